Context: an optimization exercise on an open-source flow, tuned for small area, a short achievable clock period and few clock cycles. The choices shown serve that exercise and are no tape-out recipe. In this exercise RTL edits were held to simulation tests only and were not proved equivalent to the original. The runs stand in the order in which they began. Some may have run side by side, so a run need not build on the results above it, and the first need not be the original design. The series may have gaps, and a smaller design here may also do less where the tests do not look. Power and IR drop assume default switching activity.

==> design/flow/design.v <==
package isa_pkg;
    typedef enum logic [6:0] {
        OPC_OP     = 7'b0110011,     
        OPC_OP_IMM = 7'b0010011,
        OPC_BRANCH = 7'b1100011,
        OPC_JAL    = 7'b1101111
    } opcode_e;
    typedef enum logic [2:0] {
        F3_ADD = 3'b000,             
        F3_SLT = 3'b010,
        F3_XOR = 3'b100,
        F3_OR  = 3'b110,
        F3_AND = 3'b111
    } alu_f3_e;
    typedef enum logic [2:0] {
        F3_BEQ = 3'b000,
        F3_BNE = 3'b001
    } br_f3_e;
    typedef enum logic [6:0] {
        F7_BASE = 7'b0000000,
        F7_ALT  = 7'b0100000         
    } funct7_e;
    typedef struct packed {
        logic [6:0] funct7;
        logic [4:0] rs2;
        logic [4:0] rs1;
        logic [2:0] funct3;
        logic [4:0] rd;
        opcode_e    opcode;
    } r_fmt_t;
    typedef struct packed {
        logic [11:0] imm;
        logic [4:0]  rs1;
        logic [2:0]  funct3;
        logic [4:0]  rd;
        opcode_e     opcode;
    } i_fmt_t;
    typedef struct packed {
        logic       imm12;
        logic [5:0] imm10_5;
        logic [4:0] rs2;
        logic [4:0] rs1;
        logic [2:0] funct3;
        logic [3:0] imm4_1;
        logic       imm11;
        opcode_e    opcode;
    } b_fmt_t;
    typedef struct packed {
        logic       imm20;
        logic [9:0] imm10_1;
        logic       imm11;
        logic [7:0] imm19_12;
        logic [4:0] rd;
        opcode_e    opcode;
    } j_fmt_t;
    typedef union packed {
        r_fmt_t r;
        i_fmt_t i;
        b_fmt_t b;
        j_fmt_t j;
    } inst_u;
endpackage
package core_pkg;
    typedef enum logic [2:0] {
        ALU_ADD,
        ALU_SUB,
        ALU_AND,
        ALU_OR,
        ALU_XOR,
        ALU_SLT,                 
        ALU_PASS_B               
    } alu_op_e;
    typedef enum logic [1:0] {
        BR_NONE,
        BR_BEQ,
        BR_BNE,
        BR_JAL
    } br_kind_e;
    typedef enum logic [1:0] {
        FWD_REG,                 
        FWD_EX,                  
        FWD_WB                   
    } fwd_sel_e;
endpackage
`timescale 1ns/100ps
import isa_pkg::*;
module fetch_unit (
    input  logic                clk,
    input  logic                rst_n_i,
    input  logic                redirect_i,
    input  logic [32-1:0] redirect_pc_i,
    input  logic [32-1:0] inst_i,
    output logic [32-1:0] pc_o,
    output isa_pkg::inst_u      id_inst_o,
    output logic [32-1:0] id_pc_o,
    output logic                id_valid_o
);
    logic [32-1:0] pc_q;
    logic [32-1:0] pc_next;
    assign pc_next = redirect_i ? redirect_pc_i : pc_q + 32'(4);
    assign pc_o    = pc_q;                       
    always_ff @(posedge clk or negedge rst_n_i) begin
        if (!rst_n_i) begin
            pc_q       <= 32'h0000_0000;
            id_valid_o <= 1'b0;
        end else begin
            pc_q       <= pc_next;
            id_valid_o <= !redirect_i;           
        end
    end
    always_ff @(posedge clk) begin
        id_inst_o <= inst_i;
        id_pc_o   <= pc_q;
    end
endmodule
`timescale 1ns/100ps
import isa_pkg::*;
import core_pkg::*;
module inst_decoder (
    input  isa_pkg::inst_u               inst_i,
    output logic [5-1:0] rs1_o,
    output logic [5-1:0] rs2_o,
    output logic [5-1:0] rd_o,
    output logic [32-1:0]   imm_o,
    output core_pkg::alu_op_e alu_op_o,
    output logic                  use_imm_o,
    output logic                  rd_en_o,
    output core_pkg::br_kind_e br_kind_o
);
    always_comb begin
        rs1_o     = inst_i.r.rs1;                 
        rs2_o     = inst_i.r.rs2;
        rd_o      = inst_i.r.rd;
        imm_o     = '0;
        alu_op_o  = ALU_PASS_B;
        use_imm_o = 1'b0;
        rd_en_o   = 1'b0;
        br_kind_o = BR_NONE;
        case (inst_i.r.opcode)
            OPC_OP: begin
                rd_en_o = 1'b1;
                case ({inst_i.r.funct7, inst_i.r.funct3})
                    {F7_BASE, F3_ADD}: alu_op_o = ALU_ADD;
                    {F7_ALT,  F3_ADD}: alu_op_o = ALU_SUB;
                    {F7_BASE, F3_SLT}: alu_op_o = ALU_SLT;
                    {F7_BASE, F3_XOR}: alu_op_o = ALU_XOR;
                    {F7_BASE, F3_OR}:  alu_op_o = ALU_OR;
                    {F7_BASE, F3_AND}: alu_op_o = ALU_AND;
                    default:           rd_en_o  = 1'b0;   
                endcase
            end
            OPC_OP_IMM: begin
                imm_o     = {{(32-12){inst_i.i.imm[11]}}, inst_i.i.imm};
                use_imm_o = 1'b1;
                rd_en_o   = 1'b1;
                case (inst_i.i.funct3)
                    F3_ADD:  alu_op_o = ALU_ADD;
                    F3_XOR:  alu_op_o = ALU_XOR;
                    F3_OR:   alu_op_o = ALU_OR;
                    F3_AND:  alu_op_o = ALU_AND;
                    default: rd_en_o  = 1'b0;             
                endcase
            end
            OPC_BRANCH: begin
                imm_o = {{(32-13){inst_i.b.imm12}}, inst_i.b.imm12, inst_i.b.imm11,
                         inst_i.b.imm10_5, inst_i.b.imm4_1, 1'b0};
                case (inst_i.b.funct3)
                    F3_BEQ:  br_kind_o = BR_BEQ;
                    F3_BNE:  br_kind_o = BR_BNE;
                    default: br_kind_o = BR_NONE;         
                endcase
            end
            OPC_JAL: begin
                imm_o     = {{(32-21){inst_i.j.imm20}}, inst_i.j.imm20,
                             inst_i.j.imm19_12, inst_i.j.imm11, inst_i.j.imm10_1, 1'b0};
                rd_en_o   = 1'b1;                         
                br_kind_o = BR_JAL;
            end
            default: ;                                    
        endcase
    end
endmodule
`timescale 1ns/100ps
module regfile (
    input  logic                  clk,
    input  logic                  rst_n_i,
    input  logic [5-1:0] rs1_i,
    input  logic [5-1:0] rs2_i,
    output logic [32-1:0]   rs1_data_o,
    output logic [32-1:0]   rs2_data_o,
    input  logic                  we_i,
    input  logic [5-1:0] wd_idx_i,
    input  logic [32-1:0]   wd_data_i
);
    logic [32-1:0] regs_q [32];
    function automatic logic [32-1:0] read_port(input logic [5-1:0] idx);
        if (idx == '0)
            read_port = '0;
        else if (we_i && idx == wd_idx_i)
            read_port = wd_data_i;
        else
            read_port = regs_q[idx];
    endfunction
    always_ff @(posedge clk or negedge rst_n_i) begin
        if (!rst_n_i) begin
            for (int i = 0; i < 32; i++) begin
                regs_q[i] <= '0;
            end
        end else if (we_i && wd_idx_i != '0) begin
            regs_q[wd_idx_i] <= wd_data_i;
        end
    end
    always_comb begin
        rs1_data_o = read_port(rs1_i);
        rs2_data_o = read_port(rs2_i);
    end
endmodule
`timescale 1ns/100ps
import core_pkg::*;
module issue_stage (
    input  logic                  clk,
    input  logic                  rst_n_i,
    input  logic                  id_valid_i,
    input  logic [32-1:0]   id_pc_i,
    input  logic [5-1:0] rs1_i,
    input  logic [5-1:0] rs2_i,
    input  logic [32-1:0]   rs1_data_i,
    input  logic [32-1:0]   rs2_data_i,
    input  logic [32-1:0]   imm_i,
    input  core_pkg::alu_op_e alu_op_i,
    input  logic                  use_imm_i,
    input  logic [5-1:0] rd_i,
    input  logic                  rd_en_i,
    input  core_pkg::br_kind_e br_kind_i,
    input  logic                  flush_i,
    input  logic [5-1:0] ex_rd_i,
    input  logic                  ex_rd_en_i,
    input  logic [32-1:0]   ex_result_i,
    input  logic [5-1:0] wb_rd_i,
    input  logic                  wb_rd_en_i,
    input  logic [32-1:0]   wb_result_i,
    output logic                  ex_valid_o,
    output logic [32-1:0]   ex_pc_o,
    output logic [32-1:0]   ex_a_o,
    output logic [32-1:0]   ex_b_o,
    output logic [32-1:0]   ex_imm_o,
    output core_pkg::alu_op_e ex_alu_op_o,
    output logic                  ex_use_imm_o,
    output logic [5-1:0] ex_rd_o,
    output logic                  ex_rd_en_o,
    output core_pkg::br_kind_e ex_br_kind_o
);
    core_pkg::fwd_sel_e sel_a;
    core_pkg::fwd_sel_e sel_b;
    logic [32-1:0] opnd_a;
    logic [32-1:0] opnd_b;
    function automatic core_pkg::fwd_sel_e pick_src(input logic [5-1:0] idx);
        if (idx != '0 && ex_rd_en_i && idx == ex_rd_i)
            pick_src = FWD_EX;
        else if (idx != '0 && wb_rd_en_i && idx == wb_rd_i)
            pick_src = FWD_WB;
        else
            pick_src = FWD_REG;
    endfunction
    function automatic logic [32-1:0] fwd_mux(input core_pkg::fwd_sel_e sel,
                                                    input logic [32-1:0] reg_data);
        case (sel)
            FWD_EX:  fwd_mux = ex_result_i;
            FWD_WB:  fwd_mux = wb_result_i;
            default: fwd_mux = reg_data;
        endcase
    endfunction
    always_comb begin
        sel_a  = pick_src(rs1_i);
        sel_b  = pick_src(rs2_i);
        opnd_a = fwd_mux(sel_a, rs1_data_i);
        opnd_b = fwd_mux(sel_b, rs2_data_i);
    end
    always_ff @(posedge clk or negedge rst_n_i) begin
        if (!rst_n_i) begin
            ex_valid_o   <= 1'b0;
            ex_rd_en_o   <= 1'b0;
            ex_br_kind_o <= BR_NONE;
        end else begin
            ex_valid_o   <= id_valid_i && !flush_i;    
            ex_rd_en_o   <= rd_en_i;
            ex_br_kind_o <= br_kind_i;
        end
    end
    always_ff @(posedge clk) begin
        ex_pc_o      <= id_pc_i;
        ex_a_o       <= opnd_a;
        ex_b_o       <= opnd_b;
        ex_imm_o     <= imm_i;
        ex_alu_op_o  <= alu_op_i;
        ex_use_imm_o <= use_imm_i;
        ex_rd_o      <= rd_i;
    end
endmodule
`timescale 1ns/100ps
import core_pkg::*;
module exec_unit (
    input  logic                  clk,
    input  logic                  rst_n_i,
    input  logic                  ex_valid_i,
    input  logic [32-1:0]   ex_pc_i,
    input  logic [32-1:0]   ex_a_i,
    input  logic [32-1:0]   ex_b_i,
    input  logic [32-1:0]   ex_imm_i,
    input  core_pkg::alu_op_e ex_alu_op_i,
    input  logic                  ex_use_imm_i,
    input  logic [5-1:0] ex_rd_i,
    input  logic                  ex_rd_en_i,
    input  core_pkg::br_kind_e ex_br_kind_i,
    output logic                  redirect_o,
    output logic [32-1:0]   redirect_pc_o,
    output logic [32-1:0]   ex_result_o,
    output logic                  ex_fwd_en_o,
    output logic                  wb_valid_o,
    output logic [5-1:0] wb_rd_o,
    output logic [32-1:0]   wb_result_o
);
    logic [32-1:0] opnd_b;
    logic [32-1:0] alu_out;
    logic [32-1:0] link_pc;
    logic                taken;
    assign opnd_b = ex_use_imm_i ? ex_imm_i : ex_b_i;
    always_comb begin
        case (ex_alu_op_i)
            ALU_ADD:    alu_out = ex_a_i + opnd_b;
            ALU_SUB:    alu_out = ex_a_i - opnd_b;
            ALU_AND:    alu_out = ex_a_i & opnd_b;
            ALU_OR:     alu_out = ex_a_i | opnd_b;
            ALU_XOR:    alu_out = ex_a_i ^ opnd_b;
            ALU_SLT:    alu_out = {{(32-1){1'b0}}, $signed(ex_a_i) < $signed(opnd_b)};
            ALU_PASS_B: alu_out = opnd_b;
            default:    alu_out = '0;
        endcase
    end
    always_comb begin
        case (ex_br_kind_i)
            BR_BEQ:  taken = (ex_a_i == ex_b_i);
            BR_BNE:  taken = (ex_a_i != ex_b_i);
            BR_JAL:  taken = 1'b1;
            default: taken = 1'b0;
        endcase
    end
    assign link_pc       = ex_pc_i + 32'(4);
    assign redirect_o    = ex_valid_i && taken;
    assign redirect_pc_o = ex_pc_i + ex_imm_i;            
    assign ex_result_o   = (ex_br_kind_i == BR_JAL) ? link_pc : alu_out;
    assign ex_fwd_en_o   = ex_valid_i && ex_rd_en_i && (ex_rd_i != '0);
    always_ff @(posedge clk or negedge rst_n_i) begin
        if (!rst_n_i) begin
            wb_valid_o <= 1'b0;
        end else begin
            wb_valid_o <= ex_fwd_en_o;                    
        end
    end
    always_ff @(posedge clk) begin
        wb_rd_o     <= ex_rd_i;
        wb_result_o <= ex_result_o;
    end
endmodule
`timescale 1ns/100ps
import isa_pkg::*;
import core_pkg::*;
module rv_core_top (
    input  logic                  clk,
    input  logic                  rst_n_i,
    input  logic [32-1:0]   inst_i,
    output logic [32-1:0]   pc_o,
    output logic                  wb_valid_o,
    output logic [5-1:0] wb_rd_o,
    output logic [32-1:0]   wb_data_o
);
    logic                  redirect;
    logic [32-1:0]   redirect_pc;
    isa_pkg::inst_u id_inst;
    logic [32-1:0]   id_pc;
    logic                  id_valid;
    logic [5-1:0] id_rs1;
    logic [5-1:0] id_rs2;
    logic [5-1:0] id_rd;
    logic [32-1:0]   id_imm;
    core_pkg::alu_op_e id_alu_op;
    logic                  id_use_imm;
    logic                  id_rd_en;
    core_pkg::br_kind_e id_br_kind;
    logic [32-1:0]   rs1_data;
    logic [32-1:0]   rs2_data;
    logic                  ex_valid;
    logic [32-1:0]   ex_pc;
    logic [32-1:0]   ex_a;
    logic [32-1:0]   ex_b;
    logic [32-1:0]   ex_imm;
    core_pkg::alu_op_e ex_alu_op;
    logic                  ex_use_imm;
    logic [5-1:0] ex_rd;
    logic                  ex_rd_en;
    core_pkg::br_kind_e ex_br_kind;
    logic [32-1:0]   ex_result;
    logic                  ex_fwd_en;
    fetch_unit u_fetch_unit (
        .clk           (clk         ),
        .rst_n_i       (rst_n_i     ),
        .redirect_i    (redirect    ),
        .redirect_pc_i (redirect_pc ),
        .inst_i        (inst_i      ),
        .pc_o          (pc_o        ),
        .id_inst_o     (id_inst     ),
        .id_pc_o       (id_pc       ),
        .id_valid_o    (id_valid    )
    );
    inst_decoder u_inst_decoder (
        .inst_i        (id_inst     ),
        .rs1_o         (id_rs1      ),
        .rs2_o         (id_rs2      ),
        .rd_o          (id_rd       ),
        .imm_o         (id_imm      ),
        .alu_op_o      (id_alu_op   ),
        .use_imm_o     (id_use_imm  ),
        .rd_en_o       (id_rd_en    ),
        .br_kind_o     (id_br_kind  )
    );
    regfile u_regfile (
        .clk           (clk         ),
        .rst_n_i       (rst_n_i     ),
        .rs1_i         (id_rs1      ),
        .rs2_i         (id_rs2      ),
        .rs1_data_o    (rs1_data    ),
        .rs2_data_o    (rs2_data    ),
        .we_i          (wb_valid_o  ),
        .wd_idx_i      (wb_rd_o     ),
        .wd_data_i     (wb_data_o   )
    );
    issue_stage u_issue_stage (
        .clk           (clk         ),
        .rst_n_i       (rst_n_i     ),
        .id_valid_i    (id_valid    ),
        .id_pc_i       (id_pc       ),
        .rs1_i         (id_rs1      ),
        .rs2_i         (id_rs2      ),
        .rs1_data_i    (rs1_data    ),
        .rs2_data_i    (rs2_data    ),
        .imm_i         (id_imm      ),
        .alu_op_i      (id_alu_op   ),
        .use_imm_i     (id_use_imm  ),
        .rd_i          (id_rd       ),
        .rd_en_i       (id_rd_en    ),
        .br_kind_i     (id_br_kind  ),
        .flush_i       (redirect    ),
        .ex_rd_i       (ex_rd       ),
        .ex_rd_en_i    (ex_fwd_en   ),
        .ex_result_i   (ex_result   ),
        .wb_rd_i       (wb_rd_o     ),
        .wb_rd_en_i    (wb_valid_o  ),
        .wb_result_i   (wb_data_o   ),
        .ex_valid_o    (ex_valid    ),
        .ex_pc_o       (ex_pc       ),
        .ex_a_o        (ex_a        ),
        .ex_b_o        (ex_b        ),
        .ex_imm_o      (ex_imm      ),
        .ex_alu_op_o   (ex_alu_op   ),
        .ex_use_imm_o  (ex_use_imm  ),
        .ex_rd_o       (ex_rd       ),
        .ex_rd_en_o    (ex_rd_en    ),
        .ex_br_kind_o  (ex_br_kind  )
    );
    exec_unit u_exec_unit (
        .clk           (clk         ),
        .rst_n_i       (rst_n_i     ),
        .ex_valid_i    (ex_valid    ),
        .ex_pc_i       (ex_pc       ),
        .ex_a_i        (ex_a        ),
        .ex_b_i        (ex_b        ),
        .ex_imm_i      (ex_imm      ),
        .ex_alu_op_i   (ex_alu_op   ),
        .ex_use_imm_i  (ex_use_imm  ),
        .ex_rd_i       (ex_rd       ),
        .ex_rd_en_i    (ex_rd_en    ),
        .ex_br_kind_i  (ex_br_kind  ),
        .redirect_o    (redirect    ),
        .redirect_pc_o (redirect_pc ),
        .ex_result_o   (ex_result   ),
        .ex_fwd_en_o   (ex_fwd_en   ),
        .wb_valid_o    (wb_valid_o  ),
        .wb_rd_o       (wb_rd_o     ),
        .wb_result_o   (wb_data_o   )
    );
endmodule
==> design/flow/run.sh <==
#!/bin/bash
# synth_recipe.tcl (not shown) runs the flow's synth.tcl, then flattens the netlist and writes it again
# the make line also repeats each setting of config.mk as NAME=value (left out here)
make -C /OpenROAD-flow-scripts/flow DESIGN_CONFIG=/design/flow/config.mk WORK_HOME=/design/flow/orfs CLKGATE_MAP_FILE= SYNTH_SCRIPT=/design/flow/synth_recipe.tcl finish
==> design/flow/config.mk <==
export PLATFORM = sky130hd
export DESIGN_NAME = rv_core_top
export DESIGN_NICKNAME = rv_core_top
export VERILOG_FILES = /design/flow/design.v
export SDC_FILE = /design/flow/constraint.sdc
export NUM_CORES = 4
export LEC_CHECK = 0
export CAP_MARGIN = 20
export CORE_MARGIN = 2
export CORE_UTILIZATION = 40
export SLEW_MARGIN = 20
==> design/flow/constraint.sdc <==
create_clock -name core_clock -period 5.0 [get_ports {clk}]
set_input_delay 1.0000 -clock core_clock [delete_from_list [all_inputs] [get_ports {clk}]]
set_output_delay 1.0000 -clock core_clock [all_outputs]
set_load 0.01 [all_outputs]
==> reports/qor.txt, run 1 <==
Reg-to-Reg End -> u_issue_stage.ex_b_o[23]
kind of critical path -> reg2reg
top_reg_cell synth -> dfrtp_1
synth-to-layout area growth -> 16.0%
Final nets -> 6,068
fin. max-slew vios -> 0
Setup-failing EPs final -> 0
Initial Util -> 40.3%
final worst path period need -> 4.63 ns
Max transition margin -> 10.0%
worst path cell trace -> buf_12, mux2i_1, ha_1, nand2b_1, nor3_1, a31oi_1, o41ai_2, a21oi_1, o211ai_1, mux2i_1, o31ai_1, a21boi_1, o21ai_1
overall routing resource usage -> 37.9%
first-pass GRT wire length -> 440,000 um
Cell Rows -> 147
Remaining DRCs -> 0
DP Worst Slack -> 0.450 ns
Fin. Hold Viols -> 0
drt first pass iters -> 12
setup ws final -> 0.369 ns
max_cap viols -> 0
clock slew at reported path FFs -> 0.06 ns
Mapped Area -> 64,600 um2
clock root buffer -> clkbuf_16
Syn Area/Cell -> 11.1 um2
post-synth cell types -> 109
CP startpoint kind -> register
deepest clock path buffer count -> 3
drt wl/cell -> 39.1 um
crit path to -> u_issue_stage.ex_b_o[23]
vias -> 58,400
gpl congestion -> 1.00
Final period util -> 92.6%
cell family with most CP delay -> compound AO/OA/AOI/OAI gates
total length of routed met2 wires -> 126,000 um
HP Class -> in2async
Req. time, crit path -> 5.68 ns
Area contributors post-synth -> dfrtp_1 40%, mux2_2 17%, dfxtp_1 7.0%, a22oi_1 4.4%, a22o_1 3.2%
number of synthesized register bits -> 1,257
core area -> 160,000 um2
wl on met1 -> 119,000 um
Power Dens Cells -> 320 nW/um2
most numerous cell in the Yosys netlist -> dfrtp_1
Die W -> 406 um
num ports -> 104
Critical path buffers and inverters -> 1
post-synthesis sequential area ratio -> 46.9%
outcome -> finished clean
height of the die -> 406 um
Critical Path Start -> u_issue_stage.ex_use_imm_o
worst skew pair latency -> 0.84 ns
drt total wl -> 319,000 um
vias per inst -> 7.15
dominant cell type by area after synthesis -> dfrtp_1
Cells after Synth -> 5,811
Worst Tran Pin Value -> 1.35 ns
top cell type's share of synthesized area -> 39.9%
Levels on crit path -> 13
Critical Path AT -> 5.31 ns
FF-to-FF Start -> u_issue_stage.ex_use_imm_o
Port Buffers -> 103
Post-synth ARST share -> 81.9%
CP endpoint kind -> register
Reg2Reg Setup Slack -> 0.37 ns
CTS tree -> done
RSZ-0062 raised after global routing -> no
Yosys warnings -> 6
fmax -> 216 MHz
critical path's slowest cell -> o41ai_2
static leakage -> 34.0 nW
highest layer used for signal routing -> met5
initial antenna violation count -> 23
CTS buffer count -> 141
final total negative setup slack -> 0 ns
DIE AREA -> 165,000 um2
Worst IR Drop VDD -> 0.310 mV
FF-to-FF path depth -> 13
clock sink count -> 1,257
post-DP HPWL -> 202,000 um
Remaining Overflow, GRT -> 0
layout cell share with drive strength beyond 1 -> 28.5%
CTS H-Tree Depth -> 4
clk_skew -> 0.0468 ns
crit-path max FO -> 11
Post-synth EDFFs -> 0
drt first-iter violations -> 11,200
Fill cells -> 14,900
largest net degree at the start of global routing -> 106
CP most frequent cell -> mux2i_1
Max stage delay on crit path -> 0.86 ns
register area -> 30,300 um2
DR WL met3 -> 47,600 um
Post-DRT Antenna Nets -> 0
vias in the first global route -> 55,800
top cells by count, synth -> 1,030 x dfrtp_1, 992 x mux2_2, 402 x clkbuf_1
multi-input logic area -> 32,400 um2
[report_power, final]
group          switching (W)  total, W  internal (W)  leakage [nW]
registers           0.000333    0.0107        0.0104          16.2
logic                0.00133   0.00199      0.000659          15.3
clock network        0.00466    0.0112       0.00658          2.44
[logic make-up (layout without fill, tap and decap cells)]
logic type      Yosys count  in the layout  share of synthesized area (%)
buf+inv                 645            833                           3.94
other cells               0             12                              0
compound gates         1616           1616                           18.8
xor+xnor                153            153                           2.07
mux                    1029           1029                           17.9
simple gates            959            959                           7.40
fa+ha+maj               152            152                           2.98
flops                  1257           1257                           46.9
[layer usage]
metal	track usage [%]	vias up
met1	48.5	29400
met3	16.5	1553
li1	-	22400
met2	51.6	5073
met4	24.5	30
met5	1.81	-
[worst register-to-register path, stage by stage, from the launching register on]
cell and delay (ns):
dfxtp_1 0.48, buf_12 0.20, mux2i_1 0.48, ha_1 0.39
nand2b_1 0.23, nor3_1 0.21, a31oi_1 0.23, o41ai_2 0.87
a21oi_1 0.21, o211ai_1 0.21, mux2i_1 0.09, o31ai_1 0.22
a21boi_1 0.52, o21ai_1 0.17
[registers in the layout, indices dropped and copies added, names as in the netlist, 21 cells and up]
name / count
u_regfile.regs_q: 992
u_exec_unit.wb_result_o: 32
u_fetch_unit.id_inst_o: 32
u_fetch_unit.id_pc_o: 32
u_fetch_unit.pc_q: 32
u_issue_stage.ex_a_o: 32
u_issue_stage.ex_b_o: 32
u_issue_stage.ex_pc_o: 32
u_issue_stage.ex_imm_o: 21
[timing repair]
action / in CTS / in global routing
setup buffers: 0 / 0
hold buffers: 0 / 0
gates resized for setup: 0 / 1
endpoints found under the setup margin: 0 / 2
[cell type report]
cell class	count	share of cell area, %
diodes	12	0.0401
clock buffers	215	5.77
clock inverters	45	0.855
inverters	144	0.721
multi-input cells	3909	43.3
flip-flops and latches	1257	40.5
well taps	2160	3.61
repair buffers	429	5.28
[placed cells by master, fill, tap and decap left out, types with 13 or more instances in the layout]
master	count
clkbuf_1	28
clkbuf_8	41
a21o_1	30
clkinv_2	14
a221o_1	15
nor2_4	73
o21ai_0	150
dfrtp_1	1030
dfxtp_1	221
a2bb2oi_1	17
nand2_1	162
nor2b_1	20
nor3_1	94
o22ai_1	23
clkdlybuf4s50_1	102
and3_1	18
nor2_1	168
inv_1	141
clkbuf_16	146
nor4_1	26
a21oi_1	227
xnor2_1	76
a31oi_1	30
nand4_1	146
nand2b_1	29
a222oi_1	64
buf_12	34
ha_1	149
xor2_1	77
a22oi_1	379
a221oi_1	237
o21ai_1	22
buf_4	289
a22o_1	238
o21bai_1	13
mux2i_1	28
nand3_1	127
mux2_2	992
o221ai_1	46
o211ai_1	28
[how the worst min path moves through the flow]
stage                                  from                  endpoint  slack (ns)  depth (start not counted)
finish                              rst_n_i  u_regfile.regs_q[30][16]        0.28                          1
global route                        rst_n_i  u_regfile.regs_q[30][16]        0.31                          1
CTS                                 rst_n_i  u_regfile.regs_q[14][14]        0.29                          1
detailed placement  u_fetch_unit.id_pc_o[9]  u_issue_stage.ex_pc_o[9]        0.31                          0
global placement    u_fetch_unit.id_pc_o[3]  u_issue_stage.ex_pc_o[3]        0.31                          0
floorplan           u_fetch_unit.id_pc_o[0]  u_issue_stage.ex_pc_o[0]        0.31                          0
[stage by stage]
stage                     total power (W)  area, um2  instances  hold WS, ns  util [%]
after floorplan                    0.0117      64600       5811        0.310         -
after global placement             0.0128      69800       7896        0.311      43.5
after detailed placement           0.0128      69900       7898        0.312      43.6
after CTS                          0.0239      74800       8158        0.286      46.7
after global routing               0.0245      74900       8160        0.309      46.7
final                              0.0239      74900       8171        0.282      46.7
Testbench counts, summed over its fixed seeds: cycles 49,282.
==> run 2: changes to the inputs <==
==> design/flow/design.v (replaced) <==
package isa_pkg;
    localparam logic [6:0] OPC_OP     = 7'b0110011;    
    localparam logic [6:0] OPC_OP_IMM = 7'b0010011;
    localparam logic [6:0] OPC_BRANCH = 7'b1100011;
    localparam logic [6:0] OPC_JAL    = 7'b1101111;
endpackage
package core_pkg;
    typedef struct packed {
        logic sum;               
        logic sub;               
        logic land;
        logic lor;
        logic lxor;
        logic slt;
        logic link;              
    } alu_ctl_t;
endpackage
`timescale 1ns/100ps
import isa_pkg::*;
module pc_incs (
    input  logic [32-1:0]  pc_i,
    output logic [32-1:0]  pc_inc_o,
    output logic [32-13:0] hi_p1_o,
    output logic [32-13:0] hi_m1_o
);
    assign pc_inc_o[1:0] = pc_i[1:0];
    assign pc_inc_o[2]   = !pc_i[2];
    assign hi_p1_o[0]    = !pc_i[12];
    assign hi_m1_o[0]    = !pc_i[12];
    for (genvar i = 3; i < 32; i++) begin : g_inc
        assign pc_inc_o[i] = pc_i[i] ^ (&pc_i[i-1:2]);
    end
    for (genvar i = 13; i < 32; i++) begin : g_hi
        assign hi_p1_o[i-12] = pc_i[i] ^ (&pc_i[i-1:12]);
        assign hi_m1_o[i-12] = pc_i[i] ^ !(|pc_i[i-1:12]);
    end
endmodule
module pc_lo_add (
    input  logic [11:0]         pc_i,
    input  logic [32-1:0] inst_i,
    output logic [12:0]         low_o,
    output logic                sign_o
);
    logic [12:0] off;
    assign off = inst_i[3] ? {inst_i[12], inst_i[20], inst_i[30:21], 1'b0}
                           : {inst_i[31], inst_i[7], inst_i[30:25], inst_i[11:8], 1'b0};
    assign low_o  = {1'b0, pc_i} + {1'b0, off[11:0]};
    assign sign_o = off[12];
endmodule
module fetch_unit (
    input  logic                clk,
    input  logic                rst_n_i,
    input  logic                redirect_i,
    input  logic [32-1:0] redirect_pc_i,
    input  logic [32-1:0] inst_i,
    output logic [32-1:0] pc_o,
    output logic                pred_o,      
    output logic [32-1:0] alt_o        
);
    logic [32-1:0]  pc_q;
    logic [32-1:0]  pc_next;
    logic [32-1:0]  pc_inc;
    logic [32-1:0]  target;
    logic [12:0]          low;
    logic                 sign;
    logic [32-13:0] hi_p1;
    logic [32-13:0] hi_m1;
    logic [32-13:0] hi;
    logic                 is_br;
    logic                 is_jal;
    logic                 jal_short;
    assign is_br     = (inst_i[6:0] == OPC_BRANCH) && (inst_i[14:13] == 2'b00);
    assign is_jal    = (inst_i[6:0] == OPC_JAL);
    assign jal_short = (inst_i[19:12] == {8{inst_i[31]}});
    assign pred_o    = (is_br && inst_i[31]) || (is_jal && jal_short);
    pc_incs u_pc_incs (
        .pc_i     (pc_q  ),
        .pc_inc_o (pc_inc),
        .hi_p1_o  (hi_p1 ),
        .hi_m1_o  (hi_m1 )
    );
    pc_lo_add u_pc_lo_add (
        .pc_i   (pc_q[11:0]),
        .inst_i (inst_i    ),
        .low_o  (low       ),
        .sign_o (sign      )
    );
    always_comb begin
        case ({sign, low[12]})
            2'b01:   hi = hi_p1;
            2'b10:   hi = hi_m1;
            default: hi = pc_q[32-1:12];
        endcase
    end
    assign target = {hi, low[11:0]};
    assign pc_next = redirect_i ? redirect_pc_i : (pred_o ? target : pc_inc);
    assign alt_o   = (pred_o || is_jal) ? pc_inc : target;
    assign pc_o    = pc_q;
    always_ff @(posedge clk or negedge rst_n_i) begin
        if (!rst_n_i)
            pc_q <= 32'h0000_0000;
        else
            pc_q <= pc_next;
    end
endmodule
`timescale 1ns/100ps
import isa_pkg::*;
import core_pkg::*;
module inst_decoder (
    input  logic [32-1:0]   inst_i,
    output logic [5-1:0] rs1_o,
    output logic [5-1:0] rs2_o,
    output logic [5-1:0] rd_o,
    output logic                  wen_o,       
    output core_pkg::alu_ctl_t    alu_o,
    output logic                  a_reg_o,     
    output logic                  b_reg_o,     
    output logic                  is_opi_o,
    output logic                  is_jal_o,
    output logic                  br_eq_o,
    output logic                  br_ne_o,
    output logic [32-1:0]   imm_i_o,
    output logic [32-1:0]   imm_j_o
);
    logic [6:0] opc;
    logic [2:0] f3;
    logic [6:0] f7;
    logic       is_op;
    logic       is_opi;
    logic       rd_en;
    assign opc = inst_i[6:0];
    assign f3  = inst_i[14:12];
    assign f7  = inst_i[31:25];
    assign is_op    = (opc == OPC_OP);
    assign is_opi   = (opc == OPC_OP_IMM);
    assign is_jal_o = (opc == OPC_JAL);
    assign is_opi_o = is_opi;
    assign br_eq_o  = (opc == OPC_BRANCH) && (f3 == 3'b000);
    assign br_ne_o  = (opc == OPC_BRANCH) && (f3 == 3'b001);
    assign rs1_o = inst_i[19:15];
    assign rs2_o = inst_i[24:20];
    assign rd_o  = inst_i[11:7];
    assign a_reg_o = !is_jal_o;
    assign b_reg_o = !(is_opi || is_jal_o);
    assign imm_i_o = {{(32-12){inst_i[31]}}, inst_i[31:20]};
    assign imm_j_o = {{(32-21){inst_i[31]}}, inst_i[31], inst_i[19:12], inst_i[20],
                      inst_i[30:21], 1'b0};
    always_comb begin
        alu_o = '0;
        rd_en = 1'b0;
        if (is_op) begin
            rd_en = 1'b1;
            case ({f7, f3})
                {7'b0000000, 3'b000}: alu_o.sum = 1'b1;
                {7'b0100000, 3'b000}: begin alu_o.sum = 1'b1; alu_o.sub = 1'b1; end
                {7'b0000000, 3'b010}: begin alu_o.slt = 1'b1; alu_o.sub = 1'b1; end
                {7'b0000000, 3'b100}: alu_o.lxor = 1'b1;
                {7'b0000000, 3'b110}: alu_o.lor  = 1'b1;
                {7'b0000000, 3'b111}: alu_o.land = 1'b1;
                default:              rd_en = 1'b0;    
            endcase
        end else if (is_opi) begin
            rd_en = 1'b1;
            case (f3)
                3'b000:  alu_o.sum  = 1'b1;
                3'b100:  alu_o.lxor = 1'b1;
                3'b110:  alu_o.lor  = 1'b1;
                3'b111:  alu_o.land = 1'b1;
                default: rd_en = 1'b0;                  
            endcase
        end else if (is_jal_o) begin
            rd_en      = 1'b1;
            alu_o.link = 1'b1;
        end
    end
    assign wen_o = rd_en && (rd_o != '0);
endmodule
`timescale 1ns/100ps
module regfile (
    input  logic                  clk,
    input  logic                  rst_n_i,
    input  logic [5-1:0] rs1_i,
    input  logic [5-1:0] rs2_i,
    output logic [32-1:0]   rs1_data_o,
    output logic [32-1:0]   rs2_data_o,
    input  logic                  we_i,
    input  logic [5-1:0] wd_idx_i,
    input  logic [32-1:0]   wd_data_i
);
    logic [32-1:0]  regs_q [1:32-1];
    logic [32-1:1] valid_q;
    always_ff @(posedge clk or negedge rst_n_i) begin
        if (!rst_n_i) begin
            valid_q <= '0;
        end else if (we_i && wd_idx_i != '0) begin
            valid_q[wd_idx_i] <= 1'b1;
        end
    end
    always_ff @(posedge clk) begin
        if (we_i && wd_idx_i != '0) begin
            regs_q[wd_idx_i] <= wd_data_i;
        end
    end
    always_comb begin
        rs1_data_o = '0;
        rs2_data_o = '0;
        for (int i = 1; i < 32; i++) begin
            if (rs1_i == i[5-1:0] && valid_q[i])
                rs1_data_o = rs1_data_o | regs_q[i];
            if (rs2_i == i[5-1:0] && valid_q[i])
                rs2_data_o = rs2_data_o | regs_q[i];
        end
    end
endmodule
`timescale 1ns/100ps
import core_pkg::*;
module issue_stage (
    input  logic                  clk,
    input  logic                  rst_n_i,
    input  logic                  flush_i,
    input  logic [32-1:0]   pc_i,
    input  logic [32-1:0]   rs1_data_i,
    input  logic [32-1:0]   rs2_data_i,
    input  logic [5-1:0] rs1_i,
    input  logic [5-1:0] rs2_i,
    input  logic [5-1:0] rd_i,
    input  logic                  wen_i,
    input  core_pkg::alu_ctl_t    alu_i,
    input  logic                  a_reg_i,
    input  logic                  b_reg_i,
    input  logic                  is_opi_i,
    input  logic                  is_jal_i,
    input  logic                  br_eq_i,
    input  logic                  br_ne_i,
    input  logic [32-1:0]   imm_i_i,
    input  logic [32-1:0]   imm_j_i,
    input  logic                  pred_i,
    input  logic [32-1:0]   alt_i,
    input  logic                  ex_wen_i,
    input  logic [5-1:0] ex_rd_i,
    input  logic                  wb_wen_i,
    input  logic [5-1:0] wb_rd_i,
    input  logic [32-1:0]   wb_data_i,
    output logic                  ex_valid_o,
    output logic                  ex_wen_o,
    output logic [5-1:0] ex_rd_o,
    output core_pkg::alu_ctl_t    ex_alu_o,
    output logic                  ex_jal_o,
    output logic                  ex_br_eq_o,
    output logic                  ex_br_ne_o,
    output logic                  ex_pred_o,
    output logic [32-1:0]   ex_a_o,
    output logic [32-1:0]   ex_b_o,
    output logic [32-1:0]   ex_alt_o,
    output logic                  ex_a_wb_o,    
    output logic                  ex_b_wbp_o,   
    output logic                  ex_b_wbn_o,   
    output logic                  ex_b_oth_o    
);
    logic                a_wb;
    logic                b_wb;
    logic [32-1:0] rs1_val;
    logic [32-1:0] rs2_val;
    logic [32-1:0] b_val;
    assign rs1_val = (wb_wen_i && rs1_i == wb_rd_i) ? wb_data_i : rs1_data_i;
    assign rs2_val = (wb_wen_i && rs2_i == wb_rd_i) ? wb_data_i : rs2_data_i;
    assign b_val   = is_opi_i ? imm_i_i : (is_jal_i ? imm_j_i : rs2_val);
    assign a_wb = a_reg_i && ex_wen_i && (rs1_i == ex_rd_i);
    assign b_wb = b_reg_i && ex_wen_i && (rs2_i == ex_rd_i);
    always_ff @(posedge clk or negedge rst_n_i) begin
        if (!rst_n_i)
            ex_valid_o <= 1'b0;
        else
            ex_valid_o <= !flush_i;
    end
    always_ff @(posedge clk) begin
        ex_wen_o   <= wen_i;
        ex_rd_o    <= rd_i;
        ex_alu_o   <= alu_i;
        ex_jal_o   <= is_jal_i;
        ex_br_eq_o <= br_eq_i;
        ex_br_ne_o <= br_ne_i;
        ex_pred_o  <= pred_i;
        ex_a_o     <= is_jal_i ? pc_i : rs1_val;
        ex_b_o     <= b_val ^ {32{alu_i.sub}};       
        ex_alt_o   <= alt_i;
        ex_a_wb_o  <= a_wb;
        ex_b_wbp_o <= b_wb && !alu_i.sub;
        ex_b_wbn_o <= b_wb && alu_i.sub;
        ex_b_oth_o <= !b_wb;
    end
endmodule
`timescale 1ns/100ps
import core_pkg::*;
module exec_unit (
    input  logic                  clk,
    input  logic                  rst_n_i,
    input  logic                  ex_valid_i,
    input  logic                  ex_wen_i,
    input  logic [5-1:0] ex_rd_i,
    input  core_pkg::alu_ctl_t    ex_alu_i,
    input  logic                  ex_jal_i,
    input  logic                  ex_br_eq_i,
    input  logic                  ex_br_ne_i,
    input  logic                  ex_pred_i,
    input  logic [32-1:0]   ex_a_i,
    input  logic [32-1:0]   ex_b_i,
    input  logic [32-1:0]   ex_alt_i,
    input  logic                  ex_a_wb_i,
    input  logic                  ex_b_wbp_i,
    input  logic                  ex_b_wbn_i,
    input  logic                  ex_b_oth_i,
    output logic                  redirect_o,
    output logic [32-1:0]   redirect_pc_o,
    output logic                  ex_fwd_en_o,
    output logic                  wb_valid_o,
    output logic [5-1:0] wb_rd_o,
    output logic [32-1:0]   wb_result_o
);
    logic [32-1:0] a;
    logic [32-1:0] b;             
    logic [32-1:0] sum;
    logic [32-1:0] jal_target;
    logic [32-1:0] result;
    logic                lt;
    logic                eq;
    logic                taken;
    assign a     = ex_a_wb_i ? wb_result_o : ex_a_i;
    assign b     = ({32{ex_b_wbp_i}} & wb_result_o)
                 | ({32{ex_b_wbn_i}} & ~wb_result_o)
                 | ({32{ex_b_oth_i}} & ex_b_i);
    assign sum   = a + b + 32'(ex_alu_i.sub);
    assign lt    = (a[32-1] ~^ b[32-1]) ? a[32-1] : sum[32-1];
    assign jal_target = ex_a_i + ex_b_i;             
    assign result = ({32{ex_alu_i.sum}}  & sum)
                  | ({32{ex_alu_i.land}} & (a & b))
                  | ({32{ex_alu_i.lor}}  & (a | b))
                  | ({32{ex_alu_i.lxor}} & (a ^ b))
                  | ({32{ex_alu_i.link}} & ex_alt_i)
                  | {{(32-1){1'b0}}, ex_alu_i.slt & lt};
    assign eq    = (a == b);
    assign taken = (ex_br_eq_i && eq) || (ex_br_ne_i && !eq) || ex_jal_i;
    assign redirect_o    = ex_valid_i && (taken != ex_pred_i);
    assign redirect_pc_o = ex_jal_i ? jal_target : ex_alt_i;
    assign ex_fwd_en_o   = ex_valid_i && ex_wen_i;
    always_ff @(posedge clk or negedge rst_n_i) begin
        if (!rst_n_i) begin
            wb_valid_o <= 1'b0;
        end else begin
            wb_valid_o <= ex_fwd_en_o;
        end
    end
    always_ff @(posedge clk) begin
        wb_rd_o     <= ex_rd_i;
        wb_result_o <= result;
    end
endmodule
`timescale 1ns/100ps
import isa_pkg::*;
import core_pkg::*;
module rv_core_top (
    input  logic                  clk,
    input  logic                  rst_n_i,
    input  logic [32-1:0]   inst_i,
    output logic [32-1:0]   pc_o,
    output logic                  wb_valid_o,
    output logic [5-1:0] wb_rd_o,
    output logic [32-1:0]   wb_data_o
);
    logic                  redirect;
    logic [32-1:0]   redirect_pc;
    logic                  f_pred;
    logic [32-1:0]   f_alt;
    logic [5-1:0] id_rs1;
    logic [5-1:0] id_rs2;
    logic [5-1:0] id_rd;
    logic                  id_wen;
    core_pkg::alu_ctl_t    id_alu;
    logic                  id_a_reg;
    logic                  id_b_reg;
    logic                  id_is_opi;
    logic                  id_is_jal;
    logic                  id_br_eq;
    logic                  id_br_ne;
    logic [32-1:0]   id_imm_i;
    logic [32-1:0]   id_imm_j;
    logic [32-1:0]   rs1_data;
    logic [32-1:0]   rs2_data;
    logic                  ex_valid;
    logic                  ex_wen;
    logic [5-1:0] ex_rd;
    core_pkg::alu_ctl_t    ex_alu;
    logic                  ex_jal;
    logic                  ex_br_eq;
    logic                  ex_br_ne;
    logic                  ex_pred;
    logic [32-1:0]   ex_a;
    logic [32-1:0]   ex_b;
    logic [32-1:0]   ex_alt;
    logic                  ex_a_wb;
    logic                  ex_b_wbp;
    logic                  ex_b_wbn;
    logic                  ex_b_oth;
    logic                  ex_fwd_en;
    fetch_unit u_fetch_unit (
        .clk           (clk         ),
        .rst_n_i       (rst_n_i     ),
        .redirect_i    (redirect    ),
        .redirect_pc_i (redirect_pc ),
        .inst_i        (inst_i      ),
        .pc_o          (pc_o        ),
        .pred_o        (f_pred      ),
        .alt_o         (f_alt       )
    );
    inst_decoder u_inst_decoder (
        .inst_i        (inst_i      ),
        .rs1_o         (id_rs1      ),
        .rs2_o         (id_rs2      ),
        .rd_o          (id_rd       ),
        .wen_o         (id_wen      ),
        .alu_o         (id_alu      ),
        .a_reg_o       (id_a_reg    ),
        .b_reg_o       (id_b_reg    ),
        .is_opi_o      (id_is_opi   ),
        .is_jal_o      (id_is_jal   ),
        .br_eq_o       (id_br_eq    ),
        .br_ne_o       (id_br_ne    ),
        .imm_i_o       (id_imm_i    ),
        .imm_j_o       (id_imm_j    )
    );
    regfile u_regfile (
        .clk           (clk         ),
        .rst_n_i       (rst_n_i     ),
        .rs1_i         (id_rs1      ),
        .rs2_i         (id_rs2      ),
        .rs1_data_o    (rs1_data    ),
        .rs2_data_o    (rs2_data    ),
        .we_i          (wb_valid_o  ),
        .wd_idx_i      (wb_rd_o     ),
        .wd_data_i     (wb_data_o   )
    );
    issue_stage u_issue_stage (
        .clk           (clk         ),
        .rst_n_i       (rst_n_i     ),
        .flush_i       (redirect    ),
        .pc_i          (pc_o        ),
        .rs1_data_i    (rs1_data    ),
        .rs2_data_i    (rs2_data    ),
        .rs1_i         (id_rs1      ),
        .rs2_i         (id_rs2      ),
        .rd_i          (id_rd       ),
        .wen_i         (id_wen      ),
        .alu_i         (id_alu      ),
        .a_reg_i       (id_a_reg    ),
        .b_reg_i       (id_b_reg    ),
        .is_opi_i      (id_is_opi   ),
        .is_jal_i      (id_is_jal   ),
        .br_eq_i       (id_br_eq    ),
        .br_ne_i       (id_br_ne    ),
        .imm_i_i       (id_imm_i    ),
        .imm_j_i       (id_imm_j    ),
        .pred_i        (f_pred      ),
        .alt_i         (f_alt       ),
        .ex_wen_i      (ex_fwd_en   ),
        .ex_rd_i       (ex_rd       ),
        .wb_wen_i      (wb_valid_o  ),
        .wb_rd_i       (wb_rd_o     ),
        .wb_data_i     (wb_data_o   ),
        .ex_valid_o    (ex_valid    ),
        .ex_wen_o      (ex_wen      ),
        .ex_rd_o       (ex_rd       ),
        .ex_alu_o      (ex_alu      ),
        .ex_jal_o      (ex_jal      ),
        .ex_br_eq_o    (ex_br_eq    ),
        .ex_br_ne_o    (ex_br_ne    ),
        .ex_pred_o     (ex_pred     ),
        .ex_a_o        (ex_a        ),
        .ex_b_o        (ex_b        ),
        .ex_alt_o      (ex_alt      ),
        .ex_a_wb_o     (ex_a_wb     ),
        .ex_b_wbp_o    (ex_b_wbp    ),
        .ex_b_wbn_o    (ex_b_wbn    ),
        .ex_b_oth_o    (ex_b_oth    )
    );
    exec_unit u_exec_unit (
        .clk           (clk         ),
        .rst_n_i       (rst_n_i     ),
        .ex_valid_i    (ex_valid    ),
        .ex_wen_i      (ex_wen      ),
        .ex_rd_i       (ex_rd       ),
        .ex_alu_i      (ex_alu      ),
        .ex_jal_i      (ex_jal      ),
        .ex_br_eq_i    (ex_br_eq    ),
        .ex_br_ne_i    (ex_br_ne    ),
        .ex_pred_i     (ex_pred     ),
        .ex_a_i        (ex_a        ),
        .ex_b_i        (ex_b        ),
        .ex_alt_i      (ex_alt      ),
        .ex_a_wb_i     (ex_a_wb     ),
        .ex_b_wbp_i    (ex_b_wbp    ),
        .ex_b_wbn_i    (ex_b_wbn    ),
        .ex_b_oth_i    (ex_b_oth    ),
        .redirect_o    (redirect    ),
        .redirect_pc_o (redirect_pc ),
        .ex_fwd_en_o   (ex_fwd_en   ),
        .wb_valid_o    (wb_valid_o  ),
        .wb_rd_o       (wb_rd_o     ),
        .wb_result_o   (wb_data_o   )
    );
endmodule
==> run 2 against run 1 <==
Compared with the run above: routed wire length down 13%; clock skew down 0.0036 ns; still clean; sequential power up 6%; sequential share of layout area up 11 points; synthesized cell count down 21%; via count down 14%; worst setup slack worse by 0.10 ns; synthesized area down 12%; critical path depth up 1.
==> reports/qor.txt, run 2 <==
outcome -> finished clean
max FFs per register -> 992 (unchanged)
post-cts hold buffer count -> 0 (unchanged)
setup bufs post-CTS -> 0 (unchanged)
CTS tree -> done
fmax -> 211 MHz (-2.2%)
clock root buffer -> clkbuf_16
Post-synth EDFFs -> 992 (+992)
num ports -> 104 (unchanged)
CP endpoint kind -> register
Cell Rows -> 138 (-6.1%)
clock slew at reported path FFs -> 0.06 ns (about the same)
static leakage -> 24.5 nW (-28%)
Final nets -> 4,994 (-18%)
most common cell after layout, fill and taps aside -> edfxtp_1
final worst path period need -> 4.73 ns (+0.102 ns)
number of synthesized register bits -> 1,211 (-3.7%)
Syn Area/Cell -> 12.5 um2 (+12%)
Remaining Overflow, GRT -> 0 (unchanged)
first-pass GRT wire length -> 377,000 um (-14%)
clock sink count -> 1,211 (-3.7%)
most numerous cell in the Yosys netlist -> edfxtp_1
Post-synth ARST share -> 5.37% (-77 points)
Adder-Cell Fraction of Synth Area -> 2.93% (-0.046 points)
DIE AREA -> 146,000 um2 (-11%)
vias in the first global route -> 46,500 (-17%)
dominant cell type by area after synthesis -> edfxtp_1
Req. time, crit path -> 5.69 ns (about the same)
CTS H-Tree Depth -> 4 (unchanged)
core area -> 142,000 um2 (-12%)
layout cell share with drive strength beyond 1 -> 15.4% (-13 points)
Initial Util -> 40.3% (+0.046 points)
synth-to-layout area growth -> 18.4%
Cells after Synth -> 4,571 (-21%)
post-synthesis sequential area ratio -> 60.4% (+13 points)
top_reg_cell synth -> edfxtp_1
fin. max-slew vios -> 0 (unchanged)
top cell type's share of synthesized area -> 52.1% (+12 points)
CP startpoint kind -> register
RSZ-0062 raised after global routing -> no
Die W -> 382 um (-5.9%)
HP Class -> in2async
max_cap viols -> 0 (unchanged)
drt first-iter violations -> 11,200 (-0.16%)
Worst IR Drop VDD -> 0.363 mV (+17%)
register with the most flip-flops -> u_regfile.regs_q
largest family of logic cells by synthesized area -> compound AO/OA/AOI/OAI gates
Port Buffers -> 103 (unchanged)
kind of critical path -> reg2reg
Power Dens Cells -> 340 nW/um2 (+6.5%)
vias per inst -> 7.34 (+2.7%)
drt first pass iters -> 10 (-2)
Design Power -> 0.0230 W (-3.8%)
XOR/XNOR Fraction of Synth Area -> 2.16% (+0.086 points)
Critical Path AT -> 5.42 ns (+0.11 ns)
drt wl/cell -> 40.7 um (+4.2%)
drt total wl -> 278,000 um (-13%)
largest net degree at the start of global routing -> 66 (-38%)
Post-DRT Antenna Nets -> 0 (unchanged)
overall routing resource usage -> 36.9% (-1.0 points)
Final period util -> 94.7% (+2.0 points)
worst skew pair latency -> 0.80 ns (-0.04 ns)
Area contributors post-synth -> edfxtp_1 52%, dfxtp_1 5.4%, a22oi_1 4.9%, a221oi_1 4.2%, a22o_1 4.2%
most frequent cells in the layout -> 992 x edfxtp_1, 371 x a22oi_1, 337 x buf_4
simple-gate portion of the synthesized area -> 8.66% (+1.3 points)
crit-path max FO -> 23 (+12)
top cells by count, synth -> 992 x edfxtp_1, 371 x a22oi_1, 276 x a221oi_1
vias -> 50,200 (-14%)
Max transition margin -> 18.5% (+8.5 points)
post-DP HPWL -> 173,000 um (-14%)
Worst Tran Pin Value -> 1.22 ns (-0.128 ns)
Mapped Area -> 57,200 um2 (-12%)
gpl congestion -> 0.988 (-1.6%)
compound-cell area share of the yosys netlist -> 20.8% (+2.0 points)
Yosys warnings -> 5 (-1)
CTS buffer count -> 134 (-5.0%)
Remaining DRCs -> 0 (unchanged)
Placement Cell Area -> 63,200 um2 (-9.6%)
post-synth cell types -> 77 (-29%)
deepest clock path buffer count -> 3 (unchanged)
hold_ws -> 0.398 ns (+0.117 ns)
Fin. Hold Viols -> 0 (unchanged)
post-route design area -> 67,700 um2 (-9.7%)
height of the die -> 382 um (-5.9%)
mux contribution to synthesized area -> 1.67% (-16 points)
Setup-failing EPs final -> 0 (unchanged)
clk_skew -> 0.0432 ns (-0.00364 ns)
initial antenna violation count -> 21 (-8.7%)
-- run 2: power breakdown --
| part | switching, W | leakage [nW] | total, W | internal, W |
|---|---|---|---|---|
| Combinational | 0.000841 | 10.8 | 0.00160 | 0.000761 |
| Clock | 0.00435 | 2.16 | 0.0101 | 0.00575 |
| Sequential | 0.000344 | 11.5 | 0.0113 | 0.0110 |
| Total | 0.00554 | 24.5 | 0.0230 | 0.0175 |
-- run 2: per-stage QoR --
stage	setup TNS, ns	utilization (%)	std cells	setup slack [ns]
global route	0	47.7	6828	0.0233
global placement	-33.38	44.6	6583	-1.25
floorplan	0	-	4571	0.0356
finish	0	47.7	6839	0.267
CTS	0	47.7	6828	0.0888
detailed placement	-32.60	44.6	6583	-1.17
-- run 2: logic make-up after synthesis --
group	Yosys count
compound gates	1549
flops	1211
simple gates	957
buf+inv	490
xor+xnor	141
fa+ha+maj	131
mux	92
-- run 2: what timing repair did --
item / CTS / global route
gates resized for setup: 5 / 4
endpoints found under the setup margin: 23 / 17
gates cloned: 0 / 0
-- run 2: cell type report --
| type | instances | area (um2) |
|---|---|---|
| Sequential cell | 1211 | 34500 |
| Inverter | 108 | 405 |
| Clock inverter | 71 | 796 |
| Tap cell | 1890 | 2360 |
| Timing Repair Buffer | 504 | 4850 |
| Multi-Input combinational cell | 2870 | 21100 |
| Antenna cell | 11 | 27.5 |
| Clock buffer | 174 | 3630 |
| Fill cell | 12400 | 74100 |
-- run 2: worst max-delay path: stages, from the launching register on --
cell and delay [ns]:
dfxtp_1 0.70, buf_4 0.38, a221o_1 0.22, inv_1 0.05, ha_1 0.37, nor4_1 0.54, nand4_1 0.36, nor2_1 0.32
mux2_2 0.41, or3_1 0.33, nand3_2 0.24, buf_4 0.34, o21ai_0 0.15, a21oi_1 0.13, o21bai_1 0.11
-- run 2: final timing paths --
| path | from | end | slack [ns] | cells past startpoint |
|---|---|---|---|---|
| setup / recovery | u_issue_stage.ex_b_wbp_o | u_fetch_unit.pc_q[11] | 0.27 | 14 |
| hold / removal | rst_n_i | u_fetch_unit.pc_q[6] | 0.40 | 1 |
| setup reg to reg | u_issue_stage.ex_b_wbp_o | u_fetch_unit.pc_q[11] | 0.27 | 14 |
| hold reg to reg | u_issue_stage.ex_rd_o[0] | u_exec_unit.wb_rd_o[0] | 0.41 | 0 |
| max in group asynchronous | rst_n_i | u_regfile.valid_q[17] | 3.94 | 1 |
| min in group core_clock | u_issue_stage.ex_rd_o[0] | u_exec_unit.wb_rd_o[0] | 0.41 | 0 |
-- run 2: per-layer routing --
layer	global-route usage (%)	share of wire, %	up-vias
met5	0.132	0.034	-
met3	16.5	17	1590
li1	-	-	19000
met1	44.6	34	24100
met4	24.1	8.3	14
met2	53.0	41	5510
Testbench counts for the RTL of run 2, summed over its fixed seeds: cycles 42,089.
==> run 3: changes to the inputs <==
--- a/design/flow/design.v
+++ b/design/flow/design.v
@@ -16,2 +16,7 @@
     } alu_ctl_t;
+    function automatic int prefix_levels(input int n);
+        prefix_levels = 0;
+        while ((1 << prefix_levels) < n)
+            prefix_levels++;
+    endfunction
 endpackage
@@ -44,5 +49,15 @@
     logic [12:0] off;
+    logic [11:0] g;
+    logic [11:0] p;
+    logic [11:0] gg;
     assign off = inst_i[3] ? {inst_i[12], inst_i[20], inst_i[30:21], 1'b0}
                            : {inst_i[31], inst_i[7], inst_i[30:25], inst_i[11:8], 1'b0};
-    assign low_o  = {1'b0, pc_i} + {1'b0, off[11:0]};
+    assign g = pc_i & off[11:0];
+    assign p = pc_i ^ off[11:0];
+    ks_carry #(.N(12)) u_carry (
+        .g_i  (g ),
+        .p_i  (p ),
+        .gg_o (gg)
+    );
+    assign low_o  = {gg[11], p[11:1] ^ gg[10:0], p[0]};
     assign sign_o = off[12];
@@ -57,2 +72,3 @@
     output logic                pred_o,      
+    output logic                jal_long_o,  
     output logic [32-1:0] alt_o        
@@ -74,3 +90,4 @@
     assign jal_short = (inst_i[19:12] == {8{inst_i[31]}});
-    assign pred_o    = (is_br && inst_i[31]) || (is_jal && jal_short);
+    assign pred_o     = (is_br && inst_i[31]) || (is_jal && jal_short);
+    assign jal_long_o = is_jal && !jal_short;
     pc_incs u_pc_incs (
@@ -178,2 +195,47 @@
 `timescale 1ns/100ps
+module g_nand2 (
+    input  logic a, b,
+    output logic y
+);
+    assign y = !(a & b);
+endmodule
+module g_or2 (
+    input  logic a, b,
+    output logic y
+);
+    assign y = a | b;
+endmodule
+module g_nand4 (
+    input  logic a, b, c, d,
+    output logic y
+);
+    assign y = !(a & b & c & d);
+endmodule
+module g_nor2 (
+    input  logic a, b,
+    output logic y
+);
+    assign y = !(a | b);
+endmodule
+module rf_rd_ao8 (
+    input  logic [7:0] d_i,
+    input  logic [7:0] sel_i,
+    output logic       yn_o
+);
+    assign yn_o = !(|(d_i & sel_i));
+endmodule
+module rf_rd_bit (
+    input  logic [32-1:0] d_i,
+    input  logic [32-1:0] sel_i,
+    output logic                 q_o
+);
+    logic [3:0] u;
+    logic [1:0] v;
+    for (genvar k = 0; k < 4; k++) begin : g_u
+        rf_rd_ao8 u_ao (.d_i(d_i[8*k +: 8]), .sel_i(sel_i[8*k +: 8]), .yn_o(u[k]));
+    end
+    g_nand2 u_v0 (.a(u[0]), .b(u[1]), .y(v[0]));
+    g_nand2 u_v1 (.a(u[2]), .b(u[3]), .y(v[1]));
+    g_or2   u_q  (.a(v[0]), .b(v[1]), .y(q_o));
+endmodule
 module regfile (
@@ -191,2 +253,4 @@
     logic [32-1:1] valid_q;
+    logic [32-1:0] sel1;
+    logic [32-1:0] sel2;
     always_ff @(posedge clk or negedge rst_n_i) begin
@@ -203,11 +267,16 @@
     end
-    always_comb begin
-        rs1_data_o = '0;
-        rs2_data_o = '0;
-        for (int i = 1; i < 32; i++) begin
-            if (rs1_i == i[5-1:0] && valid_q[i])
-                rs1_data_o = rs1_data_o | regs_q[i];
-            if (rs2_i == i[5-1:0] && valid_q[i])
-                rs2_data_o = rs2_data_o | regs_q[i];
+    assign sel1[0] = 1'b0;
+    assign sel2[0] = 1'b0;
+    for (genvar i = 1; i < 32; i++) begin : g_sel
+        assign sel1[i] = (rs1_i == i) && valid_q[i];
+        assign sel2[i] = (rs2_i == i) && valid_q[i];
+    end
+    for (genvar j = 0; j < 32; j++) begin : g_rd
+        logic [32-1:0] col;
+        assign col[0] = 1'b0;
+        for (genvar i = 1; i < 32; i++) begin : g_col
+            assign col[i] = regs_q[i][j];
         end
+        rf_rd_bit u_rd1 (.d_i(col), .sel_i(sel1), .q_o(rs1_data_o[j]));
+        rf_rd_bit u_rd2 (.d_i(col), .sel_i(sel2), .q_o(rs2_data_o[j]));
     end
@@ -216,2 +285,11 @@
 import core_pkg::*;
+module opnd_bit (
+    input  logic rf_i,
+    input  logic alt_i,
+    input  logic sel_rf_i,
+    input  logic inv_i,
+    output logic y_o
+);
+    assign y_o = (sel_rf_i ? rf_i : alt_i) ^ inv_i;
+endmodule
 module issue_stage (
@@ -237,2 +315,3 @@
     input  logic                  pred_i,
+    input  logic                  jal_long_i,
     input  logic [32-1:0]   alt_i,
@@ -248,5 +327,5 @@
     output logic                  ex_jal_o,
-    output logic                  ex_br_eq_o,
-    output logic                  ex_br_ne_o,
-    output logic                  ex_pred_o,
+    output logic                  ex_jal_long_o,
+    output logic                  ex_r_eq_o,    
+    output logic                  ex_r_ne_o,    
     output logic [32-1:0]   ex_a_o,
@@ -261,8 +340,18 @@
     logic                b_wb;
-    logic [32-1:0] rs1_val;
-    logic [32-1:0] rs2_val;
+    logic                sel_rf_a;
+    logic                sel_rf_b;
+    logic [32-1:0] a_alt;
+    logic [32-1:0] b_alt;
+    logic [32-1:0] a_val;
     logic [32-1:0] b_val;
-    assign rs1_val = (wb_wen_i && rs1_i == wb_rd_i) ? wb_data_i : rs1_data_i;
-    assign rs2_val = (wb_wen_i && rs2_i == wb_rd_i) ? wb_data_i : rs2_data_i;
-    assign b_val   = is_opi_i ? imm_i_i : (is_jal_i ? imm_j_i : rs2_val);
+    assign sel_rf_a = !is_jal_i && !(wb_wen_i && rs1_i == wb_rd_i);
+    assign sel_rf_b = !is_jal_i && !is_opi_i && !(wb_wen_i && rs2_i == wb_rd_i);
+    assign a_alt    = is_jal_i ? pc_i : wb_data_i;
+    assign b_alt    = is_opi_i ? imm_i_i : (is_jal_i ? imm_j_i : wb_data_i);
+    for (genvar i = 0; i < 32; i++) begin : g_opnd
+        opnd_bit u_a (.rf_i(rs1_data_i[i]), .alt_i(a_alt[i]), .sel_rf_i(sel_rf_a),
+                      .inv_i(1'b0), .y_o(a_val[i]));
+        opnd_bit u_b (.rf_i(rs2_data_i[i]), .alt_i(b_alt[i]), .sel_rf_i(sel_rf_b),
+                      .inv_i(alu_i.sub), .y_o(b_val[i]));
+    end
     assign a_wb = a_reg_i && ex_wen_i && (rs1_i == ex_rd_i);
@@ -280,7 +369,7 @@
         ex_jal_o   <= is_jal_i;
-        ex_br_eq_o <= br_eq_i;
-        ex_br_ne_o <= br_ne_i;
-        ex_pred_o  <= pred_i;
-        ex_a_o     <= is_jal_i ? pc_i : rs1_val;
-        ex_b_o     <= b_val ^ {32{alu_i.sub}};       
+        ex_jal_long_o <= jal_long_i;
+        ex_a_o     <= a_val;
+        ex_b_o     <= b_val;                               
+        ex_r_eq_o  <= (br_eq_i && !pred_i) || (br_ne_i && pred_i);
+        ex_r_ne_o  <= (br_eq_i && pred_i) || (br_ne_i && !pred_i);
         ex_alt_o   <= alt_i;
@@ -294,2 +383,140 @@
 import core_pkg::*;
+module pfx_dot_n (
+    input  logic gl, pl, gr, pr,
+    output logic gn, pn
+);
+    assign gn = !(gl | (pl & gr));
+    assign pn = !(pl & pr);
+endmodule
+module pfx_dot_p (
+    input  logic gln, pln, grn, prn,
+    output logic g, p
+);
+    assign g = !(gln & (pln | grn));
+    assign p = !(pln | prn);
+endmodule
+module pfx_gdot_n (
+    input  logic gl, pl, gr,
+    output logic gn
+);
+    assign gn = !(gl | (pl & gr));
+endmodule
+module pfx_gdot_p (
+    input  logic gln, pln, grn,
+    output logic g
+);
+    assign g = !(gln & (pln | grn));
+endmodule
+module pfx_inv (
+    input  logic a,
+    output logic y
+);
+    assign y = !a;
+endmodule
+module ks_carry #(
+    parameter int N = 31
+) (
+    input  logic [N-1:0] g_i,
+    input  logic [N-1:0] p_i,
+    output logic [N-1:0] gg_o
+);
+    localparam int L = core_pkg::prefix_levels(N);
+    wire [(L+1)*N-1:0] gv;
+    wire [(L+1)*N-1:0] pv;
+    assign gv[N-1:0] = g_i;
+    assign pv[N-1:0] = p_i;
+    for (genvar k = 1; k <= L; k++) begin : g_lvl
+        localparam int D = 1 << (k - 1);
+        for (genvar i = 0; i < N; i++) begin : g_bit
+            if (i < D) begin : g_pass
+                pfx_inv u_inv (.a(gv[(k-1)*N+i]), .y(gv[k*N+i]));
+                assign pv[k*N+i] = 1'b0;
+            end else if (i < 2 * D) begin : g_gdot
+                if (k % 2 == 1) begin : g_n
+                    pfx_gdot_n u_cell (.gl(gv[(k-1)*N+i]), .pl(pv[(k-1)*N+i]),
+                                       .gr(gv[(k-1)*N+i-D]), .gn(gv[k*N+i]));
+                end else begin : g_p
+                    pfx_gdot_p u_cell (.gln(gv[(k-1)*N+i]), .pln(pv[(k-1)*N+i]),
+                                       .grn(gv[(k-1)*N+i-D]), .g(gv[k*N+i]));
+                end
+                assign pv[k*N+i] = 1'b0;
+            end else begin : g_dot
+                if (k % 2 == 1) begin : g_n
+                    pfx_dot_n u_cell (.gl(gv[(k-1)*N+i]), .pl(pv[(k-1)*N+i]),
+                                      .gr(gv[(k-1)*N+i-D]), .pr(pv[(k-1)*N+i-D]),
+                                      .gn(gv[k*N+i]), .pn(pv[k*N+i]));
+                end else begin : g_p
+                    pfx_dot_p u_cell (.gln(gv[(k-1)*N+i]), .pln(pv[(k-1)*N+i]),
+                                      .grn(gv[(k-1)*N+i-D]), .prn(pv[(k-1)*N+i-D]),
+                                      .g(gv[k*N+i]), .p(pv[k*N+i]));
+                end
+            end
+        end
+    end
+    assign gg_o = gv[L*N +: N];
+endmodule
+module g_nor4 (
+    input  logic a, b, c, d,
+    output logic y
+);
+    assign y = !(a | b | c | d);
+endmodule
+module zero32 (
+    input  logic [31:0] p_i,
+    output logic        z_o
+);
+    logic [7:0] t;
+    logic [1:0] u;
+    for (genvar k = 0; k < 8; k++) begin : g_t
+        g_nor4 u_t (.a(p_i[4*k]), .b(p_i[4*k+1]), .c(p_i[4*k+2]), .d(p_i[4*k+3]), .y(t[k]));
+    end
+    g_nand4 u_u0 (.a(t[0]), .b(t[1]), .c(t[2]), .d(t[3]), .y(u[0]));
+    g_nand4 u_u1 (.a(t[4]), .b(t[5]), .c(t[6]), .d(t[7]), .y(u[1]));
+    g_nor2  u_z  (.a(u[0]), .b(u[1]), .y(z_o));
+endmodule
+module g_mux2 (
+    input  logic s, a1, a0,
+    output logic y
+);
+    assign y = s ? a1 : a0;
+endmodule
+module alu_bit #(
+    parameter bit CIN = 1'b0         
+) (
+    input  logic wb_i,
+    input  logic xa_i,
+    input  logic xb_i,
+    input  logic alt_i,
+    input  logic cin_i,
+    input  logic a_wb_i,
+    input  logic b_wbp_i,
+    input  logic b_wbn_i,
+    input  logic b_oth_i,
+    input  logic land_i,
+    input  logic lor_i,
+    input  logic lxor_i,
+    input  logic link_i,
+    output logic a_o,
+    output logic g_o,
+    output logic p_o,
+    output logic oth_o
+);
+    logic b;
+    assign a_o   = a_wb_i ? wb_i : xa_i;
+    assign b     = (b_wbp_i & wb_i) | (b_wbn_i & !wb_i) | (b_oth_i & xb_i);
+    assign p_o   = a_o ^ b;
+    assign g_o   = CIN ? ((a_o & b) | (p_o & cin_i)) : (a_o & b);
+    assign oth_o = (land_i & a_o & b) | (lor_i & (a_o | b)) | (lxor_i & p_o) | (link_i & alt_i);
+endmodule
+module alu_res (
+    input  logic p_i,
+    input  logic cn_i,
+    input  logic oth_i,
+    input  logic sum_i,
+    output logic s_o,
+    output logic res_o
+);
+    assign s_o   = p_i ^ !cn_i;
+    assign res_o = sum_i ? s_o : oth_i;
+endmodule
 module exec_unit (
@@ -302,5 +529,5 @@
     input  logic                  ex_jal_i,
-    input  logic                  ex_br_eq_i,
-    input  logic                  ex_br_ne_i,
-    input  logic                  ex_pred_i,
+    input  logic                  ex_jal_long_i,
+    input  logic                  ex_r_eq_i,
+    input  logic                  ex_r_ne_i,
     input  logic [32-1:0]   ex_a_i,
@@ -314,2 +541,3 @@
     output logic [32-1:0]   redirect_pc_o,
+    output logic                  flush_o,
     output logic                  ex_fwd_en_o,
@@ -320,26 +548,62 @@
     logic [32-1:0] a;
-    logic [32-1:0] b;             
-    logic [32-1:0] sum;
-    logic [32-1:0] jal_target;
-    logic [32-1:0] result;
+    logic [32-1:0] g;
+    logic [32-1:0] p;
+    logic [32-1:0] oth;
+    logic [32-1:0] s;
+    logic [32-1:0] res;
+    logic [32-2:0] cn;            
+    logic [32-1:0] jt_q;          
+    logic                jl_pend_q;
+    logic                jl_now;
+    logic                redirect_now;
     logic                lt;
     logic                eq;
-    logic                taken;
-    assign a     = ex_a_wb_i ? wb_result_o : ex_a_i;
-    assign b     = ({32{ex_b_wbp_i}} & wb_result_o)
-                 | ({32{ex_b_wbn_i}} & ~wb_result_o)
-                 | ({32{ex_b_oth_i}} & ex_b_i);
-    assign sum   = a + b + 32'(ex_alu_i.sub);
-    assign lt    = (a[32-1] ~^ b[32-1]) ? a[32-1] : sum[32-1];
-    assign jal_target = ex_a_i + ex_b_i;             
-    assign result = ({32{ex_alu_i.sum}}  & sum)
-                  | ({32{ex_alu_i.land}} & (a & b))
-                  | ({32{ex_alu_i.lor}}  & (a | b))
-                  | ({32{ex_alu_i.lxor}} & (a ^ b))
-                  | ({32{ex_alu_i.link}} & ex_alt_i)
-                  | {{(32-1){1'b0}}, ex_alu_i.slt & lt};
-    assign eq    = (a == b);
-    assign taken = (ex_br_eq_i && eq) || (ex_br_ne_i && !eq) || ex_jal_i;
-    assign redirect_o    = ex_valid_i && (taken != ex_pred_i);
-    assign redirect_pc_o = ex_jal_i ? jal_target : ex_alt_i;
+    logic                r_if_eq;
+    logic                r_if_ne;
+    for (genvar i = 0; i < 32; i++) begin : g_bit
+        alu_bit #(.CIN(i == 0)) u_bit (
+            .wb_i    (wb_result_o[i]),
+            .xa_i    (ex_a_i[i]     ),
+            .xb_i    (ex_b_i[i]     ),
+            .alt_i   (ex_alt_i[i]   ),
+            .cin_i   (ex_alu_i.sub  ),
+            .a_wb_i  (ex_a_wb_i     ),
+            .b_wbp_i (ex_b_wbp_i    ),
+            .b_wbn_i (ex_b_wbn_i    ),
+            .b_oth_i (ex_b_oth_i    ),
+            .land_i  (ex_alu_i.land ),
+            .lor_i   (ex_alu_i.lor  ),
+            .lxor_i  (ex_alu_i.lxor ),
+            .link_i  (ex_alu_i.link ),
+            .a_o     (a[i]          ),
+            .g_o     (g[i]          ),
+            .p_o     (p[i]          ),
+            .oth_o   (oth[i]        )
+        );
+    end
+    ks_carry #(.N(32-1)) u_carry (
+        .g_i  (g[32-2:0]),
+        .p_i  (p[32-2:0]),
+        .gg_o (cn             )
+    );
+    for (genvar i = 1; i < 32; i++) begin : g_res
+        alu_res u_res (
+            .p_i   (p[i]         ),
+            .cn_i  (cn[i-1]      ),
+            .oth_i (oth[i]       ),
+            .sum_i (ex_alu_i.sum ),
+            .s_o   (s[i]         ),
+            .res_o (res[i]       )
+        );
+    end
+    assign s[0]   = p[0] ^ ex_alu_i.sub;
+    assign lt     = p[32-1] ? cn[32-2] : a[32-1];
+    assign res[0] = ex_alu_i.slt ? lt : (ex_alu_i.sum ? s[0] : oth[0]);
+    zero32 u_eq (.p_i(p), .z_o(eq));
+    assign jl_now        = ex_valid_i && ex_jal_long_i;
+    assign r_if_eq       = (ex_valid_i && ex_r_eq_i) || jl_pend_q;
+    assign r_if_ne       = (ex_valid_i && ex_r_ne_i) || jl_pend_q;
+    g_mux2 u_redirect (.s(eq), .a1(r_if_eq), .a0(r_if_ne), .y(redirect_o));
+    assign redirect_pc_o = jl_pend_q ? jt_q : ex_alt_i;
+    assign flush_o       = redirect_o || jl_now;
     assign ex_fwd_en_o   = ex_valid_i && ex_wen_i;
@@ -348,4 +612,6 @@
             wb_valid_o <= 1'b0;
+            jl_pend_q  <= 1'b0;
         end else begin
             wb_valid_o <= ex_fwd_en_o;
+            jl_pend_q  <= jl_now;
         end
@@ -354,3 +620,4 @@
         wb_rd_o     <= ex_rd_i;
-        wb_result_o <= result;
+        wb_result_o <= res;
+        jt_q        <= s;
     end
@@ -372,2 +639,4 @@
     logic                  f_pred;
+    logic                  f_jal_long;
+    logic                  flush;
     logic [32-1:0]   f_alt;
@@ -393,5 +662,5 @@
     logic                  ex_jal;
-    logic                  ex_br_eq;
-    logic                  ex_br_ne;
-    logic                  ex_pred;
+    logic                  ex_jal_long;
+    logic                  ex_r_eq;
+    logic                  ex_r_ne;
     logic [32-1:0]   ex_a;
@@ -412,2 +681,3 @@
         .pred_o        (f_pred      ),
+        .jal_long_o    (f_jal_long  ),
         .alt_o         (f_alt       )
@@ -444,3 +714,3 @@
         .rst_n_i       (rst_n_i     ),
-        .flush_i       (redirect    ),
+        .flush_i       (flush       ),
         .pc_i          (pc_o        ),
@@ -462,2 +732,3 @@
         .pred_i        (f_pred      ),
+        .jal_long_i    (f_jal_long  ),
         .alt_i         (f_alt       ),
@@ -473,5 +744,5 @@
         .ex_jal_o      (ex_jal      ),
-        .ex_br_eq_o    (ex_br_eq    ),
-        .ex_br_ne_o    (ex_br_ne    ),
-        .ex_pred_o     (ex_pred     ),
+        .ex_jal_long_o (ex_jal_long ),
+        .ex_r_eq_o     (ex_r_eq     ),
+        .ex_r_ne_o     (ex_r_ne     ),
         .ex_a_o        (ex_a        ),
@@ -492,5 +763,5 @@
         .ex_jal_i      (ex_jal      ),
-        .ex_br_eq_i    (ex_br_eq    ),
-        .ex_br_ne_i    (ex_br_ne    ),
-        .ex_pred_i     (ex_pred     ),
+        .ex_jal_long_i (ex_jal_long ),
+        .ex_r_eq_i     (ex_r_eq     ),
+        .ex_r_ne_i     (ex_r_ne     ),
         .ex_a_i        (ex_a        ),
@@ -504,2 +775,3 @@
         .redirect_pc_o (redirect_pc ),
+        .flush_o       (flush       ),
         .ex_fwd_en_o   (ex_fwd_en   ),
--- a/design/flow/config.mk
+++ b/design/flow/config.mk
@@ -10,2 +10,8 @@
 export CORE_UTILIZATION = 40
+export CTS_CLUSTER_DIAMETER = 100
+export CTS_CLUSTER_SIZE = 20
+export SETUP_SLACK_MARGIN = 2.0
 export SLEW_MARGIN = 20
+export SYNTH_HIERARCHICAL = 1
+export SYNTH_MINIMUM_KEEP_SIZE = 0
+export TNS_END_PERCENT = 0
==> run 3 against run 2 <==
Compared with the run above: synthesized cell count up 5.0%; hold slack worse by 0.058 ns; largest cell class unchanged; non-clock buffer count down 97; highest routed layer unchanged; core utilization down 0.77 points.
==> reports/qor.txt, run 3 <==
outcome -> finished clean
sw frac -> 28.4% (+4.4 points)
Setup-failing EPs final -> 0 (unchanged)
max FFs per register -> 992 (unchanged)
clock root buffer -> clkbuf_16
num ports -> 104 (unchanged)
clock slew at reported path FFs -> 0.09 ns (+0.03 ns)
Max stage delay on crit path -> 0.79 ns (+0.09 ns)
synth-to-layout area growth -> 16.6%
fmax -> 294 MHz (+39%)
Post-DRT Antenna Nets -> 0 (unchanged)
vias -> 47,500 (-5.4%)
fin. max-slew vios -> 0 (unchanged)
Remaining DRCs -> 0 (unchanged)
CTS H-Tree Depth -> 3 (-1)
drt total wl -> 241,000 um (-13%)
post-DP HPWL -> 149,000 um (-14%)
kind of critical path -> in2reg
crit-path max FO -> 24 (+4.3%)
Power Dens Cells -> 313 nW/um2 (-8.1%)
Mapped Area -> 61,200 um2 (+7.0%)
Req. time, crit path -> 5.64 ns (-0.05 ns)
CP startpoint kind -> primary input
Reg-to-Reg End -> u_fetch_unit.pc_q[14]
Worst IR Drop VDD -> 0.325 mV (-11%)
CP endpoint kind -> register
Reg power frac -> 54.0% (+4.8 points)
Fin. Hold Viols -> 0 (unchanged)
critical path's slowest cell -> clkdlybuf4s50_1
Levels on crit path -> 10 (-4)
Max transition margin -> 21.4% (+2.9 points)
initial antenna violation count -> 20 (-4.8%)
largest net degree at the start of global routing -> 67 (+1.5%)
static leakage -> 23.5 nW (-3.9%)
FF-to-FF Start -> u_issue_stage.ex_b_wbn_o
Critical Path Start -> inst_i[15]
crit path to -> u_issue_stage.ex_a_o[20]
drt first-iter violations -> 6,382 (-43%)
Placement Cell Area -> 66,600 um2 (+5.5%)
Port Buffers -> 103 (unchanged)
register with the most flip-flops -> u_regfile.regs_q
worst path cell trace -> clkdlybuf4s50_1, nor3b_1, and3_1, buf_12, a22oi_1, and4_1, nand2_1, or2_1, mux2i_1, xnor2_1
max_cap viols -> 0 (unchanged)
CTS buffer count -> 74 (-45%)
Die W -> 395 um (+3.4%)
RSZ-0062 raised after global routing -> yes
clock sink count -> 1,243 (+2.6%)
final worst path period need -> 3.40 ns (-1.34 ns)
most common cell after layout, fill and taps aside -> a22oi_1
post-route design area -> 71,300 um2 (+5.4%)
Cell Rows -> 143 (+3.6%)
CTS tree -> done
overall routing resource usage -> 30.0% (-6.9 points)
core area -> 152,000 um2 (+7.2%)
Critical Path AT -> 4.03 ns (-1.39 ns)
Reg2Reg Setup Slack -> 1.64 ns (+1.37 ns)
Initial Util -> 40.3% (-0.051 points)
vias per inst -> 6.50 (-11%)
clk_skew -> 0.0426 ns (-0.000579 ns)
net switching power -> 0.00634 W (+14%)
Critical path buffers and inverters -> 2 (-1)
worst skew pair latency -> 0.73 ns (-0.07 ns)
Syn Area/Cell -> 12.7 um2 (+1.9%)
height of the die -> 395 um (+3.4%)
Yosys warnings -> 11 (+6)
Cells after Synth -> 4,800 (+5.0%)
Final nets -> 5,307 (+6.3%)
cell family with most CP delay -> simple AND/OR/NAND/NOR gates
gpl congestion -> 0.954 (-3.5%)
Pint -> 0.0160 W (-8.7%)
vias in the first global route -> 45,400 (-2.2%)
most frequent cells in the layout -> 1,044 x a22oi_1, 992 x edfxtp_1, 321 x nand2_1
layout cell share with drive strength beyond 1 -> 18.5% (+3.1 points)
Remaining Overflow, GRT -> 0 (unchanged)
HP Class -> in2async
first-pass GRT wire length -> 338,000 um (-10%)
drt wl/cell -> 33.1 um (-19%)
DIE AREA -> 156,000 um2 (+6.9%)
Gate power share -> 17.4% (+10 points)
Worst Tran Pin Value -> 1.18 ns (-0.0429 ns)
drt first pass iters -> 8 (-2)
deepest clock path buffer count -> 3 (unchanged)
Clock Power Share -> 28.6% (-15 points)
final total negative setup slack -> 0 ns (unchanged)
FF-to-FF path depth -> 14 (unchanged)
Final period util -> 68.0% (-27 points)
Fill cells -> 13,400 (+8.5%)
## run 3: cell type report
type	instances	area [um2]	area share, %
clock inverters	14	153	0.214
diodes	4	10.0	0.0140
repair buffers	407	4490	6.30
flip-flops and latches	1243	35200	49.4
clock buffers	99	1970	2.76
inverters	107	407	0.570
multi-input cells	3398	26500	37.2
well taps	2030	2540	3.56
## run 3: power by group through the flow
stage          Sequential, W  Clock [W]  Combinational, W
2_1_floorplan         0.0120          0           0.00232
3_3_place_gp          0.0122          0           0.00327
3_5_place_dp          0.0122          0           0.00330
4_1_cts               0.0120    0.00644           0.00375
5_1_grt               0.0121    0.00677           0.00413
6_report              0.0120    0.00638           0.00388
## run 3: stage by stage
step	total power (W)	cells	worst slack, ns	utilization [%]	hold WS [ns]
final	0.0223	7302	1.60	47.0	0.340
after global routing	0.0230	7299	1.54	47.0	0.367
after CTS	0.0222	7292	1.75	46.8	0.387
after detailed placement	0.0155	7086	0.181	43.9	0.382
after global placement	0.0155	7086	0.201	43.9	0.379
after floorplan	0.0143	4959	1.28	-	0.375
## run 3: repair_timing
action,in CTS,in global routing
pin swaps,40,13
gates resized for setup,304,29
hold buffers,0,0
gates cloned,11,0
setup endpoints to repair,586,307
setup buffers,82,5
## run 3: metal layers
metal,routed length (um),global-route usage (%),share of wire [%],up-vias
li1,-,-,-,19900
met1,94200,40.2,39,23900
met2,106000,45.2,44,3095
met3,30000,8.84,12,585
met4,11500,12.4,4.7,20
met5,143,0,0.059,-
## run 3: worst min-delay path by stage
stage / startpoint / to / cells past startpoint
floorplan: u_issue_stage.ex_rd_o[1] / u_exec_unit.wb_rd_o[1] / 0
global placement: u_issue_stage.ex_rd_o[1] / u_exec_unit.wb_rd_o[1] / 0
detailed placement: u_issue_stage.ex_rd_o[2] / u_exec_unit.wb_rd_o[2] / 0
CTS: u_issue_stage.ex_rd_o[2] / u_exec_unit.wb_rd_o[2] / 0
global route: rst_n_i / u_fetch_unit.pc_q[14] / 1
finish: rst_n_i / u_fetch_unit.pc_q[14] / 1
## run 3: worst register-to-register path: stages, from the launching register on
cell	delay (ns)
dfxtp_4	0.41
buf_6	0.17
nor2b_1	0.16
a221oi_4	0.32
xnor2_2	0.13
buf_6	0.15
nor4_4	0.25
nand4_1	0.27
nor2_4	0.22
buf_12	0.14
buf_12	0.12
mux2_4	0.38
nor2b_4	0.07
a22o_1	0.21
a211o_1	0.23
Testbench counts for the RTL of run 3, summed over its fixed seeds: cycles 42,089.
==> run 4: changes to the inputs <==
--- a/design/flow/design.v
+++ b/design/flow/design.v
@@ -90,3 +90,3 @@
     assign jal_short = (inst_i[19:12] == {8{inst_i[31]}});
-    assign pred_o     = (is_br && inst_i[31]) || (is_jal && jal_short);
+    assign pred_o     = (is_br && (inst_i[31] || inst_i[12])) || (is_jal && jal_short);
     assign jal_long_o = is_jal && !jal_short;
@@ -255,12 +255,14 @@
     logic [32-1:0] sel2;
-    always_ff @(posedge clk or negedge rst_n_i) begin
-        if (!rst_n_i) begin
-            valid_q <= '0;
-        end else if (we_i && wd_idx_i != '0) begin
-            valid_q[wd_idx_i] <= 1'b1;
+    for (genvar i = 1; i < 32; i++) begin : g_wr
+        logic we;
+        assign we = we_i && (wd_idx_i == i);
+        always_ff @(posedge clk or negedge rst_n_i) begin
+            if (!rst_n_i)
+                valid_q[i] <= 1'b0;
+            else if (we)
+                valid_q[i] <= 1'b1;
         end
-    end
-    always_ff @(posedge clk) begin
-        if (we_i && wd_idx_i != '0) begin
-            regs_q[wd_idx_i] <= wd_data_i;
+        always_ff @(posedge clk) begin
+            if (we)
+                regs_q[i] <= wd_data_i;
         end
@@ -294,2 +296,9 @@
 endmodule
+module sel_reg (
+    input  logic       clk,
+    input  logic [3:0] d_i,
+    output logic [3:0] q_o
+);
+    always_ff @(posedge clk) q_o <= d_i;
+endmodule
 module issue_stage (
@@ -333,6 +342,6 @@
     output logic [32-1:0]   ex_alt_o,
-    output logic                  ex_a_wb_o,    
-    output logic                  ex_b_wbp_o,   
-    output logic                  ex_b_wbn_o,   
-    output logic                  ex_b_oth_o    
+    output logic [3:0]            ex_a_wb_o,    
+    output logic [3:0]            ex_b_wbp_o,   
+    output logic [3:0]            ex_b_wbn_o,   
+    output logic [3:0]            ex_b_oth_o    
 );
@@ -350,2 +359,9 @@
     assign b_alt    = is_opi_i ? imm_i_i : (is_jal_i ? imm_j_i : wb_data_i);
+    for (genvar k = 0; k < 4; k++) begin : g_sel
+        sel_reg u_sel (
+            .clk (clk),
+            .d_i ({a_wb, b_wb && !alu_i.sub, b_wb && alu_i.sub, !b_wb}),
+            .q_o ({ex_a_wb_o[k], ex_b_wbp_o[k], ex_b_wbn_o[k], ex_b_oth_o[k]})
+        );
+    end
     for (genvar i = 0; i < 32; i++) begin : g_opnd
@@ -375,6 +391,2 @@
         ex_alt_o   <= alt_i;
-        ex_a_wb_o  <= a_wb;
-        ex_b_wbp_o <= b_wb && !alu_i.sub;
-        ex_b_wbn_o <= b_wb && alu_i.sub;
-        ex_b_oth_o <= !b_wb;
     end
@@ -535,6 +547,6 @@
     input  logic [32-1:0]   ex_alt_i,
-    input  logic                  ex_a_wb_i,
-    input  logic                  ex_b_wbp_i,
-    input  logic                  ex_b_wbn_i,
-    input  logic                  ex_b_oth_i,
+    input  logic [3:0]            ex_a_wb_i,    
+    input  logic [3:0]            ex_b_wbp_i,
+    input  logic [3:0]            ex_b_wbn_i,
+    input  logic [3:0]            ex_b_oth_i,
     output logic                  redirect_o,
@@ -569,6 +581,6 @@
             .cin_i   (ex_alu_i.sub  ),
-            .a_wb_i  (ex_a_wb_i     ),
-            .b_wbp_i (ex_b_wbp_i    ),
-            .b_wbn_i (ex_b_wbn_i    ),
-            .b_oth_i (ex_b_oth_i    ),
+            .a_wb_i  (ex_a_wb_i[i/8] ),
+            .b_wbp_i (ex_b_wbp_i[i/8]),
+            .b_wbn_i (ex_b_wbn_i[i/8]),
+            .b_oth_i (ex_b_oth_i[i/8]),
             .land_i  (ex_alu_i.land ),
@@ -668,6 +680,6 @@
     logic [32-1:0]   ex_alt;
-    logic                  ex_a_wb;
-    logic                  ex_b_wbp;
-    logic                  ex_b_wbn;
-    logic                  ex_b_oth;
+    logic [3:0]            ex_a_wb;
+    logic [3:0]            ex_b_wbp;
+    logic [3:0]            ex_b_wbn;
+    logic [3:0]            ex_b_oth;
     logic                  ex_fwd_en;
==> run 4 against run 3 <==
Compared with the run above: still clean; register-to-register slack improved by 0.04 ns; sequential power is essentially flat; combinational power down 2%; die area fell by 1.7%; routed wire length down 5.1%; power grew 0.40%; flip-flop and latch count grew 12; non-clock buffer count is 5 lower; clock-buffer cell count up 14; hold slack lost 0.13 ns; synthesized area shrank 1.7%.
==> reports/qor.txt, run 4 <==
static leakage -> 22.5 nW (-4.4%)
Syn Area/Cell -> 13.1 um2 (+2.5%)
critical path's slowest cell -> dfxtp_4
largest net degree at the start of global routing -> 67 (unchanged)
drt first-iter violations -> 6,345 (-0.58%)
Mapped Area -> 60,200 um2 (-1.7%)
gpl congestion -> 0.949 (-0.56%)
kind of critical path -> reg2reg
CP endpoint kind -> register
Design Power -> 0.0224 W (+0.40%)
CTS buffer count -> 74 (unchanged)
fmax -> 301 MHz (+2.3%)
num ports -> 104 (unchanged)
final total negative setup slack -> 0 ns (unchanged)
deepest clock path buffer count -> 3 (unchanged)
Critical Path AT -> 3.91 ns (-0.12 ns)
max FFs per register -> 992 (unchanged)
layout cell share with drive strength beyond 1 -> 17.9% (-0.61 points)
RSZ-0062 raised after global routing -> yes
max_cap viols -> 0 (unchanged)
Remaining Overflow, GRT -> 0 (unchanged)
clock slew at reported path FFs -> 0.10 ns (about the same)
drt first pass iters -> 8 (unchanged)
crit-path max FO -> 11 (-54%)
Critical path buffers and inverters -> 2 (unchanged)
Final nets -> 5,102 (-3.9%)
Max transition margin -> 22.0% (+0.56 points)
Yosys warnings -> 13 (+2)
vias in the first global route -> 42,900 (-5.6%)
CTS tree -> done
Remaining DRCs -> 0 (unchanged)
Max stage delay on crit path -> 0.55 ns (-0.24 ns)
CTS H-Tree Depth -> 3 (unchanged)
DIE AREA -> 153,000 um2 (-1.7%)
most frequent cells in the layout -> 1,042 x a22oi_1, 992 x edfxtp_1, 261 x nand2_1
CP startpoint kind -> register
overall routing resource usage -> 28.9% (-1.0 points)
Critical Path Start -> u_exec_unit.wb_result_o[14]
Fill cells -> 13,400 (-0.39%)
cell family with most CP delay -> compound AO/OA/AOI/OAI gates
final worst path period need -> 3.32 ns (-0.0770 ns)
clk_skew -> 0.0596 ns (+0.0170 ns)
initial antenna violation count -> 11 (-45%)
Levels on crit path -> 11 (+1)
Req. time, crit path -> 5.59 ns (-0.05 ns)
vias per inst -> 6.43 (-1.2%)
Port Buffers -> 103 (unchanged)
Initial Util -> 40.2% (-0.062 points)
drt total wl -> 229,000 um (-5.1%)
Cell Rows -> 142 (-0.70%)
Final period util -> 66.4% (-1.5 points)
Die W -> 392 um (-0.83%)
register with the most flip-flops -> u_regfile.regs_q
worst skew pair latency -> 0.76 ns (+0.03 ns)
core area -> 150,000 um2 (-1.5%)
Worst IR Drop VDD -> 0.292 mV (-10%)
Cells after Synth -> 4,603 (-4.1%)
first-pass GRT wire length -> 318,000 um (-6.0%)
height of the die -> 392 um (-0.83%)
worst path cell trace -> nor2b_1, a221oi_4, xnor2_2, nor4_2, nand4_1, nor2_2, mux2_4, inv_2, a22o_4, buf_12, a221o_1
post-DP HPWL -> 146,000 um (-1.7%)
FF-to-FF Start -> u_exec_unit.wb_result_o[14]
synth-to-layout area growth -> 16.4%
outcome -> finished clean
most common cell after layout, fill and taps aside -> a22oi_1
fin. max-slew vios -> 0 (unchanged)
clock root buffer -> clkbuf_16
vias -> 45,700 (-3.9%)
FF-to-FF path depth -> 11 (-3)
Worst Tran Pin Value -> 1.17 ns (-0.00564 ns)
drt wl/cell -> 32.2 um (-2.5%)
Post-DRT Antenna Nets -> 0 (unchanged)
Setup-failing EPs final -> 0 (unchanged)
Fin. Hold Viols -> 0 (unchanged)
clock sink count -> 1,255 (+0.97%)
Power Dens Cells -> 320 nW/um2 (+2.3%)
HP Class -> in2async
run 4: power by group:
part	leakage, nW	internal [W]	switching (W)
Clock	1.07	0.00293	0.00362
Sequential	10.8	0.0116	0.000484
Combinational	10.6	0.00163	0.00218
Total	22.5	0.0161	0.00629
run 4: metrics by stage:
stage / instance area (um2) / utilization, % / cells / hold WS (ns) / worst slack (ns)
2_1_floorplan: 60800 / - / 4762 / 0.375 / 1.41
3_3_place_gp: 65600 / 43.9 / 6897 / 0.387 / 0.260
3_5_place_dp: 65600 / 43.9 / 6897 / 0.383 / 0.239
4_1_cts: 69500 / 46.5 / 7075 / 0.200 / 1.73
5_1_grt: 70000 / 46.8 / 7101 / 0.215 / 1.66
6_report: 70000 / 46.8 / 7104 / 0.209 / 1.68
run 4: layer usage:
metal,wire length [um],vias up,track usage (%)
met4,9600,12,10.7
met5,60,-,0
met2,102000,2834,44.7
met1,89600,23100,39.2
met3,27400,473,7.35
li1,-,19200,-
run 4: path summary, 6_finish.rpt:
| check | to | slack (ns) |
|---|---|---|
| min in group core_clock | u_exec_unit.wb_rd_o[0] | 0.40 |
| min | u_fetch_unit.pc_q[8] | 0.21 |
| max | u_fetch_unit.pc_q[7] | 1.68 |
| max reg2reg | u_fetch_unit.pc_q[7] | 1.68 |
| min reg2reg | u_exec_unit.wb_rd_o[0] | 0.40 |
| max in group asynchronous | u_exec_unit.wb_valid_o | 3.75 |
run 4: cell type report:
cell class / instances / area (um2) / share of cell area [%]
Antenna cell: 4 / 10.0 / 0.0143
Clock buffer: 113 / 2080 / 2.97
Clock inverter: 10 / 163 / 0.232
Inverter: 103 / 388 / 0.554
Multi-Input combinational cell: 3201 / 25000 / 35.7
Sequential cell: 1255 / 35500 / 50.7
Tap cell: 2016 / 2520 / 3.60
Timing Repair Buffer: 402 / 4360 / 6.23
run 4: timing repair:
item                       in CTS  in global routing
gates resized for setup       230                 67
hold buffers                    0                  0
setup buffers                  50                 24
cloned                          5                  1
pin swaps                      37                 21
setup endpoints to repair     656                445
Testbench counts for the RTL of run 4, summed over its fixed seeds: cycles 41,846.
==> run 5: changes to the inputs <==
--- a/design/flow/design.v
+++ b/design/flow/design.v
@@ -78,3 +78,2 @@
     logic [32-1:0]  pc_inc;
-    logic [32-1:0]  target;
     logic [12:0]          low;
@@ -83,3 +82,2 @@
     logic [32-13:0] hi_m1;
-    logic [32-13:0] hi;
     logic                 is_br;
@@ -104,12 +102,27 @@
     );
-    always_comb begin
-        case ({sign, low[12]})
-            2'b01:   hi = hi_p1;
-            2'b10:   hi = hi_m1;
-            default: hi = pc_q[32-1:12];
-        endcase
-    end
-    assign target = {hi, low[11:0]};
-    assign pc_next = redirect_i ? redirect_pc_i : (pred_o ? target : pc_inc);
-    assign alt_o   = (pred_o || is_jal) ? pc_inc : target;
+    logic                 use_inc;
+    logic [32-13:0] t0;
+    logic [32-13:0] t1;
+    logic [32-1:0]  n0;
+    logic [32-1:0]  n1;
+    logic [32-1:0]  a0;
+    logic [32-1:0]  a1;
+    logic [32-1:0]  fetch_next;
+    assign use_inc = pred_o || is_jal;
+    assign t0 = sign ? hi_m1 : pc_q[32-1:12];
+    assign t1 = sign ? pc_q[32-1:12] : hi_p1;
+    assign n0 = pred_o  ? {t0, 12'b0} : pc_inc;
+    assign n1 = pred_o  ? {t1, 12'b0} : pc_inc;
+    assign a0 = use_inc ? pc_inc : {t0, 12'b0};
+    assign a1 = use_inc ? pc_inc : {t1, 12'b0};
+    for (genvar i = 0; i < 32; i++) begin : g_next
+        if (i < 12) begin : g_lo
+            g_mux2 u_f (.s(pred_o),  .a1(low[i]),  .a0(pc_inc[i]), .y(fetch_next[i]));
+            g_mux2 u_a (.s(use_inc), .a1(pc_inc[i]), .a0(low[i]), .y(alt_o[i]));
+        end else begin : g_hi
+            g_mux2 u_f (.s(low[12]), .a1(n1[i]), .a0(n0[i]), .y(fetch_next[i]));
+            g_mux2 u_a (.s(low[12]), .a1(a1[i]), .a0(a0[i]), .y(alt_o[i]));
+        end
+        g_mux2 u_n (.s(redirect_i), .a1(redirect_pc_i[i]), .a0(fetch_next[i]), .y(pc_next[i]));
+    end
     assign pc_o    = pc_q;
@@ -533,2 +546,9 @@
 endmodule
+module byp_reg (
+    input  logic        clk,
+    input  logic [31:0] d_i,
+    output logic [31:0] q_o
+);
+    always_ff @(posedge clk) q_o <= d_i;
+endmodule
 module exec_unit (
@@ -560,2 +580,3 @@
     logic [32-1:0] a;
+    logic [32-1:0] byp;
     logic [32-1:0] g;
@@ -576,3 +597,3 @@
         alu_bit #(.CIN(i == 0)) u_bit (
-            .wb_i    (wb_result_o[i]),
+            .wb_i    (byp[i]        ),
             .xa_i    (ex_a_i[i]     ),
@@ -630,2 +651,3 @@
     end
+    byp_reg u_byp (.clk(clk), .d_i(res), .q_o(byp));
     always_ff @(posedge clk) begin
==> run 5 against run 4 <==
Compared with the run above: still clean on timing, DRC and antenna; non-clock buffer count is 101 lower; synthesized area is 3.6% higher; global-route usage is 0.68 points lower; clock power is 0.8% higher; first-iteration DRC count is 1.6% higher; power is 12% higher; critical path type is now in2reg; critical endpoint is now u_issue_stage.ex_a_o[10]; largest power group unchanged.
==> reports/qor.txt, run 5 <==
Fill cells -> 13,800 (+3.4%)
vias -> 45,600 (-0.18%)
num ports -> 104 (unchanged)
DIE AREA -> 159,000 um2 (+3.5%)
Syn Area/Cell -> 13.2 um2 (+1.4%)
overall routing resource usage -> 28.3% (-0.68 points)
max_cap viols -> 0 (unchanged)
Core Util, Final -> 45.6% (-1.1 points)
Cells after Synth -> 4,703 (+2.2%)
most common cell after layout, fill and taps aside -> a22oi_1
drt first-iter violations -> 6,449 (+1.6%)
Remaining Overflow, GRT -> 0 (unchanged)
clock slew at reported path FFs -> 0.10 ns (about the same)
Max transition margin -> 26.6% (+4.6 points)
Non-Filler Instances -> 7,152 (+0.68%)
CTS tree -> done
clock sink count -> 1,287 (+2.5%)
Reg-to-Reg End -> u_fetch_unit.pc_q[28]
gpl congestion -> 0.942 (-0.73%)
vias in the first global route -> 43,300 (+0.93%)
worst skew pair latency -> 0.74 ns (-0.02 ns)
Post-DRT Antenna Nets -> 0 (unchanged)
worst path cell trace -> dlygate4sd2_1, buf_4, buf_4, and3b_1, and3_1, buf_4, a22oi_1, and4_1, nand2_1, or2_1, mux2i_1, xnor2_1
Power Dens Cells -> 355 nW/um2 (+11%)
synth-to-layout area growth -> 13.1%
most frequent cells in the layout -> 1,024 x a22oi_1, 992 x edfxtp_1, 258 x and4_1
deepest clock path buffer count -> 3 (unchanged)
largest net degree at the start of global routing -> 64 (-4.5%)
drt wl/cell -> 32.4 um (+0.43%)
drt first pass iters -> 8 (unchanged)
Mapped Area -> 62,300 um2 (+3.6%)
placed cells -> 7,005 (+1.6%)
DR WL met3 -> 28,300 um (+3.4%)
vias per inst -> 6.37 (-0.85%)
hold_ws -> 0.168 ns (-0.0406 ns)
first-pass GRT wire length -> 321,000 um (+1.1%)
core area -> 154,000 um2 (+3.2%)
sw frac -> 29.5% (+1.4 points)
critical path's slowest cell -> and3_1
outcome -> finished clean
RSZ-0062 raised after global routing -> yes
Gate power share -> 23.5% (+6.5 points)
Cell Rows -> 144 (+1.4%)
register with the most flip-flops -> u_regfile.regs_q
Critical Path AT -> 3.96 ns (+0.05 ns)
Die W -> 399 um (+1.8%)
FF-to-FF path depth -> 8 (-3)
Fin. Hold Viols -> 0 (unchanged)
CP most frequent cell -> buf_4
Reg power frac -> 50.1% (-3.6 points)
Pint -> 0.0176 W (+9.5%)
height of the die -> 399 um (+1.8%)
fmax -> 303 MHz (+0.50%)
wl on met1 -> 93,000 um (+3.8%)
register area -> 36,100 um2 (+1.6%)
post-DP HPWL -> 149,000 um (+2.2%)
CTS buffer count -> 75 (+1.4%)
Initial Util -> 40.3% (+0.14 points)
multi-input logic area -> 25,900 um2 (+3.9%)
Port Buffers -> 103 (unchanged)
final total negative setup slack -> 0 ns (unchanged)
Worst Tran Pin Value -> 1.10 ns (-0.0717 ns)
cell family with most CP delay -> simple AND/OR/NAND/NOR gates
CTS H-Tree Depth -> 3 (unchanged)
layout cell share with drive strength beyond 1 -> 17.7% (-0.25 points)
FF-to-FF Start -> u_issue_stage.g_sel[3].u_sel.q_o[3]
post-cts hold buffer count -> 0 (unchanged)
Worst IR Drop VDD -> 0.248 mV (-15%)
Clock Power Share -> 26.4% (-2.9 points)
max FFs per register -> 992 (unchanged)
Final nets -> 5,114 (+0.24%)
static leakage -> 24.1 nW (+7.0%)
initial antenna violation count -> 29 (+18)
CP startpoint kind -> primary input
Reg2Reg Setup Slack -> 1.72 ns (+0.04 ns)
crit-path max FO -> 11 (unchanged)
Yosys warnings -> 14 (+1)
highest layer used for signal routing -> met5
CP endpoint kind -> register
Final period util -> 66.1% (-0.33 points)
Critical path buffers and inverters -> 4 (+2)
drt total wl -> 232,000 um (+1.1%)
final worst path period need -> 3.30 ns (-0.0164 ns)
Remaining DRCs -> 0 (unchanged)
Req. time, crit path -> 5.66 ns (+0.07 ns)
Setup-failing EPs final -> 0 (unchanged)
clock root buffer -> clkbuf_16
total length of routed met2 wires -> 102,000 um (-0.38%)
fin. max-slew vios -> 0 (unchanged)
Max stage delay on crit path -> 0.68 ns (+0.13 ns)
HP Class -> in2async
kind of critical path -> in2reg
net switching power -> 0.00737 W (+17%)
clk_skew -> 0.0437 ns (-0.0159 ns)
-- run 5: how the worst max path moves through the flow --
stage / startpoint / to / cells past startpoint
2_1_floorplan: inst_i[15] / u_fetch_unit.pc_q[0] / 8
3_3_place_gp: inst_i[15] / u_issue_stage.ex_a_o[28] / 12
3_5_place_dp: inst_i[17] / u_issue_stage.ex_a_o[22] / 11
4_1_cts: u_fetch_unit.pc_q[23] / pc_o[23] / 1
5_1_grt: u_fetch_unit.pc_q[16] / u_fetch_unit.pc_q[30] / 8
6_report: inst_i[18] / u_issue_stage.ex_a_o[10] / 12
-- run 5: worst register-to-register path: cells and delay by family, from the launching register on --
kind          cells  cell delay (ns)
mux               3             1.23
simple gates      3             1.07
flops             1             0.52
xor+xnor          1             0.25
buf+inv           1             0.09
-- run 5: layer usage --
| metal | vias up | global-route usage (%) |
|---|---|---|
| li1 | 19300 | - |
| met1 | 23000 | 38.9 |
| met2 | 2797 | 42.8 |
| met3 | 441 | 7.99 |
| met4 | 8 | 9.70 |
| met5 | - | 0 |
-- run 5: final cells by class --
class                   count  share of cell area, %
repair buffers            301                   4.55
flip-flops and latches   1287                   51.2
inverters                 123                  0.667
well taps                2044                   3.63
clock inverters            11                  0.215
clock buffers             114                   2.91
multi-input cells        3263                   36.8
diodes                      9                 0.0320
-- run 5: what timing repair did --
action	CTS	global route
resized for setup	99	61
pin swaps	5	5
gates cloned	4	1
setup buffers	3	5
setup endpoints to repair	350	556
-- run 5: per-stage QoR --
stage	setup slack [ns]	instance area, um2	power, W
CTS	1.82	70100	0.0250
global placement	0.599	67400	0.0183
finish	1.70	70500	0.0250
global route	1.77	70500	0.0259
floorplan	1.41	62900	0.0168
detailed placement	0.605	67400	0.0183
-- run 5: power by group through the flow --
stage	logic [W]	registers, W	clock network (W)
floorplan	0.00428	0.0125	0
global route	0.00628	0.0126	0.00703
global placement	0.00553	0.0127	0
finish	0.00587	0.0125	0.00661
CTS	0.00577	0.0125	0.00668
detailed placement	0.00560	0.0127	0
Testbench counts for the RTL of run 5, summed over its fixed seeds: cycles 41,846.
==> run 6: changes to the inputs <==
--- a/design/flow/design.v
+++ b/design/flow/design.v
@@ -577,3 +577,4 @@
     output logic [5-1:0] wb_rd_o,
-    output logic [32-1:0]   wb_result_o
+    output logic [32-1:0]   wb_result_o,
+    output logic [32-1:0]   wb_copy_o     
 );
@@ -652,2 +653,3 @@
     byp_reg u_byp (.clk(clk), .d_i(res), .q_o(byp));
+    byp_reg u_wbc (.clk(clk), .d_i(res), .q_o(wb_copy_o));
     always_ff @(posedge clk) begin
@@ -707,2 +709,3 @@
     logic                  ex_fwd_en;
+    logic [32-1:0]   wb_copy;
     fetch_unit u_fetch_unit (
@@ -743,3 +746,3 @@
         .wd_idx_i      (wb_rd_o     ),
-        .wd_data_i     (wb_data_o   )
+        .wd_data_i     (wb_copy     )
     );
@@ -772,3 +775,3 @@
         .wb_rd_i       (wb_rd_o     ),
-        .wb_data_i     (wb_data_o   ),
+        .wb_data_i     (wb_copy     ),
         .ex_valid_o    (ex_valid    ),
@@ -813,3 +816,4 @@
         .wb_rd_o       (wb_rd_o     ),
-        .wb_result_o   (wb_data_o   )
+        .wb_result_o   (wb_data_o   ),
+        .wb_copy_o     (wb_copy     )
     );
==> design/flow/flow/run.sh (new file) <==
#!/bin/bash
set -euo pipefail
export BUFFER_PORTS_ARGS="-buffer_cell sky130_fd_sc_hd__buf_4"
bash standard.sh > standard_flow.log 2>&1
==> design/flow/standard.sh (new file) <==
#!/bin/bash
# synth_recipe.tcl (not shown) runs the flow's synth.tcl, then flattens the netlist and writes it again
# the make line also repeats each setting of config.mk as NAME=value (left out here)
make -C /OpenROAD-flow-scripts/flow DESIGN_CONFIG=/design/flow/config.mk WORK_HOME=/design/flow/orfs CLKGATE_MAP_FILE= SYNTH_SCRIPT=/design/flow/synth_recipe.tcl "${@:-finish}"
removed: design/flow/run.sh
==> run 6 against run 5 <==
Compared with the run above: cell count up 0.35%; hold slack better by 0.087 ns; clock power up 2%; critical path type is now reg2reg; highest routed layer unchanged.
==> reports/qor.txt, run 6 <==
vias in the first global route -> 43,200 (-0.095%)
clk_skew -> 0.0448 ns (+0.00108 ns)
FF-to-FF Start -> u_issue_stage.g_sel[3].u_sel.q_o[3]
clock root buffer -> clkbuf_16
drt wl/cell -> 31.3 um (-3.2%)
CTS H-Tree Depth -> 3 (unchanged)
most common cell after layout, fill and taps aside -> a22oi_1
fmax -> 298 MHz (-1.6%)
Critical Path AT -> 3.94 ns (-0.02 ns)
Yosys warnings -> 14 (unchanged)
kind of critical path -> reg2reg
Worst Tran Pin Value -> 1.12 ns (+0.0167 ns)
Reg2Reg Setup Slack -> 1.64 ns (-0.08 ns)
CTS buffer count -> 76 (+1.3%)
Req. time, crit path -> 5.58 ns (-0.08 ns)
outcome -> finished clean
gpl congestion -> 0.967 (+2.7%)
first-pass GRT wire length -> 315,000 um (-2.1%)
clock slew at reported path FFs -> 0.09 ns (about the same)
Design Power -> 0.0252 W (+0.68%)
fin. max-slew vios -> 0 (unchanged)
Final period util -> 67.2% (+1.1 points)
Reg-to-Reg End -> u_fetch_unit.pc_q[29]
most frequent cells in the layout -> 1,024 x a22oi_1, 992 x edfxtp_1, 265 x buf_4
post-cts hold buffer count -> 0 (unchanged)
static leakage -> 24.1 nW (about the same)
drt first pass iters -> 6 (-2)
max_cap viols -> 0 (unchanged)
final worst path period need -> 3.36 ns (+0.0550 ns)
Fill cells -> 14,100 (+1.9%)
core area -> 156,000 um2 (+1.2%)
Fin. Hold Viols -> 0 (unchanged)
Port Buffers -> 103 (unchanged)
vias -> 45,400 (-0.41%)
vias per inst -> 6.32 (-0.76%)
RSZ-0062 raised after global routing -> yes
Cell Rows -> 145 (+0.69%)
overall routing resource usage -> 27.0% (-1.3 points)
Power Dens Cells -> 360 nW/um2 (+1.5%)
CTS tree -> done
CP startpoint kind -> register
Mapped Area -> 62,900 um2 (+1.0%)
final total negative setup slack -> 0 ns (unchanged)
height of the die -> 401 um (+0.51%)
clock sink count -> 1,319 (+2.5%)
drt first-iter violations -> 5,789 (-10%)
deepest clock path buffer count -> 3 (unchanged)
FF-to-FF path depth -> 8 (unchanged)
Post-DRT Antenna Nets -> 0 (unchanged)
Remaining Overflow, GRT -> 0 (unchanged)
Syn Area/Cell -> 13.3 um2 (+0.35%)
hold_ws -> 0.255 ns (+0.0869 ns)
Final nets -> 5,125 (+0.22%)
Worst IR Drop VDD -> 0.280 mV (+13%)
DIE AREA -> 161,000 um2 (+1.0%)
synth-to-layout area growth -> 11.1%
Max transition margin -> 25.6% (-0.94 points)
HP Class -> in2async
largest net degree at the start of global routing -> 64 (unchanged)
initial antenna violation count -> 21 (-28%)
drt total wl -> 225,000 um (-2.9%)
worst skew pair latency -> 0.74 ns (about the same)
Setup-failing EPs final -> 0 (unchanged)
Cells after Synth -> 4,735 (+0.68%)
layout cell share with drive strength beyond 1 -> 18.0% (+0.31 points)
post-route design area -> 69,900 um2 (-0.78%)
crit-path max FO -> 17 (+6)
Remaining DRCs -> 0 (unchanged)
Placement Cell Area -> 67,300 um2 (-0.17%)
register with the most flip-flops -> u_regfile.regs_q
num ports -> 104 (unchanged)
CP endpoint kind -> register
post-DP HPWL -> 146,000 um (-2.4%)
max FFs per register -> 992 (unchanged)
Initial Util -> 40.3% (-0.054 points)
Die W -> 401 um (+0.51%)
[run 6: changes by cell type in the layout (fill, tap and decap cells not counted), sizes merged, moves of 7 or more]
cell	change
clkbuf	+9
diode	-7
buf	+81
dfxtp	+32
clkdlybuf4s50	-81
dlygate4sd2	-16
[run 6: timing repair]
item                                    in CTS  in global routing
setup buffers                                3                  0
endpoints found under the setup margin     433                523
pin swaps                                    3                  4
cloned                                       2                  0
gates resized for setup                     30                 17
[run 6: per-stage QoR]
stage | util (%) | setup slack [ns] | cells
after floorplan | - | 1.41 | 4894
after global placement | 43.1 | 0.965 | 7037
after detailed placement | 43.1 | 0.988 | 7037
after CTS | 44.7 | 1.72 | 7175
after global routing | 44.8 | 1.63 | 7175
final | 44.8 | 1.64 | 7177
[run 6: critical path, cell delays in order (launching register included)]
cell and delay (ns):
dfxtp_2 0.50, mux2i_1 0.32, inv_1 0.20, xnor2_2 0.29
nor4_2 0.33, nand4_1 0.37, nor2_4 0.33, mux2_8 0.50
mux2_4 0.34
[run 6: layout make-up]
class / instances / area (um2) / area share (%)
diodes: 2 / 5.00 / 0.00716
clock buffers: 126 / 2150 / 3.08
clock inverters: 7 / 123 / 0.175
inverters: 123 / 463 / 0.662
multi-input cells: 3263 / 25700 / 36.7
flip-flops and latches: 1319 / 36700 / 52.4
well taps: 2058 / 2570 / 3.68
repair buffers: 279 / 2270 / 3.25
[run 6: power by group]
part           switching (W)  leakage (nW)  internal [W]
clock                0.00372          1.09       0.00300
sequential          0.000585          12.3        0.0121
combinational        0.00300          10.7       0.00274
[run 6: worst max path at each step]
stage / startpoint / end / slack, ns / cells past startpoint
final: u_issue_stage.g_sel[3].u_sel.q_o[3] / u_fetch_unit.pc_q[29] / 1.64 / 8
after global routing: u_exec_unit.wb_valid_o / u_regfile.regs_q[7][19] / 1.63 / 3
after CTS: u_fetch_unit.pc_q[12] / u_fetch_unit.pc_q[31] / 1.72 / 12
after detailed placement: inst_i[31] / u_fetch_unit.pc_q[31] / 0.99 / 10
after global placement: inst_i[31] / u_fetch_unit.pc_q[31] / 0.96 / 10
after floorplan: inst_i[15] / u_fetch_unit.pc_q[0] / 1.41 / 8
[run 6: layer usage]
metal	up-vias	wire [um]	GRT usage, %	share of wire, %
met2	2581	102000	42.5	45
li1	19300	-	-	-
met5	-	108	0	0.048
met4	18	7840	9.22	3.5
met1	23000	91400	36.5	41
met3	458	23300	6.37	10
Testbench counts for the RTL of run 6, summed over its fixed seeds: cycles 41,846.
==> run 7: changes to the inputs <==
--- a/design/flow/config.mk
+++ b/design/flow/config.mk
@@ -11,3 +11,3 @@
 export CTS_CLUSTER_DIAMETER = 100
-export CTS_CLUSTER_SIZE = 20
+export CTS_CLUSTER_SIZE = 25
 export SETUP_SLACK_MARGIN = 2.0
@@ -16,2 +16,2 @@
 export SYNTH_MINIMUM_KEEP_SIZE = 0
-export TNS_END_PERCENT = 0
+export TNS_END_PERCENT = 30
==> run 7 against run 6 <==
Compared with the run above: still clean on timing, DRC and antenna; worst setup slack improved by 0.045 ns; global-route usage increased by 0.50 points; synthesized cell count did not move; power fell by 0.35%; first-iteration DRC count up 8.1%.
==> reports/qor.txt, run 7 <==
initial antenna violation count -> 13 (-38%)
drt first-iter violations -> 6,260 (+8.1%)
drt total wl -> 229,000 um (+1.8%)
Remaining DRCs -> 0 (unchanged)
clk_skew -> 0.0460 ns (+0.00123 ns)
post-DP HPWL -> 148,000 um (+1.4%)
deepest clock path buffer count -> 3 (unchanged)
setup ws final -> 1.69 ns (+0.0454 ns)
Reg2Reg Setup Slack -> 1.69 ns (+0.05 ns)
fmax -> 302 MHz (+1.4%)
Yosys warnings -> 14 (unchanged)
Syn Area/Cell -> 13.3 um2 (unchanged)
DIE AREA -> 161,000 um2 (unchanged)
CTS H-Tree Depth -> 3 (unchanged)
Final nets -> 5,202 (+1.5%)
crit-path max FO -> 26 (+9)
CTS buffer count -> 66 (-13%)
most frequent cells in the layout -> 1,024 x a22oi_1, 992 x edfxtp_1, 321 x buf_4
Worst IR Drop VDD -> 0.253 mV (-9.7%)
Cell Rows -> 145 (unchanged)
hold_ws -> 0.286 ns (+0.0308 ns)
clock root buffer -> clkbuf_16
Post-DRT Antenna Nets -> 0 (unchanged)
gpl congestion -> 0.939 (-2.9%)
FF-to-FF path depth -> 3 (-5)
fin. max-slew vios -> 0 (unchanged)
Reg-to-Reg End -> u_regfile.regs_q[20][2]
synth-to-layout area growth -> 13.2%
worst skew pair latency -> 0.73 ns (about the same)
HP Class -> in2async
max FFs per register -> 992 (unchanged)
vias -> 45,900 (+1.1%)
vias per inst -> 6.33 (+0.18%)
CTS tree -> done
drt wl/cell -> 31.6 um (+0.85%)
CP endpoint kind -> register
post-cts hold buffer count -> 0 (unchanged)
static leakage -> 24.6 nW (+2.3%)
layout cell share with drive strength beyond 1 -> 20.4% (+2.4 points)
Req. time, crit path -> 5.41 ns (-0.17 ns)
first-pass GRT wire length -> 321,000 um (+2.0%)
outcome -> finished clean
clock sink count -> 1,319 (unchanged)
CP startpoint kind -> register
Die W -> 401 um (unchanged)
Final period util -> 66.3% (-0.91 points)
DP Worst Slack -> 1.03 ns (+0.0411 ns)
overall routing resource usage -> 27.5% (+0.50 points)
Mapped Area -> 62,900 um2 (unchanged)
Fin. Hold Viols -> 0 (unchanged)
largest net degree at the start of global routing -> 64 (unchanged)
Critical Path Start -> u_exec_unit.wb_valid_o
core area -> 156,000 um2 (unchanged)
Power Dens Cells -> 352 nW/um2 (-2.2%)
final worst path period need -> 3.31 ns (-0.0454 ns)
max_cap viols -> 0 (unchanged)
Initial Util -> 40.3% (unchanged)
Worst Tran Pin Value -> 1.09 ns (-0.0305 ns)
final total negative setup slack -> 0 ns (unchanged)
Remaining Overflow, GRT -> 0 (unchanged)
drt first pass iters -> 6 (unchanged)
Cells after Synth -> 4,735 (unchanged)
most common cell after layout, fill and taps aside -> a22oi_1
vias in the first global route -> 43,400 (+0.43%)
FF-to-FF Start -> u_exec_unit.wb_valid_o
Setup-failing EPs final -> 0 (unchanged)
Critical Path AT -> 3.72 ns (-0.22 ns)
register with the most flip-flops -> u_regfile.regs_q
Max transition margin -> 27.5% (+1.9 points)
kind of critical path -> reg2reg
num ports -> 104 (unchanged)
height of the die -> 401 um (unchanged)
RSZ-0062 raised after global routing -> yes
Port Buffers -> 103 (unchanged)
clock slew at reported path FFs -> 0.11 ns (+0.02 ns)
run 7: changes by cell type in the layout (fill, tap and decap cells not counted), moves of 8 or more:
cell,previous run,this run
a221oi_2,26,8
a221oi_4,6,24
buf_12,14,40
buf_4,265,321
clkbuf_1,46,23
clkbuf_16,78,69
mux2i_1,195,177
mux2i_2,6,17
xnor2_1,137,129
run 7: worst max path at each step:
stage / to / slack [ns] / depth (start not counted)
floorplan: u_fetch_unit.pc_q[0] / 1.41 / 8
global placement: u_issue_stage.ex_b_o[16] / 1.01 / 10
detailed placement: u_fetch_unit.pc_q[26] / 1.03 / 10
CTS: u_regfile.regs_q[20][2] / 1.77 / 3
global route: u_regfile.regs_q[20][2] / 1.64 / 3
finish: u_regfile.regs_q[20][2] / 1.69 / 3
run 7: layout make-up:
| class | count | area [um2] |
|---|---|---|
| Antenna cell | 7 | 17.5 |
| Clock inverter | 16 | 241 |
| Inverter | 123 | 470 |
| Tap cell | 2058 | 2570 |
| Clock buffer | 92 | 1810 |
| Timing Repair Buffer | 363 | 3240 |
| Fill cell | 14000 | 85000 |
| Multi-Input combinational cell | 3266 | 26200 |
| Sequential cell | 1319 | 36700 |
run 7: worst max-delay path: stages (launching register included):
cell and delay (ns):
dfrtp_1 0.86, nand4b_1 0.70, nor2_4 1.06, buf_4 0.35
run 7: layer usage:
| metal | GRT usage (%) | vias up | routed length (um) |
|---|---|---|---|
| met1 | 36.7 | 23300 | 91000 |
| met3 | 8.14 | 409 | 26400 |
| met5 | 0 | - | 52 |
| li1 | - | 19500 | - |
| met4 | 9.14 | 8 | 8650 |
| met2 | 42.7 | 2659 | 103000 |
run 7: stage by stage:
step | power [W] | instances | util, % | area, um2
2_1_floorplan | 0.0170 | 4894 | - | 63600
3_5_place_dp | 0.0186 | 7045 | 43.3 | 67600
3_3_place_gp | 0.0185 | 7045 | 43.3 | 67600
5_1_grt | 0.0260 | 7237 | 45.6 | 71200
4_1_cts | 0.0251 | 7187 | 45.3 | 70800
6_report | 0.0251 | 7244 | 45.6 | 71300
run 7: power breakdown:
group          switching [W]  internal [W]  total (W)
clock                0.00371       0.00274    0.00644
combinational        0.00315       0.00284    0.00599
sequential          0.000524        0.0121     0.0127
run 7: repair_timing:
action | 4_1_cts | 5_1_grt
pin swaps | 15 | 8
gates resized for setup | 130 | 7
setup buffers | 29 | 50
setup endpoints to repair | 578 | 518
gates cloned | 5 | 0
==> run 8: changes to the inputs <==
--- a/design/flow/design.v
+++ b/design/flow/design.v
@@ -35,7 +35,7 @@
     for (genvar i = 3; i < 32; i++) begin : g_inc
-        assign pc_inc_o[i] = pc_i[i] ^ (&pc_i[i-1:2]);
+        g_xor2 u_x (.a(pc_i[i]), .b(&pc_i[i-1:2]), .y(pc_inc_o[i]));
     end
     for (genvar i = 13; i < 32; i++) begin : g_hi
-        assign hi_p1_o[i-12] = pc_i[i] ^ (&pc_i[i-1:12]);
-        assign hi_m1_o[i-12] = pc_i[i] ^ !(|pc_i[i-1:12]);
+        g_xor2 u_p (.a(pc_i[i]), .b(&pc_i[i-1:12]), .y(hi_p1_o[i-12]));
+        g_xor2 u_m (.a(pc_i[i]), .b(!(|pc_i[i-1:12])), .y(hi_m1_o[i-12]));
     end
@@ -64,2 +64,8 @@
 endmodule
+module alu_ao3 (
+    input  logic s0, d0, s1, d1, s2, d2,
+    output logic y
+);
+    assign y = (s0 & d0) | (s1 & d1) | (s2 & d2);
+endmodule
 module fetch_unit (
@@ -103,4 +109,2 @@
     logic                 use_inc;
-    logic [32-13:0] t0;
-    logic [32-13:0] t1;
     logic [32-1:0]  n0;
@@ -111,8 +115,28 @@
     assign use_inc = pred_o || is_jal;
-    assign t0 = sign ? hi_m1 : pc_q[32-1:12];
-    assign t1 = sign ? pc_q[32-1:12] : hi_p1;
-    assign n0 = pred_o  ? {t0, 12'b0} : pc_inc;
-    assign n1 = pred_o  ? {t1, 12'b0} : pc_inc;
-    assign a0 = use_inc ? pc_inc : {t0, 12'b0};
-    assign a1 = use_inc ? pc_inc : {t1, 12'b0};
+    logic n_m1;
+    logic n_hi;
+    logic n_p1;
+    logic a_m1;
+    logic a_hi;
+    logic a_p1;
+    assign n_m1 = pred_o && sign;
+    assign n_hi = pred_o && !sign;
+    assign n_p1 = pred_o && sign;
+    assign a_m1 = !use_inc && sign;
+    assign a_hi = !use_inc && !sign;
+    assign a_p1 = !use_inc && sign;
+    assign n0[11:0] = pc_inc[11:0];
+    assign n1[11:0] = pc_inc[11:0];
+    assign a0[11:0] = pc_inc[11:0];
+    assign a1[11:0] = pc_inc[11:0];
+    for (genvar i = 12; i < 32; i++) begin : g_cand
+        alu_ao3 u_n0 (.s0(n_m1), .d0(hi_m1[i-12]), .s1(n_hi), .d1(pc_q[i]),
+                      .s2(!pred_o), .d2(pc_inc[i]), .y(n0[i]));
+        alu_ao3 u_n1 (.s0(n_p1), .d0(pc_q[i]), .s1(n_hi), .d1(hi_p1[i-12]),
+                      .s2(!pred_o), .d2(pc_inc[i]), .y(n1[i]));
+        alu_ao3 u_a0 (.s0(a_m1), .d0(hi_m1[i-12]), .s1(a_hi), .d1(pc_q[i]),
+                      .s2(use_inc), .d2(pc_inc[i]), .y(a0[i]));
+        alu_ao3 u_a1 (.s0(a_p1), .d0(pc_q[i]), .s1(a_hi), .d1(hi_p1[i-12]),
+                      .s2(use_inc), .d2(pc_inc[i]), .y(a1[i]));
+    end
     for (genvar i = 0; i < 32; i++) begin : g_next
@@ -253,2 +277,20 @@
 endmodule
+module rf_dec (
+    input  logic [4:0] idx_i,
+    output logic [7:0] lo_o,
+    output logic [3:0] hi_o
+);
+    for (genvar k = 0; k < 8; k++) begin : g_lo
+        assign lo_o[k] = (idx_i[2:0] == k);
+    end
+    for (genvar k = 0; k < 4; k++) begin : g_hi
+        assign hi_o[k] = (idx_i[4:3] == k);
+    end
+endmodule
+module g_and3 (
+    input  logic a, b, c,
+    output logic y
+);
+    assign y = a & b & c;
+endmodule
 module regfile (
@@ -284,5 +326,11 @@
     assign sel2[0] = 1'b0;
+    logic [7:0] lo1;
+    logic [7:0] lo2;
+    logic [3:0] hi1;
+    logic [3:0] hi2;
+    rf_dec u_dec1 (.idx_i(rs1_i), .lo_o(lo1), .hi_o(hi1));
+    rf_dec u_dec2 (.idx_i(rs2_i), .lo_o(lo2), .hi_o(hi2));
     for (genvar i = 1; i < 32; i++) begin : g_sel
-        assign sel1[i] = (rs1_i == i) && valid_q[i];
-        assign sel2[i] = (rs2_i == i) && valid_q[i];
+        g_and3 u_s1 (.a(hi1[i/8]), .b(lo1[i%8]), .c(valid_q[i]), .y(sel1[i]));
+        g_and3 u_s2 (.a(hi2[i/8]), .b(lo2[i%8]), .c(valid_q[i]), .y(sel2[i]));
     end
@@ -507,2 +555,30 @@
 endmodule
+module alu_bsel (
+    input  logic wb_i, xb_i, wbp_i, wbn_i, oth_i,
+    output logic b_o
+);
+    assign b_o = (wbp_i & wb_i) | (wbn_i & !wb_i) | (oth_i & xb_i);
+endmodule
+module alu_pg #(
+    parameter bit CIN = 1'b0
+) (
+    input  logic a_i, b_i, cin_i,
+    output logic g_o, p_o
+);
+    g_xor2 u_p (.a(a_i), .b(b_i), .y(p_o));
+    assign g_o = CIN ? ((a_i & b_i) | ((a_i | b_i) & cin_i)) : (a_i & b_i);
+endmodule
+module g_xor2 (
+    input  logic a, b,
+    output logic y
+);
+    assign y = a ^ b;
+endmodule
+module alu_oth (
+    input  logic a_i, b_i, alt_i, land_i, lor_i, lxor_i, link_i,
+    output logic oth_o
+);
+    assign oth_o = (land_i & a_i & b_i) | (lor_i & (a_i | b_i)) | (lxor_i & (a_i ^ b_i))
+                 | (link_i & alt_i);
+endmodule
 module alu_bit #(
@@ -529,7 +605,8 @@
     logic b;
-    assign a_o   = a_wb_i ? wb_i : xa_i;
-    assign b     = (b_wbp_i & wb_i) | (b_wbn_i & !wb_i) | (b_oth_i & xb_i);
-    assign p_o   = a_o ^ b;
-    assign g_o   = CIN ? ((a_o & b) | (p_o & cin_i)) : (a_o & b);
-    assign oth_o = (land_i & a_o & b) | (lor_i & (a_o | b)) | (lxor_i & p_o) | (link_i & alt_i);
+    g_mux2   u_a   (.s(a_wb_i), .a1(wb_i), .a0(xa_i), .y(a_o));
+    alu_bsel u_b   (.wb_i(wb_i), .xb_i(xb_i), .wbp_i(b_wbp_i), .wbn_i(b_wbn_i), .oth_i(b_oth_i),
+                    .b_o(b));
+    alu_pg #(.CIN(CIN)) u_pg (.a_i(a_o), .b_i(b), .cin_i(cin_i), .g_o(g_o), .p_o(p_o));
+    alu_oth  u_oth (.a_i(a_o), .b_i(b), .alt_i(alt_i), .land_i(land_i), .lor_i(lor_i),
+                    .lxor_i(lxor_i), .link_i(link_i), .oth_o(oth_o));
 endmodule
==> run 8 against run 7 <==
Compared with the run above: largest power group unchanged; largest cell class unchanged; cell area is 1.3% lower; still clean; global-route usage is 1.2 points lower; clock skew decreased by 0.0016 ns; clock-buffer cell count increased by 13; register-to-register slack gained 0.05 ns.
==> reports/qor.txt, run 8 <==
outcome -> finished clean
final worst path period need -> 3.29 ns (-0.0282 ns)
Critical path buffers and inverters -> 2 (+1)
Reg2Reg Setup Slack -> 1.74 ns (+0.05 ns)
vias in the first global route -> 43,600 (+0.47%)
fin. max-slew vios -> 0 (unchanged)
static leakage -> 24.6 nW (-0.33%)
Core Util, Final -> 45.0% (-0.63 points)
CTS H-Tree Depth -> 2 (-1)
CTS buffer count -> 61 (-7.6%)
Remaining DRCs -> 0 (unchanged)
Power Dens Cells -> 325 nW/um2 (-7.6%)
worst skew pair latency -> 0.75 ns (+0.02 ns)
vias per inst -> 6.37 (+0.58%)
register with the most flip-flops -> u_regfile.regs_q
clock slew at reported path FFs -> 0.10 ns (about the same)
fmax -> 304 MHz (+0.86%)
Yosys warnings -> 14 (unchanged)
deepest clock path buffer count -> 3 (unchanged)
Setup-failing EPs final -> 0 (unchanged)
most common cell after layout, fill and taps aside -> a22oi_1
drt first pass iters -> 11 (+5)
layout cell share with drive strength beyond 1 -> 18.9% (-1.4 points)
CP startpoint kind -> primary input
cell family with most CP delay -> simple AND/OR/NAND/NOR gates
FF-to-FF Start -> u_exec_unit.wb_rd_o[2]
vias -> 46,100 (+0.47%)
synth-to-layout area growth -> 11.6%
CTS tree -> done
Reg-to-Reg End -> u_regfile.regs_q[22][27]
Port Buffers -> 103 (unchanged)
RSZ-0062 raised after global routing -> yes
Worst Tran Pin Value -> 1.15 ns (+0.0602 ns)
Final nets -> 5,202 (unchanged)
initial antenna violation count -> 3 (-10)
Mapped Area -> 63,000 um2 (+0.13%)
final total negative setup slack -> 0 ns (unchanged)
Fill cells -> 14,100 (+0.97%)
first-pass GRT wire length -> 312,000 um (-2.9%)
clk_skew -> 0.0444 ns (-0.00164 ns)
Final period util -> 65.7% (-0.56 points)
FF-to-FF path depth -> 3 (unchanged)
Syn Area/Cell -> 13.3 um2 (-0.25%)
post-cts hold buffer count -> 0 (unchanged)
post-DP HPWL -> 139,000 um (-5.7%)
Max transition margin -> 23.6% (-3.9 points)
Cells after Synth -> 4,753 (+0.38%)
HP Class -> in2async
Design Power -> 0.0229 W (-8.8%)
crit-path max FO -> 15 (-42%)
largest net degree at the start of global routing -> 56 (-13%)
Post-DRT Antenna Nets -> 0 (unchanged)
most frequent cells in the layout -> 1,024 x a22oi_1, 992 x edfxtp_1, 285 x buf_4
core area -> 156,000 um2 (+0.12%)
Remaining Overflow, GRT -> 0 (unchanged)
kind of critical path -> in2reg
drt first-iter violations -> 6,334 (+1.2%)
Req. time, crit path -> 5.59 ns (+0.18 ns)
gpl congestion -> 0.914 (-2.6%)
CP most frequent cell -> buf_4
multi-input logic area -> 25,900 um2 (-1.1%)
DIE AREA -> 161,000 um2 (+0.13%)
Cell Rows -> 145 (unchanged)
max FFs per register -> 992 (unchanged)
register area -> 36,700 um2 (about the same)
Max stage delay on crit path -> 0.63 ns (-0.43 ns)
worst path cell trace -> buf_4, nor3b_1, and3_1, buf_4, a22oi_1, and4_1, nand2_1, or2_1, mux2i_1, xnor2_1
Fin. Hold Viols -> 0 (unchanged)
num ports -> 104 (unchanged)
Initial Util -> 40.3% (about the same)
Critical Path AT -> 3.88 ns (+0.16 ns)
critical path's slowest cell -> nor3b_1
clock sink count -> 1,319 (unchanged)
Die W -> 401 um (about the same)
clock root buffer -> clkbuf_16
drt total wl -> 222,000 um (-3.1%)
drt wl/cell -> 30.6 um (-3.0%)
height of the die -> 401 um (about the same)
max_cap viols -> 0 (unchanged)
overall routing resource usage -> 26.3% (-1.2 points)
CP endpoint kind -> register
Worst IR Drop VDD -> 0.274 mV (+8.3%)
==> run 8: through the flow <==
stage | std cells | hold WS, ns | instance area [um2] | setup slack [ns]
floorplan | 4912 | 0.375 | 63700 | 1.46
global route | 7235 | 0.249 | 70400 | 1.69
global placement | 7054 | 0.387 | 67300 | 1.16
CTS | 7193 | 0.234 | 69800 | 1.72
detailed placement | 7054 | 0.387 | 67300 | 1.05
finish | 7236 | 0.243 | 70400 | 1.71
==> run 8: worst max path at each step <==
stage                           startpoint                    endpoint  slack, ns  cells past startpoint
global placement                inst_i[31]       u_fetch_unit.pc_q[27]       1.16                     11
floorplan                       inst_i[12]  u_issue_stage.ex_alt_o[12]       1.46                      8
detailed placement              inst_i[31]       u_fetch_unit.pc_q[24]       1.05                     11
finish                          inst_i[21]    u_issue_stage.ex_b_o[17]       1.71                     10
CTS                 u_exec_unit.wb_valid_o     u_regfile.regs_q[10][2]       1.72                      2
global route        u_exec_unit.wb_rd_o[2]    u_regfile.regs_q[22][27]       1.69                      3
==> run 8: final cells by class <==
type / instances / area share (%)
diodes: 1 / 0.00356
clock buffers: 105 / 2.45
clock inverters: 11 / 0.189
inverters: 210 / 1.12
multi-input cells: 3228 / 36.8
flip-flops and latches: 1319 / 52.2
well taps: 2058 / 3.66
repair buffers: 304 / 3.55
==> run 8: repair_timing <==
action | 4_1_cts | 5_1_grt
setup buffers | 15 | 39
gates cloned | 8 | 3
setup endpoints to repair | 599 | 552
gates resized for setup | 69 | 43
pin swaps | 22 | 22
==> run 8: power by group <==
| part | internal (W) | switching [W] | total, W |
|---|---|---|---|
| combinational | 0.00204 | 0.00226 | 0.00430 |
| sequential | 0.0120 | 0.000615 | 0.0126 |
| clock | 0.00241 | 0.00357 | 0.00598 |
==> run 8: per-layer routing <==
layer	share of wire [%]	wire [um]	track usage, %	vias up
li1	-	-	-	19600
met1	39	87300	34.8	23300
met2	46	103000	42.8	2723
met3	9.3	20500	4.23	547
met4	4.9	10900	11.2	0
met5	0	0	0	-
Testbench counts for the RTL of run 8, summed over its fixed seeds: cycles 41,846.
==> run 9: changes to the inputs <==
--- a/design/flow/design.v
+++ b/design/flow/design.v
@@ -70,2 +70,32 @@
 endmodule
+module fetch_pred (
+    input  logic [32-1:0] inst_i,
+    output logic                pred_o,
+    output logic                jal_long_o,
+    output logic                n_m1_o,      
+    output logic                n_hi_o,      
+    output logic                n_inc_o,     
+    output logic                a_m1_o,      
+    output logic                a_hi_o,
+    output logic                a_inc_o
+);
+    logic is_br;
+    logic is_jal;
+    logic jal_short;
+    logic sign;
+    logic use_inc;
+    assign is_br     = (inst_i[6:0] == OPC_BRANCH) && (inst_i[14:13] == 2'b00);
+    assign is_jal    = (inst_i[6:0] == OPC_JAL);
+    assign jal_short = (inst_i[19:12] == {8{inst_i[31]}});
+    assign sign      = inst_i[3] ? inst_i[12] : inst_i[31];
+    assign pred_o     = (is_br && (inst_i[31] || inst_i[12])) || (is_jal && jal_short);
+    assign jal_long_o = is_jal && !jal_short;
+    assign use_inc    = pred_o || is_jal;
+    assign n_m1_o     = pred_o && sign;
+    assign n_hi_o     = pred_o && !sign;
+    assign n_inc_o    = !pred_o;
+    assign a_m1_o     = !use_inc && sign;
+    assign a_hi_o     = !use_inc && !sign;
+    assign a_inc_o    = use_inc;
+endmodule
 module fetch_unit (
@@ -88,10 +118,19 @@
     logic [32-13:0] hi_m1;
-    logic                 is_br;
-    logic                 is_jal;
-    logic                 jal_short;
-    assign is_br     = (inst_i[6:0] == OPC_BRANCH) && (inst_i[14:13] == 2'b00);
-    assign is_jal    = (inst_i[6:0] == OPC_JAL);
-    assign jal_short = (inst_i[19:12] == {8{inst_i[31]}});
-    assign pred_o     = (is_br && (inst_i[31] || inst_i[12])) || (is_jal && jal_short);
-    assign jal_long_o = is_jal && !jal_short;
+    logic n_m1;
+    logic n_hi;
+    logic n_inc;
+    logic a_m1;
+    logic a_hi;
+    logic a_inc;
+    fetch_pred u_pred (
+        .inst_i     (inst_i    ),
+        .pred_o     (pred_o    ),
+        .jal_long_o (jal_long_o),
+        .n_m1_o     (n_m1      ),
+        .n_hi_o     (n_hi      ),
+        .n_inc_o    (n_inc     ),
+        .a_m1_o     (a_m1      ),
+        .a_hi_o     (a_hi      ),
+        .a_inc_o    (a_inc     )
+    );
     pc_incs u_pc_incs (
@@ -108,3 +147,2 @@
     );
-    logic                 use_inc;
     logic [32-1:0]  n0;
@@ -114,15 +152,2 @@
     logic [32-1:0]  fetch_next;
-    assign use_inc = pred_o || is_jal;
-    logic n_m1;
-    logic n_hi;
-    logic n_p1;
-    logic a_m1;
-    logic a_hi;
-    logic a_p1;
-    assign n_m1 = pred_o && sign;
-    assign n_hi = pred_o && !sign;
-    assign n_p1 = pred_o && sign;
-    assign a_m1 = !use_inc && sign;
-    assign a_hi = !use_inc && !sign;
-    assign a_p1 = !use_inc && sign;
     assign n0[11:0] = pc_inc[11:0];
@@ -133,9 +158,9 @@
         alu_ao3 u_n0 (.s0(n_m1), .d0(hi_m1[i-12]), .s1(n_hi), .d1(pc_q[i]),
-                      .s2(!pred_o), .d2(pc_inc[i]), .y(n0[i]));
-        alu_ao3 u_n1 (.s0(n_p1), .d0(pc_q[i]), .s1(n_hi), .d1(hi_p1[i-12]),
-                      .s2(!pred_o), .d2(pc_inc[i]), .y(n1[i]));
+                      .s2(n_inc), .d2(pc_inc[i]), .y(n0[i]));
+        alu_ao3 u_n1 (.s0(n_m1), .d0(pc_q[i]), .s1(n_hi), .d1(hi_p1[i-12]),
+                      .s2(n_inc), .d2(pc_inc[i]), .y(n1[i]));
         alu_ao3 u_a0 (.s0(a_m1), .d0(hi_m1[i-12]), .s1(a_hi), .d1(pc_q[i]),
-                      .s2(use_inc), .d2(pc_inc[i]), .y(a0[i]));
-        alu_ao3 u_a1 (.s0(a_p1), .d0(pc_q[i]), .s1(a_hi), .d1(hi_p1[i-12]),
-                      .s2(use_inc), .d2(pc_inc[i]), .y(a1[i]));
+                      .s2(a_inc), .d2(pc_inc[i]), .y(a0[i]));
+        alu_ao3 u_a1 (.s0(a_m1), .d0(pc_q[i]), .s1(a_hi), .d1(hi_p1[i-12]),
+                      .s2(a_inc), .d2(pc_inc[i]), .y(a1[i]));
     end
@@ -143,4 +168,4 @@
         if (i < 12) begin : g_lo
-            g_mux2 u_f (.s(pred_o),  .a1(low[i]),  .a0(pc_inc[i]), .y(fetch_next[i]));
-            g_mux2 u_a (.s(use_inc), .a1(pc_inc[i]), .a0(low[i]), .y(alt_o[i]));
+            g_mux2 u_f (.s(n_inc), .a1(pc_inc[i]), .a0(low[i]), .y(fetch_next[i]));
+            g_mux2 u_a (.s(a_inc), .a1(pc_inc[i]), .a0(low[i]), .y(alt_o[i]));
         end else begin : g_hi
@@ -277,2 +302,11 @@
 endmodule
+module rf_dec_eq #(
+    parameter int W = 3,
+    parameter int K = 0
+) (
+    input  logic [W-1:0] idx_i,
+    output logic         y_o
+);
+    assign y_o = (idx_i == W'(K));
+endmodule
 module rf_dec (
@@ -283,6 +317,6 @@
     for (genvar k = 0; k < 8; k++) begin : g_lo
-        assign lo_o[k] = (idx_i[2:0] == k);
+        rf_dec_eq #(.W(3), .K(k)) u_lo (.idx_i(idx_i[2:0]), .y_o(lo_o[k]));
     end
     for (genvar k = 0; k < 4; k++) begin : g_hi
-        assign hi_o[k] = (idx_i[4:3] == k);
+        rf_dec_eq #(.W(2), .K(k)) u_hi (.idx_i(idx_i[4:3]), .y_o(hi_o[k]));
     end
--- a/design/flow/config.mk
+++ b/design/flow/config.mk
@@ -16,2 +16,2 @@
 export SYNTH_MINIMUM_KEEP_SIZE = 0
-export TNS_END_PERCENT = 30
+export TNS_END_PERCENT = 0
==> run 9 against run 8 <==
Compared with the run above: fmax down 2.7%; register-to-register slack worse by 0.12 ns; flip-flop and latch count unchanged; worst setup slack worse by 0.091 ns; cell count down 1.0%.
==> reports/qor.txt, run 9 <==
Worst Tran Pin Value -> 1.10 ns (-0.0468 ns)
GRT met3 Usage -> 4.51% (+0.28 points)
deepest clock path buffer count -> 3 (unchanged)
Req. time, crit path -> 5.35 ns (-0.24 ns)
gpl congestion -> 0.937 (+2.5%)
overall routing resource usage -> 25.4% (-0.88 points)
Remaining Overflow, GRT -> 0 (unchanged)
CTS buffer count -> 61 (unchanged)
Core Util, Final -> 44.3% (-0.66 points)
static leakage -> 24.2 nW (-1.4%)
placed cells -> 7,054 (unchanged)
Yosys warnings -> 14 (unchanged)
vias -> 44,900 (-2.7%)
outcome -> finished clean
fin. max-slew vios -> 0 (unchanged)
clock slew at reported path FFs -> 0.11 ns (about the same)
Port Buffers -> 103 (unchanged)
drt first-iter violations -> 6,059 (-4.3%)
kind of critical path -> reg2reg
Post-DRT Antenna Nets -> 0 (unchanged)
most common cell after layout, fill and taps aside -> a22oi_1
Cell Rows -> 145 (unchanged)
register with the most flip-flops -> u_regfile.regs_q
Remaining DRCs -> 0 (unchanged)
CP endpoint kind -> register
GR Util met2 -> 41.6% (-1.2 points)
Max transition margin -> 26.6% (+3.0 points)
post-cts hold buffer count -> 0 (unchanged)
first-pass GRT wire length -> 304,000 um (-2.5%)
CP startpoint kind -> register
Fin. Hold Viols -> 0 (unchanged)
vias in the first global route -> 43,600 (-0.018%)
Initial Util -> 40.3% (about the same)
Final period util -> 67.5% (+1.8 points)
most frequent cells in the layout -> 1,024 x a22oi_1, 992 x edfxtp_1, 259 x and4_1
max_cap viols -> 0 (unchanged)
max FFs per register -> 992 (unchanged)
Power Dens Cells -> 325 nW/um2 (-0.16%)
clock sink count -> 1,319 (unchanged)
drt total wl -> 212,000 um (-4.2%)
drt wl/cell -> 29.7 um (-3.2%)
Syn Area/Cell -> 13.3 um2 (about the same)
vias per inst -> 6.26 (-1.7%)
antenna fix cells -> 0 (-1)
initial antenna violation count -> 8 (+5)
FF-to-FF path depth -> 3 (unchanged)
Mapped Area -> 63,100 um2 (about the same)
drt first pass iters -> 9 (-2)
Non-Filler Instances -> 7,163 (-1.0%)
clock root buffer -> clkbuf_16
gr busiest metal -> met2
post-DP HPWL -> 136,000 um (-2.6%)
met1 Resource Use GR -> 33.7% (-1.1 points)
clk_skew -> 0.0700 ns (+0.0257 ns)
crit-path max FO -> 26 (+11)
core area -> 156,000 um2 (unchanged)
Setup-failing EPs final -> 0 (unchanged)
Critical Path AT -> 3.73 ns (-0.15 ns)
layout cell share with drive strength beyond 1 -> 17.0% (-1.9 points)
final worst path period need -> 3.38 ns (+0.0913 ns)
HP Class -> in2async
Cells after Synth -> 4,758 (+0.11%)
worst skew pair latency -> 0.76 ns (about the same)
Final nets -> 5,145 (-1.1%)
final total negative setup slack -> 0 ns (unchanged)
CTS tree -> done
DIE AREA -> 161,000 um2 (about the same)
fmax -> 296 MHz (-2.7%)
RSZ-0062 raised after global routing -> yes
Die W -> 401 um (about the same)
height of the die -> 401 um (about the same)
synth-to-layout area growth -> 9.95%
num ports -> 104 (unchanged)
largest net degree at the start of global routing -> 53 (-5.4%)
CTS H-Tree Depth -> 2 (unchanged)
Worst IR Drop VDD -> 0.350 mV (+28%)
## run 9: critical path: stages (launching register included)
cell and delay (ns):
dfrtp_1 0.96, nand4_1 0.90, nor2_4 0.56, buf_4 0.54
## run 9: routing by layer
metal	vias up	wire, um
li1	19400	-
met1	22500	85700
met2	2415	99600
met3	493	19300
met4	0	7840
met5	-	0
## run 9: power by group
part           internal (W)  switching [W]  leakage, nW
Combinational       0.00187        0.00213         11.0
Clock               0.00241        0.00358        0.880
Sequential           0.0120       0.000556         12.3
Total                0.0163        0.00627         24.2
## run 9: final timing paths
| kind | startpoint | to | slack, ns |
|---|---|---|---|
| setup / recovery | u_exec_unit.wb_valid_o | u_regfile.regs_q[31][20] | 1.62 |
| hold / removal | rst_n_i | u_fetch_unit.pc_q[23] | 0.24 |
| setup reg to reg | u_exec_unit.wb_valid_o | u_regfile.regs_q[31][20] | 1.62 |
| hold reg to reg | u_issue_stage.ex_rd_o[0] | u_exec_unit.wb_rd_o[0] | 0.41 |
| max in group asynchronous | rst_n_i | u_regfile.valid_q[27] | 3.74 |
| min in group core_clock | inst_i[10] | u_issue_stage.ex_rd_o[3] | 0.41 |
## run 9: cell type report
type	count	area (um2)
Fill cell	14100	87100
Sequential cell	1319	36700
Multi-Input combinational cell	3224	25500
Tap cell	2058	2570
Timing Repair Buffer	251	1930
Clock buffer	90	1660
Inverter	210	805
Clock inverter	11	180
## run 9: stage by stage
step	setup slack [ns]	hold slack, ns	area (um2)	power (W)
6_report	1.62	0.245	69300	0.0225
5_1_grt	1.60	0.247	69300	0.0233
4_1_cts	1.70	0.215	69200	0.0226
3_5_place_dp	0.923	0.398	67300	0.0167
3_3_place_gp	0.977	0.398	67300	0.0166
2_1_floorplan	1.22	0.375	63700	0.0156
## run 9: timing repair
item | CTS | global route
pin swaps | 2 | 1
setup buffers | 2 | 5
setup endpoints to repair | 445 | 559
resized for setup | 22 | 8
cloned | 1 | 0
Testbench counts for the RTL of run 9, summed over its fixed seeds: cycles 41,846.
==> run 10: changes to the inputs <==
--- a/design/flow/design.v
+++ b/design/flow/design.v
@@ -169,6 +169,6 @@
             g_mux2 u_f (.s(n_inc), .a1(pc_inc[i]), .a0(low[i]), .y(fetch_next[i]));
-            g_mux2 u_a (.s(a_inc), .a1(pc_inc[i]), .a0(low[i]), .y(alt_o[i]));
+            assign alt_o[i] = a_inc ? pc_inc[i] : low[i];
         end else begin : g_hi
             g_mux2 u_f (.s(low[12]), .a1(n1[i]), .a0(n0[i]), .y(fetch_next[i]));
-            g_mux2 u_a (.s(low[12]), .a1(a1[i]), .a0(a0[i]), .y(alt_o[i]));
+            assign alt_o[i] = low[12] ? a1[i] : a0[i];
         end
@@ -342,4 +342,2 @@
     logic [32-1:1] valid_q;
-    logic [32-1:0] sel1;
-    logic [32-1:0] sel2;
     for (genvar i = 1; i < 32; i++) begin : g_wr
@@ -358,22 +356,27 @@
     end
-    assign sel1[0] = 1'b0;
-    assign sel2[0] = 1'b0;
-    logic [7:0] lo1;
-    logic [7:0] lo2;
-    logic [3:0] hi1;
-    logic [3:0] hi2;
-    rf_dec u_dec1 (.idx_i(rs1_i), .lo_o(lo1), .hi_o(hi1));
-    rf_dec u_dec2 (.idx_i(rs2_i), .lo_o(lo2), .hi_o(hi2));
-    for (genvar i = 1; i < 32; i++) begin : g_sel
-        g_and3 u_s1 (.a(hi1[i/8]), .b(lo1[i%8]), .c(valid_q[i]), .y(sel1[i]));
-        g_and3 u_s2 (.a(hi2[i/8]), .b(lo2[i%8]), .c(valid_q[i]), .y(sel2[i]));
-    end
-    for (genvar j = 0; j < 32; j++) begin : g_rd
-        logic [32-1:0] col;
-        assign col[0] = 1'b0;
-        for (genvar i = 1; i < 32; i++) begin : g_col
-            assign col[i] = regs_q[i][j];
+    localparam int NC = 2;
+    for (genvar c = 0; c < NC; c++) begin : g_copy
+        logic [32-1:0] sel1;
+        logic [32-1:0] sel2;
+        logic [7:0]           lo1;
+        logic [7:0]           lo2;
+        logic [3:0]           hi1;
+        logic [3:0]           hi2;
+        assign sel1[0] = 1'b0;
+        assign sel2[0] = 1'b0;
+        rf_dec u_dec1 (.idx_i(rs1_i), .lo_o(lo1), .hi_o(hi1));
+        rf_dec u_dec2 (.idx_i(rs2_i), .lo_o(lo2), .hi_o(hi2));
+        for (genvar i = 1; i < 32; i++) begin : g_sel
+            g_and3 u_s1 (.a(hi1[i/8]), .b(lo1[i%8]), .c(valid_q[i]), .y(sel1[i]));
+            g_and3 u_s2 (.a(hi2[i/8]), .b(lo2[i%8]), .c(valid_q[i]), .y(sel2[i]));
+        end
+        for (genvar j = c * (32 / NC); j < (c + 1) * (32 / NC); j++) begin : g_rd
+            logic [32-1:0] col;
+            assign col[0] = 1'b0;
+            for (genvar i = 1; i < 32; i++) begin : g_col
+                assign col[i] = regs_q[i][j];
+            end
+            rf_rd_bit u_rd1 (.d_i(col), .sel_i(sel1), .q_o(rs1_data_o[j]));
+            rf_rd_bit u_rd2 (.d_i(col), .sel_i(sel2), .q_o(rs2_data_o[j]));
         end
-        rf_rd_bit u_rd1 (.d_i(col), .sel_i(sel1), .q_o(rs1_data_o[j]));
-        rf_rd_bit u_rd2 (.d_i(col), .sel_i(sel2), .q_o(rs2_data_o[j]));
     end
@@ -611,7 +614,6 @@
 module alu_oth (
-    input  logic a_i, b_i, alt_i, land_i, lor_i, lxor_i, link_i,
+    input  logic g_i, p_i, alt_i, cg_i, cp_i, link_i,
     output logic oth_o
 );
-    assign oth_o = (land_i & a_i & b_i) | (lor_i & (a_i | b_i)) | (lxor_i & (a_i ^ b_i))
-                 | (link_i & alt_i);
+    assign oth_o = (cg_i & g_i) | (cp_i & p_i) | (link_i & alt_i);
 endmodule
@@ -629,5 +631,4 @@
     input  logic b_oth_i,
-    input  logic land_i,
-    input  logic lor_i,
-    input  logic lxor_i,
+    input  logic cg_i,               
+    input  logic cp_i,               
     input  logic link_i,
@@ -643,4 +644,4 @@
     alu_pg #(.CIN(CIN)) u_pg (.a_i(a_o), .b_i(b), .cin_i(cin_i), .g_o(g_o), .p_o(p_o));
-    alu_oth  u_oth (.a_i(a_o), .b_i(b), .alt_i(alt_i), .land_i(land_i), .lor_i(lor_i),
-                    .lxor_i(lxor_i), .link_i(link_i), .oth_o(oth_o));
+    alu_oth  u_oth (.g_i(g_o), .p_i(p_o), .alt_i(alt_i), .cg_i(cg_i), .cp_i(cp_i),
+                    .link_i(link_i), .oth_o(oth_o));
 endmodule
@@ -688,4 +689,3 @@
     output logic [5-1:0] wb_rd_o,
-    output logic [32-1:0]   wb_result_o,
-    output logic [32-1:0]   wb_copy_o     
+    output logic [32-1:0]   wb_result_o
 );
@@ -693,2 +693,4 @@
     logic [32-1:0] byp;
+    logic                cg;
+    logic                cp;
     logic [32-1:0] g;
@@ -707,2 +709,4 @@
     logic                r_if_ne;
+    assign cg = ex_alu_i.land || ex_alu_i.lor;
+    assign cp = ex_alu_i.lor || ex_alu_i.lxor;
     for (genvar i = 0; i < 32; i++) begin : g_bit
@@ -718,5 +722,4 @@
             .b_oth_i (ex_b_oth_i[i/8]),
-            .land_i  (ex_alu_i.land ),
-            .lor_i   (ex_alu_i.lor  ),
-            .lxor_i  (ex_alu_i.lxor ),
+            .cg_i    (cg            ),
+            .cp_i    (cp            ),
             .link_i  (ex_alu_i.link ),
@@ -764,3 +767,2 @@
     byp_reg u_byp (.clk(clk), .d_i(res), .q_o(byp));
-    byp_reg u_wbc (.clk(clk), .d_i(res), .q_o(wb_copy_o));
     always_ff @(posedge clk) begin
@@ -820,3 +822,2 @@
     logic                  ex_fwd_en;
-    logic [32-1:0]   wb_copy;
     fetch_unit u_fetch_unit (
@@ -857,3 +858,3 @@
         .wd_idx_i      (wb_rd_o     ),
-        .wd_data_i     (wb_copy     )
+        .wd_data_i     (wb_data_o   )
     );
@@ -886,3 +887,3 @@
         .wb_rd_i       (wb_rd_o     ),
-        .wb_data_i     (wb_copy     ),
+        .wb_data_i     (wb_data_o   ),
         .ex_valid_o    (ex_valid    ),
@@ -927,4 +928,3 @@
         .wb_rd_o       (wb_rd_o     ),
-        .wb_result_o   (wb_data_o   ),
-        .wb_copy_o     (wb_copy     )
+        .wb_result_o   (wb_data_o   )
     );
==> run 10 against run 9 <==
Compared with the run above: fmax grew 1.8%; power is 2.1% lower; highest routed layer is now met5; critical endpoint is now u_regfile.regs_q[15][3]; critical path type unchanged; combinational power decreased by 2%; largest cell class unchanged; clock skew shrank 0.027 ns.
==> reports/qor.txt, run 10 <==
outcome -> finished clean
max FFs per register -> 992 (unchanged)
Req. time, crit path -> 5.40 ns (+0.05 ns)
drt first-iter violations -> 7,058 (+16%)
fin. max-slew vios -> 0 (unchanged)
CP endpoint kind -> register
gpl congestion -> 1.00 (+6.9%)
Initial Util -> 40.3% (-0.050 points)
met1 Resource Use GR -> 36.4% (+2.6 points)
post-cts hold buffer count -> 0 (unchanged)
Die W -> 398 um (-0.86%)
first-pass GRT wire length -> 306,000 um (+0.64%)
Port Buffers -> 103 (unchanged)
clock slew at reported path FFs -> 0.10 ns (about the same)
most common cell after layout, fill and taps aside -> a22oi_1
Worst IR Drop VDD -> 0.256 mV (-27%)
final worst path period need -> 3.32 ns (-0.0610 ns)
critical path's slowest cell -> dfrtp_1
Cell Rows -> 144 (-0.69%)
vias -> 45,300 (+0.84%)
Placement Cell Area -> 66,100 um2 (-1.7%)
post-route design area -> 68,100 um2 (-1.7%)
CTS tree -> done
height of the die -> 398 um (-0.86%)
fmax -> 302 MHz (+1.8%)
Critical Path AT -> 3.72 ns (about the same)
Max transition margin -> 18.3% (-8.3 points)
clock sink count -> 1,287 (-2.4%)
Yosys warnings -> 14 (unchanged)
hold_ws -> 0.268 ns (+0.0232 ns)
worst path cell trace -> nand4b_1, nor2_4, buf_4
vias in the first global route -> 43,200 (-0.86%)
initial antenna violation count -> 18 (+10)
DIE AREA -> 158,000 um2 (-1.7%)
Syn Area/Cell -> 13.3 um2 (+0.38%)
core area -> 154,000 um2 (-1.6%)
Post-DRT Antenna Nets -> 0 (unchanged)
Final period util -> 66.3% (-1.2 points)
GRT met3 Usage -> 6.00% (+1.5 points)
num ports -> 104 (unchanged)
Worst Tran Pin Value -> 1.23 ns (+0.128 ns)
synth-to-layout area growth -> 9.97% (about the same)
deepest clock path buffer count -> 3 (unchanged)
vias per inst -> 6.41 (+2.3%)
Max stage delay on crit path -> 0.87 ns (-0.09 ns)
final total negative setup slack -> 0 ns (unchanged)
crit-path max FO -> 17 (-35%)
kind of critical path -> reg2reg
cell family with most CP delay -> simple AND/OR/NAND/NOR gates
layout cell share with drive strength beyond 1 -> 16.6% (-0.36 points)
Fin. Hold Viols -> 0 (unchanged)
drt wl/cell -> 30.5 um (+2.9%)
RSZ-0062 raised after global routing -> yes
most frequent cells in the layout -> 1,024 x a22oi_1, 992 x edfxtp_1, 259 x and4_1
gr busiest metal -> met2
clk_skew -> 0.0428 ns (-0.0273 ns)
Remaining Overflow, GRT -> 0 (unchanged)
Fill cells -> 13,900 (-1.5%)
placed cells -> 6,943 (-1.6%)
clock root buffer -> clkbuf_16
Final nets -> 5,011 (-2.6%)
CTS H-Tree Depth -> 2 (unchanged)
HP Class -> in2async
Non-Filler Instances -> 7,062 (-1.4%)
Critical path buffers and inverters -> 1 (unchanged)
Mapped Area -> 62,000 um2 (-1.7%)
largest net degree at the start of global routing -> 42 (-21%)
static leakage -> 24.2 nW (-0.27%)
worst skew pair latency -> 0.75 ns (about the same)
drt first pass iters -> 10 (+1)
max_cap viols -> 0 (unchanged)
GR Util met2 -> 41.0% (-0.62 points)
overall routing resource usage -> 26.4% (+0.96 points)
CP startpoint kind -> register
register with the most flip-flops -> u_regfile.regs_q
post-DP HPWL -> 143,000 um (+5.2%)
Cells after Synth -> 4,658 (-2.1%)
Power Dens Cells -> 324 nW/um2 (-0.41%)
Remaining DRCs -> 0 (unchanged)
Setup-failing EPs final -> 0 (unchanged)
drt total wl -> 215,000 um (+1.4%)
Core Util, Final -> 44.3% (-0.046 points)
CTS buffer count -> 59 (-3.3%)
## run 10: cell types whose count changed in the layout (fill, tap and decap cells not counted), moves of 17 or more
cell,change
a222oi_1,+32
a22oi_2,-32
and3_1,+64
dfxtp_2,-17
ha_1,-31
inv_1,-30
nand2b_1,-32
nand3_1,-64
## run 10: per-layer routing
layer | vias to the layer above | wire, um
li1 | 19200 | -
met1 | 22800 | 87200
met2 | 2802 | 96500
met3 | 465 | 24000
met4 | 4 | 7760
met5 | - | 27
## run 10: timing repair
action / in CTS / in global routing
setup endpoints to repair: 498 / 719
endpoints found under the hold margin: 0 / 0
pin swaps: 1 / 3
setup buffers: 2 / 3
gates cloned: 0 / 0
gates resized for setup: 17 / 16
## run 10: cell type report
cell class	count	area [um2]	share of cell area, %
flip-flops and latches	1287	36000	52.9
multi-input cells	3184	25100	36.9
well taps	2044	2560	3.75
repair buffers	255	1940	2.85
clock buffers	105	1690	2.49
inverters	178	669	0.982
clock inverters	7	114	0.167
diodes	2	5.00	0.00735
## run 10: worst reg2reg max path: stages (launching register included)
cell and delay, ns:
dfrtp_1 0.87, nand4b_1 0.75, nor2_4 0.86, buf_4 0.49
## run 10: path summary, 6_finish.rpt
kind	start	end	slack (ns)	cells past startpoint
setup / recovery	u_exec_unit.wb_valid_o	u_regfile.regs_q[15][3]	1.68	3
min in group core_clock	inst_i[9]	u_issue_stage.ex_rd_o[2]	0.40	1
max in group asynchronous	rst_n_i	u_regfile.valid_q[29]	3.82	2
hold reg to reg	u_issue_stage.ex_jal_long_o	u_exec_unit.jl_pend_q	0.48	1
hold / removal	rst_n_i	u_fetch_unit.pc_q[20]	0.27	1
setup reg to reg	u_exec_unit.wb_valid_o	u_regfile.regs_q[15][3]	1.68	3
## run 10: through the flow
stage	setup WS [ns]	power (W)
6_report	1.68	0.0221
5_1_grt	1.63	0.0228
4_1_cts	1.70	0.0220
3_5_place_dp	1.14	0.0163
3_3_place_gp	1.20	0.0163
2_1_floorplan	1.41	0.0153
## run 10: report_power, final
group | internal, W | switching, W
clock network | 0.00236 | 0.00349
logic | 0.00184 | 0.00209
registers | 0.0117 | 0.000534
total | 0.0159 | 0.00612
Testbench counts for the RTL of run 10, summed over its fixed seeds: cycles 41,846.
==> run 11: changes to the inputs <==
--- a/design/flow/design.v
+++ b/design/flow/design.v
@@ -64,2 +64,15 @@
 endmodule
+module pc_reg (
+    input  logic                clk,
+    input  logic                rst_n_i,
+    input  logic [32-1:0] d_i,
+    output logic [32-1:0] q_o
+);
+    always_ff @(posedge clk or negedge rst_n_i) begin
+        if (!rst_n_i)
+            q_o <= 32'h0000_0000;
+        else
+            q_o <= d_i;
+    end
+endmodule
 module alu_ao3 (
@@ -112,2 +125,3 @@
     logic [32-1:0]  pc_q;
+    logic [32-1:0]  pc_c;         
     logic [32-1:0]  pc_next;
@@ -136,3 +150,3 @@
     pc_incs u_pc_incs (
-        .pc_i     (pc_q  ),
+        .pc_i     (pc_c  ),
         .pc_inc_o (pc_inc),
@@ -142,3 +156,3 @@
     pc_lo_add u_pc_lo_add (
-        .pc_i   (pc_q[11:0]),
+        .pc_i   (pc_c[11:0]),
         .inst_i (inst_i    ),
@@ -177,8 +191,4 @@
     assign pc_o    = pc_q;
-    always_ff @(posedge clk or negedge rst_n_i) begin
-        if (!rst_n_i)
-            pc_q <= 32'h0000_0000;
-        else
-            pc_q <= pc_next;
-    end
+    pc_reg u_pc   (.clk(clk), .rst_n_i(rst_n_i), .d_i(pc_next), .q_o(pc_q));
+    pc_reg u_pc_c (.clk(clk), .rst_n_i(rst_n_i), .d_i(pc_next), .q_o(pc_c));
 endmodule
@@ -440,6 +450,6 @@
     output logic [32-1:0]   ex_alt_o,
-    output logic [3:0]            ex_a_wb_o,    
-    output logic [3:0]            ex_b_wbp_o,   
-    output logic [3:0]            ex_b_wbn_o,   
-    output logic [3:0]            ex_b_oth_o    
+    output logic [7:0]            ex_a_wb_o,    
+    output logic [7:0]            ex_b_wbp_o,   
+    output logic [7:0]            ex_b_wbn_o,   
+    output logic [7:0]            ex_b_oth_o    
 );
@@ -457,3 +467,3 @@
     assign b_alt    = is_opi_i ? imm_i_i : (is_jal_i ? imm_j_i : wb_data_i);
-    for (genvar k = 0; k < 4; k++) begin : g_sel
+    for (genvar k = 0; k < 8; k++) begin : g_sel
         sel_reg u_sel (
@@ -679,6 +689,6 @@
     input  logic [32-1:0]   ex_alt_i,
-    input  logic [3:0]            ex_a_wb_i,    
-    input  logic [3:0]            ex_b_wbp_i,
-    input  logic [3:0]            ex_b_wbn_i,
-    input  logic [3:0]            ex_b_oth_i,
+    input  logic [7:0]            ex_a_wb_i,    
+    input  logic [7:0]            ex_b_wbp_i,
+    input  logic [7:0]            ex_b_wbn_i,
+    input  logic [7:0]            ex_b_oth_i,
     output logic                  redirect_o,
@@ -705,2 +715,3 @@
     logic                redirect_now;
+    logic                redirect_fl;
     logic                lt;
@@ -718,6 +729,6 @@
             .cin_i   (ex_alu_i.sub  ),
-            .a_wb_i  (ex_a_wb_i[i/8] ),
-            .b_wbp_i (ex_b_wbp_i[i/8]),
-            .b_wbn_i (ex_b_wbn_i[i/8]),
-            .b_oth_i (ex_b_oth_i[i/8]),
+            .a_wb_i  (ex_a_wb_i[i/4] ),
+            .b_wbp_i (ex_b_wbp_i[i/4]),
+            .b_wbn_i (ex_b_wbn_i[i/4]),
+            .b_oth_i (ex_b_oth_i[i/4]),
             .cg_i    (cg            ),
@@ -754,4 +765,5 @@
     g_mux2 u_redirect (.s(eq), .a1(r_if_eq), .a0(r_if_ne), .y(redirect_o));
+    g_mux2 u_redir_fl (.s(eq), .a1(r_if_eq), .a0(r_if_ne), .y(redirect_fl));
     assign redirect_pc_o = jl_pend_q ? jt_q : ex_alt_i;
-    assign flush_o       = redirect_o || jl_now;
+    assign flush_o       = redirect_fl || jl_now;
     assign ex_fwd_en_o   = ex_valid_i && ex_wen_i;
@@ -817,6 +829,6 @@
     logic [32-1:0]   ex_alt;
-    logic [3:0]            ex_a_wb;
-    logic [3:0]            ex_b_wbp;
-    logic [3:0]            ex_b_wbn;
-    logic [3:0]            ex_b_oth;
+    logic [7:0]            ex_a_wb;
+    logic [7:0]            ex_b_wbp;
+    logic [7:0]            ex_b_wbn;
+    logic [7:0]            ex_b_oth;
     logic                  ex_fwd_en;
==> run 11 against run 10 <==
Compared with the run above: non-clock buffer count down 24; sequential share of layout area up 0.75 points; routed wire length down 2.1%; global-route usage down 1.0 points; die area up 1.8%; core utilization about the same; first-iteration DRC count down 13%; sequential power up 3%; register-to-register slack better by 0.07 ns; cell count up 0.64%; clock power up 7.3%; critical endpoint is now u_issue_stage.ex_b_o[6]; largest power group unchanged.
==> reports/qor.txt, run 11 <==
gpl congestion -> 0.918 (-8.4%)
Worst Tran Pin Value -> 1.10 ns (-0.122 ns)
CTS buffer count -> 66 (+12%)
Final period util -> 66.8% (+0.50 points)
drt first-iter violations -> 6,121 (-13%)
Die W -> 401 um (+0.90%)
clk_skew -> 0.0323 ns (-0.0104 ns)
Final nets -> 5,044 (+0.66%)
Remaining Overflow, GRT -> 0 (unchanged)
Worst IR Drop VDD -> 0.239 mV (-6.6%)
Syn Area/Cell -> 13.4 um2 (+0.77%)
drt total wl -> 211,000 um (-2.1%)
gr busiest metal -> met2
setup ws final -> 1.66 ns (-0.0249 ns)
final worst path period need -> 3.34 ns (+0.0249 ns)
Fin. Hold Viols -> 0 (unchanged)
drt wl/cell -> 29.7 um (-2.7%)
Req. time, crit path -> 5.56 ns (+0.16 ns)
GR Util met2 -> 40.1% (-0.85 points)
clock sink count -> 1,335 (+3.7%)
FF-to-FF Start -> u_exec_unit.wb_valid_o
FF-to-FF path depth -> 3 (unchanged)
drt first pass iters -> 14 (+4)
num ports -> 104 (unchanged)
Reg-to-Reg End -> u_regfile.regs_q[20][5]
Post-DRT Antenna Nets -> 0 (unchanged)
final total negative setup slack -> 0 ns (unchanged)
Design Power -> 0.0229 W (+3.8%)
vias in the first global route -> 43,500 (+0.61%)
worst skew pair latency -> 0.70 ns (-0.05 ns)
first-pass GRT wire length -> 302,000 um (-1.1%)
clock slew at reported path FFs -> 0.10 ns (about the same)
largest net degree at the start of global routing -> 65 (+55%)
vias per inst -> 6.32 (-1.3%)
post-DP HPWL -> 142,000 um (-0.45%)
overall routing resource usage -> 25.3% (-1.0 points)
Cells after Synth -> 4,707 (+1.1%)
RSZ-0062 raised after global routing -> yes
kind of critical path -> in2reg
Remaining DRCs -> 0 (unchanged)
register with the most flip-flops -> u_regfile.regs_q
post-route design area -> 69,300 um2 (+1.6%)
initial antenna violation count -> 11 (-7)
met1 Resource Use GR -> 34.8% (-1.5 points)
vias -> 44,900 (-0.67%)
core area -> 156,000 um2 (+1.6%)
CP endpoint kind -> register
Reg2Reg Setup Slack -> 1.75 ns (+0.07 ns)
Cell Rows -> 145 (+0.69%)
CTS H-Tree Depth -> 3 (+1)
most common cell after layout, fill and taps aside -> a22oi_1
Port Buffers -> 103 (unchanged)
Placement Cell Area -> 67,100 um2 (+1.5%)
fmax -> 299 MHz (-0.75%)
fin. max-slew vios -> 0 (unchanged)
layout cell share with drive strength beyond 1 -> 16.1% (-0.49 points)
CP startpoint kind -> primary input
crit-path max FO -> 21 (+4)
static leakage -> 24.7 nW (+2.2%)
clock root buffer -> clkbuf_16
Fill cells -> 14,100 (+1.6%)
DIE AREA -> 161,000 um2 (+1.8%)
Critical Path AT -> 3.90 ns (+0.18 ns)
DP Worst Slack -> 0.924 ns (-0.215 ns)
max FFs per register -> 992 (unchanged)
Max transition margin -> 26.4% (+8.1 points)
outcome -> finished clean
Power Dens Cells -> 331 nW/um2 (+2.2%)
deepest clock path buffer count -> 3 (unchanged)
GRT met3 Usage -> 4.96% (-1.0 points)
max_cap viols -> 0 (unchanged)
height of the die -> 401 um (+0.90%)
Mapped Area -> 63,100 um2 (+1.8%)
synth-to-layout area growth -> 9.76%
Initial Util -> 40.3% (+0.078 points)
HP Class -> in2async
Yosys warnings -> 14 (unchanged)
Setup-failing EPs final -> 0 (unchanged)
hold_ws -> 0.406 ns (+0.138 ns)
most frequent cells in the layout -> 1,024 x a22oi_1, 992 x edfxtp_1, 259 x and4_1
CTS tree -> done
## run 11: cell types whose count changed in the layout (fill, tap and decap cells not counted), sizes merged, moves of 3 or more
cell / delta
buf: -24
dfrtp: +32
dfxtp: +16
inv: +3
## run 11: through the flow
| step | util [%] | cells |
|---|---|---|
| after floorplan | - | 4866 |
| after global placement | 42.9 | 6985 |
| after detailed placement | 42.9 | 6985 |
| after CTS | 44.2 | 7103 |
| after global routing | 44.3 | 7104 |
| final | 44.3 | 7107 |
## run 11: layer usage
layer  share of wire, %  wire length (um)
met4                3.3              6910
met3                9.8             20600
met5                  0                 0
met1                 41             87400
met2                 46             96000
## run 11: where the power goes
part | total, W | leakage (nW) | switching, W | internal (W)
logic | 0.00386 | 11.0 | 0.00203 | 0.00183
registers | 0.0127 | 12.7 | 0.000547 | 0.0122
clock network | 0.00629 | 0.958 | 0.00363 | 0.00266
## run 11: repair_timing
item                       CTS  global route
cloned                       1             0
setup endpoints to repair  416           615
resized for setup           14            11
setup buffers                2             0
hold buffers                 0             0
pin swaps                    2             0
## run 11: final cells by class
type | count | area, um2 | area share [%]
antenna | 4 | 10.0 | 0.0145
clock buffer | 103 | 1860 | 2.69
clock inverter | 12 | 123 | 0.177
inverter | 178 | 669 | 0.967
multi-input combinational | 3186 | 25100 | 36.3
sequential | 1335 | 37100 | 53.6
tap | 2058 | 2570 | 3.72
timing repair buffer | 231 | 1750 | 2.53
## run 11: worst max path at each step
| stage | startpoint | endpoint | slack (ns) | depth (start not counted) |
|---|---|---|---|---|
| final | inst_i[21] | u_issue_stage.ex_b_o[6] | 1.66 | 10 |
| after global routing | u_exec_unit.wb_valid_o | u_regfile.regs_q[20][9] | 1.69 | 3 |
| after CTS | inst_i[21] | u_issue_stage.ex_b_o[6] | 1.82 | 10 |
| after detailed placement | inst_i[31] | u_fetch_unit.u_pc.q_o[21] | 0.92 | 10 |
| after global placement | inst_i[31] | u_fetch_unit.u_pc.q_o[28] | 1.02 | 10 |
| after floorplan | inst_i[31] | u_issue_stage.ex_alt_o[12] | 1.41 | 8 |
## run 11: worst max-delay path: stages
cell	delay, ns
buf_4	0.27
nor3b_2	0.52
and3_1	0.86
buf_4	0.26
a22oi_1	0.08
and4_1	0.25
nand2_1	0.16
or2_1	0.18
mux2i_1	0.10
xnor2_1	0.15
Testbench counts for the RTL of run 11, summed over its fixed seeds: cycles 41,846.

-- separate check: timing with driven ports --
The results above use ideal ports. As a check the final layouts listed here were re-extracted and re-timed, cells and wires unchanged. Step 1 (the two cells are an assumption about what drives the block):
set clk [get_ports {clk}]
set_driving_cell -lib_cell sky130_fd_sc_hd__clkbuf_16 $clk
set_driving_cell -lib_cell sky130_fd_sc_hd__buf_2 [delete_from_list [all_inputs] $clk]
Step 2 also shifts input and output timing later by t, the mid clock arrival at the registers, as if the neighbouring blocks saw the same clock. a / b / c = ideal / step 1 / step 2; a / b = the first two.
run	t (ns)	setup WS [ns]	cell pins on the clock port's net
run 1	0.898	0.369 / 0.369 / 0.369	1
run 2	0.864	0.267 / 0.267 / -0.499	1
run 3	0.786	1.602 / 1.565 / 0.779	1
run 4	0.812	1.679 / 1.659 / 0.851	1
run 5	0.799	1.696 / 1.724 / 0.952	1
run 6	0.791	1.641 / 1.641 / 0.885	1
run 7	0.786	1.686 / 1.686 / 0.937	1
run 8	0.815	1.714 / 1.735 / 0.954	1
run 9	0.807	1.623 / 1.623 / 0.936	1
run 10	0.807	1.684 / 1.684 / 0.966	1
run 11	0.764	1.659 / 1.678 / 0.914	1
With both steps, setup timing fails in run 2, where it was met with ideal ports. The setup slack of run 4, which loses most, moves by -0.020 ns with the drivers and by -0.828 ns with both steps.
